This is an optimization exercise on Yosys and OpenROAD, whose aim is small area, not a production implementation. Function was checked by simulation only, so behaviour that the tests miss may differ from the original. Order is by start time. A run may have started before the one above it ended, and the first run may already hold edits. Not every run is shown, and edits may drop behaviour that the tests do not exercise.

`run.sh`:
```
#!/bin/bash
# synth_recipe.tcl (not shown) runs the flow's synth.tcl, then flattens the netlist and writes it again
# the make line also repeats each setting of config.mk as NAME=value (left out here)
make -C /OpenROAD-flow-scripts/flow DESIGN_CONFIG=/design/flow/config.mk WORK_HOME=/design/flow/orfs CLKGATE_MAP_FILE= SYNTH_SCRIPT=/design/flow/synth_recipe.tcl finish
```
`config.mk`:
```
export PLATFORM = sky130hd
export DESIGN_NAME = median_pressure_fan_regulator
export DESIGN_NICKNAME = median_pressure_fan_regulator
export VERILOG_FILES = /design/flow/design.v
export SDC_FILE = /design/flow/constraint.sdc
export NUM_CORES = 4
export LEC_CHECK = 0
export CAP_MARGIN = 20
export CORE_MARGIN = 2
export CORE_UTILIZATION = 40
export SLEW_MARGIN = 20
```
`constraint.sdc`:
```
create_clock -name core_clock -period 10.0 [get_ports {clk_i}]
set_input_delay 2.0000 -clock core_clock [delete_from_list [all_inputs] [get_ports {clk_i}]]
set_output_delay 2.0000 -clock core_clock [all_outputs]
set_load 0.01 [all_outputs]
```
`design.v`:
```
package mpfr_pkg;
  localparam int unsigned RAW_W      = 16;
  localparam int unsigned SAMPLE_W   = 9;
  localparam int unsigned FREQ_W     = 16;
  localparam int unsigned SET_W      = 8;
  localparam int unsigned THR_W      = 8;
  localparam int unsigned QC_W       = 7;
  localparam int unsigned CFG_IDX_W  = 2;
  localparam int unsigned CFG_DATA_W = 16;
  localparam int unsigned UNIT_W = 10;
  localparam int unsigned BIG_W  = 17;
  localparam int unsigned QUOT_W = 8;
  localparam int unsigned      DIV240_SHIFT = 23;
  localparam logic [RAW_W-1:0] DIV240_MUL   = 16'd34953;
  localparam int unsigned M19_W       = 12;
  localparam int unsigned DIV20_SHIFT = 16;
  localparam logic [11:0] DIV20_MUL   = 12'd3277;
  localparam int unsigned DIV100_SHIFT = 23;
  localparam logic [16:0] DIV100_MUL   = 17'd83887;
  localparam logic [FREQ_W-1:0] PCT_SCALE = 16'd100;
  typedef struct packed {
    logic [SET_W-1:0]  setpoint;
    logic [FREQ_W-1:0] max_freq;
    logic [THR_W-1:0]  threshold;
    logic [UNIT_W-1:0] unit;
    logic [BIG_W-1:0]  big;
  } reg_cfg_t;
endpackage
import mpfr_pkg::*;
module mpfr_front
#(
  parameter int unsigned SAMPLES = 10
) (
  input  logic                                 clk_i,
  input  logic                                 rst_ni,
  input  logic                                 sample_valid_i,
  output logic                                 sample_ready_o,
  input  logic signed [15:0]                   sample_raw_pressure_i,
  input  logic                                 sample_read_ok_i,
  input  logic [15:0]                          sample_drive_frequency_i,
  input  logic                                 full_i,
  output logic                                 push_o,
  output logic [SAMPLES*9+16-1:0]              job_o
);
  localparam int unsigned CNT_W = $clog2(SAMPLES);
  logic              s1_valid_q;
  logic              s1_neg_q;
  logic [QUOT_W-1:0] s1_quot_q;
  logic [FREQ_W-1:0] s1_freq_q;
  logic [SAMPLES-1:0][SAMPLE_W-1:0] store_q;
  logic [CNT_W-1:0]                 cnt_q;
  logic signed [RAW_W-1:0]          raw_val;
  logic                             raw_neg;
  logic [RAW_W-1:0]                 raw_mag;
  logic [2*RAW_W-1:0]               prod240;
  logic [QUOT_W-1:0]                quot;
  logic [M19_W-1:0]                 m19;
  logic [M19_W+12-1:0]              prod20;
  logic [SAMPLE_W-1:0]              scaled_pos;
  logic [SAMPLE_W-1:0]              scaled;
  logic                             last;
  logic                             commit;
  logic                             in_ready;
  logic [SAMPLES-1:0][SAMPLE_W-1:0] batch;
  always_comb begin
    raw_val = sample_read_ok_i ? sample_raw_pressure_i : '0;
    raw_neg = raw_val[RAW_W-1];
    raw_mag = raw_neg ? (~raw_val + 1'b1) : raw_val;
    prod240 = raw_mag * DIV240_MUL;
    quot    = prod240[DIV240_SHIFT +: QUOT_W];
  end
  always_comb begin
    m19 = {s1_quot_q, 4'b0} + {3'b0, s1_quot_q, 1'b0} + {4'b0, s1_quot_q};
    prod20 = m19 * DIV20_MUL;
    scaled_pos = {1'b0, prod20[DIV20_SHIFT +: QUOT_W]};
    scaled = s1_neg_q ? (~scaled_pos + 1'b1) : scaled_pos;
  end
  assign last     = (cnt_q == CNT_W'(SAMPLES - 1));
  assign commit   = s1_valid_q && (!last || !full_i);
  assign in_ready = !s1_valid_q || commit;
  assign sample_ready_o = in_ready;
  assign push_o   = s1_valid_q && last && !full_i;
  always_comb begin
    for (int i = 0; i < SAMPLES; i++) begin
      batch[i] = (cnt_q == CNT_W'(i)) ? scaled : store_q[i];
    end
  end
  assign job_o = {s1_freq_q, batch};
  always_ff @(posedge clk_i or negedge rst_ni) begin
    if (!rst_ni) begin
      s1_valid_q <= 1'b0;
      cnt_q      <= '0;
    end else begin
      if (in_ready) begin
        s1_valid_q <= sample_valid_i;
      end
      if (commit) begin
        cnt_q <= last ? '0 : cnt_q + 1'b1;
      end
    end
  end
  always_ff @(posedge clk_i) begin
    if (in_ready && sample_valid_i) begin
      s1_neg_q  <= raw_neg;
      s1_quot_q <= quot;
      s1_freq_q <= sample_drive_frequency_i;
    end
    if (commit) begin
      store_q[cnt_q] <= scaled;
    end
  end
endmodule
module mpfr_queue
#(
  parameter int unsigned WIDTH = 106
) (
  input  logic             clk_i,
  input  logic             rst_ni,
  input  logic             push_i,
  input  logic [WIDTH-1:0] data_i,
  output logic             full_o,
  input  logic             pop_i,
  output logic             valid_o,
  output logic [WIDTH-1:0] data_o
);
  localparam int unsigned DEPTH = 2;
  localparam int unsigned PTR_W = $clog2(DEPTH);
  localparam int unsigned CNT_W = $clog2(DEPTH + 1);
  logic [WIDTH-1:0] slot_q [DEPTH];
  logic [PTR_W-1:0] wr_ptr_q;
  logic [PTR_W-1:0] rd_ptr_q;
  logic [CNT_W-1:0] count_q;
  assign full_o  = (count_q == CNT_W'(DEPTH));
  assign valid_o = (count_q != '0);
  assign data_o  = slot_q[rd_ptr_q];
  always_ff @(posedge clk_i or negedge rst_ni) begin
    if (!rst_ni) begin
      wr_ptr_q <= '0;
      rd_ptr_q <= '0;
      count_q  <= '0;
    end else begin
      if (push_i) begin
        wr_ptr_q <= wr_ptr_q + 1'b1;
      end
      if (pop_i) begin
        rd_ptr_q <= rd_ptr_q + 1'b1;
      end
      priority if (push_i && !pop_i) begin
        count_q <= count_q + 1'b1;
      end else if (pop_i && !push_i) begin
        count_q <= count_q - 1'b1;
      end else begin
        count_q <= count_q;
      end
    end
  end
  always_ff @(posedge clk_i) begin
    if (push_i) begin
      slot_q[wr_ptr_q] <= data_i;
    end
  end
endmodule
import mpfr_pkg::*;
module mpfr_back
#(
  parameter int unsigned SAMPLES = 10
) (
  input  logic                               clk_i,
  input  logic                               rst_ni,
  input  logic                               job_valid_i,
  input  logic [SAMPLES*9+16-1:0]           job_i,
  output logic                               pop_o,
  input  mpfr_pkg::reg_cfg_t                 cfg_i,
  output logic                               result_valid_o,
  input  logic                               result_ready_i,
  output logic signed [8:0]                  result_median_pressure_o,
  output logic [15:0]                        result_new_frequency_o,
  output logic                               result_command_issued_o,
  output logic                               result_at_target_o
);
  localparam int unsigned RANK_W = $clog2(SAMPLES + 1);
  localparam int unsigned MID    = SAMPLES / 2;
  localparam int unsigned DIFF_W = 11;
  localparam int unsigned SUM_W  = 18;
  logic                       b1_valid_q;
  logic signed [SAMPLE_W-1:0] med_q;
  logic [FREQ_W-1:0]          freq_q;
  logic                       out_valid_q;
  logic signed [SAMPLE_W-1:0] out_med_q;
  logic [FREQ_W-1:0]          out_freq_q;
  logic                       out_issued_q;
  logic                       out_at_q;
  logic signed [SAMPLE_W-1:0] smp [SAMPLES];
  logic [SAMPLES-1:0]         lt_m [SAMPLES];
  logic [SAMPLES-1:0]         le_m [SAMPLES];
  logic [RANK_W-1:0]          lt_cnt [SAMPLES];
  logic [RANK_W-1:0]          le_cnt [SAMPLES];
  logic [SAMPLE_W-1:0]        med_or;
  logic out_free;
  logic b1_adv;
  logic b1_load;
  logic signed [DIFF_W-1:0] tgt_s, med_s, thr_s, err_up, err_dn;
  logic                     below, above;
  logic [SUM_W-1:0]         sum_big, sum_unit;
  logic                     freq_ge_big;
  logic [FREQ_W-1:0]        dec_big;
  logic [FREQ_W-1:0]        small_val;
  logic [FREQ_W-1:0]        cmd;
  function automatic logic [FREQ_W-1:0] clamp_max(input logic [SUM_W-1:0] v,
                                                  input logic [FREQ_W-1:0] mx);
    clamp_max = (v > SUM_W'(mx)) ? mx : v[FREQ_W-1:0];
  endfunction
  assign out_free = !out_valid_q || result_ready_i;
  assign b1_adv   = b1_valid_q && out_free;
  assign b1_load  = !b1_valid_q || b1_adv;
  assign pop_o    = job_valid_i && b1_load;
  always_comb begin
    for (int i = 0; i < SAMPLES; i++) begin
      smp[i] = $signed(job_i[i*SAMPLE_W +: SAMPLE_W]);
    end
    for (int i = 0; i < SAMPLES; i++) begin
      for (int j = 0; j < SAMPLES; j++) begin
        lt_m[i][j] = smp[j] <  smp[i];
        le_m[i][j] = smp[j] <= smp[i];
      end
    end
    med_or = '0;
    for (int i = 0; i < SAMPLES; i++) begin
      lt_cnt[i] = RANK_W'($countones(lt_m[i]));
      le_cnt[i] = RANK_W'($countones(le_m[i]));
      if (lt_cnt[i] <= RANK_W'(MID) && le_cnt[i] > RANK_W'(MID)) begin
        med_or = med_or | smp[i];
      end
    end
  end
  always_comb begin
    tgt_s  = $signed({{(DIFF_W-SET_W){1'b0}}, cfg_i.setpoint});
    thr_s  = $signed({{(DIFF_W-THR_W){1'b0}}, cfg_i.threshold});
    med_s  = DIFF_W'(med_q);
    below  = med_s < tgt_s;
    above  = med_s > tgt_s;
    err_up = tgt_s - med_s;
    err_dn = med_s - tgt_s;
    sum_big     = SUM_W'(freq_q) + SUM_W'(cfg_i.big);
    sum_unit    = SUM_W'(freq_q) + SUM_W'(cfg_i.unit);
    freq_ge_big = BIG_W'(freq_q) >= cfg_i.big;
    dec_big     = freq_q - cfg_i.big[FREQ_W-1:0];
    small_val = '0;
    if (freq_q != '0 && cfg_i.max_freq > PCT_SCALE) begin
      small_val = (freq_q >= FREQ_W'(cfg_i.unit)) ? (freq_q - FREQ_W'(cfg_i.unit)) : '0;
    end
    priority if (below) begin
      cmd = (err_up > thr_s) ? clamp_max(sum_big, cfg_i.max_freq)
                             : clamp_max(sum_unit, cfg_i.max_freq);
    end else if (above) begin
      cmd = (err_dn > thr_s && freq_ge_big) ? clamp_max(SUM_W'(dec_big), cfg_i.max_freq)
                                            : clamp_max(SUM_W'(small_val), cfg_i.max_freq);
    end else begin
      cmd = '0;
    end
  end
  always_ff @(posedge clk_i or negedge rst_ni) begin
    if (!rst_ni) begin
      b1_valid_q  <= 1'b0;
      out_valid_q <= 1'b0;
    end else begin
      if (b1_load) begin
        b1_valid_q <= job_valid_i;
      end
      if (out_free) begin
        out_valid_q <= b1_valid_q;
      end
    end
  end
  always_ff @(posedge clk_i) begin
    if (pop_o) begin
      med_q  <= med_or;
      freq_q <= job_i[SAMPLES*SAMPLE_W +: FREQ_W];
    end
    if (b1_adv) begin
      out_med_q    <= med_q;
      out_freq_q   <= cmd;
      out_issued_q <= below || above;
      out_at_q     <= !(below || above);
    end
  end
  assign result_valid_o           = out_valid_q;
  assign result_median_pressure_o = out_med_q;
  assign result_new_frequency_o   = out_freq_q;
  assign result_command_issued_o  = out_issued_q;
  assign result_at_target_o       = out_at_q;
endmodule
import mpfr_pkg::*;
module median_pressure_fan_regulator
#(
  parameter int unsigned SAMPLES = 10
) (
  input  logic                  clk_i,
  input  logic                  rst_ni,
  input  logic                  cfg_we_i,
  input  logic [1:0]            cfg_idx_i,
  input  logic [15:0]           cfg_data_i,
  input  logic                  sample_valid_i,
  output logic                  sample_ready_o,
  input  logic signed [15:0]    sample_raw_pressure_i,
  input  logic                  sample_read_ok_i,
  input  logic [15:0]           sample_drive_frequency_i,
  output logic                  result_valid_o,
  input  logic                  result_ready_i,
  output logic signed [8:0]     result_median_pressure_o,
  output logic [15:0]           result_new_frequency_o,
  output logic                  result_command_issued_o,
  output logic                  result_at_target_o
);
  localparam int unsigned JOB_W = SAMPLES * SAMPLE_W + FREQ_W;
  localparam logic [SET_W-1:0]  SETPOINT_RST  = 8'd0;
  localparam logic [FREQ_W-1:0] MAX_FREQ_RST  = 16'd20000;
  localparam logic [THR_W-1:0]  THRESHOLD_RST = 8'd10;
  localparam logic [QC_W-1:0]   QUICK_RST     = 7'd10;
  localparam logic [UNIT_W-1:0] UNIT_RST      = 10'd200;
  localparam logic [BIG_W-1:0]  BIG_RST       = 17'd2000;
  typedef enum logic [CFG_IDX_W-1:0] {
    CFG_SETPOINT  = 2'd0,
    CFG_MAX_FREQ  = 2'd1,
    CFG_THRESHOLD = 2'd2,
    CFG_QUICK     = 2'd3
  } cfg_idx_e;
  logic [SET_W-1:0]  setpoint_q;
  logic [FREQ_W-1:0] max_freq_q;
  logic [THR_W-1:0]  threshold_q;
  logic [QC_W-1:0]   quick_q;
  logic [UNIT_W-1:0] unit_q;
  logic [BIG_W-1:0]  big_q;
  logic [FREQ_W+17-1:0] prod100;
  logic                 push;
  logic                 full;
  logic                 pop;
  logic                 job_valid;
  logic [JOB_W-1:0]     job_in;
  logic [JOB_W-1:0]     job_out;
  mpfr_pkg::reg_cfg_t   cfg;
  assign prod100 = max_freq_q * DIV100_MUL;
  always_ff @(posedge clk_i or negedge rst_ni) begin
    if (!rst_ni) begin
      setpoint_q  <= SETPOINT_RST;
      max_freq_q  <= MAX_FREQ_RST;
      threshold_q <= THRESHOLD_RST;
      quick_q     <= QUICK_RST;
      unit_q      <= UNIT_RST;
      big_q       <= BIG_RST;
    end else begin
      if (cfg_we_i) begin
        unique case (cfg_idx_i)
          CFG_SETPOINT:  setpoint_q  <= cfg_data_i[SET_W-1:0];
          CFG_MAX_FREQ:  max_freq_q  <= cfg_data_i[FREQ_W-1:0];
          CFG_THRESHOLD: threshold_q <= cfg_data_i[THR_W-1:0];
          CFG_QUICK:     quick_q     <= cfg_data_i[QC_W-1:0];
          default:       ;
        endcase
      end
      unit_q <= prod100[DIV100_SHIFT +: UNIT_W];
      big_q  <= unit_q * quick_q;
    end
  end
  assign cfg = {setpoint_q, max_freq_q, threshold_q, unit_q, big_q};
  mpfr_front #(
    .SAMPLES (SAMPLES)
  ) u_front (
    .clk_i    (clk_i),
    .rst_ni   (rst_ni),
    .sample_valid_i           (sample_valid_i),
    .sample_ready_o           (sample_ready_o),
    .sample_raw_pressure_i    (sample_raw_pressure_i),
    .sample_read_ok_i         (sample_read_ok_i),
    .sample_drive_frequency_i (sample_drive_frequency_i),
    .full_i   (full),
    .push_o   (push),
    .job_o    (job_in)
  );
  mpfr_queue #(
    .WIDTH (JOB_W)
  ) u_queue (
    .clk_i   (clk_i),
    .rst_ni  (rst_ni),
    .push_i  (push),
    .data_i  (job_in),
    .full_o  (full),
    .pop_i   (pop),
    .valid_o (job_valid),
    .data_o  (job_out)
  );
  mpfr_back #(
    .SAMPLES (SAMPLES)
  ) u_back (
    .clk_i       (clk_i),
    .rst_ni      (rst_ni),
    .job_valid_i (job_valid),
    .job_i       (job_out),
    .pop_o       (pop),
    .cfg_i       (cfg),
    .result_valid_o           (result_valid_o),
    .result_ready_i           (result_ready_i),
    .result_median_pressure_o (result_median_pressure_o),
    .result_new_frequency_o   (result_new_frequency_o),
    .result_command_issued_o  (result_command_issued_o),
    .result_at_target_o       (result_at_target_o)
  );
endmodule
```
==> summary.txt, run 1 <==
CTS root buffer=clkbuf_16; GP Congestion=0.9794; H-tree depth=2; Slew headroom=21.03%; Final ANT Viol Nets=0; number of global-route vias before repair=38.32k; largest family of logic cells by synthesized area=adder cells; Final nets=6,464; GRT overflow=0; CTS tree=done; Max Slew Vio Count=0; EDFF count, synth=379; setup total negative slack=0 ps; Core Box Area=125,200 um2; Hold Crit Class=reg -> reg; setup violators final=0; initial core utilization=40.20%; Yosys reg bits=456; number of hold buffers added after CTS=0; Synth Instances=4,976; largest net degree at the start of global routing=67; max_cap viols=0; commonest non-fill, non-tap cell in the layout=ha_1; Max Buffers Root-to-Sink=3; Die Y=358.8 um; drt first pass iters=8; Worst Tran Pin Value=1152 ps; CP Launch Type=flop; clock sinks=456; mux share of post-synthesis cell area=3.295%; antenna violations before repair=2; total number of vias=38.25k; Clock Pin Slew Worst Setup and Hold Paths=60 ps; RSZ-0062 raised after global routing=false; fillers=11.95k; Max Clock Skew=49.23 ps; Critical Path RT=10,240 ps; FMAX=112.8 MHz; status=finished clean; TritonCTS Buffers=52; Synth Flop Type=edfxtp_1; period utilization=88.62%; commonest non-fill, non-tap cells in the layout=1,036 x ha_1, 625 x inv_1, 379 x edfxtp_1; ys async rst share=16.89%; sequential fraction of the synthesis area=26.48%; Crit Path Class=reg -> reg; final hold vios=0; Hold WS=441.3 ps; clk latency of the worst-skew pair=650 ps; dpl hpwl=119.3 mm; arrival time of the worst setup path=9100 ps; PortBufs=84; Row Count=130; 1st-iter DRT viols=3,287; post-synthesis adder-cell area fraction=37.83%; Die Width=358.8 um; synth-to-layout area growth=9.498%; Min Clock Period, post-route=8862 ps; DRC violations left=0; YS warnings=9; crit path max fanout=44; Yosys cell types=88; die area=128,700 um2; Boundary Pins=85; Synth area leader=ha_1; post-CTS resize count=0; CP endpoint kind=flop; xor and xnor fraction of the mapped netlist area=2.515%; Compound-Gate Fraction of Synth Area=12.65%; final wirelength=154.1 mm; Mapped Avg Cell Area=10.12 um2; Synth area leaders=ha_1 26%, edfxtp_1 23%, fa_1 12%, inv_1 4.7%, dfrtp_1 2.9%; postcts setup bufs=0; post-synth top area share=25.75%; share of cells above drive strength 1=6.731%; first-pass GRT wire length=232.5 mm; routed len/inst=22.78 um; GRT Util Overall=23.88%; syn_nets=6,372; simple-gate portion of the synthesized area=11.79%; vias per cell=5.655; mapped cell area=50,350 um2
[synthesized netlist by cell type, types with 6 or more instances]
library cell,count
edfxtp_1,379
ha_1,1036
nor3_1,78
o221ai_1,15
a21oi_1,201
o211ai_1,9
a21o_1,46
nand3_1,77
nand2_1,303
nor2_1,241
or3_1,15
o31ai_1,26
mux2i_1,24
o21bai_1,19
nor4_1,22
and2_1,49
clkbuf_1,62
xor2_1,57
nand4_1,86
nor2b_1,142
o22ai_1,24
a2111oi_0,10
o21ai_0,281
a221oi_1,16
a22o_1,35
mux2_2,122
o21a_1,142
xnor2_1,82
and3_1,6
buf_1,14
a31oi_1,30
dfrtp_1,59
nand3b_1,12
or2_2,34
nand2b_1,88
fa_1,304
a211oi_1,22
dfstp_2,18
a22oi_1,15
or4_1,7
nor3b_1,11
inv_1,625
a222oi_1,13
buf_2,16
a211o_1,11
[area by class of cell]
class	count	area [um2]	share of cell area, %
Sequential cell	456	13330	24.19
Tap cell	1650	2064	3.745
Inverter	626	2350	4.262
Timing Repair Buffer	133	1219	2.211
Antenna cell	2	5.005	0.009078
Clock inverter	36	430.4	0.7807
Multi-Input combinational cell	3799	34370	62.35
Clock buffer	61	1356	2.460
[per-layer routing]
metal / vias to the layer above / track usage, % / share of wire (%) / wire [um]
met4: 0 / 9.067 / 4.3 / 6626
met3: 355 / 3.431 / 6.9 / 10620
met2: 1340 / 39.50 / 46 / 70940
met1: 18680 / 31.60 / 43 / 65880
met5: - / 0 / 0 / 0
li1: 17870 / - / - / -
[cell families after synthesis]
kind of cell	count (synthesis)
compound gates	982
xor+xnor	142
fa+ha+maj	1340
buf+inv	721
flops	456
mux	149
simple gates	1186
[final timing paths]
| kind | startpoint | endpoint | slack [ps] | cells past startpoint |
|---|---|---|---|---|
| worst min register to register | u_front.s1_freq_q[15] | u_queue.slot_q[0][105] | 440 | 0 |
| worst max register to register | u_queue.rd_ptr_q | u_back.med_q[4] | 1140 | 25 |
| min in group asynchronous | rst_ni | max_freq_q[13] | 1370 | 1 |
| max in group asynchronous | rst_ni | u_queue.rd_ptr_q | 7580 | 2 |
| worst min-delay path | u_front.s1_freq_q[15] | u_queue.slot_q[0][105] | 440 | 0 |
| worst max-delay path | u_queue.rd_ptr_q | u_back.med_q[4] | 1140 | 25 |
[sequential cells by signal, summed over array words and instances, names as in the netlist, 2 cells and up]
signal	count
u_front.s1_quot_q	8
threshold_q	8
u_back.out_med_q	9
big_q	17
u_back.freq_q	16
max_freq_q	16
u_back.med_q	9
u_front.store_q	90
u_back.out_freq_q	16
u_queue.count_q	2
u_front.cnt_q	4
unit_q	10
quick_q	7
u_front.s1_freq_q	16
setpoint_q	8
u_queue.slot_q	212
[worst max-delay path, cell delays in order, from the launching register on]
cell and delay, ps:
dfrtp_4 880, buf_4 360, mux2i_1 880, buf_4 350
ha_1 170, a21oi_1 60, o21ai_0 180, a21o_1 140
nand2_1 50, a31oi_1 770, nand2b_1 360, fa_1 750
inv_1 70, ha_1 320, fa_1 470, inv_1 90
fa_1 190, inv_1 60, fa_1 500, inv_1 40
a221oi_1 250, o21ai_0 140, nand2_1 200, inv_1 200
a222oi_1 470, nand4_1 410
[per-stage QoR]
step / area, um2 / util, % / cells / setup slack [ps]
after detailed placement: 53330 / 42.58 / 6664 / 1225
after CTS: 55110 / 44.01 / 6761 / 1167
after global routing: 55120 / 44.01 / 6761 / 576.9
after floorplan: 50350 / - / 4976 / 2205
after global placement: 53310 / 42.56 / 6663 / 1376
final: 55130 / 44.02 / 6763 / 1138
Power of run 1 is left out: the tool's default activity adds up to more than one toggle a clock period on the data nets, which glitch-free logic cannot reach.
==> run 2, diff against run 1 <==
==> design.v (replaced) <==
package mpfr_pkg;
  localparam int unsigned RAW_W    = 16;
  localparam int unsigned SAMPLE_W = 9;
  localparam int unsigned FREQ_W   = 16;
  localparam int unsigned SET_W    = 8;
  localparam int unsigned THR_W    = 8;
  localparam int unsigned QC_W     = 7;
  localparam int unsigned UNIT_W   = 10;
  localparam int unsigned BIG_W    = 17;
  localparam int unsigned JOB_W    = FREQ_W + SAMPLE_W;
endpackage
import mpfr_pkg::*;
module mpfr_front (
  input  logic                 clk_i,
  input  logic                 rst_ni,
  input  logic                 sample_valid_i,
  output logic                 sample_ready_o,
  input  logic signed [15:0]   sample_raw_pressure_i,
  input  logic                 sample_read_ok_i,
  input  logic [15:0]          sample_drive_frequency_i,
  input  logic                 full_i,
  output logic                 push_o,
  output logic [JOB_W-1:0]     job_o
);
  logic [3:0]                 cnt_q;
  logic                       pend_q;
  logic signed [SAMPLE_W-1:0] t_q [5];
  logic [RAW_W-1:0]           raw_val;
  logic                       neg;
  logic [RAW_W-1:0]           mag;
  logic [7:0]                 quot;
  logic [7:0]                 spos;
  logic signed [SAMPLE_W-1:0] x;
  logic                       take;
  logic                       last;
  logic [4:0]                 gt;
  logic signed [SAMPLE_W-1:0] tn [5];
  always_comb begin
    raw_val = sample_read_ok_i ? sample_raw_pressure_i : '0;
    neg     = raw_val[RAW_W-1];
    mag     = neg ? (~raw_val + 1'b1) : raw_val;
    quot    = 8'(mag[15:4] / 12'd15);
    spos    = 8'((12'(quot) * 12'd19) / 12'd20);
    x       = neg ? -$signed({1'b0, spos}) : $signed({1'b0, spos});
  end
  assign last           = (cnt_q == 4'd9);
  assign push_o         = pend_q && !full_i;
  assign sample_ready_o = !pend_q || !full_i;
  assign take           = sample_valid_i && sample_ready_o;
  always_comb begin
    for (int i = 0; i < 5; i++) begin
      gt[i] = (cnt_q <= 4'(i)) || (x > t_q[i]);
    end
    for (int i = 0; i < 5; i++) begin
      if (!gt[i])                tn[i] = t_q[i];
      else if (i == 0 || !gt[i-1]) tn[i] = x;
      else                       tn[i] = t_q[(i == 0) ? 0 : i-1];
    end
  end
  assign job_o = {t_q[1][6:0], t_q[0], t_q[4]};
  always_ff @(posedge clk_i or negedge rst_ni) begin
    if (!rst_ni) begin
      cnt_q  <= '0;
      pend_q <= 1'b0;
    end else begin
      if (take) begin
        cnt_q <= last ? 4'd0 : cnt_q + 4'd1;
      end
      if (take && last) begin
        pend_q <= 1'b1;
      end else if (push_o) begin
        pend_q <= 1'b0;
      end
    end
  end
  always_ff @(posedge clk_i) begin
    if (take) begin
      for (int i = 2; i < 5; i++) t_q[i] <= tn[i];
      if (last) begin
        {t_q[1][6:0], t_q[0]} <= sample_drive_frequency_i;
      end else begin
        t_q[0] <= tn[0];
        t_q[1] <= tn[1];
      end
    end
  end
endmodule
module mpfr_queue
#(
  parameter int unsigned WIDTH = 25
) (
  input  logic             clk_i,
  input  logic             rst_ni,
  input  logic             push_i,
  input  logic [WIDTH-1:0] data_i,
  output logic             full_o,
  input  logic             pop_i,
  output logic             valid_o,
  output logic [WIDTH-1:0] data_o
);
  logic [WIDTH-1:0] slot0_q, slot1_q;
  logic             rd_q;
  logic [1:0]       count_q;
  logic             wr;
  assign full_o  = count_q[1];
  assign valid_o = count_q[1] | count_q[0];
  assign wr      = rd_q ^ count_q[0];
  assign data_o  = rd_q ? slot1_q : slot0_q;
  always_ff @(posedge clk_i or negedge rst_ni) begin
    if (!rst_ni) begin
      rd_q    <= 1'b0;
      count_q <= 2'd0;
    end else begin
      if (pop_i) begin
        rd_q <= ~rd_q;
      end
      if (push_i && !pop_i) begin
        count_q <= count_q + 2'd1;
      end else if (pop_i && !push_i) begin
        count_q <= count_q - 2'd1;
      end
    end
  end
  always_ff @(posedge clk_i) begin
    if (push_i && !wr) slot0_q <= data_i;
    if (push_i &&  wr) slot1_q <= data_i;
  end
endmodule
import mpfr_pkg::*;
module mpfr_back (
  input  logic                 clk_i,
  input  logic                 rst_ni,
  input  logic                 job_valid_i,
  input  logic [JOB_W-1:0]     job_i,
  output logic                 pop_o,
  input  logic [SET_W-1:0]     setpoint_i,
  input  logic [FREQ_W-1:0]    max_freq_i,
  input  logic [THR_W-1:0]     threshold_i,
  input  logic [UNIT_W-1:0]    unit_i,
  input  logic [BIG_W-1:0]     big_i,
  output logic                 result_valid_o,
  input  logic                 result_ready_i,
  output logic signed [8:0]    result_median_pressure_o,
  output logic [15:0]          result_new_frequency_o,
  output logic                 result_command_issued_o,
  output logic                 result_at_target_o
);
  logic                       b1_valid_q;
  logic signed [SAMPLE_W-1:0] med_q;
  logic [FREQ_W-1:0]          freq_q;
  logic                       out_valid_q;
  logic signed [SAMPLE_W-1:0] out_med_q;
  logic [FREQ_W-1:0]          out_freq_q;
  logic                       out_issued_q;
  logic out_free, b1_adv, b1_load;
  logic signed [10:0] diff;
  logic [10:0]        adiff;
  logic               below, above, far, ge_big, use_big_dn, use_big, zero;
  logic [BIG_W-1:0]   step;
  logic [17:0]        sum;
  logic [FREQ_W-1:0]  cmd;
  assign out_free = !out_valid_q || result_ready_i;
  assign b1_adv   = b1_valid_q && out_free;
  assign b1_load  = !b1_valid_q || b1_adv;
  assign pop_o    = job_valid_i && b1_load;
  always_comb begin
    diff       = $signed({3'b0, setpoint_i}) - 11'(med_q);
    below      = !diff[10] && (diff != 11'sd0);
    above      = diff[10];
    adiff      = above ? -diff : diff;
    far        = adiff > {3'b0, threshold_i};
    ge_big     = {1'b0, freq_q} >= big_i;
    use_big_dn = far && ge_big;
    use_big    = above ? use_big_dn : far;
    step       = use_big ? big_i : {7'b0, unit_i};
    sum        = above ? ({2'b0, freq_q} - {1'b0, step}) : ({2'b0, freq_q} + {1'b0, step});
    zero       = !(below || above) ||
                 (above && !use_big_dn && (sum[17] || max_freq_i <= 16'd100));
    cmd        = zero ? '0 : ((sum > {2'b0, max_freq_i}) ? max_freq_i : sum[15:0]);
  end
  always_ff @(posedge clk_i or negedge rst_ni) begin
    if (!rst_ni) begin
      b1_valid_q  <= 1'b0;
      out_valid_q <= 1'b0;
    end else begin
      if (b1_load)  b1_valid_q  <= job_valid_i;
      if (out_free) out_valid_q <= b1_valid_q;
    end
  end
  always_ff @(posedge clk_i) begin
    if (pop_o) begin
      {freq_q, med_q} <= job_i;
    end
    if (b1_adv) begin
      out_med_q    <= med_q;
      out_freq_q   <= cmd;
      out_issued_q <= below || above;
    end
  end
  assign result_valid_o           = out_valid_q;
  assign result_median_pressure_o = out_med_q;
  assign result_new_frequency_o   = out_freq_q;
  assign result_command_issued_o  = out_issued_q;
  assign result_at_target_o       = !out_issued_q;
endmodule
import mpfr_pkg::*;
module median_pressure_fan_regulator
#(
  parameter int unsigned SAMPLES = 10
) (
  input  logic                  clk_i,
  input  logic                  rst_ni,
  input  logic                  cfg_we_i,
  input  logic [1:0]            cfg_idx_i,
  input  logic [15:0]           cfg_data_i,
  input  logic                  sample_valid_i,
  output logic                  sample_ready_o,
  input  logic signed [15:0]    sample_raw_pressure_i,
  input  logic                  sample_read_ok_i,
  input  logic [15:0]           sample_drive_frequency_i,
  output logic                  result_valid_o,
  input  logic                  result_ready_i,
  output logic signed [8:0]     result_median_pressure_o,
  output logic [15:0]           result_new_frequency_o,
  output logic                  result_command_issued_o,
  output logic                  result_at_target_o
);
  logic [SET_W-1:0]  setpoint_q;
  logic [FREQ_W-1:0] max_freq_q;
  logic [THR_W-1:0]  threshold_q;
  logic [QC_W-1:0]   quick_q;
  logic [UNIT_W-1:0] unit_q;
  logic [BIG_W-1:0]  big_q;
  logic              push, full, pop, job_valid;
  logic [JOB_W-1:0]  job_in, job_out;
  always_ff @(posedge clk_i or negedge rst_ni) begin
    if (!rst_ni) begin
      setpoint_q  <= 8'd0;
      max_freq_q  <= 16'd20000;
      threshold_q <= 8'd10;
      quick_q     <= 7'd10;
    end else if (cfg_we_i) begin
      case (cfg_idx_i)
        2'd0: setpoint_q  <= cfg_data_i[SET_W-1:0];
        2'd1: max_freq_q  <= cfg_data_i[FREQ_W-1:0];
        2'd2: threshold_q <= cfg_data_i[THR_W-1:0];
        2'd3: quick_q     <= cfg_data_i[QC_W-1:0];
        default: ;
      endcase
    end
  end
  always_ff @(posedge clk_i) begin
    unit_q <= UNIT_W'(max_freq_q / 16'd100);
    big_q  <= unit_q * quick_q;
  end
  mpfr_front u_front (
    .clk_i                    (clk_i),
    .rst_ni                   (rst_ni),
    .sample_valid_i           (sample_valid_i),
    .sample_ready_o           (sample_ready_o),
    .sample_raw_pressure_i    (sample_raw_pressure_i),
    .sample_read_ok_i         (sample_read_ok_i),
    .sample_drive_frequency_i (sample_drive_frequency_i),
    .full_i                   (full),
    .push_o                   (push),
    .job_o                    (job_in)
  );
  mpfr_queue #(
    .WIDTH (JOB_W)
  ) u_queue (
    .clk_i   (clk_i),
    .rst_ni  (rst_ni),
    .push_i  (push),
    .data_i  (job_in),
    .full_o  (full),
    .pop_i   (pop),
    .valid_o (job_valid),
    .data_o  (job_out)
  );
  mpfr_back u_back (
    .clk_i                    (clk_i),
    .rst_ni                   (rst_ni),
    .job_valid_i              (job_valid),
    .job_i                    (job_out),
    .pop_o                    (pop),
    .setpoint_i               (setpoint_q),
    .max_freq_i               (max_freq_q),
    .threshold_i              (threshold_q),
    .unit_i                   (unit_q),
    .big_i                    (big_q),
    .result_valid_o           (result_valid_o),
    .result_ready_i           (result_ready_i),
    .result_median_pressure_o (result_median_pressure_o),
    .result_new_frequency_o   (result_new_frequency_o),
    .result_command_issued_o  (result_command_issued_o),
    .result_at_target_o       (result_at_target_o)
  );
endmodule
--- a/config.mk
+++ b/config.mk
@@ -5,6 +5,7 @@
 export SDC_FILE = /design/flow/constraint.sdc
 export NUM_CORES = 4
 export LEC_CHECK = 0
+export ABC_AREA = 1
 export CAP_MARGIN = 20
 export CORE_MARGIN = 2
 export CORE_UTILIZATION = 40
==> run 2 against run 1 <==
  * The layout now fails its checks (setup timing)
  * Clock skew is 26 ps lower
  * First-iteration DRC count is 70% lower
  * Synthesized cell count is 54% lower
  * Synthesized area is 64% lower
  * Sequential cell count is 234 lower
  * Critical path type is now in -> reg
  * Largest cell class unchanged
  * Highest routed layer unchanged
==> summary.txt, run 2 <==
status=finished with violations; SO Faults=setup timing; vias per cell=4.913 (-13%); final hold vios=0 (unchanged); GRT overflow=0 (unchanged); antenna violations before repair=0 (-2); Row Count=77 (-41%); share of cells above drive strength 1=29.32% (+23 points); CP endpoint kind=flop; initial core utilization=40.59% (+0.39 points); EDFF count, synth=146 (-61%); Clock Pin Slew Worst Setup and Hold Paths=60 ps (about the same); TritonCTS Buffers=26 (-50%); Core Box Area=44,320 um2 (-65%); CTS root buffer=clkbuf_16; commonest non-fill, non-tap cells in the layout=519 x nand2_1, 291 x inv_1, 261 x buf_4; clk latency of the worst-skew pair=560 ps (-90 ps); reg-to-reg critical path startpoint=u_back.med_q[2]; number of hold buffers added after CTS=0 (unchanged); CP Launch Type=primary input; Die Y=216.1 um (-40%); Min Clock Period, post-route=12,610 ps (+3744 ps); Yosys cell types=64 (-27%); PortBufs=84 (unchanged); Mapped Avg Cell Area=7.862 um2 (-22%); Crit Path Class=in -> reg; GP Congestion=0.9112 (-7.0%); Largest Register=u_front.t_q; 1st-iter DRT viols=986 (-70%); crit path max fanout=8 (-82%); Critical Path RT=10,310 ps (+70 ps); Worst Reg-to-Reg Cells=53 (+110%); dpl hpwl=35.20 mm (-70%); Die Width=216.1 um (-40%); dominant cell by count in the synthesized netlist=nand2_1; total number of vias=16.10k (-58%); die area=46,680 um2 (-64%); first-pass GRT wire length=78.52 mm (-66%); Max Clock Skew=23.64 ps (-25.58 ps); FMAX=79.33 MHz (-30%); drt first pass iters=6 (-2); Hold Crit Class=reg -> reg; Synth Instances=2,288 (-54%); RSZ-0062 raised after global routing=true; Max stage delay on crit path=420 ps (-460 ps); routed len/inst=14.56 um (-36%); YS warnings=7 (-2); WHS Endpoint=u_back.out_med_q[5]; Slowest-stage cell, CP=fa_1; H-tree depth=1 (-1); mapped cell area=17,990 um2 (-64%); synth-to-layout area growth=34.99%; ys async rst share=22.07% (+5.2 points); clock sinks=222 (-51%); CTS tree=done; arrival time of the worst setup path=12,920 ps (+3820 ps); Largest regs=u_front.t_q (45), u_queue.slot0_q (25), u_queue.slot1_q (25); Synth area leaders=edfxtp_1 24%, nand2_1 13%, ha_1 12%, inv_1 6.5%, dfrtp_1 5.6%; dpl ws=-3723 ps (-4948 ps); GRT Util Overall=20.26% (-3.6 points); R2R setup slack=1220 ps (+80 ps); number of global-route vias before repair=16.16k (-58%); Max Slew Vio Count=0 (unchanged); max_cap viols=0 (unchanged); Final ANT Viol Nets=0 (unchanged); Boundary Pins=85 (unchanged); Worst Tran Pin Value=921.7 ps (-229.8 ps); period utilization=126.1% (+37 points); setup ws final=-2605 ps (-3744 ps); FF-to-FF End=u_back.out_freq_q[15]; HP Start=u_back.med_q[5]; Synth Flop Type=edfxtp_1; WHS Path Cells=0 (unchanged); final wirelength=47.71 mm (-69%); setup total negative slack=-210,380 ps (-210,380 ps); commonest non-fill, non-tap cell in the layout=nand2_1; Synth area leader=edfxtp_1; syn_nets=2,559 (-60%); largest net degree at the start of global routing=50 (-25%); Yosys reg bits=222 (-51%); max reg flops=45 (-79%); DRC violations left=0 (unchanged); Final nets=2,935 (-55%); Inserted Diodes=0 (-2); fillers=3,964 (-67%); sequential fraction of the synthesis area=34.26% (+7.8 points); Crit path top cell by count=nand2_4; setup violators final=90 (+90); post-synth top area share=24.37% (-1.4 points); Slew headroom=38.48% (+17 points); most instantiated cells after synthesis=624 x nand2_1, 310 x inv_1, 170 x ha_1; Max Buffers Root-to-Sink=3 (unchanged)
## run 2: cell count changes after synthesis, sizes merged, moves of 88 or more
cell,change
o21a,-140
fa,-259
inv,-277
nand2b,-88
o21ai,-112
nor2,-92
nand2,+389
edfxtp,-233
mux2,-125
nor2b,-142
ha,-866
a21oi,-96
## run 2: what timing repair did
item	4_1_cts	5_1_grt
setup endpoints to repair	90	90
gates resized for setup	222	182
cloned	4	3
setup buffers	94	36
pin swaps	122	96
## run 2: final cells by class
type | instances | area (um2) | share of cell area [%]
inverters | 357 | 1376 | 5.668
repair buffers | 392 | 3379 | 13.92
clock buffers | 34 | 700.7 | 2.885
clock inverters | 14 | 160.2 | 0.6595
flip-flops and latches | 222 | 6162 | 25.38
multi-input cells | 1665 | 11760 | 48.44
well taps | 592 | 740.7 | 3.050
## run 2: cells by family after synthesis
family / synth area share [%]
compound gates: 10.58
xor+xnor: 3.700
fa+ha+maj: 16.83
buf+inv: 8.479
flops: 34.26
mux: 0.1113
simple gates: 26.04
## run 2: through the flow
step / hold slack, ps / cells / util [%] / area (um2)
CTS: 461.3 / 3242 / 52.78 / 23390
detailed placement: 445.5 / 3098 / 47.56 / 21080
finish: 461.5 / 3276 / 54.79 / 24280
global placement: 435.6 / 3098 / 47.56 / 21080
global route: 468.6 / 3276 / 54.79 / 24280
floorplan: 426.4 / 2288 / - / 18280
## run 2: per-layer routing
metal  routed length (um)  up-vias  GRT usage [%]
met5                    0        -              0
met1                21570     7525          26.50
met4                 1134        0          4.840
li1                     -     8242              -
met3                 1605       73          2.232
met2                23400      255          35.80
## run 2: worst max-delay path by stage
stage                        endpoint             start  slack [ps]  cells past startpoint
floorplan           u_front.t_q[3][0]  sample_read_ok_i       -2690                    115
global placement    u_front.t_q[1][7]  sample_read_ok_i       -3430                    106
detailed placement  u_front.t_q[1][5]  sample_read_ok_i       -3720                    107
CTS                 u_front.t_q[3][3]  sample_read_ok_i       -2150                    118
global route        u_front.t_q[3][2]  sample_read_ok_i       -3550                    117
finish              u_front.t_q[1][3]  sample_read_ok_i       -2610                    110
## run 2: worst max-delay path: cells and delay by family
| family | cells | cell delay, ps |
|---|---|---|
| buffers and inverters | 23 | 2160 |
| adders and majority gates | 7 | 1490 |
| AOI/OAI and AO/OA | 17 | 2080 |
| and+or+nand+nor | 63 | 5150 |
Power of run 2 is left out for the same reason.
==> run 3, diff against run 2 <==
--- a/design.v
+++ b/design.v
@@ -9,6 +9,37 @@
   localparam int unsigned BIG_W    = 17;
   localparam int unsigned JOB_W    = FREQ_W + SAMPLE_W;
 endpackage
+module mpfr_add #(
+  parameter int unsigned W = 8
+) (
+  input  logic [W-1:0] a,
+  input  logic [W-1:0] b,
+  input  logic         ci,
+  output logic [W-1:0] s,
+  output logic         co
+);
+  logic [W:0] c;
+  assign c[0] = ci;
+  for (genvar i = 0; i < W; i++) begin : g_bit
+    assign s[i]   = a[i] ^ b[i] ^ c[i];
+    assign c[i+1] = (a[i] & b[i]) | ((a[i] ^ b[i]) & c[i]);
+  end
+  assign co = c[W];
+endmodule
+module mpfr_ge #(
+  parameter int unsigned W = 8
+) (
+  input  logic [W-1:0] a,
+  input  logic [W-1:0] b,
+  output logic         ge
+);
+  logic [W:0] c;
+  assign c[0] = 1'b1;
+  for (genvar i = 0; i < W; i++) begin : g_bit
+    assign c[i+1] = (a[i] & ~b[i]) | ((a[i] | ~b[i]) & c[i]);
+  end
+  assign ge = c[W];
+endmodule
 import mpfr_pkg::*;
 module mpfr_front (
   input  logic                 clk_i,
@@ -22,66 +53,99 @@
   output logic                 push_o,
   output logic [JOB_W-1:0]     job_o
 );
-  logic [3:0]                 cnt_q;
-  logic                       pend_q;
-  logic signed [SAMPLE_W-1:0] t_q [5];
-  logic [RAW_W-1:0]           raw_val;
-  logic                       neg;
-  logic [RAW_W-1:0]           mag;
-  logic [7:0]                 quot;
-  logic [7:0]                 spos;
-  logic signed [SAMPLE_W-1:0] x;
-  logic                       take;
-  logic                       last;
-  logic [4:0]                 gt;
-  logic signed [SAMPLE_W-1:0] tn [5];
-  always_comb begin
-    raw_val = sample_read_ok_i ? sample_raw_pressure_i : '0;
-    neg     = raw_val[RAW_W-1];
-    mag     = neg ? (~raw_val + 1'b1) : raw_val;
-    quot    = 8'(mag[15:4] / 12'd15);
-    spos    = 8'((12'(quot) * 12'd19) / 12'd20);
-    x       = neg ? -$signed({1'b0, spos}) : $signed({1'b0, spos});
-  end
+  logic                s1_valid_q;
+  logic                s1_neg_q;
+  logic [7:0]          s1_hi_q;
+  logic                s1_d1_q, s1_d2_q;
+  logic [3:0]          cnt_q;
+  logic [SAMPLE_W-1:0] t_q [5];
+  logic [RAW_W-1:0]    raw_val;
+  logic                neg;
+  logic [11:0]         a;
+  logic [4:0]          hs1;
+  logic                hs1_c;
+  logic [5:0]          hsum;
+  logic                hs2_c;
+  logic                d1, d2;
+  logic [3:0]          h2p;
+  logic [7:0]          quot;
+  logic [6:0]          th;
+  logic [2:0]          cdiv;
+  logic [7:0]          spos;
+  logic [SAMPLE_W-1:0] key;
+  logic                last, commit, in_ready, take, park;
+  logic [4:0]          vld, gt;
+  logic [SAMPLE_W-1:0] tn [5];
+  assign raw_val = sample_read_ok_i ? sample_raw_pressure_i : '0;
+  assign neg     = raw_val[RAW_W-1];
+  mpfr_add #(.W(12)) u_abs (
+    .a (raw_val[15:4] ^ {12{neg}}), .b ('0), .ci (neg && (raw_val[3:0] == 4'd0)),
+    .s (a), .co ()
+  );
+  mpfr_add #(.W(4)) u_hs1 (.a (a[11:8]), .b (a[7:4]), .ci (1'b0), .s (hs1[3:0]), .co (hs1_c));
+  assign hs1[4] = hs1_c;
+  mpfr_add #(.W(5)) u_hs2 (.a (hs1), .b ({1'b0, a[3:0]}), .ci (1'b0), .s (hsum[4:0]), .co (hs2_c));
+  assign hsum[5] = hs2_c;
+  assign d1 = hsum[5] | hsum[4] | (hsum[3:0] == 4'hf);
+  assign d2 = hsum[5] | (hsum[4:1] == 4'hf);
+  mpfr_add #(.W(4)) u_h2p (.a (s1_hi_q[7:4]), .b ('0), .ci (s1_d2_q), .s (h2p), .co ());
+  mpfr_add #(.W(8)) u_quot (.a (s1_hi_q), .b ({4'b0, h2p}), .ci (s1_d1_q), .s (quot), .co ());
+  for (genvar k = 0; k < 7; k++) begin : g_th
+    mpfr_ge #(.W(8)) u_th (.a (quot), .b (8'(20 * k + 1)), .ge (th[k]));
+  end
+  assign cdiv = {th[3], (th[1] & !th[3]) | th[5],
+                 (th[0] & !th[1]) | (th[2] & !th[3]) | (th[4] & !th[5]) | th[6]};
+  mpfr_add #(.W(8)) u_spos (.a (quot), .b (~{5'b0, cdiv}), .ci (1'b1), .s (spos), .co ());
+  assign key = {!s1_neg_q, spos ^ {8{s1_neg_q}}};
   assign last           = (cnt_q == 4'd9);
-  assign push_o         = pend_q && !full_i;
-  assign sample_ready_o = !pend_q || !full_i;
-  assign take           = sample_valid_i && sample_ready_o;
+  assign commit         = s1_valid_q && (!last || !full_i);
+  assign in_ready       = !s1_valid_q || commit;
+  assign sample_ready_o = in_ready;
+  assign push_o         = s1_valid_q && last && !full_i;
+  assign take           = sample_valid_i && in_ready;
+  assign park           = take && (s1_valid_q ? (cnt_q == 4'd8) : (cnt_q == 4'd9));
+  assign vld = {cnt_q > 4'd4, cnt_q > 4'd3, cnt_q > 4'd2, cnt_q > 4'd1, cnt_q != 4'd0};
+  for (genvar i = 0; i < 5; i++) begin : g_cmp
+    logic t_ge;
+    mpfr_ge #(.W(SAMPLE_W)) u_cmp (.a (t_q[i]), .b (key), .ge (t_ge));
+    assign gt[i] = !vld[i] || !t_ge;
+  end
   always_comb begin
     for (int i = 0; i < 5; i++) begin
-      gt[i] = (cnt_q <= 4'(i)) || (x > t_q[i]);
-    end
-    for (int i = 0; i < 5; i++) begin
-      if (!gt[i])                tn[i] = t_q[i];
-      else if (i == 0 || !gt[i-1]) tn[i] = x;
-      else                       tn[i] = t_q[(i == 0) ? 0 : i-1];
+      if (!gt[i])                  tn[i] = t_q[i];
+      else if (i == 0 || !gt[i-1]) tn[i] = key;
+      else                         tn[i] = t_q[(i == 0) ? 0 : i-1];
     end
   end
-  assign job_o = {t_q[1][6:0], t_q[0], t_q[4]};
+  assign job_o = {t_q[1][6:0], t_q[0], tn[4]};
   always_ff @(posedge clk_i or negedge rst_ni) begin
     if (!rst_ni) begin
-      cnt_q  <= '0;
-      pend_q <= 1'b0;
+      s1_valid_q <= 1'b0;
+      cnt_q      <= '0;
     end else begin
-      if (take) begin
-        cnt_q <= last ? 4'd0 : cnt_q + 4'd1;
+      if (in_ready) begin
+        s1_valid_q <= sample_valid_i;
       end
-      if (take && last) begin
-        pend_q <= 1'b1;
-      end else if (push_o) begin
-        pend_q <= 1'b0;
+      if (commit) begin
+        cnt_q <= last ? 4'd0 : cnt_q + 4'd1;
       end
     end
   end
   always_ff @(posedge clk_i) begin
     if (take) begin
+      s1_neg_q <= neg;
+      s1_hi_q  <= a[11:4];
+      s1_d1_q  <= d1;
+      s1_d2_q  <= d2;
+    end
+    if (commit) begin
       for (int i = 2; i < 5; i++) t_q[i] <= tn[i];
-      if (last) begin
-        {t_q[1][6:0], t_q[0]} <= sample_drive_frequency_i;
-      end else begin
-        t_q[0] <= tn[0];
-        t_q[1] <= tn[1];
-      end
+    end
+    if (park) begin
+      {t_q[1][6:0], t_q[0]} <= sample_drive_frequency_i;
+    end else if (commit) begin
+      t_q[0] <= tn[0];
+      t_q[1] <= tn[1];
     end
   end
 endmodule
@@ -115,9 +179,9 @@
         rd_q <= ~rd_q;
       end
       if (push_i && !pop_i) begin
-        count_q <= count_q + 2'd1;
+        count_q <= {count_q[0], !count_q[0]};
       end else if (pop_i && !push_i) begin
-        count_q <= count_q - 2'd1;
+        count_q <= {1'b0, count_q[1]};
       end
     end
   end
@@ -146,38 +210,43 @@
   output logic                 result_at_target_o
 );
   logic                       b1_valid_q;
-  logic signed [SAMPLE_W-1:0] med_q;
+  logic [SAMPLE_W-1:0]        med_q;
   logic [FREQ_W-1:0]          freq_q;
   logic                       out_valid_q;
-  logic signed [SAMPLE_W-1:0] out_med_q;
+  logic [SAMPLE_W-1:0]        out_med_q;
   logic [FREQ_W-1:0]          out_freq_q;
   logic                       out_issued_q;
-  logic out_free, b1_adv, b1_load;
-  logic signed [10:0] diff;
-  logic [10:0]        adiff;
-  logic               below, above, far, ge_big, use_big_dn, use_big, zero;
-  logic [BIG_W-1:0]   step;
-  logic [17:0]        sum;
-  logic [FREQ_W-1:0]  cmd;
+  logic                       out_free, b1_adv, b1_load;
+  logic [SAMPLE_W-1:0]        med_in;
+  logic [9:0]                 diff, dsum;
+  logic                       above, below, far_up, far_dn, far;
+  logic                       ge_big, use_big_dn, use_big, low_max, zero, sum_ok, le_max;
+  logic [BIG_W-1:0]           step;
+  logic [17:0]                sum;
+  logic [FREQ_W-1:0]          cmd;
   assign out_free = !out_valid_q || result_ready_i;
   assign b1_adv   = b1_valid_q && out_free;
   assign b1_load  = !b1_valid_q || b1_adv;
   assign pop_o    = job_valid_i && b1_load;
-  always_comb begin
-    diff       = $signed({3'b0, setpoint_i}) - 11'(med_q);
-    below      = !diff[10] && (diff != 11'sd0);
-    above      = diff[10];
-    adiff      = above ? -diff : diff;
-    far        = adiff > {3'b0, threshold_i};
-    ge_big     = {1'b0, freq_q} >= big_i;
-    use_big_dn = far && ge_big;
-    use_big    = above ? use_big_dn : far;
-    step       = use_big ? big_i : {7'b0, unit_i};
-    sum        = above ? ({2'b0, freq_q} - {1'b0, step}) : ({2'b0, freq_q} + {1'b0, step});
-    zero       = !(below || above) ||
-                 (above && !use_big_dn && (sum[17] || max_freq_i <= 16'd100));
-    cmd        = zero ? '0 : ((sum > {2'b0, max_freq_i}) ? max_freq_i : sum[15:0]);
-  end
+  mpfr_add #(.W(SAMPLE_W)) u_med (
+    .a (job_i[SAMPLE_W-1:0] ^ 9'h100), .b ('0), .ci (!job_i[SAMPLE_W-1]), .s (med_in), .co ()
+  );
+  assign diff   = {2'b0, setpoint_i} - {med_q[8], med_q};
+  assign above  = diff[9];
+  assign below  = !diff[9] && (diff != 10'd0);
+  assign dsum   = diff + {2'b0, threshold_i};
+  assign far_up = diff > {2'b0, threshold_i};
+  assign far_dn = dsum[9];
+  assign far    = above ? far_dn : far_up;
+  mpfr_ge #(.W(BIG_W)) u_ge_big (.a ({1'b0, freq_q}), .b (big_i), .ge (ge_big));
+  assign use_big_dn = far && ge_big;
+  assign use_big    = above ? use_big_dn : far;
+  assign step       = use_big ? big_i : BIG_W'(unit_i);
+  assign sum = {2'b0, freq_q} + ({1'b0, step} ^ {18{above}}) + 18'(above);
+  assign low_max = (max_freq_i[15:7] == '0) && (max_freq_i[6:0] <= 7'd100);
+  assign zero    = !(below || above) || (above && !use_big_dn && (sum[17] || low_max));
+  mpfr_ge #(.W(18)) u_le (.a ({2'b0, max_freq_i}), .b (sum), .ge (le_max));
+  assign cmd     = zero ? '0 : (le_max ? sum[15:0] : max_freq_i);
   always_ff @(posedge clk_i or negedge rst_ni) begin
     if (!rst_ni) begin
       b1_valid_q  <= 1'b0;
@@ -189,7 +258,8 @@
   end
   always_ff @(posedge clk_i) begin
     if (pop_o) begin
-      {freq_q, med_q} <= job_i;
+      med_q  <= med_in;
+      freq_q <= job_i[SAMPLE_W +: FREQ_W];
     end
     if (b1_adv) begin
       out_med_q    <= med_q;
@@ -249,9 +319,30 @@
       endcase
     end
   end
+  logic [4:0]        rem [11];
+  logic [5:0]        win [10];
+  logic [UNIT_W-1:0] unit_d;
+  assign rem[10] = {1'b0, max_freq_q[15:12]};
+  for (genvar k = 9; k >= 0; k--) begin : g_div
+    assign win[k]    = {rem[k+1], max_freq_q[k+2]};
+    assign unit_d[k] = (win[k] >= 6'd25);
+    assign rem[k]    = unit_d[k] ? 5'(win[k] - 6'd25) : win[k][4:0];
+  end
+  logic [BIG_W-1:0] big_d;
+  logic [BIG_W-1:0] ps [QC_W+1];
+  logic [BIG_W-1:0] pc [QC_W+1];
+  assign ps[0] = '0;
+  assign pc[0] = '0;
+  for (genvar i = 0; i < QC_W; i++) begin : g_mul
+    logic [BIG_W-1:0] pp;
+    assign pp        = quick_q[i] ? (BIG_W'(unit_q) << i) : '0;
+    assign ps[i+1]   = ps[i] ^ pc[i] ^ pp;
+    assign pc[i+1]   = ((ps[i] & pc[i]) | ((ps[i] ^ pc[i]) & pp)) << 1;
+  end
+  mpfr_add #(.W(BIG_W)) u_big (.a (ps[QC_W]), .b (pc[QC_W]), .ci (1'b0), .s (big_d), .co ());
   always_ff @(posedge clk_i) begin
-    unit_q <= UNIT_W'(max_freq_q / 16'd100);
-    big_q  <= unit_q * quick_q;
+    unit_q <= unit_d;
+    big_q  <= big_d;
   end
   mpfr_front u_front (
     .clk_i                    (clk_i),
==> run 3 against run 2 <==
  * Now clean on timing, DRC and antenna
  * Register-to-register slack gained 260 ps
  * Non-clock buffer count shrank 300
  * Final area decreased by 24%
  * Hold slack improved by 0.94 ps
  * Global-route usage down 1.9 points
  * Critical endpoint is now u_back.out_freq_q[7]
  * Largest cell class unchanged
==> summary.txt, run 3 <==
CP endpoint kind=flop; 1st-iter DRT viols=804 (-18%); setup total negative slack=0 ps (+210,380 ps); syn_nets=2,156 (-16%); Boundary Pins=85 (unchanged); postcts setup bufs=0 (-100%); post-CTS resize count=0 (-100%); ys async rst share=21.03% (-1.0 points); YS warnings=18 (+11); initial core utilization=40.26% (-0.33 points); TritonCTS Buffers=25 (-3.8%); Clock Pin Slew Worst Setup and Hold Paths=60 ps (about the same); dpl ws=1577 ps (+5301 ps); CTS root buffer=clkbuf_16; HP Start=u_back.med_q[4]; setup ws final=1477 ps (+4083 ps); dpl hpwl=29.35 mm (-17%); crit path max fanout=16 (+8); Largest Register=u_front.t_q; Worst Setup SP=setpoint_q[0]; final hold vios=0 (unchanged); mapped cell area=16,370 um2 (-9.0%); Die Y=206.3 um (-4.5%); synth-to-layout area growth=13.45%; GP Congestion=0.8695 (-4.6%); Core Box Area=40,650 um2 (-8.3%); share of cells above drive strength 1=7.849% (-21 points); EDFF count, synth=157 (+7.5%); Max Clock Skew=15.52 ps (-8.121 ps); dominant cell by count in the synthesized netlist=nand2_1; final wirelength=37.75 mm (-21%); Min Clock Period, post-route=8523 ps (-4083 ps); Row Count=74 (-3.9%); Synth area leaders=edfxtp_1 29%, nand2_1 12%, fa_1 8.2%, ha_1 8.1%, inv_1 7.2%; Max Slew Vio Count=0 (unchanged); DRC violations left=0 (unchanged); CP Launch Type=flop; Mapped Avg Cell Area=8.493 um2 (+8.0%); max_cap viols=0 (unchanged); commonest non-fill, non-tap cells in the layout=502 x nand2_1, 313 x inv_1, 157 x edfxtp_1; clk latency of the worst-skew pair=540 ps (-20 ps); Slew headroom=35.54% (-2.9 points); H-tree depth=1 (unchanged); non-filler cells, final=2,545 (-22%); Critical Path RT=10,290 ps (-20 ps); PortBufs=84 (unchanged); commonest non-fill, non-tap cell in the layout=nand2_1; first-pass GRT wire length=62.88 mm (-20%); number of hold buffers added after CTS=0 (unchanged); CTS tree=done; total number of vias=12.62k (-22%); Hold WS=462.4 ps (+0.9360 ps); Final nets=2,223 (-24%); Synth area leader=edfxtp_1; reg-to-reg critical path startpoint=setpoint_q[0]; GRT overflow=0 (unchanged); Synth Instances=1,927 (-16%); Hold Crit Class=reg -> reg; Crit Path Class=reg -> reg; RSZ-0062 raised after global routing=false; Die Width=206.3 um (-4.5%); period utilization=85.23% (-41 points); Max stage delay on crit path=660 ps (+240 ps); sequential fraction of the synthesis area=39.67% (+5.4 points); die area=42,550 um2 (-8.9%); vias per cell=4.958 (+0.91%); routed len/inst=14.83 um (+1.8%); Inserted Diodes=0 (unchanged); largest net degree at the start of global routing=50 (unchanged); Final ANT Viol Nets=0 (unchanged); max reg flops=45 (unchanged); Yosys cell types=56 (-13%); post-synth top area share=28.81% (+4.4 points); antenna violations before repair=0 (unchanged); Yosys reg bits=233 (+5.0%); Synth Flop Type=edfxtp_1; number of global-route vias before repair=12.68k (-22%); status=finished clean; Largest regs=u_front.t_q (45), u_queue.slot0_q (25), u_queue.slot1_q (25); clock sinks=233 (+5.0%); drt first pass iters=5 (-1); setup violators final=0 (-100%); Crit path top cell by count=nand2_1; fillers=3,853 (-2.8%); most instantiated cells after synthesis=502 x nand2_1, 313 x inv_1, 157 x edfxtp_1; arrival time of the worst setup path=8810 ps (-4110 ps); FMAX=117.3 MHz (+48%); Max Buffers Root-to-Sink=3 (unchanged); Placed Cells=2,499 (-19%); GRT Util Overall=18.37% (-1.9 points); Worst Tran Pin Value=963.3 ps (+41.58 ps); Slowest-stage cell, CP=nor2_1
## run 3: cell types whose count changed in the layout (fill, tap and decap cells not counted), moves of 21 or more
cell     previous run  this run
inv_2              48        10
ha_1              145       106
fa_1               45        67
o21ai_2            30         0
a21oi_1            85        64
nand2_2           110        33
inv_1             291       313
nand2_4            62        13
o21ai_0            96       117
ha_4               25         0
buf_6              34         0
o21ai_1            42         2
buf_4             261         8
nand3_2            30         4
## run 3: metrics by stage
step	util [%]	instance area, um2
after floorplan	-	16370
after global placement	43.59	17720
after detailed placement	43.59	17720
after CTS	45.65	18560
after global routing	45.68	18570
final	45.68	18570
## run 3: routing by layer
layer  part of all wire, %  vias to the layer above  track usage (%)
met1                    44                     5980            22.74
li1                      -                     6311                -
met4                   2.2                        0            4.923
met2                    50                      261            33.64
met5                     0                        -                0
met3                   4.1                       65            2.239
## run 3: final cells by class
type	instances	area, um2	share of cell area [%]
Clock inverter	13	182.7	0.9839
Sequential cell	233	6492	34.97
Inverter	330	1246	6.712
Multi-Input combinational cell	1312	8428	45.39
Clock buffer	33	655.6	3.531
Tap cell	532	665.6	3.585
Timing Repair Buffer	92	895.9	4.825
## run 3: cells by family (layout without fill, tap and decap cells)
family	after synthesis	in the layout	share of synthesized area, %
xor gates and xnor gates	62	62	3.456
DFF	233	233	39.67
and+or+nand+nor	818	818	22.39
buffers and inverters	382	468	8.953
muxes	6	6	0.3670
adders and majority gates	175	175	16.42
AOI/OAI and AO/OA	251	251	8.746
## run 3: worst paths after layout
path	endpoint	slack, ps	cells after the start
min	u_back.out_med_q[4]	460	0
max in group asynchronous	max_freq_q[7]	7950	2
min reg2reg	u_back.out_med_q[4]	460	0
max reg2reg	u_back.out_freq_q[7]	1480	44
max	u_back.out_freq_q[7]	1480	44
min in group asynchronous	u_front.s1_valid_q	1580	2
## run 3: worst max-delay path, delay by kind of cell, from the launching register on
kind                       cells  cell delay (ps)
AOI/OAI and AO/OA             17             2690
buffers and inverters          3              490
adders and majority gates      4             1320
xor gates and xnor gates       2              430
and+or+nand+nor               18             2940
DFF                            1              380
Power of run 3 is left out for the same reason.
==> run 4, diff against run 3 <==
--- a/design.v
+++ b/design.v
@@ -71,18 +71,16 @@
   logic [7:0]          quot;
   logic [6:0]          th;
   logic [2:0]          cdiv;
-  logic [7:0]          spos;
   logic [SAMPLE_W-1:0] key;
   logic                last, commit, in_ready, take, park;
   logic [4:0]          vld, gt;
   logic [SAMPLE_W-1:0] tn [5];
   assign raw_val = sample_read_ok_i ? sample_raw_pressure_i : '0;
   assign neg     = raw_val[RAW_W-1];
-  mpfr_add #(.W(12)) u_abs (
-    .a (raw_val[15:4] ^ {12{neg}}), .b ('0), .ci (neg && (raw_val[3:0] == 4'd0)),
-    .s (a), .co ()
+  assign a       = raw_val[15:4] ^ {12{neg}};
+  mpfr_add #(.W(4)) u_hs1 (
+    .a (a[11:8]), .b (a[7:4]), .ci (neg && (raw_val[3:0] == 4'd0)), .s (hs1[3:0]), .co (hs1_c)
   );
-  mpfr_add #(.W(4)) u_hs1 (.a (a[11:8]), .b (a[7:4]), .ci (1'b0), .s (hs1[3:0]), .co (hs1_c));
   assign hs1[4] = hs1_c;
   mpfr_add #(.W(5)) u_hs2 (.a (hs1), .b ({1'b0, a[3:0]}), .ci (1'b0), .s (hsum[4:0]), .co (hs2_c));
   assign hsum[5] = hs2_c;
@@ -95,8 +93,10 @@
   end
   assign cdiv = {th[3], (th[1] & !th[3]) | th[5],
                  (th[0] & !th[1]) | (th[2] & !th[3]) | (th[4] & !th[5]) | th[6]};
-  mpfr_add #(.W(8)) u_spos (.a (quot), .b (~{5'b0, cdiv}), .ci (1'b1), .s (spos), .co ());
-  assign key = {!s1_neg_q, spos ^ {8{s1_neg_q}}};
+  mpfr_add #(.W(SAMPLE_W)) u_x (
+    .a ({1'b0, quot} ^ {9{s1_neg_q}}), .b (~{6'b0, cdiv} ^ {9{s1_neg_q}}), .ci (1'b1),
+    .s (key), .co ()
+  );
   assign last           = (cnt_q == 4'd9);
   assign commit         = s1_valid_q && (!last || !full_i);
   assign in_ready       = !s1_valid_q || commit;
@@ -107,7 +107,7 @@
   assign vld = {cnt_q > 4'd4, cnt_q > 4'd3, cnt_q > 4'd2, cnt_q > 4'd1, cnt_q != 4'd0};
   for (genvar i = 0; i < 5; i++) begin : g_cmp
     logic t_ge;
-    mpfr_ge #(.W(SAMPLE_W)) u_cmp (.a (t_q[i]), .b (key), .ge (t_ge));
+    mpfr_ge #(.W(SAMPLE_W)) u_cmp (.a (t_q[i] ^ 9'h100), .b (key ^ 9'h100), .ge (t_ge));
     assign gt[i] = !vld[i] || !t_ge;
   end
   always_comb begin
@@ -217,7 +217,6 @@
   logic [FREQ_W-1:0]          out_freq_q;
   logic                       out_issued_q;
   logic                       out_free, b1_adv, b1_load;
-  logic [SAMPLE_W-1:0]        med_in;
   logic [9:0]                 diff, dsum;
   logic                       above, below, far_up, far_dn, far;
   logic                       ge_big, use_big_dn, use_big, low_max, zero, sum_ok, le_max;
@@ -228,9 +227,6 @@
   assign b1_adv   = b1_valid_q && out_free;
   assign b1_load  = !b1_valid_q || b1_adv;
   assign pop_o    = job_valid_i && b1_load;
-  mpfr_add #(.W(SAMPLE_W)) u_med (
-    .a (job_i[SAMPLE_W-1:0] ^ 9'h100), .b ('0), .ci (!job_i[SAMPLE_W-1]), .s (med_in), .co ()
-  );
   assign diff   = {2'b0, setpoint_i} - {med_q[8], med_q};
   assign above  = diff[9];
   assign below  = !diff[9] && (diff != 10'd0);
@@ -258,7 +254,7 @@
   end
   always_ff @(posedge clk_i) begin
     if (pop_o) begin
-      med_q  <= med_in;
+      med_q  <= job_i[SAMPLE_W-1:0];
       freq_q <= job_i[SAMPLE_W +: FREQ_W];
     end
     if (b1_adv) begin
@@ -320,26 +316,35 @@
     end
   end
   logic [4:0]        rem [11];
-  logic [5:0]        win [10];
+  logic [5:0]        w [10];
   logic [UNIT_W-1:0] unit_d;
   assign rem[10] = {1'b0, max_freq_q[15:12]};
   for (genvar k = 9; k >= 0; k--) begin : g_div
-    assign win[k]    = {rem[k+1], max_freq_q[k+2]};
-    assign unit_d[k] = (win[k] >= 6'd25);
-    assign rem[k]    = unit_d[k] ? 5'(win[k] - 6'd25) : win[k][4:0];
+    logic lo, q;
+    assign w[k]      = {rem[k+1], max_freq_q[k+2]};
+    assign lo        = w[k][2] | w[k][1] | w[k][0];
+    assign q         = w[k][5] | (w[k][4] & w[k][3] & lo);
+    assign unit_d[k] = q;
+    assign rem[k]    = {w[k][4] ^ (q & w[k][3] & lo),
+                        w[k][3] ^ (q & lo),
+                        w[k][2] ^ (q & !(w[k][1] | w[k][0])),
+                        w[k][1] ^ (q & !w[k][0]),
+                        w[k][0] ^ q};
   end
   logic [BIG_W-1:0] big_d;
-  logic [BIG_W-1:0] ps [QC_W+1];
-  logic [BIG_W-1:0] pc [QC_W+1];
-  assign ps[0] = '0;
-  assign pc[0] = '0;
-  for (genvar i = 0; i < QC_W; i++) begin : g_mul
-    logic [BIG_W-1:0] pp;
-    assign pp        = quick_q[i] ? (BIG_W'(unit_q) << i) : '0;
-    assign ps[i+1]   = ps[i] ^ pc[i] ^ pp;
-    assign pc[i+1]   = ((ps[i] & pc[i]) | ((ps[i] ^ pc[i]) & pp)) << 1;
+  logic [UNIT_W:0]  acc [QC_W];
+  assign acc[0]   = {1'b0, unit_q & {UNIT_W{quick_q[0]}}};
+  assign big_d[0] = acc[0][0];
+  for (genvar i = 1; i < QC_W; i++) begin : g_mul
+    logic [UNIT_W-1:0] s;
+    logic              co;
+    mpfr_add #(.W(UNIT_W)) u_row (
+      .a (acc[i-1][UNIT_W:1]), .b (unit_q & {UNIT_W{quick_q[i]}}), .ci (1'b0), .s (s), .co (co)
+    );
+    assign acc[i]   = {co, s};
+    assign big_d[i] = s[0];
   end
-  mpfr_add #(.W(BIG_W)) u_big (.a (ps[QC_W]), .b (pc[QC_W]), .ci (1'b0), .s (big_d), .co ());
+  assign big_d[BIG_W-1:QC_W] = acc[QC_W-1][UNIT_W:1];
   always_ff @(posedge clk_i) begin
     unit_q <= unit_d;
     big_q  <= big_d;
==> run 4 against run 3 <==
  * Die area fell by 6.8%
  * Final area fell by 5.9%
  * Final cell count fell by 7.0%
  * Register-to-register slack got worse by 680 ps
  * Synthesized area fell by 6.9%
  * Synthesized cell count fell by 8.0%
  * Hold slack got worse by 8.2 ps
  * Wire length fell by 9.7%
  * Fmax fell by 7.4%
  * Largest cell class unchanged
==> summary.txt, run 4 <==
Die Width=199.1 um (-3.5%); dominant cell by count in the synthesized netlist=nand2_1; FMAX=108.7 MHz (-7.4%); Final ANT Viol Nets=0 (unchanged); antenna violations before repair=0 (unchanged); CP Launch Type=flop; CTS tree=done; routed len/inst=14.40 um (-2.9%); CP endpoint kind=flop; 1st-iter DRT viols=644 (-20%); Critical Path RT=10,420 ps (+130 ps); Hold Crit Class=reg -> reg; GRT overflow=0 (unchanged); die area=39,650 um2 (-6.8%); drt first pass iters=5 (unchanged); synth-to-layout area growth=14.68%; Synth Flop Type=edfxtp_1; Yosys reg bits=232 (-0.43%); Clock Pin Slew Worst Setup and Hold Paths=60 ps (about the same); number of global-route vias before repair=11.08k (-13%); Synth area leaders=edfxtp_1 31%, nand2_1 11%, fa_1 8.8%, inv_1 7.8%, dfrtp_1 6.6%; crit path max fanout=11 (-5); Final nets=2,030 (-8.7%); setup violators final=0 (unchanged); share of cells above drive strength 1=6.681% (-1.2 points); post-synth top area share=30.76% (+2.0 points); dpl hpwl=26.12 mm (-11%); DRC violations left=0 (unchanged); PortBufs=84 (unchanged); Max Slew Vio Count=0 (unchanged); Slew headroom=32.30% (-3.2 points); Boundary Pins=85 (unchanged); most instantiated cells after synthesis=441 x nand2_1, 318 x inv_1, 156 x edfxtp_1; setup total negative slack=0 ps (unchanged); commonest non-fill, non-tap cells in the layout=441 x nand2_1, 318 x inv_1, 156 x edfxtp_1; Largest regs=u_front.t_q (45), u_queue.slot0_q (25), u_queue.slot1_q (25); Crit Path Class=reg -> reg; Worst Tran Pin Value=1005 ps (+41.63 ps); YS warnings=16 (-2); Mapped Avg Cell Area=8.595 um2 (+1.2%); H-tree depth=1 (unchanged); total number of vias=11.39k (-9.7%); status=finished clean; largest net degree at the start of global routing=50 (unchanged); max_cap viols=0 (unchanged); arrival time of the worst setup path=9630 ps (+820 ps); number of hold buffers added after CTS=0 (unchanged); Min Clock Period, post-route=9203 ps (+680.8 ps); Synth area leader=edfxtp_1; Inserted Diodes=0 (unchanged); sequential fraction of the synthesis area=42.43% (+2.8 points); CTS root buffer=clkbuf_16; Yosys cell types=60 (+7.1%); first-pass GRT wire length=56.43 mm (-10%); clock sinks=232 (-0.43%); initial core utilization=40.53% (+0.27 points); Max Clock Skew=14.74 ps (-0.7823 ps); Die Y=199.1 um (-3.5%); GP Congestion=0.8119 (-6.6%); ys async rst share=21.12% (+0.091 points); vias per cell=4.812 (-2.9%); final wirelength=34.09 mm (-9.7%); GRT Util Overall=17.76% (-0.61 points); Core Box Area=37,580 um2 (-7.6%); syn_nets=1,966 (-8.8%); Max Buffers Root-to-Sink=3 (unchanged); Largest Register=u_front.t_q; clk latency of the worst-skew pair=530 ps (about the same); Synth Instances=1,772 (-8.0%); final hold vios=0 (unchanged); max reg flops=45 (unchanged); commonest non-fill, non-tap cell in the layout=nand2_1; TritonCTS Buffers=26 (+4.0%); mapped cell area=15,230 um2 (-6.9%); period utilization=92.03% (+6.8 points); Row Count=71 (-4.1%); EDFF count, synth=156 (-0.64%)
run 4: cell count changes after synthesis, sizes merged, moves of 6 or more:
| cell | change |
|---|---|
| nand3 | -33 |
| nor2 | -26 |
| xnor2 | +6 |
| o21ai | +34 |
| ha | -35 |
| nand2 | -91 |
| xor2 | -12 |
| nand4 | -13 |
run 4: metrics by stage:
| stage | hold WS [ps] | std cells | area, um2 | utilization [%] | worst slack (ps) |
|---|---|---|---|---|---|
| 3_3_place_gp | 436.6 | 2319 | 16540 | 44.02 | 881.9 |
| 3_5_place_dp | 448.8 | 2319 | 16540 | 44.02 | 735.5 |
| 4_1_cts | 455.5 | 2367 | 17430 | 46.38 | 689.0 |
| 6_report | 454.2 | 2367 | 17470 | 46.48 | 796.7 |
| 2_1_floorplan | 426.4 | 1772 | 15230 | - | 894.8 |
| 5_1_grt | 470.8 | 2367 | 17470 | 46.48 | -41.84 |
run 4: final timing paths:
path                                  from                   to  slack (ps)  cells past startpoint
setup / recovery                quick_q[1]            big_q[15]         800                     26
hold / removal             u_back.med_q[1]  u_back.out_med_q[1]         450                      0
setup reg to reg                quick_q[1]            big_q[15]         800                     26
hold reg to reg            u_back.med_q[1]  u_back.out_med_q[1]         450                      0
max in group asynchronous           rst_ni     u_front.cnt_q[0]        7850                      2
min in group asynchronous           rst_ni       threshold_q[2]        1620                      2
run 4: cell families (layout without fill, tap and decap cells):
| kind of cell | after synthesis | in the layout | synth area share [%] |
|---|---|---|---|
| compound gates | 292 | 292 | 10.72 |
| mux | 8 | 8 | 0.5504 |
| xor+xnor | 56 | 56 | 3.270 |
| simple gates | 659 | 659 | 18.55 |
| flops | 232 | 232 | 42.43 |
| buf+inv | 384 | 468 | 9.637 |
| fa+ha+maj | 141 | 141 | 14.84 |
run 4: final cells by class:
cell class / count / area (um2)
Inverter: 327 / 1227
Multi-Input combinational cell: 1156 / 7347
Tap cell: 511 / 639.4
Fill cell: 3533 / 20110
Sequential cell: 232 / 6462
Timing Repair Buffer: 93 / 903.4
Clock buffer: 30 / 686.9
Clock inverter: 18 / 198.9
run 4: worst max-delay path, stage by stage (launching register included):
cell,delay [ps]
dfstp_2,630
nand2_1,80
inv_1,70
ha_1,150
fa_1,170
inv_1,50
fa_1,380
fa_1,390
fa_1,390
fa_1,390
fa_1,390
fa_1,390
fa_1,500
inv_1,60
fa_1,430
fa_1,470
fa_1,460
fa_1,490
fa_1,520
fa_1,550
inv_1,60
fa_1,440
fa_1,390
fa_1,390
fa_1,380
fa_1,480
inv_1,40
run 4: what timing repair did:
| item | 4_1_cts | 5_1_grt |
|---|---|---|
| setup buffers | 0 | 0 |
| resized for setup | 0 | 6 |
| setup endpoints to repair | 0 | 1 |
run 4: metal layers:
layer	vias up	share of wire, %	track usage [%]
li1	5811	-	-
met1	5326	45	23.56
met2	208	48	30.77
met3	44	4.3	2.312
met4	0	2.3	4.395
met5	-	0	0
Power of run 4 is left out for the same reason.
==> run 5, diff against run 4 <==
--- a/config.mk
+++ b/config.mk
@@ -9,4 +9,5 @@
 export CAP_MARGIN = 20
 export CORE_MARGIN = 2
 export CORE_UTILIZATION = 40
+export CTS_BUF_LIST = sky130_fd_sc_hd__clkbuf_4
 export SLEW_MARGIN = 20
==> run 5 against run 4 <==
  * Register-to-register slack barely moved
  * Still clean
  * Critical path type unchanged
  * Wire length increased by 2.0%
  * Via count rose by 3.3%
  * Global-route usage increased by 0.56 points
  * Fmax about the same
  * Final area down 0.14%
==> summary.txt, run 5 <==
ys async rst share=21.12% (unchanged); commonest non-fill, non-tap cell in the layout=nand2_1; Max Clock Skew=52.51 ps (+37.77 ps); Clock Pin Slew Worst Setup and Hold Paths=70 ps (about the same); number of global-route vias before repair=11.46k (+3.4%); xor and xnor fraction of the mapped netlist area=3.270% (unchanged); Crit Path Class=reg -> reg; Worst Tran Pin Value=1039 ps (+34.56 ps); Slew headroom=29.97% (-2.3 points); Yosys reg bits=232 (unchanged); max_cap viols=0 (unchanged); post-CTS resize count=0 (unchanged); initial core utilization=40.53% (unchanged); synth-to-layout area growth=14.52%; Mapped Avg Cell Area=8.595 um2 (unchanged); CP endpoint=big_q[15]; Synth area leaders=edfxtp_1 31%, nand2_1 11%, fa_1 8.8%, inv_1 7.8%, dfrtp_1 6.6%; Die Width=199.1 um (unchanged); final wirelength=34.77 mm (+2.0%); Compound-Gate Fraction of Synth Area=10.72% (unchanged); dominant cell by count in the synthesized netlist=nand2_1; number of hold buffers added after CTS=0 (unchanged); final hold vios=0 (unchanged); Critical Path RT=10,610 ps (+190 ps); Final ANT Viol Nets=0 (unchanged); Row Count=71 (unchanged); H-tree depth=3 (+2); setup total negative slack=0 ps (unchanged); GP Congestion=0.8119 (unchanged); dpl hpwl=26.12 mm (unchanged); setup violators final=0 (unchanged); TritonCTS Buffers=66 (+150%); Max Slew Vio Count=0 (unchanged); largest net degree at the start of global routing=50 (unchanged); PortBufs=84 (unchanged); Largest regs=u_front.t_q (45), u_queue.slot0_q (25), u_queue.slot1_q (25); EDFF count, synth=156 (unchanged); Worst Setup SP=quick_q[1]; Placed Cells=2,319 (unchanged); Min Clock Period, post-route=9211 ps (+7.216 ps); 1st-iter DRT viols=636 (-1.2%); vias per cell=4.826 (+0.30%); GRT overflow=0 (unchanged); Largest Register=u_front.t_q; die area=39,650 um2 (unchanged); drt first pass iters=5 (unchanged); sequential fraction of the synthesis area=42.43% (unchanged); R2R setup slack=790 ps (about the same); period utilization=92.11% (about the same); antenna violations before repair=1 (+1); Yosys cell types=60 (unchanged); arrival time of the worst setup path=9820 ps (+190 ps); Core Box Area=37,580 um2 (unchanged); Hold Crit Class=reg -> reg; commonest non-fill, non-tap cells in the layout=441 x nand2_1, 318 x inv_1, 156 x edfxtp_1; CTS tree=done; syn_nets=1,966 (unchanged); CP endpoint kind=flop; post-synth top area share=30.76% (unchanged); most instantiated cells after synthesis=441 x nand2_1, 318 x inv_1, 156 x edfxtp_1; reg-to-reg critical path startpoint=quick_q[1]; Boundary Pins=85 (unchanged); setup ws final=789.4 ps (-7.216 ps); GRT Util Overall=18.32% (+0.56 points); total number of vias=11.77k (+3.3%); CTS root buffer=clkbuf_4; FF-to-FF End=big_q[15]; YS warnings=16 (unchanged); simple-gate portion of the synthesized area=18.55% (unchanged); share of cells above drive strength 1=9.553% (+2.9 points); clk latency of the worst-skew pair=720 ps (+190 ps); max reg flops=45 (unchanged); routed len/inst=14.26 um (-0.96%); largest family of logic cells by synthesized area=simple AND/OR/NAND/NOR gates; mapped cell area=15,230 um2 (unchanged); dpl ws=735.5 ps (unchanged); non-filler cells, final=2,438 (+3.0%); post-synthesis adder-cell area fraction=14.84% (unchanged); CP Launch Type=flop; crit path max fanout=11 (unchanged); Synth area leader=edfxtp_1; Worst Reg-to-Reg Cells=26 (unchanged); postcts setup bufs=0 (unchanged); Max Buffers Root-to-Sink=3 (unchanged); Die Y=199.1 um (unchanged); DRC violations left=0 (unchanged); Synth Flop Type=edfxtp_1; mux share of post-synthesis cell area=0.5504% (unchanged); first-pass GRT wire length=57.23 mm (+1.4%); Final nets=2,070 (+2.0%); status=finished clean; FMAX=108.6 MHz (about the same); clock sinks=232 (unchanged); Synth Instances=1,772 (unchanged)
run 5: changes by cell type in the layout (fill, tap and decap cells not counted), sizes merged:
cell / change
clkbuf: +61
clkinv: +10
bufinv: -2
clkinvlp: +1
diode: +1
run 5: stage by stage:
step	util [%]	area, um2	hold WS [ps]
finish	46.42	17440	454.9
global route	46.42	17440	477.0
CTS	46.31	17400	459.2
detailed placement	44.02	16540	448.8
global placement	44.02	16540	436.6
floorplan	-	15230	426.4
run 5: cell type report:
type	count	area (um2)
Sequential cell	232	6462
Clock inverter	27	176.4
Inverter	327	1227
Timing Repair Buffer	93	903.4
Tap cell	511	639.4
Multi-Input combinational cell	1156	7347
Clock buffer	91	683.2
Fill cell	3596	20140
Antenna cell	1	2.502
run 5: worst min path at each step:
stage                     from             endpoint  slack, ps  depth (start not counted)
6_report       u_back.med_q[1]  u_back.out_med_q[1]        450                          0
3_3_place_gp   u_back.med_q[1]  u_back.out_med_q[1]        440                          0
2_1_floorplan  u_back.med_q[1]  u_back.out_med_q[1]        430                          0
3_5_place_dp   u_back.med_q[1]  u_back.out_med_q[1]        450                          0
4_1_cts        u_back.med_q[1]  u_back.out_med_q[1]        460                          0
5_1_grt        u_back.med_q[3]  u_back.out_med_q[3]        480                          0
run 5: layer usage:
metal / share of wire, % / global-route usage, % / vias to the layer above
li1: - / - / 5947
met1: 45 / 23.19 / 5495
met2: 48 / 30.97 / 258
met3: 4.9 / 3.477 / 66
met4: 2.7 / 7.159 / 0
met5: 0 / 0 / -
run 5: cell families (layout without fill, tap and decap cells):
logic type                 after synthesis  in the layout
adders and majority gates              141            141
muxes                                    8              8
and+or+nand+nor                        659            659
other                                    0              1
xor gates and xnor gates                56             56
buffers and inverters                  384            538
AOI/OAI and AO/OA                      292            292
DFF                                    232            232
run 5: critical path, cell delays in order, from the launching register on:
cell     delay, ps
dfstp_2        640
nand2_1         80
inv_1           70
ha_1           150
fa_1           180
inv_1           50
fa_1           380
fa_1           390
fa_1           390
fa_1           390
fa_1           390
fa_1           390
fa_1           500
inv_1           60
fa_1           430
fa_1           470
fa_1           460
fa_1           490
fa_1           520
fa_1           550
inv_1           60
fa_1           430
fa_1           390
fa_1           390
fa_1           380
fa_1           480
inv_1           40
Power of run 5 is left out for the same reason.
==> run 6, diff against run 5 <==
--- a/config.mk
+++ b/config.mk
@@ -9,5 +9,6 @@
 export CAP_MARGIN = 20
 export CORE_MARGIN = 2
 export CORE_UTILIZATION = 40
-export CTS_BUF_LIST = sky130_fd_sc_hd__clkbuf_4
+export CTS_CLUSTER_DIAMETER = 100
+export CTS_CLUSTER_SIZE = 25
 export SLEW_MARGIN = 20
==> run 6 against run 5 <==
  * Still clean on timing, DRC and antenna
  * First-iteration DRC count is 4.9% higher
  * Hold slack better by 15 ps
  * Die area stayed put
  * Final cell count is 3.9% lower
  * Fmax hardly changed
  * Setup slack worse by 8.8 ps
  * Via count is 3.0% lower
  * Synthesized area stayed put
  * Register-to-register slack hardly changed
  * Sequential share of layout area is 0.92 points higher
  * Clock-buffer cell count is 72 lower
  * Global-route usage is 0.63 points lower
  * Largest cell class unchanged
==> summary.txt, run 6 <==
largest net degree at the start of global routing=50 (unchanged); number of hold buffers added after CTS=0 (unchanged); Clock Pin Slew Worst Setup and Hold Paths=100 ps (+30 ps); 1st-iter DRT viols=667 (+4.9%); postcts setup bufs=0 (unchanged); die area=39,650 um2 (unchanged); CP endpoint kind=flop; Yosys reg bits=232 (unchanged); GP Congestion=0.8119 (unchanged); antenna violations before repair=0 (-1); CTS root buffer=clkbuf_16; most instantiated cells after synthesis=441 x nand2_1, 318 x inv_1, 156 x edfxtp_1; first-pass GRT wire length=56.06 mm (-2.0%); Yosys cell types=60 (unchanged); GRT Util Overall=17.69% (-0.63 points); Synth Flop Type=edfxtp_1; dpl hpwl=26.12 mm (unchanged); Slew headroom=32.83% (+2.9 points); Hold Crit Class=reg -> reg; FMAX=108.5 MHz (about the same); setup violators final=0 (unchanged); commonest non-fill, non-tap cell in the layout=nand2_1; TritonCTS Buffers=14 (-79%); clk latency of the worst-skew pair=500 ps (-220 ps); Max Slew Vio Count=0 (unchanged); Crit Path Class=reg -> reg; YS warnings=16 (unchanged); Row Count=71 (unchanged); Max Clock Skew=20.75 ps (-31.76 ps); Die Width=199.1 um (unchanged); Mapped Avg Cell Area=8.595 um2 (unchanged); Largest Register=u_front.t_q; drt first pass iters=6 (+1); post-synth top area share=30.76% (unchanged); Core Box Area=37,580 um2 (unchanged); Boundary Pins=85 (unchanged); max_cap viols=0 (unchanged); max reg flops=45 (unchanged); synth-to-layout area growth=11.78%; Worst Reg-to-Reg Cells=26 (unchanged); Final nets=2,018 (-2.5%); commonest non-fill, non-tap cells in the layout=441 x nand2_1, 318 x inv_1, 156 x edfxtp_1; initial core utilization=40.53% (unchanged); dominant cell by count in the synthesized netlist=nand2_1; Inserted Diodes=0 (-1); arrival time of the worst setup path=9610 ps (-210 ps); final hold vios=0 (unchanged); final wirelength=34.07 mm (-2.0%); CP Launch Type=flop; mapped cell area=15,230 um2 (unchanged); total number of vias=11.42k (-3.0%); Layout Utilization=45.30% (-1.1 points); share of cells above drive strength 1=5.731% (-3.8 points); vias per cell=4.872 (+0.95%); Synth Instances=1,772 (unchanged); ys async rst share=21.12% (unchanged); Largest regs=u_front.t_q (45), u_queue.slot0_q (25), u_queue.slot1_q (25); Synth area leaders=edfxtp_1 31%, nand2_1 11%, fa_1 8.8%, inv_1 7.8%, dfrtp_1 6.6%; Worst Tran Pin Value=996.9 ps (-42.54 ps); Hold WS=470.3 ps (+15.37 ps); Min Clock Period, post-route=9219 ps (+8.811 ps); post-CTS resize count=0 (unchanged); DRC violations left=0 (unchanged); period utilization=92.19% (about the same); setup total negative slack=0 ps (unchanged); routed len/inst=14.54 um (+1.9%); Max Buffers Root-to-Sink=3 (unchanged); syn_nets=1,966 (unchanged); Synth area leader=edfxtp_1; H-tree depth=1 (-2); number of global-route vias before repair=10.94k (-4.6%); PortBufs=84 (unchanged); WHS Path Cells=0 (unchanged); Die Y=199.1 um (unchanged); RSZ-0062 raised after global routing=false; clock sinks=232 (unchanged); status=finished clean; Final ANT Viol Nets=0 (unchanged); Critical Path RT=10,390 ps (-220 ps); sequential fraction of the synthesis area=42.43% (unchanged); CTS tree=done; crit path max fanout=11 (unchanged); GRT overflow=0 (unchanged); EDFF count, synth=156 (unchanged)
run 6: changes by cell type in the layout (fill, tap and decap cells not counted), sizes merged:
cell and delta:
inv +4, clkinv -22, clkbuf -72, bufinv -2, diode -1, clkinvlp -2
run 6: metrics by stage:
stage / setup WS [ps] / instance area [um2] / cells
final: 780.6 / 17020 / 2343
after detailed placement: 735.5 / 16540 / 2319
after global routing: 18.32 / 17020 / 2343
after floorplan: 894.8 / 15230 / 1772
after global placement: 881.9 / 16540 / 2319
after CTS: 627.7 / 16980 / 2343
run 6: per-layer routing:
metal  GRT usage (%)  up-vias  wire length, um
met1           23.64     5366            15480
met4           4.035        0              773
met2           30.89      225            16360
met3           1.873       43             1457
li1                -     5781                -
met5               0        -                0
run 6: path summary, 6_finish.rpt:
path / startpoint / endpoint / slack (ps)
min in group asynchronous: rst_ni / max_freq_q[7] / 1650
max in group asynchronous: rst_ni / max_freq_q[12] / 7830
hold / removal: u_back.med_q[1] / u_back.out_med_q[1] / 470
hold reg to reg: u_back.med_q[1] / u_back.out_med_q[1] / 470
setup reg to reg: quick_q[1] / big_q[15] / 780
setup / recovery: quick_q[1] / big_q[15] / 780
run 6: layout make-up:
cell class / count / area (um2)
clock inverters: 5 / 50.05
flip-flops and latches: 232 / 6464
inverters: 327 / 1227
repair buffers: 93 / 903.4
multi-input cells: 1156 / 7350
fillers: 3582 / 20550
well taps: 511 / 639.4
clock buffers: 19 / 390.4
run 6: kinds of logic (layout without fill, tap and decap cells):
kind of cell	Yosys count	after routing	share of synthesized area, %
AND/OR/NAND/NOR	659	659	18.55
buffers and inverters	384	444	9.637
AO/OA/AOI/OAI	292	292	10.72
flip-flops	232	232	42.43
adder cells (fa/ha/maj)	141	141	14.84
XOR/XNOR	56	56	3.270
multiplexers	8	8	0.5504
run 6: critical path, cell delays in order, from the launching register on:
cell and delay [ps]:
dfstp_2 650, nand2_1 80, inv_1 70, ha_1 150, fa_1 180, inv_1 50, fa_1 380, fa_1 390
fa_1 390, fa_1 390, fa_1 390, fa_1 390, fa_1 500, inv_1 60, fa_1 430, fa_1 470
fa_1 460, fa_1 490, fa_1 520, fa_1 550, inv_1 60, fa_1 430, fa_1 390, fa_1 380
fa_1 380, fa_1 480, inv_1 40
Power of run 6 is left out for the same reason.
==> run 7, diff against run 6 <==
--- a/config.mk
+++ b/config.mk
@@ -10,5 +10,5 @@
 export CORE_MARGIN = 2
 export CORE_UTILIZATION = 40
 export CTS_CLUSTER_DIAMETER = 100
-export CTS_CLUSTER_SIZE = 25
+export CTS_CLUSTER_SIZE = 20
 export SLEW_MARGIN = 20
==> run 7 against run 6 <==
  * Still clean
  * Synthesized cell count did not move
  * Wire length rose by 0.25%
  * Clock skew fell by 3.9 ps
  * Final area rose by 0.26%
  * Synthesized area did not move
  * Largest cell class unchanged
==> summary.txt, run 7 <==
Boundary Pins=85 (unchanged); Crit Path Class=reg -> reg; initial core utilization=40.53% (unchanged); setup total negative slack=0 ps (unchanged); Largest regs=u_front.t_q (45), u_queue.slot0_q (25), u_queue.slot1_q (25); dpl hpwl=26.12 mm (unchanged); commonest non-fill, non-tap cells in the layout=441 x nand2_1, 318 x inv_1, 156 x edfxtp_1; 1st-iter DRT viols=681 (+2.1%); syn_nets=1,966 (unchanged); ys async rst share=21.12% (unchanged); postcts setup bufs=0 (unchanged); period utilization=92.00% (-0.19 points); total number of vias=11.40k (-0.12%); number of global-route vias before repair=10.96k (+0.16%); final hold vios=0 (unchanged); EDFF count, synth=156 (unchanged); Worst Tran Pin Value=1010 ps (+13.32 ps); Final nets=2,020 (+0.099%); Min Clock Period, post-route=9200 ps (-18.92 ps); post-synth top area share=30.76% (unchanged); Synth area leader=edfxtp_1; number of hold buffers added after CTS=0 (unchanged); Clock Pin Slew Worst Setup and Hold Paths=90 ps (about the same); GRT overflow=0 (unchanged); fillers=3,572 (-0.28%); DRC violations left=0 (unchanged); die area=39,650 um2 (unchanged); vias per cell=4.858 (-0.29%); Synth area leaders=edfxtp_1 31%, nand2_1 11%, fa_1 8.8%, inv_1 7.8%, dfrtp_1 6.6%; Largest Register=u_front.t_q; arrival time of the worst setup path=9600 ps (about the same); Core Box Area=37,580 um2 (unchanged); synth-to-layout area growth=12.08%; CTS tree=done; antenna violations before repair=0 (unchanged); largest net degree at the start of global routing=50 (unchanged); YS warnings=16 (unchanged); Yosys cell types=60 (unchanged); Critical Path RT=10,400 ps (about the same); most instantiated cells after synthesis=441 x nand2_1, 318 x inv_1, 156 x edfxtp_1; Synth Flop Type=edfxtp_1; max_cap viols=0 (unchanged); Yosys reg bits=232 (unchanged); max reg flops=45 (unchanged); Mapped Avg Cell Area=8.595 um2 (unchanged); PortBufs=84 (unchanged); Inserted Diodes=0 (unchanged); clk latency of the worst-skew pair=490 ps (about the same); routed len/inst=14.55 um (about the same); Max Buffers Root-to-Sink=3 (unchanged); Max Slew Vio Count=0 (unchanged); drt first pass iters=5 (-1); Hold Crit Class=reg -> reg; setup violators final=0 (unchanged); FMAX=108.7 MHz (+0.21%); crit path max fanout=11 (unchanged); Die Y=199.1 um (unchanged); Max Clock Skew=16.84 ps (-3.905 ps); sequential fraction of the synthesis area=42.43% (unchanged); share of cells above drive strength 1=5.664% (-0.067 points); clock sinks=232 (unchanged); CTS root buffer=clkbuf_16; Slew headroom=31.94% (-0.90 points); mapped cell area=15,230 um2 (unchanged); Synth Instances=1,772 (unchanged); Final ANT Viol Nets=0 (unchanged); dominant cell by count in the synthesized netlist=nand2_1; TritonCTS Buffers=16 (+2); status=finished clean; Row Count=71 (unchanged); first-pass GRT wire length=56.19 mm (+0.22%); Die Width=199.1 um (unchanged); H-tree depth=1 (unchanged); CP Launch Type=flop; final wirelength=34.15 mm (+0.25%); commonest non-fill, non-tap cell in the layout=nand2_1; GP Congestion=0.8119 (unchanged); GRT Util Overall=17.71% (+0.023 points); RSZ-0062 raised after global routing=false; CP endpoint kind=flop
[run 7: cell count changes in the layout (fill, tap and decap cells not counted)]
| cell | previous run | this run |
|---|---|---|
| dfrtp_2 | 1 | 0 |
| inv_4 | 0 | 1 |
| inv_6 | 2 | 1 |
| clkinv_2 | 1 | 0 |
| inv_8 | 1 | 0 |
| clkbuf_16 | 15 | 17 |
| clkbuf_1 | 4 | 7 |
| clkinv_1 | 4 | 5 |
| dfrtp_1 | 39 | 40 |
[run 7: cells by family (layout without fill, tap and decap cells)]
group                      Yosys count  count (layout)  synth area share (%)
DFF                                232             232                 42.43
buffers and inverters              384             448                 9.637
and+or+nand+nor                    659             659                 18.55
AOI/OAI and AO/OA                  292             292                 10.72
adders and majority gates          141             141                 14.84
xor gates and xnor gates            56              56                 3.270
muxes                                8               8                0.5504
[run 7: routing by layer]
layer	track usage (%)	share of wire (%)	vias to the layer above
li1	-	-	5786
met1	23.60	46	5369
met2	30.88	48	203
met3	2.177	4.5	43
met4	3.842	2.1	0
met5	0	0	-
[run 7: what timing repair did]
item | in CTS | in global routing
endpoints found under the hold margin | 0 | 0
resized for setup | 0 | 7
setup endpoints to repair | 0 | 1
[run 7: final timing paths]
| kind | startpoint | end | slack [ps] | depth (start not counted) |
|---|---|---|---|---|
| worst min-delay path | u_back.med_q[1] | u_back.out_med_q[1] | 470 | 0 |
| worst max register to register | quick_q[1] | big_q[15] | 800 | 26 |
| max in group asynchronous | rst_ni | u_front.cnt_q[0] | 7820 | 2 |
| worst min register to register | u_back.med_q[1] | u_back.out_med_q[1] | 470 | 0 |
| min in group asynchronous | rst_ni | threshold_q[2] | 1660 | 2 |
| worst max-delay path | quick_q[1] | big_q[15] | 800 | 26 |
[run 7: layout make-up]
class                           count  area, um2  share of cell area (%)
Inverter                          327       1227                   7.191
Clock buffer                       24      451.7                   2.646
Clock inverter                      4      35.03                  0.2052
Sequential cell                   232       6462                   37.86
Timing Repair Buffer               93      903.4                   5.292
Tap cell                          511      639.4                   3.746
Multi-Input combinational cell   1156       7350                   43.06
[run 7: worst max-delay path, stage by stage (launching register included)]
cell     delay [ps]
dfstp_2         640
nand2_1          80
inv_1            70
ha_1            150
fa_1            170
inv_1            50
fa_1            380
fa_1            390
fa_1            390
fa_1            390
fa_1            390
fa_1            390
fa_1            500
inv_1            60
fa_1            430
fa_1            470
fa_1            460
fa_1            490
fa_1            520
fa_1            550
inv_1            60
fa_1            430
fa_1            390
fa_1            390
fa_1            380
fa_1            480
inv_1            40
[run 7: through the flow]
| stage | util (%) | cells | setup WS [ps] | hold slack [ps] | instance area, um2 |
|---|---|---|---|---|---|
| floorplan | - | 1772 | 894.8 | 426.4 | 15230 |
| global placement | 44.02 | 2319 | 881.9 | 436.6 | 16540 |
| detailed placement | 44.02 | 2319 | 735.5 | 448.8 | 16540 |
| CTS | 45.31 | 2347 | 672.6 | 467.4 | 17030 |
| global route | 45.42 | 2347 | 24.99 | 489.4 | 17070 |
| finish | 45.42 | 2347 | 799.6 | 466.2 | 17070 |
Power of run 7 is left out for the same reason.
==> run 8, diff against run 7 <==
--- a/design.v
+++ b/design.v
@@ -217,9 +217,9 @@
   logic [FREQ_W-1:0]          out_freq_q;
   logic                       out_issued_q;
   logic                       out_free, b1_adv, b1_load;
-  logic [9:0]                 diff, dsum;
-  logic                       above, below, far_up, far_dn, far;
-  logic                       ge_big, use_big_dn, use_big, low_max, zero, sum_ok, le_max;
+  logic [9:0]                 diff;
+  logic                       above, below, far;
+  logic                       ge_big, use_big_dn, use_big, low_max, zero, le_max;
   logic [BIG_W-1:0]           step;
   logic [17:0]                sum;
   logic [FREQ_W-1:0]          cmd;
@@ -227,13 +227,12 @@
   assign b1_adv   = b1_valid_q && out_free;
   assign b1_load  = !b1_valid_q || b1_adv;
   assign pop_o    = job_valid_i && b1_load;
-  assign diff   = {2'b0, setpoint_i} - {med_q[8], med_q};
-  assign above  = diff[9];
-  assign below  = !diff[9] && (diff != 10'd0);
-  assign dsum   = diff + {2'b0, threshold_i};
-  assign far_up = diff > {2'b0, threshold_i};
-  assign far_dn = dsum[9];
-  assign far    = above ? far_dn : far_up;
+  assign diff  = {2'b0, setpoint_i} - {med_q[8], med_q};
+  assign above = diff[9];
+  assign below = !diff[9] && (diff != 10'd0);
+  mpfr_add #(.W(10)) u_far (
+    .a (diff ^ {10{above}}), .b (~{2'b0, threshold_i}), .ci (above), .s (), .co (far)
+  );
   mpfr_ge #(.W(BIG_W)) u_ge_big (.a ({1'b0, freq_q}), .b (big_i), .ge (ge_big));
   assign use_big_dn = far && ge_big;
   assign use_big    = above ? use_big_dn : far;
--- a/config.mk
+++ b/config.mk
@@ -10,5 +10,5 @@
 export CORE_MARGIN = 2
 export CORE_UTILIZATION = 40
 export CTS_CLUSTER_DIAMETER = 100
-export CTS_CLUSTER_SIZE = 20
+export CTS_CLUSTER_SIZE = 30
 export SLEW_MARGIN = 20
==> run 8 against run 7 <==
  * Die area fell by 1.0%
  * First-iteration DRC count fell by 11%
  * Critical path type unchanged
  * Synthesized area fell by 1.0%
  * Fmax fell by 0.47%
  * Global-route usage fell by 0.55 points
  * Critical path depth did not move
  * Setup slack got worse by 43 ps
  * Non-clock buffer count fell by 2
  * Register-to-register slack got worse by 40 ps
  * Hold slack improved by 6.0 ps
  * Largest cell class unchanged
  * Final cell count fell by 0.26%
==> summary.txt, run 8 <==
final hold vios=0 (unchanged); fillers=3,601 (+0.81%); GRT Util Overall=17.16% (-0.55 points); dpl ws=712.1 ps (-23.41 ps); PortBufs=84 (unchanged); Crit path top cell by count=fa_1; mux share of post-synthesis cell area=0.1494% (-0.40 points); multi-input logic area=7187 um2 (-2.2%); Max Clock Skew=22.44 ps (+5.600 ps); share of cells above drive strength 1=5.027% (-0.64 points); die area=39,250 um2 (-1.0%); max reg flops=45 (unchanged); number of hold buffers added after CTS=0 (unchanged); first-pass GRT wire length=54.08 mm (-3.8%); sequential fraction of the synthesis area=42.87% (+0.44 points); initial core utilization=40.30% (-0.23 points); CP endpoint kind=flop; Worst Reg-to-Reg Cells=26 (unchanged); Synth Flop Type=edfxtp_1; drt first pass iters=5 (unchanged); largest family of logic cells by synthesized area=simple AND/OR/NAND/NOR gates; H-tree depth=1 (unchanged); Clock Pin Slew Worst Setup and Hold Paths=110 ps (+20 ps); mapped cell area=15,070 um2 (-1.0%); EDFF count, synth=156 (unchanged); routed len/inst=14.04 um (-3.5%); Largest regs=u_front.t_q (45), u_queue.slot0_q (25), u_queue.slot1_q (25); most instantiated cells after synthesis=484 x nand2_1, 313 x inv_1, 156 x edfxtp_1; syn_nets=1,961 (-0.25%); Synth Instances=1,777 (+0.28%); Slowest-stage cell, CP=dfstp_2; Die Width=198.1 um (-0.50%); GP Congestion=0.8153 (+0.42%); Crit path max-delay family=adder cells; Min Clock Period, post-route=9244 ps (+43.09 ps); Mapped Avg Cell Area=8.482 um2 (-1.3%); largest net degree at the start of global routing=50 (unchanged); commonest non-fill, non-tap cells in the layout=484 x nand2_1, 313 x inv_1, 156 x edfxtp_1; postcts setup bufs=0 (unchanged); setup total negative slack=0 ps (unchanged); Final nets=2,008 (-0.59%); number of global-route vias before repair=10.65k (-2.8%); Compound-Gate Fraction of Synth Area=9.380% (-1.3 points); Row Count=71 (unchanged); Largest Register=u_front.t_q; status=finished clean; dominant cell by count in the synthesized netlist=nand2_1; Worst Tran Pin Value=950.7 ps (-59.53 ps); WHS Endpoint=u_back.out_med_q[6]; commonest non-fill, non-tap cell in the layout=nand2_1; HP Start=u_back.med_q[6]; simple-gate portion of the synthesized area=19.69% (+1.1 points); Yosys reg bits=232 (unchanged); vias per cell=4.818 (-0.83%); WHS Path Cells=0 (unchanged); Core Box Area=37,400 um2 (-0.47%); CTS tree=done; Critical Path RT=10,400 ps (about the same); max_cap viols=0 (unchanged); Slew headroom=35.95% (+4.0 points); Yosys cell types=55 (-8.3%); Boundary Pins=85 (unchanged); Crit Path Class=reg -> reg; Max Slew Vio Count=0 (unchanged); setup violators final=0 (unchanged); clk latency of the worst-skew pair=490 ps (about the same); antenna violations before repair=0 (unchanged); xor and xnor fraction of the mapped netlist area=4.101% (+0.83 points); crit path max fanout=11 (unchanged); arrival time of the worst setup path=9640 ps (+40 ps); reg-to-reg critical path startpoint=quick_q[1]; post-synthesis adder-cell area fraction=14.23% (-0.61 points); Max stage delay on crit path=660 ps (+20 ps); CTS root buffer=clkbuf_16; Max Buffers Root-to-Sink=3 (unchanged); post-CTS resize count=0 (unchanged); Inserted Diodes=0 (unchanged); Die Y=198.1 um (-0.50%); FF/Latch Area=6462 um2 (unchanged); FMAX=108.2 MHz (-0.47%); CP bufs+invs=5 (unchanged); RSZ-0062 raised after global routing=false; post-synth top area share=31.08% (+0.32 points); Hold Crit Class=reg -> reg; FF-to-FF End=big_q[15]; GRT overflow=0 (unchanged); Hold WS=472.2 ps (+5.986 ps); 1st-iter DRT viols=609 (-11%); YS warnings=16 (unchanged); DRC violations left=0 (unchanged); synth-to-layout area growth=11.44%; total number of vias=11.28k (-1.1%); Synth area leader=edfxtp_1; setup ws final=756.5 ps (-43.09 ps); ys async rst share=21.12% (unchanged); final wirelength=32.86 mm (-3.8%); R2R setup slack=760 ps (-40 ps); TritonCTS Buffers=13 (-3); period utilization=92.44% (+0.43 points); clock sinks=232 (unchanged); dpl hpwl=25.30 mm (-3.1%); CP Launch Type=flop; Final ANT Viol Nets=0 (unchanged); Synth area leaders=edfxtp_1 31%, nand2_1 12%, fa_1 8.9%, inv_1 7.8%, dfrtp_1 6.6%
==> run 8: changes by cell type in the layout (fill, tap and decap cells not counted), moves of 6 or more <==
cell	change
a21oi_1	-16
clkbuf_1	-6
ha_1	-10
nand2_1	+43
nand3_2	+6
nor2_1	+12
o21ai_0	-9
o22ai_1	-6
xor2_1	+8
==> run 8: layer usage <==
metal,global-route usage (%),share of wire (%),vias to the layer above
li1,-,-,5722
met1,23.06,46,5275
met2,30.12,48,246
met3,1.482,3.6,35
met4,3.787,1.8,0
met5,0,0,-
==> run 8: cell families after synthesis <==
kind of cell,count (synthesis)
flip-flops,232
buffers and inverters,377
adder cells (fa/ha/maj),132
AND/OR/NAND/NOR,710
multiplexers,2
AO/OA/AOI/OAI,256
XOR/XNOR,68
==> run 8: worst max-delay path by stage <==
stage / startpoint / end / slack [ps] / depth (start not counted)
6_report: quick_q[1] / big_q[15] / 760 / 26
5_1_grt: max_freq_q[12] / unit_q[0] / 210 / 56
4_1_cts: quick_q[1] / big_q[15] / 700 / 26
3_5_place_dp: quick_q[1] / big_q[15] / 710 / 26
3_3_place_gp: quick_q[1] / big_q[15] / 840 / 26
2_1_floorplan: quick_q[1] / big_q[15] / 890 / 27
==> run 8: worst register-to-register path, cell delays in order, from the launching register on <==
cell	delay, ps
dfstp_2	660
nand2_1	90
inv_1	70
ha_1	170
fa_1	160
inv_1	50
fa_1	370
fa_1	390
fa_1	490
inv_1	50
fa_1	430
fa_1	390
fa_1	400
fa_1	390
fa_1	400
fa_1	470
fa_1	450
fa_1	380
fa_1	470
fa_1	450
fa_1	470
fa_1	550
inv_1	50
fa_1	420
fa_1	390
fa_1	480
inv_1	30
==> run 8: metrics by stage <==
step,area [um2],cells,utilization [%]
4_1_cts,16770,2340,44.84
3_3_place_gp,16350,2319,43.72
6_report,16800,2341,44.91
5_1_grt,16800,2341,44.91
3_5_place_dp,16350,2319,43.72
2_1_floorplan,15070,1777,-
==> run 8: cell type report <==
type / count / share of cell area, %
multi-input combinational: 1168 / 42.79
sequential: 232 / 38.47
inverter: 318 / 7.106
timing repair buffer: 91 / 5.333
tap: 511 / 3.806
clock buffer: 14 / 1.959
clock inverter: 7 / 0.5363
Power of run 8 is left out for the same reason.
==> run 9, diff against run 8 <==
--- a/config.mk
+++ b/config.mk
@@ -10,5 +10,5 @@
 export CORE_MARGIN = 2
 export CORE_UTILIZATION = 40
 export CTS_CLUSTER_DIAMETER = 100
-export CTS_CLUSTER_SIZE = 30
+export CTS_CLUSTER_SIZE = 25
 export SLEW_MARGIN = 20
==> run 9 against run 8 <==
  * Still clean on timing, DRC and antenna
  * Non-clock buffer count unchanged
  * Synthesized area unchanged
  * Die area unchanged
  * Sequential cell count unchanged
  * Global-route usage about the same
  * Hold slack got worse by 13 ps
  * Clock-buffer cell count increased by 4
  * Synthesized cell count unchanged
  * First-iteration DRC count decreased by 5.6%
  * Sequential share of layout area decreased by 0.11 points
  * Largest cell class unchanged
  * Highest routed layer unchanged
==> summary.txt, run 9 <==
Yosys reg bits=232 (unchanged); max reg flops=45 (unchanged); Synth area leaders=edfxtp_1 31%, nand2_1 12%, fa_1 8.9%, inv_1 7.8%, dfrtp_1 6.6%; GRT Util Overall=17.19% (+0.035 points); setup violators final=0 (unchanged); sequential fraction of the synthesis area=42.87% (unchanged); period utilization=92.70% (+0.27 points); number of global-route vias before repair=10.70k (+0.41%); first-pass GRT wire length=54.25 mm (+0.32%); TritonCTS Buffers=14 (+1); total number of vias=11.18k (-0.83%); arrival time of the worst setup path=9660 ps (+20 ps); Die Width=198.1 um (unchanged); fillers=3,594 (-0.19%); GP Congestion=0.8153 (unchanged); H-tree depth=1 (unchanged); DRC violations left=0 (unchanged); clock sinks=232 (unchanged); Core Box Area=37,400 um2 (unchanged); non-filler cells, final=2,344 (+0.13%); Synth Flop Type=edfxtp_1; max_cap viols=0 (unchanged); CP Launch Type=flop; RSZ-0062 raised after global routing=false; initial core utilization=40.30% (unchanged); post-CTS resize count=0 (unchanged); CTS root buffer=clkbuf_16; dpl hpwl=25.30 mm (unchanged); FMAX=107.9 MHz (-0.29%); Synth Instances=1,777 (unchanged); Row Count=71 (unchanged); syn_nets=1,961 (unchanged); Clock Pin Slew Worst Setup and Hold Paths=100 ps (about the same); Max Slew Vio Count=0 (unchanged); post-synth top area share=31.08% (unchanged); postcts setup bufs=0 (unchanged); Die Y=198.1 um (unchanged); GRT overflow=0 (unchanged); EDFF count, synth=156 (unchanged); antenna violations before repair=0 (unchanged); clk latency of the worst-skew pair=490 ps (about the same); mapped cell area=15,070 um2 (unchanged); Min Clock Period, post-route=9270 ps (+26.85 ps); Boundary Pins=85 (unchanged); final wirelength=32.78 mm (-0.23%); Slew headroom=36.06% (+0.11 points); Largest Register=u_front.t_q; Max Buffers Root-to-Sink=3 (unchanged); Synth area leader=edfxtp_1; final hold vios=0 (unchanged); CTS tree=done; Final nets=2,009 (+0.050%); most instantiated cells after synthesis=484 x nand2_1, 313 x inv_1, 156 x edfxtp_1; Placed Cells=2,319 (unchanged); Inserted Diodes=0 (unchanged); CP endpoint kind=flop; YS warnings=16 (unchanged); setup total negative slack=0 ps (unchanged); Worst Tran Pin Value=949.1 ps (-1.588 ps); Final ANT Viol Nets=0 (unchanged); commonest non-fill, non-tap cells in the layout=484 x nand2_1, 313 x inv_1, 156 x edfxtp_1; PortBufs=84 (unchanged); drt first pass iters=7 (+2); vias per cell=4.771 (-0.96%); share of cells above drive strength 1=5.074% (+0.046 points); routed len/inst=13.98 um (-0.36%); Yosys cell types=55 (unchanged); largest net degree at the start of global routing=50 (unchanged); 1st-iter DRT viols=575 (-5.6%); Mapped Avg Cell Area=8.482 um2 (unchanged); Max Clock Skew=15.48 ps (-6.960 ps); synth-to-layout area growth=11.77%; Critical Path RT=10,390 ps (about the same); Crit Path Class=reg -> reg; dominant cell by count in the synthesized netlist=nand2_1; status=finished clean; commonest non-fill, non-tap cell in the layout=nand2_1; Hold Crit Class=reg -> reg; ys async rst share=21.12% (unchanged); number of hold buffers added after CTS=0 (unchanged); crit path max fanout=11 (unchanged); die area=39,250 um2 (unchanged); Largest regs=u_front.t_q (45), u_queue.slot0_q (25), u_queue.slot1_q (25)
==> run 9: cell counts after synthesis <==
Identical to the previous run, type by type.
==> run 9: routing by layer <==
metal  vias to the layer above  part of all wire (%)  track usage, %  wire, um
li1                       5726                     -               -         -
met1                      5217                    46           23.10     15180
met2                       203                    48           30.15     15870
met3                        38                   3.4           1.601      1111
met4                         0                   1.9           3.704       617
met5                         -                     0               0         0
==> run 9: cell type report <==
type,instances,area [um2],area share [%]
clock buffer,18,386.6,2.295
clock inverter,6,82.58,0.4902
inverter,318,1194,7.085
multi-input combinational,1168,7187,42.66
sequential,232,6462,38.36
tap,511,639.4,3.795
timing repair buffer,91,895.9,5.317
==> run 9: kinds of logic (layout without fill, tap and decap cells) <==
| group | Yosys count | in the layout | synth area share, % |
|---|---|---|---|
| and+or+nand+nor | 710 | 710 | 19.69 |
| buffers and inverters | 377 | 433 | 9.579 |
| AOI/OAI and AO/OA | 256 | 256 | 9.380 |
| DFF | 232 | 232 | 42.87 |
| adders and majority gates | 132 | 132 | 14.23 |
| xor gates and xnor gates | 68 | 68 | 4.101 |
| muxes | 2 | 2 | 0.1494 |
==> run 9: critical path, cell delays in order (launching register included) <==
cell     delay (ps)
dfstp_2         660
nand2_1          80
inv_1            70
ha_1            160
fa_1            160
inv_1            50
fa_1            370
fa_1            390
fa_1            490
inv_1            50
fa_1            430
fa_1            390
fa_1            400
fa_1            390
fa_1            400
fa_1            470
fa_1            450
fa_1            380
fa_1            470
fa_1            450
fa_1            480
fa_1            550
inv_1            60
fa_1            430
fa_1            390
fa_1            480
inv_1            30
==> run 9: per-stage QoR <==
step                      area (um2)  hold slack (ps)  setup slack, ps  util (%)
after CTS                      16820            463.9            683.2     44.98
after global routing           16850            483.8            212.0     45.05
after detailed placement       16350            442.7            712.1     43.72
after floorplan                15070            426.4            894.7         -
final                          16850            459.6            729.6     45.05
after global placement         16350            441.0            839.8     43.72
==> run 9: final timing paths <==
path	from	depth (start not counted)	endpoint	slack, ps
setup / recovery	quick_q[1]	26	big_q[15]	730
hold reg to reg	u_back.med_q[6]	0	u_back.out_med_q[6]	460
hold / removal	u_back.med_q[6]	0	u_back.out_med_q[6]	460
max in group asynchronous	rst_ni	2	u_front.cnt_q[2]	7910
setup reg to reg	quick_q[1]	26	big_q[15]	730
min in group asynchronous	rst_ni	2	quick_q[0]	1640
Power of run 9 is left out for the same reason.
==> run 10, diff against run 9 <==
==> flow/run.sh (new file) <==
#!/bin/bash
# standard layout, with the smallest buffer on every input and output port and
# non-critical gates downsized after global routing
set -o pipefail
export BUFFER_PORTS_ARGS="-buffer_cell sky130_fd_sc_hd__buf_1"
export RECOVER_POWER=100
bash standard.sh > standard.log 2>&1
==> standard.sh (new file) <==
#!/bin/bash
# synth_recipe.tcl (not shown) runs the flow's synth.tcl, then flattens the netlist and writes it again
# the make line also repeats each setting of config.mk as NAME=value (left out here)
make -C /OpenROAD-flow-scripts/flow DESIGN_CONFIG=/design/flow/config.mk WORK_HOME=/design/flow/orfs CLKGATE_MAP_FILE= SYNTH_SCRIPT=/design/flow/synth_recipe.tcl "${@:-finish}"
removed: run.sh
==> run 10 against run 9 <==
  * Now fails the layout checks on capacitance limit, slew limit
  * Wire length grew 0.16%
  * Clock-buffer cell count is the same
  * Non-clock buffer count grew 2
  * Largest cell class unchanged
  * Fmax shrank 0.30%
  * Synthesized area is the same
  * Final area shrank 3.8%
  * Utilization shrank 1.7 points
==> summary.txt, run 10 <==
commonest non-fill, non-tap cells in the layout=485 x nand2_1, 313 x inv_1, 156 x edfxtp_1; SO Faults=capacitance limit, slew limit; Synth Flop Type=edfxtp_1; Max Slew Vio Count=77 (+77); drt first pass iters=5 (-2); post-CTS resize count=0 (unchanged); EDFF count, synth=156 (unchanged); PortBufs=84 (unchanged); Min Clock Period, post-route=9299 ps (+28.32 ps); Yosys cell types=55 (unchanged); FF/Latch Area=6462 um2 (unchanged); Yosys reg bits=232 (unchanged); ys async rst share=21.12% (unchanged); 1st-iter DRT viols=558 (-3.0%); multi-input logic area=7159 um2 (-0.38%); final wirelength=32.83 mm (+0.16%); CTS tree=done; final hold vios=0 (unchanged); setup total negative slack=0 ps (unchanged); dpl hpwl=25.31 mm (about the same); arrival time of the worst setup path=9700 ps (+40 ps); mapped cell area=15,070 um2 (unchanged); clk latency of the worst-skew pair=490 ps (about the same); largest net degree at the start of global routing=50 (unchanged); Final ANT Viol Nets=0 (unchanged); Largest Register=u_front.t_q; vias per cell=4.788 (+0.36%); DRC violations left=0 (unchanged); Synth area leaders=edfxtp_1 31%, nand2_1 12%, fa_1 8.9%, inv_1 7.8%, dfrtp_1 6.6%; Slew headroom=-99.87% (-140 points); Die Width=198.1 um (unchanged); Hold Crit Class=reg -> reg; H-tree depth=1 (unchanged); GRT Util Overall=17.26% (+0.071 points); first-pass GRT wire length=54.28 mm (about the same); Max stage delay on crit path=740 ps (+80 ps); Max Clock Skew=13.56 ps (-1.921 ps); Core Box Area=37,400 um2 (unchanged); synth-to-layout area growth=7.537%; GRT overflow=0 (unchanged); die area=39,250 um2 (unchanged); share of cells above drive strength 1=4.146% (-0.93 points); Inserted Diodes=0 (unchanged); post-synth top area share=31.08% (unchanged); sequential fraction of the synthesis area=42.87% (unchanged); period utilization=92.99% (+0.28 points); CP Launch Type=flop; Row Count=71 (unchanged); total number of vias=11.22k (+0.36%); CP endpoint kind=flop; Die Y=198.1 um (unchanged); initial core utilization=40.30% (unchanged); postcts setup bufs=0 (unchanged); Final nets=2,010 (+0.050%); Crit Path Class=reg -> reg; Slowest-stage cell, CP=dfstp_1; Synth area leader=edfxtp_1; number of global-route vias before repair=10.76k (+0.64%); Crit path top cell by count=fa_1; max reg flops=45 (unchanged); GP Congestion=0.8445 (+3.6%); commonest non-fill, non-tap cell in the layout=nand2_1; FMAX=107.5 MHz (-0.30%); RSZ-0062 raised after global routing=false; status=finished with violations; Clock Pin Slew Worst Setup and Hold Paths=100 ps (about the same); Max Buffers Root-to-Sink=3 (unchanged); fillers=3,647 (+1.5%); clock sinks=232 (unchanged); syn_nets=1,961 (unchanged); YS warnings=16 (unchanged); number of hold buffers added after CTS=0 (unchanged); Boundary Pins=85 (unchanged); Largest regs=u_front.t_q (45), u_queue.slot0_q (25), u_queue.slot1_q (25); setup violators final=0 (unchanged); Worst Tran Pin Value=2998 ps (+2049 ps); CTS root buffer=clkbuf_16; max_cap viols=3 (+3); antenna violations before repair=0 (unchanged); Critical Path RT=10,400 ps (about the same); routed len/inst=14.01 um (+0.16%); Mapped Avg Cell Area=8.482 um2 (unchanged); TritonCTS Buffers=13 (-1); most instantiated cells after synthesis=484 x nand2_1, 313 x inv_1, 156 x edfxtp_1; crit path max fanout=11 (unchanged); dominant cell by count in the synthesized netlist=nand2_1; Synth Instances=1,777 (unchanged)
[run 10: changes by cell type in the layout (fill, tap and decap cells not counted), moves of 3 or more]
| cell | before | now |
|---|---|---|
| clkdlybuf4s50_1 | 83 | 0 |
| buf_4 | 6 | 1 |
| nand3_2 | 9 | 6 |
| clkbuf_1 | 3 | 14 |
| buf_1 | 0 | 82 |
| nand3_1 | 65 | 68 |
[run 10: per-layer routing]
metal | part of all wire (%) | vias up | GRT usage, %
met5 | 0 | - | 0
li1 | - | 5726 | -
met3 | 3.1 | 33 | 1.482
met4 | 1.7 | 0 | 3.704
met2 | 48 | 187 | 30.21
met1 | 47 | 5278 | 23.32
[run 10: cell families (layout without fill, tap and decap cells)]
group / Yosys count / in the layout / synth area share (%)
flops: 232 / 232 / 42.87
xor+xnor: 68 / 68 / 4.101
mux: 2 / 2 / 0.1494
compound gates: 256 / 256 / 9.380
simple gates: 710 / 710 / 19.69
buf+inv: 377 / 433 / 9.579
fa+ha+maj: 132 / 132 / 14.23
[run 10: path summary, 6_finish.rpt]
check	slack, ps	endpoint	startpoint	cells after the start
worst max register to register	700	big_q[15]	quick_q[1]	26
worst min register to register	470	u_back.out_med_q[3]	u_back.med_q[3]	0
min in group asynchronous	2580	threshold_q[2]	rst_ni	2
worst min-delay path	470	u_back.out_med_q[3]	u_back.med_q[3]	0
max in group asynchronous	5730	max_freq_q[4]	rst_ni	2
worst max-delay path	700	big_q[15]	quick_q[1]	26
[run 10: per-stage QoR]
| stage | instances | util (%) | hold WS [ps] | worst slack (ps) | cell area (um2) |
|---|---|---|---|---|---|
| after CTS | 2343 | 43.44 | 466.8 | 762.5 | 16250 |
| after floorplan | 1777 | - | 426.4 | 894.7 | 15070 |
| final | 2344 | 43.34 | 467.5 | 701.3 | 16210 |
| after global placement | 2321 | 42.37 | 438.3 | 845.9 | 15850 |
| after global routing | 2344 | 43.34 | 474.1 | 93.11 | 16210 |
| after detailed placement | 2321 | 42.37 | 444.5 | 746.1 | 15850 |
[run 10: area by class of cell]
cell class	instances	area share, %
flip-flops and latches	232	39.87
clock inverters	4	0.3474
repair buffers	93	2.184
inverters	318	7.364
clock buffers	18	2.123
well taps	511	3.944
multi-input cells	1168	44.17
[run 10: critical path, delay by kind of cell (launching register included)]
family                     cells  cell delay, ps
adders and majority gates     20            8120
and+or+nand+nor                1              90
DFF                            1             740
buffers and inverters          5             260
Power of run 10 is left out for the same reason.
==> run 11, diff against run 10 <==
--- a/design.v
+++ b/design.v
@@ -40,6 +40,27 @@
   end
   assign ge = c[W];
 endmodule
+module mpfr_addf #(
+  parameter int unsigned W = 8
+) (
+  input  logic [W-1:0] a,
+  input  logic [W-1:0] b,
+  input  logic         ci,
+  output logic [W-1:0] s,
+  output logic         co
+);
+  logic [W-1:0] p, g;
+  logic [W:0]   c;
+  assign p    = a ^ b;
+  assign g    = a & b;
+  assign c[0] = ci;
+  for (genvar i = 0; i < W; i += 2) begin : g_pair
+    assign c[i+1] = g[i] | (p[i] & c[i]);
+    assign c[i+2] = g[i+1] | (p[i+1] & g[i]) | (p[i+1] & p[i] & c[i]);
+  end
+  assign s  = p ^ c[W-1:0];
+  assign co = c[W];
+endmodule
 import mpfr_pkg::*;
 module mpfr_front (
   input  logic                 clk_i,
@@ -55,8 +76,7 @@
 );
   logic                s1_valid_q;
   logic                s1_neg_q;
-  logic [7:0]          s1_hi_q;
-  logic                s1_d1_q, s1_d2_q;
+  logic [7:0]          s1_quot_q;
   logic [3:0]          cnt_q;
   logic [SAMPLE_W-1:0] t_q [5];
   logic [RAW_W-1:0]    raw_val;
@@ -86,15 +106,15 @@
   assign hsum[5] = hs2_c;
   assign d1 = hsum[5] | hsum[4] | (hsum[3:0] == 4'hf);
   assign d2 = hsum[5] | (hsum[4:1] == 4'hf);
-  mpfr_add #(.W(4)) u_h2p (.a (s1_hi_q[7:4]), .b ('0), .ci (s1_d2_q), .s (h2p), .co ());
-  mpfr_add #(.W(8)) u_quot (.a (s1_hi_q), .b ({4'b0, h2p}), .ci (s1_d1_q), .s (quot), .co ());
+  mpfr_add #(.W(4)) u_h2p (.a (a[11:8]), .b ('0), .ci (d2), .s (h2p), .co ());
+  mpfr_add #(.W(8)) u_quot (.a (a[11:4]), .b ({4'b0, h2p}), .ci (d1), .s (quot), .co ());
   for (genvar k = 0; k < 7; k++) begin : g_th
-    mpfr_ge #(.W(8)) u_th (.a (quot), .b (8'(20 * k + 1)), .ge (th[k]));
+    mpfr_ge #(.W(8)) u_th (.a (s1_quot_q), .b (8'(20 * k + 1)), .ge (th[k]));
   end
   assign cdiv = {th[3], (th[1] & !th[3]) | th[5],
                  (th[0] & !th[1]) | (th[2] & !th[3]) | (th[4] & !th[5]) | th[6]};
   mpfr_add #(.W(SAMPLE_W)) u_x (
-    .a ({1'b0, quot} ^ {9{s1_neg_q}}), .b (~{6'b0, cdiv} ^ {9{s1_neg_q}}), .ci (1'b1),
+    .a ({1'b0, s1_quot_q} ^ {9{s1_neg_q}}), .b (~{6'b0, cdiv} ^ {9{s1_neg_q}}), .ci (1'b1),
     .s (key), .co ()
   );
   assign last           = (cnt_q == 4'd9);
@@ -134,9 +154,7 @@
   always_ff @(posedge clk_i) begin
     if (take) begin
       s1_neg_q <= neg;
-      s1_hi_q  <= a[11:4];
-      s1_d1_q  <= d1;
-      s1_d2_q  <= d2;
+      s1_quot_q <= quot;
     end
     if (commit) begin
       for (int i = 2; i < 5; i++) t_q[i] <= tn[i];
@@ -237,7 +255,9 @@
   assign use_big_dn = far && ge_big;
   assign use_big    = above ? use_big_dn : far;
   assign step       = use_big ? big_i : BIG_W'(unit_i);
-  assign sum = {2'b0, freq_q} + ({1'b0, step} ^ {18{above}}) + 18'(above);
+  mpfr_addf #(.W(18)) u_sum (
+    .a ({2'b0, freq_q}), .b ({1'b0, step} ^ {18{above}}), .ci (above), .s (sum), .co ()
+  );
   assign low_max = (max_freq_i[15:7] == '0) && (max_freq_i[6:0] <= 7'd100);
   assign zero    = !(below || above) || (above && !use_big_dn && (sum[17] || low_max));
   mpfr_ge #(.W(18)) u_le (.a ({2'b0, max_freq_i}), .b (sum), .ge (le_max));
==> flow/run.sh (replaced) <==
#!/bin/bash
# standard layout, with the smallest buffer on every input and output port
set -o pipefail
export BUFFER_PORTS_ARGS="-buffer_cell sky130_fd_sc_hd__buf_1"
bash standard.sh > standard.log 2>&1
==> run 11 against run 10 <==
  * Now clean on timing, DRC and antenna
  * Final area is 0.11% lower
  * Non-clock buffer count is 1 higher
  * Utilization is 0.78 points higher
  * Global-route usage is 0.098 points lower
  * Setup slack better by 26 ps
  * Wire length is 2.0% lower
  * Fmax is 0.28% higher
  * Critical endpoint unchanged
==> summary.txt, run 11 <==
number of hold buffers added after CTS=0 (unchanged); GP Congestion=0.8228 (-2.6%); die area=38,960 um2 (-0.74%); Boundary Pins=85 (unchanged); Synth Flop Type=edfxtp_1; status=finished clean; antenna violations before repair=0 (unchanged); Synth area leader=edfxtp_1; number of global-route vias before repair=11.04k (+2.5%); Crit Path Class=reg -> reg; largest net degree at the start of global routing=50 (unchanged); arrival time of the worst setup path=9660 ps (-40 ps); PortBufs=84 (unchanged); Worst Tran Pin Value=1010 ps (-1988 ps); synth-to-layout area growth=8.239%; Max Clock Skew=27.16 ps (+13.60 ps); vias per cell=4.890 (+2.1%); Slew headroom=32.52% (+130 points); sequential fraction of the synthesis area=43.00% (+0.13 points); H-tree depth=1 (unchanged); multi-input logic area=7149 um2 (-0.14%); Crit path top cell by count=fa_1; routed len/inst=14.20 um (+1.4%); share of cells above drive strength 1=5.172% (+1.0 points); xor and xnor fraction of the mapped netlist area=3.571% (-0.53 points); Slowest-stage cell, CP=dfstp_2; first-pass GRT wire length=54.51 mm (+0.42%); commonest non-fill, non-tap cell in the layout=nand2_1; max_cap viols=0 (-3); CTS root buffer=clkbuf_16; Die Width=197.4 um (-0.37%); GRT overflow=0 (unchanged); Min Clock Period, post-route=9273 ps (-25.78 ps); max reg flops=45 (unchanged); post-synth top area share=31.11% (+0.036 points); dominant cell by count in the synthesized netlist=nand2_1; period utilization=92.73% (-0.26 points); Mapped Avg Cell Area=8.617 um2 (+1.6%); EDFF count, synth=155 (-0.64%); Max Buffers Root-to-Sink=3 (unchanged); GRT Util Overall=17.16% (-0.098 points); Largest regs=u_front.t_q (45), u_queue.slot0_q (25), u_queue.slot1_q (25); Die Y=197.4 um (-0.37%); YS warnings=16 (unchanged); drt first pass iters=5 (unchanged); FF/Latch Area=6432 um2 (-0.46%); DRC violations left=0 (unchanged); CTS tree=done; ys async rst share=21.21% (+0.091 points); CP Launch Type=flop; syn_nets=1,927 (-1.7%); FMAX=107.8 MHz (+0.28%); Inserted Diodes=0 (unchanged); final wirelength=32.18 mm (-2.0%); Compound-Gate Fraction of Synth Area=10.60% (+1.2 points); simple-gate portion of the synthesized area=18.09% (-1.6 points); TritonCTS Buffers=14 (+1); Max stage delay on crit path=650 ps (-90 ps); dpl hpwl=24.97 mm (-1.3%); Synth area leaders=edfxtp_1 31%, nand2_1 12%, fa_1 9.8%, inv_1 7.9%, dfrtp_1 6.7%; clk latency of the worst-skew pair=500 ps (about the same); CP endpoint kind=flop; final hold vios=0 (unchanged); most instantiated cells after synthesis=466 x nand2_1, 313 x inv_1, 155 x edfxtp_1; Final ANT Viol Nets=0 (unchanged); Largest Register=u_front.t_q; largest family of logic cells by synthesized area=simple AND/OR/NAND/NOR gates; Synth Instances=1,736 (-2.3%); Final nets=1,981 (-1.4%); fillers=3,596 (-1.4%); total number of vias=11.08k (-1.3%); initial core utilization=40.76% (+0.46 points); mapped cell area=14,960 um2 (-0.76%); Row Count=70 (-1.4%); Hold WS=461.9 ps (-5.637 ps); 1st-iter DRT viols=606 (+8.6%); Yosys reg bits=231 (-0.43%); post-synthesis adder-cell area fraction=15.09% (+0.86 points); Core Box Area=36,700 um2 (-1.9%); Max Slew Vio Count=0 (-100%); clock sinks=231 (-0.43%); Critical Path RT=10,390 ps (about the same); Yosys cell types=57 (+3.6%); Clock Pin Slew Worst Setup and Hold Paths=100 ps (about the same); commonest non-fill, non-tap cells in the layout=466 x nand2_1, 313 x inv_1, 155 x edfxtp_1; Hold Crit Class=reg -> reg; mux share of post-synthesis cell area=0.2258% (+0.076 points); crit path max fanout=11 (unchanged); setup violators final=0 (unchanged)
==> run 11: final cells by class <==
type	instances	area share (%)
tap	468	3.616
sequential	231	39.73
inverter	317	7.349
timing repair buffer	94	2.419
multi-input combinational	1132	44.15
clock buffer	18	2.388
clock inverter	6	0.3477
==> run 11: logic make-up after synthesis <==
group,count (synthesis)
flops,231
compound gates,275
mux,3
xor+xnor,61
buf+inv,373
fa+ha+maj,137
simple gates,656
==> run 11: worst paths after layout <==
| path | from | end | slack [ps] | depth (start not counted) |
|---|---|---|---|---|
| worst max-delay path | quick_q[1] | big_q[15] | 730 | 26 |
| worst min-delay path | u_back.med_q[2] | u_back.out_med_q[2] | 460 | 0 |
| worst max register to register | quick_q[1] | big_q[15] | 730 | 26 |
| worst min register to register | u_back.med_q[2] | u_back.out_med_q[2] | 460 | 0 |
| max in group asynchronous | rst_ni | max_freq_q[0] | 7830 | 2 |
| min in group asynchronous | rst_ni | max_freq_q[15] | 1630 | 2 |
==> run 11: through the flow <==
step	instance area (um2)	TNS, ps	setup WS (ps)	cells	utilization, %
5_1_grt	16190	-3.499	-3.499	2266	44.12
4_1_cts	16180	0	659.0	2266	44.08
6_report	16190	0	727.1	2266	44.12
3_3_place_gp	15730	0	888.8	2242	42.87
2_1_floorplan	14960	0	894.8	1736	-
3_5_place_dp	15730	0	753.0	2242	42.87
==> run 11: critical path: cells and delay by family, from the launching register on <==
family / cells / cell delay, ps
flip-flops: 1 / 650
AND/OR/NAND/NOR: 1 / 70
buffers and inverters: 5 / 270
adder cells (fa/ha/maj): 20 / 8160
==> run 11: timing repair <==
item                       in CTS  in global routing
setup buffers                   0                  0
resized for setup               0                  3
setup endpoints to repair       0                  1
hold endpoints to repair        0                  0
==> run 11: layer usage <==
layer	share of wire, %	global-route usage [%]	wire (um)	up-vias
met5	0	0	0	-
met4	2.1	3.954	675	0
met3	3.5	1.793	1121	45
met2	49	30.74	15900	188
met1	45	22.35	14480	5220
li1	-	-	-	5627
Power of run 11 is left out for the same reason.
==> run 12, diff against run 11 <==
==> flow/run.sh (replaced) <==
#!/bin/bash
# standard layout, with the smallest buffer on every input and output port and
# clock tree synthesis without dummy loads
set -o pipefail
export BUFFER_PORTS_ARGS="-buffer_cell sky130_fd_sc_hd__buf_1"
export CTS_ARGS="-sink_clustering_enable -repair_clock_nets -sink_clustering_size 25 -sink_clustering_max_diameter 100 -dont_use_dummy_load"
bash standard.sh > standard.log 2>&1
==> run 12 against run 11 <==
  * Still clean on timing, DRC and antenna
  * Via count down 0.40%
  * First-iteration DRC count down 7.4%
  * Hold slack about the same
  * Critical path depth unchanged
  * Setup slack better by 30 ps
  * Synthesized cell count unchanged
==> summary.txt, run 12 <==
status=finished clean; WHS Endpoint=u_back.out_med_q[2]; Crit Path Class=reg -> reg; reg-to-reg critical path startpoint=quick_q[1]; die area=38,960 um2 (unchanged); syn_nets=1,927 (unchanged); Met1 Routed Length=14.46 mm (about the same); met2 routed WL=15.79 mm (-0.69%); max reg flops=45 (unchanged); R2R setup slack=760 ps (+30 ps); Worst Tran Pin Value=992.4 ps (-17.47 ps); setup ws final=757.0 ps (+29.89 ps); non-filler cells, final=2,256 (-0.44%); dominant cell by count in the synthesized netlist=nand2_1; largest net degree at the start of global routing=50 (unchanged); CP Launch Type=flop; final hold vios=0 (unchanged); synth-to-layout area growth=7.620%; Mapped Avg Cell Area=8.617 um2 (unchanged); Row Count=70 (unchanged); Largest regs=u_front.t_q (45), u_queue.slot0_q (25), u_queue.slot1_q (25); Worst Reg-to-Reg Cells=26 (unchanged); Inserted Diodes=0 (unchanged); GRT overflow=0 (unchanged); Hold WS=461.4 ps (-0.4780 ps); Clock Pin Slew Worst Setup and Hold Paths=100 ps (about the same); number of global-route vias before repair=11.00k (-0.31%); Yosys reg bits=231 (unchanged); setup violators final=0 (unchanged); initial core utilization=40.76% (unchanged); most instantiated cells after synthesis=466 x nand2_1, 313 x inv_1, 155 x edfxtp_1; arrival time of the worst setup path=9610 ps (-50 ps); Max Clock Skew=60.47 ps (+33.32 ps); Die Width=197.4 um (unchanged); period utilization=92.43% (-0.30 points); YS warnings=16 (unchanged); FMAX=108.2 MHz (+0.32%); dpl ws=753.0 ps (unchanged); FF-to-FF End=big_q[15]; ys async rst share=21.21% (unchanged); PortBufs=84 (unchanged); RSZ-0062 raised after global routing=false; mapped cell area=14,960 um2 (unchanged); dpl hpwl=24.97 mm (unchanged); routed len/inst=14.16 um (-0.25%); vias per cell=4.892 (about the same); share of cells above drive strength 1=4.810% (-0.36 points); final wirelength=31.95 mm (-0.69%); Yosys cell types=57 (unchanged); Synth area leader=edfxtp_1; Synth Flop Type=edfxtp_1; Boundary Pins=85 (unchanged); CTS tree=done; CTS root buffer=clkbuf_16; setup total negative slack=0 ps (unchanged); Synth Instances=1,736 (unchanged); WHS Path Cells=0 (unchanged); first-pass GRT wire length=54.28 mm (-0.43%); DRC violations left=0 (unchanged); Max Buffers Root-to-Sink=3 (unchanged); Largest Register=u_front.t_q; crit path max fanout=11 (unchanged); Placed Cells=2,242 (unchanged); number of hold buffers added after CTS=0 (unchanged); CP endpoint kind=flop; max_cap viols=0 (unchanged); Die Y=197.4 um (unchanged); HP Start=u_back.med_q[2]; Core Box Area=36,700 um2 (unchanged); post-synth top area share=31.11% (unchanged); TritonCTS Buffers=14 (unchanged); Critical Path RT=10,370 ps (-20 ps); Final ANT Viol Nets=0 (unchanged); GP Congestion=0.8228 (unchanged); Slew headroom=33.69% (+1.2 points); fillers=3,607 (+0.31%); Synth area leaders=edfxtp_1 31%, nand2_1 12%, fa_1 9.8%, inv_1 7.9%, dfrtp_1 6.7%; Min Clock Period, post-route=9243 ps (-29.89 ps); 1st-iter DRT viols=561 (-7.4%); Final nets=1,981 (unchanged); antenna violations before repair=0 (unchanged); clock sinks=231 (unchanged); clk latency of the worst-skew pair=500 ps (about the same); Max Slew Vio Count=0 (unchanged); commonest non-fill, non-tap cells in the layout=466 x nand2_1, 313 x inv_1, 155 x edfxtp_1; Highest Signal Layer=met4; wire length on met3=1.037 mm (-7.5%); drt first pass iters=5 (unchanged); sequential fraction of the synthesis area=43.00% (unchanged); total number of vias=11.04k (-0.40%); Hold Crit Class=reg -> reg; commonest non-fill, non-tap cell in the layout=nand2_1; H-tree depth=1 (unchanged); EDFF count, synth=155 (unchanged); GRT Util Overall=17.09% (-0.070 points)
-- run 12: cell type report --
type,instances,area (um2),share of cell area [%]
Sequential cell,231,6432,39.95
Clock buffer,14,350.3,2.176
Timing Repair Buffer,94,391.6,2.433
Tap cell,468,585.6,3.637
Inverter,317,1190,7.391
Multi-Input combinational cell,1132,7149,44.41
-- run 12: critical path, cell delays in order (launching register included) --
cell and delay [ps]:
dfstp_2 650, nand2_1 70, inv_1 70, ha_1 150, fa_1 160, inv_1 50, fa_1 370, fa_1 490
inv_1 60, fa_1 430, fa_1 390, fa_1 390, fa_1 380, fa_1 480, fa_1 440, fa_1 480
fa_1 440, fa_1 390, fa_1 390, fa_1 500, fa_1 460, fa_1 480, inv_1 50, fa_1 430
fa_1 380, fa_1 490, inv_1 40
-- run 12: through the flow --
step	instance area (um2)	util, %
floorplan	14960	-
global placement	15730	42.87
detailed placement	15730	42.87
CTS	16080	43.83
global route	16100	43.87
finish	16100	43.87
-- run 12: logic make-up after synthesis --
kind of cell / share of synthesized area (%)
multiplexers: 0.2258
AO/OA/AOI/OAI: 10.60
buffers and inverters: 9.426
XOR/XNOR: 3.571
adder cells (fa/ha/maj): 15.09
flip-flops: 43.00
AND/OR/NAND/NOR: 18.09
-- run 12: worst max-delay path by stage --
stage	start	endpoint	slack, ps
floorplan	quick_q[1]	big_q[15]	890
global placement	quick_q[1]	big_q[15]	890
detailed placement	quick_q[1]	big_q[15]	750
CTS	quick_q[1]	big_q[15]	690
global route	max_freq_q[12]	unit_q[0]	10
finish	quick_q[1]	big_q[15]	760
-- run 12: what timing repair did --
action                                  CTS  global route
gates resized for setup                   0             3
endpoints found under the setup margin    0             1
setup buffers                             0             0
-- run 12: layer usage --
| layer | up-vias | GRT usage [%] |
|---|---|---|
| met5 | - | 0 |
| met1 | 5219 | 22.25 |
| met3 | 44 | 1.793 |
| li1 | 5615 | - |
| met2 | 158 | 30.65 |
| met4 | 0 | 3.871 |
Power of run 12 is left out for the same reason.
==> run 13, diff against run 12 <==
==> flow/run.sh (replaced) <==
#!/bin/bash
# standard layout, with the smallest buffer on every input and output port and
# clock tree synthesis without dummy loads
set -o pipefail
export BUFFER_PORTS_ARGS="-buffer_cell sky130_fd_sc_hd__buf_1"
export CTS_ARGS="-sink_clustering_enable -repair_clock_nets -sink_clustering_size 16 -sink_clustering_max_diameter 70 -buf_list sky130_fd_sc_hd__clkbuf_8 -dont_use_dummy_load"
bash standard.sh > standard.log 2>&1
==> run 13 against run 12 <==
  * Critical path type unchanged
  * Final cell count is 0.40% higher
  * Fmax rose by 0.80%
  * Largest cell class unchanged
  * Utilization is 0.092 points lower
  * Sequential share of layout area is 0.084 points higher
  * Critical endpoint unchanged
==> summary.txt, run 13 <==
status=finished clean; 1st-iter DRT viols=537 (-4.3%); largest net degree at the start of global routing=50 (unchanged); Slowest-stage cell, CP=dfstp_2; YS warnings=16 (unchanged); placed cell area=15,730 um2 (unchanged); H-tree depth=1 (unchanged); Critical Path RT=10,450 ps (+80 ps); Largest regs=u_front.t_q (45), u_queue.slot0_q (25), u_queue.slot1_q (25); Yosys cell types=57 (unchanged); share of cells above drive strength 1=5.287% (+0.48 points); vias per cell=4.894 (about the same); number of hold buffers added after CTS=0 (unchanged); FF-to-FF End=big_q[15]; ys async rst share=21.21% (unchanged); most instantiated cells after synthesis=466 x nand2_1, 313 x inv_1, 155 x edfxtp_1; number of global-route vias before repair=11.07k (+0.62%); Mapped Avg Cell Area=8.617 um2 (unchanged); Final nets=1,990 (+0.45%); met1 GRT Util=22.27% (about the same); postcts setup bufs=0 (unchanged); Crit path max-delay family=adder cells; R2R setup slack=830 ps (+70 ps); max reg flops=45 (unchanged); Crit path top cell by count=fa_1; GRT overflow=0 (unchanged); Compound-Gate Fraction of Synth Area=10.60% (unchanged); busiest grt layer=met2; Boundary Pins=85 (unchanged); CP endpoint kind=flop; dominant cell by count in the synthesized netlist=nand2_1; Max stage delay on crit path=630 ps (-20 ps); crit path max fanout=11 (unchanged); CP bufs+invs=5 (unchanged); synth-to-layout area growth=7.394%; Worst Reg-to-Reg Cells=26 (unchanged); Min Clock Period, post-route=9169 ps (-73.54 ps); largest family of logic cells by synthesized area=simple AND/OR/NAND/NOR gates; final wirelength=32.16 mm (+0.64%); CP endpoint=big_q[15]; simple-gate portion of the synthesized area=18.09% (unchanged); EDFF count, synth=155 (unchanged); Inserted Diodes=0 (unchanged); period utilization=91.69% (-0.74 points); Yosys reg bits=231 (unchanged); post-synthesis adder-cell area fraction=15.09% (unchanged); CP Launch Type=flop; TritonCTS Buffers=23 (+9); met2 global-route usage=30.73% (+0.078 points); Max Slew Vio Count=0 (unchanged); dpl hpwl=24.97 mm (unchanged); met3 Use GR=2.015% (+0.22 points); routed len/inst=14.20 um (+0.24%); Core Box Area=36,700 um2 (unchanged); fillers=3,615 (+0.22%); post-synth top area share=31.11% (unchanged); Max Buffers Root-to-Sink=3 (unchanged); reg-to-reg critical path startpoint=quick_q[1]; drt first pass iters=5 (unchanged); clock sinks=231 (unchanged); initial core utilization=40.76% (unchanged); final hold vios=0 (unchanged); CTS root buffer=clkbuf_8; Clock Pin Slew Worst Setup and Hold Paths=90 ps (about the same); post-CTS resize count=0 (unchanged); commonest non-fill, non-tap cells in the layout=466 x nand2_1, 313 x inv_1, 155 x edfxtp_1; final std cell area, no fill=16,070 um2 (-0.21%); mux share of post-synthesis cell area=0.2258% (unchanged); Final ANT Viol Nets=0 (unchanged); Hold Crit Class=reg -> reg; PortBufs=84 (unchanged); Synth area leaders=edfxtp_1 31%, nand2_1 12%, fa_1 9.8%, inv_1 7.9%, dfrtp_1 6.7%; Row Count=70 (unchanged); max_cap viols=0 (unchanged); Die Width=197.4 um (unchanged); Worst Tran Pin Value=979.6 ps (-12.84 ps); Worst Setup SP=quick_q[1]; DRC violations left=0 (unchanged); Crit path depth=26 (unchanged); die area=38,960 um2 (unchanged); FMAX=109.1 MHz (+0.80%); setup violators final=0 (unchanged); GRT Util Overall=17.23% (+0.13 points); Synth area leader=edfxtp_1; commonest non-fill, non-tap cell in the layout=nand2_1; antenna violations before repair=0 (unchanged); Largest Register=u_front.t_q; Die Y=197.4 um (unchanged); syn_nets=1,927 (unchanged); mapped cell area=14,960 um2 (unchanged); CTS tree=done; first-pass GRT wire length=54.57 mm (+0.55%); sequential fraction of the synthesis area=43.00% (unchanged); Max Clock Skew=73.08 ps (+12.60 ps); Synth Instances=1,736 (unchanged); arrival time of the worst setup path=9620 ps (about the same); GP Congestion=0.8228 (unchanged); Slew headroom=34.55% (+0.86 points); total number of vias=11.09k (+0.45%); setup total negative slack=0 ps (unchanged); clk latency of the worst-skew pair=580 ps (+80 ps); xor and xnor fraction of the mapped netlist area=3.571% (unchanged); Crit Path Class=reg -> reg; Synth Flop Type=edfxtp_1
==> run 13: cell types whose count changed in the layout (fill, tap and decap cells not counted) <==
cell	change
clkbuf_16	-14
clkbuf_8	+23
==> run 13: cells by family after synthesis <==
| family | Yosys count |
|---|---|
| flip-flops | 231 |
| buffers and inverters | 373 |
| multiplexers | 3 |
| AND/OR/NAND/NOR | 656 |
| adder cells (fa/ha/maj) | 137 |
| AO/OA/AOI/OAI | 275 |
| XOR/XNOR | 61 |
==> run 13: metal layers <==
| metal | vias up | share of wire [%] | wire (um) |
|---|---|---|---|
| met5 | - | 0 | 0 |
| met4 | 0 | 2.4 | 778 |
| met3 | 48 | 3.9 | 1258 |
| met2 | 187 | 49 | 15750 |
| met1 | 5222 | 45 | 14370 |
| li1 | 5629 | - | - |
==> run 13: metrics by stage <==
step | setup WS (ps) | utilization, % | instances | hold slack [ps]
CTS | 753.4 | 43.73 | 2265 | 468.8
global route | -1.570 | 43.78 | 2265 | 482.5
floorplan | 894.8 | - | 1736 | 426.4
global placement | 888.8 | 42.87 | 2242 | 449.3
detailed placement | 753.0 | 42.87 | 2242 | 448.6
finish | 830.5 | 43.78 | 2265 | 459.4
==> run 13: cell type report <==
| type | instances | area (um2) | share of cell area, % |
|---|---|---|---|
| inverters | 317 | 1190 | 7.407 |
| flip-flops and latches | 231 | 6432 | 40.04 |
| repair buffers | 94 | 391.6 | 2.438 |
| multi-input cells | 1132 | 7149 | 44.50 |
| clock buffers | 23 | 316.6 | 1.970 |
| well taps | 468 | 585.6 | 3.645 |
==> run 13: worst min-delay path by stage <==
stage / depth (start not counted) / end / startpoint / slack, ps
after floorplan: 0 / u_back.out_med_q[1] / u_back.med_q[1] / 430
after global placement: 0 / u_back.out_med_q[2] / u_back.med_q[2] / 450
after detailed placement: 0 / u_back.out_med_q[2] / u_back.med_q[2] / 450
after CTS: 0 / u_back.out_med_q[2] / u_back.med_q[2] / 470
after global routing: 0 / u_back.out_med_q[2] / u_back.med_q[2] / 480
final: 0 / u_back.out_med_q[2] / u_back.med_q[2] / 460
Power of run 13 is left out for the same reason.
==> run 14, diff against run 13 <==
--- a/config.mk
+++ b/config.mk
@@ -8,7 +8,6 @@
 export ABC_AREA = 1
 export CAP_MARGIN = 20
 export CORE_MARGIN = 2
-export CORE_UTILIZATION = 40
-export CTS_CLUSTER_DIAMETER = 100
-export CTS_CLUSTER_SIZE = 25
+export CORE_UTILIZATION = 65
+export PLACE_DENSITY = 0.8
 export SLEW_MARGIN = 20
==> run 14 against run 13 <==
  * Synthesized cell count is the same
  * Critical endpoint unchanged
  * Final area shrank 1.7%
  * Die area shrank 38%
  * Register-to-register slack lost 120 ps
  * Still clean on timing, DRC and antenna
==> summary.txt, run 14 <==
status=finished clean; final hold vios=0 (unchanged); die area=24,240 um2 (-38%); Die Y=155.7 um (-21%); Yosys reg bits=231 (unchanged); Crit path max-delay family=adder cells; commonest non-fill, non-tap cell in the layout=nand2_1; Slew headroom=30.61% (-3.9 points); DRC violations left=0 (unchanged); largest net degree at the start of global routing=50 (unchanged); Core Box Area=22,640 um2 (-38%); Max Clock Skew=43.90 ps (-29.17 ps); sequential fraction of the synthesis area=43.00% (unchanged); dominant cell by count in the synthesized netlist=nand2_1; dpl ws=705.8 ps (-47.26 ps); Synth Flop Type=edfxtp_1; drt first pass iters=6 (+1); initial core utilization=66.07% (+25 points); H-tree depth=1 (unchanged); Largest Register=u_front.t_q; Layout Utilization=69.77% (+26 points); postcts setup bufs=0 (unchanged); CP bufs+invs=5 (unchanged); Crit Path Class=reg -> reg; synth-to-layout area growth=5.587%; Mapped Avg Cell Area=8.617 um2 (unchanged); RSZ-0062 raised after global routing=false; TritonCTS Buffers=19 (-17%); Largest regs=u_front.t_q (45), u_queue.slot0_q (25), u_queue.slot1_q (25); number of global-route vias before repair=11.18k (+0.95%); first-pass GRT wire length=52.29 mm (-4.2%); number of hold buffers added after CTS=0 (unchanged); Final nets=1,987 (-0.15%); commonest non-fill, non-tap cells in the layout=466 x nand2_1, 313 x inv_1, 155 x edfxtp_1; GRT overflow=0 (unchanged); total number of vias=11.33k (+2.2%); Crit path top cell by count=fa_1; max reg flops=45 (unchanged); WHS Path Cells=0 (unchanged); clk latency of the worst-skew pair=540 ps (-40 ps); CP Launch Type=flop; post-synth top area share=31.11% (unchanged); Inserted Diodes=0 (unchanged); Critical Path RT=10,440 ps (about the same); syn_nets=1,927 (unchanged); post-CTS resize count=0 (unchanged); YS warnings=16 (unchanged); CP endpoint=big_q[15]; reg-to-reg critical path startpoint=quick_q[1]; Min Clock Period, post-route=9286 ps (+116.5 ps); setup ws final=714.0 ps (-116.5 ps); setup total negative slack=0 ps (unchanged); Hold Crit Class=reg -> reg; GP Congestion=0.9130 (+11%); Boundary Pins=85 (unchanged); most instantiated cells after synthesis=466 x nand2_1, 313 x inv_1, 155 x edfxtp_1; dpl hpwl=23.97 mm (-4.0%); Max Buffers Root-to-Sink=3 (unchanged); share of cells above drive strength 1=5.295% (+0.0088 points); clock sinks=231 (unchanged); routed len/inst=14.95 um (+5.3%); setup violators final=0 (unchanged); Worst Setup SP=quick_q[1]; 1st-iter DRT viols=850 (+58%); Slowest-stage cell, CP=dfstp_2; FMAX=107.7 MHz (-1.3%); CTS tree=done; Worst Reg-to-Reg Cells=26 (unchanged); PortBufs=84 (unchanged); Clock Pin Slew Worst Setup and Hold Paths=100 ps (about the same); EDFF count, synth=155 (unchanged); CTS root buffer=clkbuf_8; vias per cell=5.452 (+11%); Die Width=155.7 um (-21%); mapped cell area=14,960 um2 (unchanged); Row Count=55 (-21%); Worst Tran Pin Value=1030 ps (+50.41 ps); Max stage delay on crit path=650 ps (+20 ps); R2R setup slack=710 ps (-120 ps); final wirelength=31.09 mm (-3.3%); Hold WS=474.4 ps (+15.08 ps); crit path max fanout=11 (unchanged); antenna violations before repair=0 (unchanged); period utilization=92.86% (+1.2 points); Crit path depth=26 (unchanged); GRT Util Overall=26.73% (+9.5 points); max_cap viols=0 (unchanged); Max Slew Vio Count=0 (unchanged); Yosys cell types=57 (unchanged); arrival time of the worst setup path=9730 ps (+110 ps); ys async rst share=21.21% (unchanged); FF-to-FF End=big_q[15]; CP endpoint kind=flop; Synth Instances=1,736 (unchanged); HP Start=u_back.med_q[7]; Synth area leaders=edfxtp_1 31%, nand2_1 12%, fa_1 9.8%, inv_1 7.9%, dfrtp_1 6.7%; Final ANT Viol Nets=0 (unchanged); Synth area leader=edfxtp_1
## run 14: cell counts after synthesis
Identical to the previous run, type by type.
## run 14: worst min path at each step
stage,to,slack [ps]
finish,u_back.out_med_q[7],470
global route,u_back.out_med_q[5],500
CTS,u_back.out_med_q[7],480
detailed placement,u_back.out_med_q[1],460
global placement,u_back.out_med_q[7],440
floorplan,u_back.out_med_q[1],430
## run 14: kinds of logic (layout without fill, tap and decap cells)
logic type | Yosys count | in the layout | share of synthesized area (%)
AO/OA/AOI/OAI | 275 | 275 | 10.60
multiplexers | 3 | 3 | 0.2258
adder cells (fa/ha/maj) | 137 | 137 | 15.09
XOR/XNOR | 61 | 61 | 3.571
buffers and inverters | 373 | 431 | 9.426
flip-flops | 231 | 231 | 43.00
AND/OR/NAND/NOR | 656 | 656 | 18.09
## run 14: final cells by class
class | count | area, um2
sequential | 231 | 6432
inverter | 317 | 1190
tap | 285 | 356.6
timing repair buffer | 95 | 399.1
multi-input combinational | 1132 | 7156
clock buffer | 19 | 261.5
fill | 1716 | 6845
## run 14: layer usage
layer	global-route usage (%)	share of wire, %	vias up
met5	0	0	-
met4	9.262	2.8	0
met3	2.806	5.4	60
met2	47.47	50	331
met1	34.42	42	5315
li1	-	-	5628
## run 14: worst reg2reg max path, cell delays in order, from the launching register on
cell	delay [ps]
dfstp_2	650
nand2_1	80
inv_1	70
ha_1	150
fa_1	170
inv_1	50
fa_1	390
fa_1	400
fa_1	380
fa_1	390
fa_1	500
inv_1	60
fa_1	510
fa_1	440
fa_1	480
fa_1	450
fa_1	480
fa_1	450
fa_1	500
inv_1	60
fa_1	430
fa_1	390
fa_1	390
fa_1	380
fa_1	400
fa_1	500
inv_1	40
## run 14: through the flow
step | instances | area [um2]
after global placement | 2060 | 15500
after detailed placement | 2060 | 15500
after CTS | 2079 | 15770
after floorplan | 1736 | 14960
after global routing | 2079 | 15800
final | 2079 | 15800
Power of run 14 is left out for the same reason.
==> run 15, diff against run 14 <==
--- a/config.mk
+++ b/config.mk
@@ -9,5 +9,4 @@
 export CAP_MARGIN = 20
 export CORE_MARGIN = 2
 export CORE_UTILIZATION = 65
-export PLACE_DENSITY = 0.8
 export SLEW_MARGIN = 20
==> run 15 against run 14 <==
  * Still clean
  * Hold slack worse by 5.0 ps
  * Sequential cell count is the same
  * Clock skew increased by 9.1 ps
  * Sequential share of layout area barely moved
  * Synthesized cell count stayed put
  * Final cell count about the same
  * Critical path depth stayed put
  * First-iteration DRC count shrank 16%
  * Setup slack better by 19 ps
  * Die area stayed put
  * Non-clock buffer count down 1
  * Clock-buffer cell count did not move
  * Critical endpoint unchanged
  * Highest routed layer unchanged
==> summary.txt, run 15 <==
status=finished clean; Max stage delay on crit path=640 ps (about the same); commonest non-fill, non-tap cell in the layout=nand2_1; TritonCTS Buffers=19 (unchanged); Die Width=155.7 um (unchanged); Crit path top cell by count=fa_1; Worst Tran Pin Value=1070 ps (+39.83 ps); Slew headroom=27.92% (-2.7 points); Row Count=55 (unchanged); Hold WS=469.4 ps (-5.038 ps); final wirelength=31.63 mm (+1.7%); fillers=1,857 (+8.2%); share of cells above drive strength 1=5.131% (-0.16 points); Synth Flop Type=edfxtp_1; GRT Util Overall=27.58% (+0.84 points); PortBufs=84 (unchanged); period utilization=92.67% (-0.19 points); CP endpoint kind=flop; Final ANT Viol Nets=0 (unchanged); GP Congestion=0.8741 (-4.3%); Synth area leaders=edfxtp_1 31%, nand2_1 12%, fa_1 9.8%, inv_1 7.9%, dfrtp_1 6.7%; EDFF count, synth=155 (unchanged); Yosys cell types=57 (unchanged); DRC violations left=0 (unchanged); CP bufs+invs=5 (unchanged); Yosys reg bits=231 (unchanged); commonest non-fill, non-tap cells in the layout=465 x nand2_1, 313 x inv_1, 155 x edfxtp_1; Final nets=1,986 (-0.050%); postcts setup bufs=0 (unchanged); dpl hpwl=24.63 mm (+2.7%); multi-input logic area=7144 um2 (-0.16%); Crit path max-delay family=adder cells; RSZ-0062 raised after global routing=false; post-synth top area share=31.11% (unchanged); Max Slew Vio Count=0 (unchanged); arrival time of the worst setup path=9660 ps (-70 ps); CTS root buffer=clkbuf_8; Synth area leader=edfxtp_1; clk latency of the worst-skew pair=540 ps (about the same); CP Launch Type=flop; CTS tree=done; clock sinks=231 (unchanged); 1st-iter DRT viols=713 (-16%); YS warnings=16 (unchanged); synth-to-layout area growth=5.462%; Slowest-stage cell, CP=dfstp_2; Max Buffers Root-to-Sink=3 (unchanged); Layout Utilization=69.68% (-0.083 points); setup violators final=0 (unchanged); Hold Crit Class=reg -> reg; sequential fraction of the synthesis area=43.00% (unchanged); number of global-route vias before repair=10.87k (-2.8%); largest net degree at the start of global routing=50 (unchanged); Synth Instances=1,736 (unchanged); final hold vios=0 (unchanged); mapped cell area=14,960 um2 (unchanged); Max Clock Skew=53.00 ps (+9.100 ps); syn_nets=1,927 (unchanged); max reg flops=45 (unchanged); Mapped Avg Cell Area=8.617 um2 (unchanged); die area=24,240 um2 (unchanged); Crit Path Class=reg -> reg; drt first pass iters=7 (+1); GRT overflow=0 (unchanged); Min Clock Period, post-route=9267 ps (-19.02 ps); Largest Register=u_front.t_q; most instantiated cells after synthesis=466 x nand2_1, 313 x inv_1, 155 x edfxtp_1; Largest regs=u_front.t_q (45), u_queue.slot0_q (25), u_queue.slot1_q (25); Critical Path RT=10,390 ps (-50 ps); max_cap viols=0 (unchanged); Boundary Pins=85 (unchanged); initial core utilization=66.07% (unchanged); FF/Latch Area=6432 um2 (unchanged); Die Y=155.7 um (unchanged); Inserted Diodes=0 (unchanged); total number of vias=11.27k (-0.61%); ys async rst share=21.21% (unchanged); crit path max fanout=11 (unchanged); H-tree depth=1 (unchanged); vias per cell=5.421 (-0.56%); FMAX=107.9 MHz (+0.21%); first-pass GRT wire length=53.45 mm (+2.2%); Clock Pin Slew Worst Setup and Hold Paths=90 ps (about the same); antenna violations before repair=0 (unchanged); dominant cell by count in the synthesized netlist=nand2_1; routed len/inst=15.22 um (+1.8%); setup total negative slack=0 ps (unchanged); Core Box Area=22,640 um2 (unchanged)
## run 15: path summary, 6_finish.rpt
| path | startpoint | to | slack, ps | depth (start not counted) |
|---|---|---|---|---|
| setup / recovery | quick_q[1] | big_q[15] | 730 | 26 |
| hold / removal | u_back.med_q[2] | u_back.out_med_q[2] | 470 | 0 |
| setup reg to reg | quick_q[1] | big_q[15] | 730 | 26 |
| hold reg to reg | u_back.med_q[2] | u_back.out_med_q[2] | 470 | 0 |
| max in group asynchronous | rst_ni | max_freq_q[0] | 7890 | 2 |
| min in group asynchronous | rst_ni | u_back.out_valid_q | 1580 | 2 |
## run 15: through the flow
step | area (um2) | instances | worst slack [ps]
6_report | 15780 | 2078 | 733.0
2_1_floorplan | 14960 | 1736 | 894.8
5_1_grt | 15780 | 2078 | 6.827
3_3_place_gp | 15500 | 2059 | 910.6
4_1_cts | 15760 | 2078 | 684.3
3_5_place_dp | 15500 | 2059 | 693.4
## run 15: routing by layer
metal  global-route usage, %  share of wire [%]  up-vias
met4                   8.038                3.2        0
met1                   34.71                 41     5293
met3                   3.556                5.1       63
li1                        -                  -     5622
met5                       0                  0        -
met2                   50.04                 50      287
## run 15: repair_timing
| item | in CTS | in global routing |
|---|---|---|
| hold endpoints to repair | 0 | 0 |
| gates resized for setup | 0 | 4 |
| hold buffers | 0 | 0 |
| endpoints found under the setup margin | 0 | 1 |
## run 15: area by class of cell
type	count	share of cell area [%]
well taps	285	2.260
flip-flops and latches	231	40.77
clock buffers	19	1.658
multi-input cells	1132	45.29
inverters	317	7.542
repair buffers	94	2.482
## run 15: cells by family after synthesis
logic type / synth area share (%)
xor+xnor: 3.571
mux: 0.2258
buf+inv: 9.426
compound gates: 10.60
flops: 43.00
fa+ha+maj: 15.09
simple gates: 18.09
Power of run 15 is left out for the same reason.
==> run 16, diff against run 15 <==
--- a/config.mk
+++ b/config.mk
@@ -8,5 +8,5 @@
 export ABC_AREA = 1
 export CAP_MARGIN = 20
 export CORE_MARGIN = 2
-export CORE_UTILIZATION = 65
+export CORE_UTILIZATION = 75
 export SLEW_MARGIN = 20
==> run 16 against run 15 <==
  * Critical endpoint unchanged
  * Sequential share of layout area grew 0.065 points
  * Critical path type unchanged
  * Synthesized area is the same
  * Sequential cell count is the same
  * Final area shrank 0.16%
  * Non-clock buffer count shrank 1
  * Clock-buffer cell count is the same
  * Final cell count shrank 1.0%
  * Via count grew 2.4%
==> summary.txt, run 16 <==
Core Box Area=19,530 um2 (-14%); period utilization=93.19% (+0.52 points); Synth Instances=1,736 (unchanged); Mapped Avg Cell Area=8.617 um2 (unchanged); Critical Path RT=10,400 ps (about the same); max reg flops=45 (unchanged); post-synth top area share=31.11% (unchanged); drt first pass iters=6 (-1); GRT Util Overall=31.03% (+3.5 points); Crit path max-delay family=adder cells; commonest non-fill, non-tap cells in the layout=465 x nand2_1, 313 x inv_1, 155 x edfxtp_1; fillers=1,351 (-27%); Yosys reg bits=231 (unchanged); Largest Register=u_front.t_q; first-pass GRT wire length=53.46 mm (about the same); Synth Flop Type=edfxtp_1; commonest non-fill, non-tap cell in the layout=nand2_1; Slowest-stage cell, CP=dfstp_2; Synth area leader=edfxtp_1; die area=21,090 um2 (-13%); PortBufs=84 (unchanged); initial core utilization=76.61% (+11 points); clock sinks=231 (unchanged); FF/Latch Area=6432 um2 (unchanged); syn_nets=1,927 (unchanged); GP Congestion=0.9003 (+3.0%); YS warnings=16 (unchanged); clk latency of the worst-skew pair=540 ps (about the same); antenna violations before repair=0 (unchanged); CP bufs+invs=5 (unchanged); final wirelength=31.58 mm (-0.15%); Clock Pin Slew Worst Setup and Hold Paths=100 ps (about the same); Final nets=1,985 (-0.050%); total number of vias=11.54k (+2.4%); CTS tree=done; crit path max fanout=11 (unchanged); DRC violations left=0 (unchanged); number of global-route vias before repair=11.36k (+4.5%); mapped cell area=14,960 um2 (unchanged); synth-to-layout area growth=5.295%; RSZ-0062 raised after global routing=false; Max stage delay on crit path=650 ps (about the same); Final ANT Viol Nets=0 (unchanged); H-tree depth=1 (unchanged); share of cells above drive strength 1=5.134% (about the same); Crit Path Class=reg -> reg; ys async rst share=21.21% (unchanged); Min Clock Period, post-route=9319 ps (+52.37 ps); arrival time of the worst setup path=9720 ps (+60 ps); routed len/inst=15.35 um (+0.86%); TritonCTS Buffers=19 (unchanged); final hold vios=0 (unchanged); CP Launch Type=flop; setup violators final=0 (unchanged); Max Buffers Root-to-Sink=3 (unchanged); Synth area leaders=edfxtp_1 31%, nand2_1 12%, fa_1 9.8%, inv_1 7.9%, dfrtp_1 6.7%; CP endpoint kind=flop; max_cap viols=0 (unchanged); Slew headroom=27.71% (-0.21 points); Crit path top cell by count=fa_1; CTS root buffer=clkbuf_8; FMAX=107.3 MHz (-0.56%); GRT overflow=0 (unchanged); status=finished clean; Largest regs=u_front.t_q (45), u_queue.slot0_q (25), u_queue.slot1_q (25); Die Width=145.2 um (-6.7%); Max Slew Vio Count=0 (unchanged); Hold Crit Class=reg -> reg; Die Y=145.2 um (-6.7%); Row Count=51 (-7.3%); Inserted Diodes=0 (unchanged); EDFF count, synth=155 (unchanged); dominant cell by count in the synthesized netlist=nand2_1; postcts setup bufs=0 (unchanged); vias per cell=5.609 (+3.5%); multi-input logic area=7152 um2 (+0.11%); Boundary Pins=85 (unchanged); setup total negative slack=0 ps (unchanged); Max Clock Skew=42.59 ps (-10.41 ps); 1st-iter DRT viols=870 (+22%); most instantiated cells after synthesis=466 x nand2_1, 313 x inv_1, 155 x edfxtp_1; Yosys cell types=57 (unchanged); largest net degree at the start of global routing=50 (unchanged); sequential fraction of the synthesis area=43.00% (unchanged); Worst Tran Pin Value=1077 ps (+7.243 ps); dpl hpwl=24.44 mm (-0.79%)
==> run 16: cell types whose count changed in the layout (fill, tap and decap cells not counted), sizes merged <==
| cell | change |
|---|---|
| buf | -1 |
==> run 16: timing repair <==
action                                  in CTS  in global routing
endpoints found under the setup margin       0                  1
resized for setup                            0                  5
hold buffers                                 0                  0
==> run 16: logic make-up after synthesis <==
kind of cell / count (synthesis) / synth area share (%)
multiplexers: 3 / 0.2258
adder cells (fa/ha/maj): 137 / 15.09
XOR/XNOR: 61 / 3.571
buffers and inverters: 373 / 9.426
AO/OA/AOI/OAI: 275 / 10.60
AND/OR/NAND/NOR: 656 / 18.09
flip-flops: 231 / 43.00
==> run 16: stage by stage <==
stage / util [%] / instance area (um2) / setup slack (ps) / std cells / hold WS (ps)
CTS: 80.53 / 15730 / 658.6 / 2057 / 446.8
floorplan: - / 14960 / 894.8 / 1736 / 426.4
global route: 80.67 / 15750 / 25.83 / 2057 / 462.5
global placement: 79.19 / 15460 / 921.0 / 2038 / 439.5
detailed placement: 79.19 / 15460 / 664.8 / 2038 / 441.8
finish: 80.67 / 15750 / 680.6 / 2057 / 451.0
==> run 16: final timing paths <==
| path | start | end | slack (ps) | cells after the start |
|---|---|---|---|---|
| worst max register to register | quick_q[1] | big_q[15] | 680 | 26 |
| max in group asynchronous | rst_ni | threshold_q[0] | 7910 | 2 |
| worst max-delay path | quick_q[1] | big_q[15] | 680 | 26 |
| worst min-delay path | u_back.med_q[7] | u_back.out_med_q[7] | 450 | 0 |
| worst min register to register | u_back.med_q[7] | u_back.out_med_q[7] | 450 | 0 |
| min in group asynchronous | rst_ni | u_front.cnt_q[1] | 1580 | 2 |
==> run 16: layout make-up <==
type	count	share of cell area [%]
multi-input cells	1132	45.40
flip-flops and latches	231	40.84
inverters	317	7.554
repair buffers	93	2.439
well taps	265	2.105
clock buffers	19	1.660
==> run 16: routing by layer <==
layer,vias up,GRT usage [%],wire [um]
li1,5627,-,-
met1,5437,38.86,12560
met2,399,56.30,16280
met3,74,3.742,1832
met4,0,10.05,912
met5,-,0,0
Power of run 16 is left out for the same reason.
==> run 17, diff against run 16 <==
==> run.sh (new file) <==
#!/bin/bash
# synth_recipe.tcl (not shown) runs the flow's synth.tcl, then flattens the netlist and writes it again
# the make line also repeats each setting of config.mk as NAME=value (left out here)
make -C /OpenROAD-flow-scripts/flow DESIGN_CONFIG=/design/flow/config.mk WORK_HOME=/design/flow/orfs CLKGATE_MAP_FILE= SYNTH_SCRIPT=/design/flow/synth_recipe.tcl finish
--- a/config.mk
+++ b/config.mk
@@ -8,5 +8,7 @@
 export ABC_AREA = 1
 export CAP_MARGIN = 20
 export CORE_MARGIN = 2
-export CORE_UTILIZATION = 75
+export CORE_UTILIZATION = 65
+export CTS_CLUSTER_DIAMETER = 100
+export CTS_CLUSTER_SIZE = 25
 export SLEW_MARGIN = 20
removed: flow/run.sh
removed: standard.sh
==> run 17 against run 16 <==
  * Hold slack gained 7.0 ps
  * Clock skew shrank 23 ps
  * Final area grew 4.3%
  * Synthesized area is the same
  * Global-route usage shrank 3.2 points
  * First-iteration DRC count shrank 7.8%
  * Critical path depth is the same
  * Fmax is essentially flat
  * Still clean
  * Via count shrank 2.1%
  * Synthesized cell count is the same
  * Sequential cell count is the same
  * Non-clock buffer count grew 1
==> summary.txt, run 17 <==
share of cells above drive strength 1=5.014% (-0.12 points); arrival time of the worst setup path=9700 ps (-20 ps); CP endpoint kind=flop; Yosys cell types=57 (unchanged); Crit Path Class=reg -> reg; GRT Util Overall=27.84% (-3.2 points); GRT overflow=0 (unchanged); final wirelength=32.44 mm (+2.7%); CTS tree=done; WHS Path Cells=0 (unchanged); ys async rst share=21.21% (unchanged); Synth Flop Type=edfxtp_1; PortBufs=84 (unchanged); die area=24,240 um2 (+15%); Worst Tran Pin Value=1060 ps (-16.84 ps); TritonCTS Buffers=13 (-6); Compound-Gate Fraction of Synth Area=10.60% (unchanged); Max Clock Skew=19.63 ps (-22.95 ps); Yosys reg bits=231 (unchanged); largest family of logic cells by synthesized area=simple AND/OR/NAND/NOR gates; post-synthesis adder-cell area fraction=15.09% (unchanged); total number of vias=11.30k (-2.1%); xor and xnor fraction of the mapped netlist area=3.571% (unchanged); Die Width=155.7 um (+7.2%); Hold Crit Class=reg -> reg; YS warnings=16 (unchanged); 1st-iter DRT viols=802 (-7.8%); Final ANT Viol Nets=0 (unchanged); H-tree depth=1 (unchanged); Critical Path RT=10,380 ps (-20 ps); max reg flops=45 (unchanged); first-pass GRT wire length=53.93 mm (+0.88%); final hold vios=0 (unchanged); simple-gate portion of the synthesized area=18.09% (unchanged); mapped cell area=14,960 um2 (unchanged); commonest non-fill, non-tap cells in the layout=466 x nand2_1, 313 x inv_1, 155 x edfxtp_1; Inserted Diodes=0 (unchanged); number of global-route vias before repair=11.12k (-2.1%); most instantiated cells after synthesis=466 x nand2_1, 313 x inv_1, 155 x edfxtp_1; Core Box Area=22,640 um2 (+16%); number of hold buffers added after CTS=0 (unchanged); FMAX=107.4 MHz (about the same); sequential fraction of the synthesis area=43.00% (unchanged); mux share of post-synthesis cell area=0.2258% (unchanged); dominant cell by count in the synthesized netlist=nand2_1; routed len/inst=15.60 um (+1.6%); dpl hpwl=25.16 mm (+3.0%); RSZ-0062 raised after global routing=false; post-synth top area share=31.11% (unchanged); synth-to-layout area growth=9.853%; final std cell area, no fill=16,430 um2 (+4.3%); CP Launch Type=flop; Min Clock Period, post-route=9313 ps (-6.532 ps); Row Count=55 (+7.8%); Synth area leader=edfxtp_1; Mapped Avg Cell Area=8.617 um2 (unchanged); Synth Instances=1,736 (unchanged); clk latency of the worst-skew pair=480 ps (-60 ps); clock sinks=231 (unchanged); Max Buffers Root-to-Sink=3 (unchanged); syn_nets=1,927 (unchanged); Die Y=155.7 um (+7.2%); Largest Register=u_front.t_q; crit path max fanout=11 (unchanged); status=finished clean; Slew headroom=28.57% (+0.86 points); initial core utilization=66.07% (-11 points); Boundary Pins=85 (unchanged); GP Congestion=0.8975 (-0.31%); EDFF count, synth=155 (unchanged); drt first pass iters=5 (-1); Max Slew Vio Count=0 (unchanged); vias per cell=5.433 (-3.1%); placed cell area=16,020 um2 (+3.6%); Final nets=1,980 (-0.25%); CTS root buffer=clkbuf_16; DRC violations left=0 (unchanged); Clock Pin Slew Worst Setup and Hold Paths=100 ps (about the same); antenna violations before repair=0 (unchanged); period utilization=93.13% (about the same); max_cap viols=0 (unchanged); Worst Reg-to-Reg Cells=26 (unchanged); Synth area leaders=edfxtp_1 31%, nand2_1 12%, fa_1 9.8%, inv_1 7.9%, dfrtp_1 6.7%; Largest regs=u_front.t_q (45), u_queue.slot0_q (25), u_queue.slot1_q (25); setup violators final=0 (unchanged); largest net degree at the start of global routing=50 (unchanged); fillers=1,761 (+30%); commonest non-fill, non-tap cell in the layout=nand2_1; setup total negative slack=0 ps (unchanged)
-- run 17: kinds of logic (layout without fill, tap and decap cells) --
group           count (synthesis)  after routing
simple gates                  656            656
flops                         231            231
xor+xnor                       61             61
mux                             3              3
fa+ha+maj                     137            137
compound gates                275            275
buf+inv                       373            432
-- run 17: through the flow --
step                hold WS (ps)  worst slack [ps]  instances  util (%)
floorplan                  426.4             894.8       1736         -
global placement           435.0             914.5       2059     70.74
detailed placement         439.9             628.5       2059     70.74
CTS                        462.4             627.0       2080     72.47
global route               482.3             5.141       2080     72.58
finish                     458.1             687.2       2080     72.58
-- run 17: worst paths after layout --
| path | endpoint | start | slack (ps) |
|---|---|---|---|
| max | big_q[15] | quick_q[1] | 690 |
| min | u_back.out_med_q[7] | u_back.med_q[7] | 460 |
| max reg2reg | big_q[15] | quick_q[1] | 690 |
| min reg2reg | u_back.out_med_q[7] | u_back.med_q[7] | 460 |
| max in group asynchronous | max_freq_q[8] | rst_ni | 7860 |
| min in group asynchronous | u_front.s1_valid_q | rst_ni | 1640 |
-- run 17: timing repair --
item / 4_1_cts / 5_1_grt
setup buffers: 0 / 0
setup endpoints to repair: 0 / 1
resized for setup: 0 / 5
-- run 17: layout make-up --
class,count,area (um2),share of cell area (%)
multi-input cells,1132,7152,43.52
flip-flops and latches,231,6432,39.14
inverters,317,1190,7.241
repair buffers,94,910.9,5.543
well taps,285,356.6,2.170
clock buffers,18,344.1,2.094
clock inverters,3,47.55,0.2893
-- run 17: layer usage --
layer | vias up | wire length, um | track usage (%)
met5 | - | 0 | 0
met4 | 0 | 881 | 8.301
met3 | 57 | 1347 | 3.000
met2 | 253 | 16630 | 50.76
met1 | 5364 | 13580 | 35.14
li1 | 5626 | - | -
-- run 17: critical path, stage by stage (launching register included) --
cell	delay (ps)
dfstp_2	660
nand2_1	80
inv_1	70
ha_1	160
fa_1	170
inv_1	50
fa_1	370
fa_1	390
fa_1	380
fa_1	390
fa_1	410
fa_1	410
fa_1	510
inv_1	60
fa_1	510
fa_1	460
fa_1	390
fa_1	390
fa_1	480
fa_1	450
fa_1	480
fa_1	550
inv_1	50
fa_1	430
fa_1	380
fa_1	500
inv_1	40
Power of run 17 is left out for the same reason.
==> run 18, diff against run 17 <==
==> flow/run.sh (new file) <==
#!/bin/bash
# standard layout, with the smallest buffer on every input and output port and
# clock tree synthesis without dummy loads
set -o pipefail
export BUFFER_PORTS_ARGS="-buffer_cell sky130_fd_sc_hd__buf_1"
export CTS_ARGS="-sink_clustering_enable -repair_clock_nets -sink_clustering_size 10 -sink_clustering_max_diameter 50 -buf_list sky130_fd_sc_hd__clkbuf_4 -dont_use_dummy_load"
bash standard.sh > standard.log 2>&1
==> standard.sh (new file) <==
#!/bin/bash
# synth_recipe.tcl (not shown) runs the flow's synth.tcl, then flattens the netlist and writes it again
# the make line also repeats each setting of config.mk as NAME=value (left out here)
make -C /OpenROAD-flow-scripts/flow DESIGN_CONFIG=/design/flow/config.mk WORK_HOME=/design/flow/orfs CLKGATE_MAP_FILE= SYNTH_SCRIPT=/design/flow/synth_recipe.tcl "${@:-finish}"
--- a/config.mk
+++ b/config.mk
@@ -9,6 +9,4 @@
 export CAP_MARGIN = 20
 export CORE_MARGIN = 2
 export CORE_UTILIZATION = 65
-export CTS_CLUSTER_DIAMETER = 100
-export CTS_CLUSTER_SIZE = 25
 export SLEW_MARGIN = 20
removed: run.sh
==> run 18 against run 17 <==
  * Die area unchanged
  * Sequential cell count unchanged
  * Fmax increased by 0.48%
  * Non-clock buffer count unchanged
  * Clock-buffer cell count increased by 13
  * Global-route usage decreased by 0.11 points
  * Setup slack improved by 45 ps
  * Utilization decreased by 3.0 points
  * Synthesized cell count unchanged
  * Final area decreased by 4.1%
  * Sequential share of layout area increased by 1.7 points
  * Wire length decreased by 1.9%
  * Critical path type unchanged
  * Largest cell class unchanged
==> summary.txt, run 18 <==
status=finished clean; Max Slew Vio Count=0 (unchanged); CP Launch Type=flop; Die Width=155.7 um (unchanged); GRT overflow=0 (unchanged); max reg flops=45 (unchanged); CP endpoint kind=flop; EDFF count, synth=155 (unchanged); Mapped Avg Cell Area=8.617 um2 (unchanged); met3 Use GR=3.944% (+0.94 points); Synth Instances=1,736 (unchanged); antenna violations before repair=2 (+2); dpl hpwl=24.63 mm (-2.1%); Synth area leader=edfxtp_1; R2R setup slack=730 ps (+40 ps); arrival time of the worst setup path=9880 ps (+180 ps); initial core utilization=66.07% (unchanged); total number of vias=11.31k (+0.044%); dominant cell by count in the synthesized netlist=nand2_1; Yosys reg bits=231 (unchanged); synth-to-layout area growth=5.303%; Worst Reg-to-Reg Cells=26 (unchanged); most instantiated cells after synthesis=466 x nand2_1, 313 x inv_1, 155 x edfxtp_1; final hold vios=0 (unchanged); ys async rst share=21.21% (unchanged); DRC violations left=0 (unchanged); CP endpoint=big_q[15]; Slew headroom=28.81% (+0.24 points); share of cells above drive strength 1=5.762% (+0.75 points); FMAX=107.9 MHz (+0.48%); Worst Setup SP=quick_q[1]; post-synth top area share=31.11% (unchanged); largest net degree at the start of global routing=50 (unchanged); reg-to-reg critical path startpoint=quick_q[1]; CTS root buffer=clkbuf_4; Final nets=1,998 (+0.91%); setup total negative slack=0 ps (unchanged); Hold Crit Class=reg -> reg; H-tree depth=1 (unchanged); Max Buffers Root-to-Sink=3 (unchanged); Die Y=155.7 um (unchanged); YS warnings=16 (unchanged); PortBufs=84 (unchanged); TritonCTS Buffers=31 (+18); Synth Flop Type=edfxtp_1; max_cap viols=0 (unchanged); vias per cell=5.404 (-0.53%); syn_nets=1,927 (unchanged); clock sinks=231 (unchanged); Core Box Area=22,640 um2 (unchanged); Largest regs=u_front.t_q (45), u_queue.slot0_q (25), u_queue.slot1_q (25); HP Start=u_back.med_q[7]; sequential fraction of the synthesis area=43.00% (unchanged); busiest grt layer=met2; commonest non-fill, non-tap cell in the layout=nand2_1; number of global-route vias before repair=10.91k (-1.9%); commonest non-fill, non-tap cells in the layout=465 x nand2_1, 313 x inv_1, 155 x edfxtp_1; RSZ-0062 raised after global routing=false; period utilization=92.68% (-0.45 points); Boundary Pins=85 (unchanged); Yosys cell types=57 (unchanged); GP Congestion=0.8741 (-2.6%); GRT Util Overall=27.72% (-0.11 points); Synth area leaders=edfxtp_1 31%, nand2_1 12%, fa_1 9.8%, inv_1 7.9%, dfrtp_1 6.7%; met1 GRT Util=34.83% (-0.31 points); first-pass GRT wire length=53.75 mm (-0.33%); Final ANT Viol Nets=0 (unchanged); Crit Path Class=reg -> reg; mapped cell area=14,960 um2 (unchanged); clk latency of the worst-skew pair=720 ps (+240 ps); CTS tree=done; FF-to-FF End=big_q[15]; Min Clock Period, post-route=9268 ps (-44.62 ps); Critical Path RT=10,610 ps (+230 ps); number of hold buffers added after CTS=0 (unchanged); crit path max fanout=11 (unchanged); met2 global-route usage=49.94% (-0.82 points); die area=24,240 um2 (unchanged); Row Count=55 (unchanged); drt first pass iters=5 (unchanged); final wirelength=31.83 mm (-1.9%); setup violators final=0 (unchanged); routed len/inst=15.21 um (-2.5%); 1st-iter DRT viols=806 (+0.50%); Largest Register=u_front.t_q; Max Clock Skew=59.87 ps (+40.24 ps); Clock Pin Slew Worst Setup and Hold Paths=110 ps (about the same); Worst Tran Pin Value=1057 ps (-3.629 ps)
[run 18: cell counts after synthesis]
No cell type changed its count.
[run 18: stage by stage]
stage	utilization (%)	setup WS (ps)	cells	instance area (um2)	hold slack, ps
after CTS	69.47	683.4	2090	15730	446.3
after global placement	68.44	910.6	2059	15500	441.0
final	69.58	731.8	2092	15750	445.8
after global routing	69.57	12.87	2091	15750	471.4
after detailed placement	68.44	693.4	2059	15500	452.5
after floorplan	-	894.8	1736	14960	426.4
[run 18: metal layers]
layer / vias up / routed length, um
li1: 5660 / -
met1: 5312 / 13310
met2: 257 / 16000
met3: 76 / 1508
met4: 0 / 1010
met5: - / 0
[run 18: critical path: stages (launching register included)]
cell     delay (ps)
dfstp_2         650
nand2_1          80
inv_1            70
ha_1            150
fa_1            170
inv_1            50
fa_1            370
fa_1            490
inv_1            50
fa_1            420
fa_1            390
fa_1            470
fa_1            520
fa_1            450
fa_1            480
fa_1            450
fa_1            410
fa_1            410
fa_1            390
fa_1            400
fa_1            490
inv_1            50
fa_1            430
fa_1            390
fa_1            390
fa_1            490
inv_1            40
[run 18: how the worst min path moves through the flow]
stage	to	cells past startpoint
final	u_back.out_med_q[7]	0
after global placement	u_back.out_med_q[1]	0
after CTS	u_back.out_med_q[7]	0
after floorplan	u_back.out_med_q[1]	0
after detailed placement	u_back.out_med_q[2]	0
after global routing	u_back.out_med_q[1]	0
[run 18: cell type report]
cell class / instances / area (um2)
diodes: 2 / 5.005
clock buffers: 31 / 232.7
fillers: 1873 / 6888
inverters: 317 / 1190
multi-input cells: 1132 / 7144
flip-flops and latches: 231 / 6432
well taps: 285 / 356.6
repair buffers: 94 / 391.6
[run 18: cells by family (layout without fill, tap and decap cells)]
kind of cell	after synthesis	count (layout)	share of synthesized area [%]
flops	231	231	43.00
simple gates	656	656	18.09
mux	3	3	0.2258
other cells	0	2	0
compound gates	275	275	10.60
fa+ha+maj	137	137	15.09
buf+inv	373	442	9.426
xor+xnor	61	61	3.571
[run 18: timing repair]
action                                  in CTS  in global routing
endpoints found under the setup margin       0                  1
setup buffers                                0                  0
resized for setup                            0                  4
Power of run 18 is left out for the same reason.

==> what the ideal ports hide <==
The flow's constraints put no driver on any port. The routed layouts listed below were extracted and timed again, unchanged, in two steps.
Step 1 sets driving cells, clkbuf_16 on the clock port and buf_2 on the other inputs (assumed; they add their load-dependent delay and slew).
Step 2, shift: input delay + t, output delay - t, t = (earliest + latest rising clock arrival at the registers) / 2. This alone moves slack from input paths to output paths.
Slacks: ideal ports / drivers / drivers and shift; pairs: ideal ports / drivers.
| run | t (ns) | setup WS [ns] | cell pins on the clock port's net |
|---|---|---|---|
| run 1 | 0.700 | 1.138 / 1.138 / 1.138 | 1 |
| run 2 | 0.607 | -2.605 / -2.596 / -3.203 | 1 |
| run 3 | 0.587 | 1.477 / 1.477 / 1.477 | 1 |
| run 4 | 0.569 | 0.797 / 0.797 / 0.797 | 1 |
| run 5 | 0.738 | 0.789 / 0.789 / 0.789 | 1 |
| run 6 | 0.538 | 0.781 / 0.781 / 0.781 | 1 |
| run 7 | 0.536 | 0.800 / 0.800 / 0.800 | 1 |
| run 8 | 0.528 | 0.756 / 0.756 / 0.756 | 1 |
| run 9 | 0.536 | 0.730 / 0.730 / 0.730 | 1 |
| run 10 | 0.535 | 0.701 / 0.701 / 0.701 | 1 |
| run 11 | 0.532 | 0.727 / 0.727 / 0.727 | 1 |
| run 12 | 0.514 | 0.757 / 0.757 / 0.757 | 1 |
| run 13 | 0.587 | 0.831 / 0.831 / 0.831 | 1 |
| run 14 | 0.564 | 0.714 / 0.714 / 0.714 | 1 |
| run 15 | 0.564 | 0.733 / 0.733 / 0.733 | 1 |
| run 16 | 0.560 | 0.681 / 0.681 / 0.681 | 1 |
| run 17 | 0.516 | 0.687 / 0.687 / 0.687 | 1 |
| run 18 | 0.735 | 0.732 / 0.732 / 0.732 | 1 |
The setup slack of run 2, which loses most, moves by +0.009 ns with the drivers and by -0.598 ns with both steps.
